This is an optimization exercise on Yosys and OpenROAD, whose aim is small area, not a production implementation. Only simulation tests tie the RTL to the original design; equivalence was not proved. Order is by start time. A run may have started before the one above it ended, and the first run may already hold edits. Not every run is shown, and edits may drop behaviour that the tests do not exercise. Power and IR drop assume default switching activity.

### flow/run.sh
#!/bin/bash
# synth_recipe.tcl (not shown) runs the flow's synth.tcl, then flattens the netlist and writes it again
# the make line also repeats each setting of config.mk as NAME=value (left out here)
make -C /OpenROAD-flow-scripts/flow DESIGN_CONFIG=/design/flow/config.mk WORK_HOME=/design/flow/orfs CLKGATE_MAP_FILE= SYNTH_SCRIPT=/design/flow/synth_recipe.tcl finish
### flow/config.mk
export PLATFORM = sky130hd
export DESIGN_NAME = aesPanelTop
export DESIGN_NICKNAME = aesPanelTop
export VERILOG_FILES = /design/flow/design.v
export SDC_FILE = /design/flow/constraint.sdc
export NUM_CORES = 8
export LEC_CHECK = 0
export CAP_MARGIN = 20
export CORE_MARGIN = 2
export CORE_UTILIZATION = 40
export PLACE_DENSITY = 0.6
export SLEW_MARGIN = 20
### flow/design.v
`timescale 1ns/1ps
package aesPkg;
	localparam int BLOCK_BYTES = 128 / 8;
	localparam int BLOCK_COLS = BLOCK_BYTES / 4;
	localparam logic [2047:0] SBOX_TABLE = {
		256'h637c777bf26b6fc53001672bfed7ab76_ca82c97dfa5947f0add4a2af9ca472c0,
		256'hb7fd9326363ff7cc34a5e5f171d83115_04c723c31896059a071280e2eb27b275,
		256'h09832c1a1b6e5aa0523bd6b329e32f84_53d100ed20fcb15b6acbbe394a4c58cf,
		256'hd0efaafb434d338545f9027f503c9fa8_51a3408f929d38f5bcb6da2110fff3d2,
		256'hcd0c13ec5f974417c4a77e3d645d1973_60814fdc222a908846eeb814de5e0bdb,
		256'he0323a0a4906245cc2d3ac629195e479_e7c8376d8dd54ea96c56f4ea657aae08,
		256'hba78252e1ca6b4c6e8dd741f4bbd8b8a_703eb5664803f60e613557b986c11d9e,
		256'he1f8981169d98e949b1e87e9ce5528df_8ca1890dbfe6426841992d0fb054bb16
	};
	function automatic logic [7:0] sbox(input logic [7:0] din);
		sbox = SBOX_TABLE[{~din, 3'b000} +: 8];
	endfunction
	function automatic logic [7:0] xtime(input logic [7:0] din);
		xtime = {din[6:0], 1'b0} ^ (din[7] ? 8'h1b : 8'h00);
	endfunction
endpackage
`timescale 1ns/1ps
module encryptCtrl (
	input  logic clk,
	input  logic rstN,
	input  logic set,
	input  logic roundsDone,
	output logic cipherValid,
	output logic load,
	output logic step
);
	localparam logic [1:0] IDLE = 2'd0;
	localparam logic [1:0] LOAD = 2'd1;
	localparam logic [1:0] RUN  = 2'd2;
	localparam logic [1:0] DONE = 2'd3;
	logic [1:0] state;
	logic [1:0] nextState;
	logic       setQ;
	always_ff @(posedge clk) begin
		if (!rstN) begin
			state <= IDLE;
			setQ  <= 1'b0;
		end else begin
			state <= nextState;
			setQ  <= set;
		end
	end
	always_comb begin
		nextState = state;
		case (state)
			RUN:     if (roundsDone) nextState = DONE;
			DONE:    if (set) nextState = IDLE;
			LOAD:    nextState = RUN;
			default: nextState = state;
		endcase
		if (setQ && !set) begin
			nextState = LOAD;
		end
	end
	assign load = (state == LOAD);
	assign step = (state == RUN) && !roundsDone;
	assign cipherValid = (state == DONE);
endmodule
`timescale 1ns/1ps
module roundCounter (
	input  logic       clk,
	input  logic       rstN,
	input  logic       load,
	input  logic       step,
	output logic       roundsDone,
	output logic [3:0] roundNum
);
	logic lastRound;
	assign lastRound = (roundNum == 4'(10));
	always_ff @(posedge clk) begin
		if (!rstN) begin
			roundNum   <= 4'd0;
			roundsDone <= 1'b0;
		end else begin
			roundsDone <= step && lastRound;
			if (load) begin
				roundNum <= 4'd1;
			end else if (step && !lastRound) begin
				roundNum <= roundNum + 4'd1;
			end
		end
	end
endmodule
`timescale 1ns/1ps
module keySchedule (
	input  logic         clk,
	input  logic         rstN,
	input  logic [127:0] cipherKey,
	input  logic         load,
	input  logic         step,
	input  logic [3:0]   roundNum,
	output logic [127:0] roundKey
);
	logic [127:0] keyReg;
	logic [127:0] nextKey;
	logic [31:0]  rotSub;
	logic [7:0]   rcon;
	always_comb begin
		case (roundNum)
			4'd1:    rcon = 8'h01;
			4'd2:    rcon = 8'h02;
			4'd3:    rcon = 8'h04;
			4'd4:    rcon = 8'h08;
			4'd5:    rcon = 8'h10;
			4'd6:    rcon = 8'h20;
			4'd7:    rcon = 8'h40;
			4'd8:    rcon = 8'h80;
			4'd9:    rcon = 8'h1b;
			4'd10:   rcon = 8'h36;
			default: rcon = 8'h00;
		endcase
	end
	always_comb begin
		rotSub = {aesPkg::sbox(keyReg[23:16]), aesPkg::sbox(keyReg[15:8]), aesPkg::sbox(keyReg[7:0]), aesPkg::sbox(keyReg[31:24])};
		nextKey[127:96] = keyReg[127:96] ^ rotSub ^ {rcon, 24'h000000};
		nextKey[95:64]  = keyReg[95:64] ^ nextKey[127:96];
		nextKey[63:32]  = keyReg[63:32] ^ nextKey[95:64];
		nextKey[31:0]   = keyReg[31:0] ^ nextKey[63:32];
	end
	assign roundKey = load ? cipherKey : nextKey;
	always_ff @(posedge clk) begin
		if (!rstN) begin
			keyReg <= 128'd0;
		end else if (load) begin
			keyReg <= cipherKey;
		end else if (step) begin
			keyReg <= nextKey;
		end
	end
endmodule
`timescale 1ns/1ps
module roundDatapath (
	input  logic         clk,
	input  logic         rstN,
	input  logic [127:0] plainBlock,
	output logic [127:0] cipherBlock,
	input  logic         load,
	input  logic         step,
	input  logic [3:0]   roundNum,
	input  logic [127:0] roundKey
);
	logic [127:0] stateReg;
	logic [127:0] subShift;
	logic [127:0] mixed;
	logic [127:0] roundOut;
	logic         finalRound;
	function automatic logic [31:0] mixColumn(input logic [31:0] col);
		logic [7:0] a0;
		logic [7:0] a1;
		logic [7:0] a2;
		logic [7:0] a3;
		a0 = col[31:24];
		a1 = col[23:16];
		a2 = col[15:8];
		a3 = col[7:0];
		mixColumn = {aesPkg::xtime(a0) ^ aesPkg::xtime(a1) ^ a1 ^ a2 ^ a3,
			a0 ^ aesPkg::xtime(a1) ^ aesPkg::xtime(a2) ^ a2 ^ a3,
			a0 ^ a1 ^ aesPkg::xtime(a2) ^ aesPkg::xtime(a3) ^ a3,
			aesPkg::xtime(a0) ^ a0 ^ a1 ^ a2 ^ aesPkg::xtime(a3)};
	endfunction
	always_comb begin
		for (int c = 0; c < aesPkg::BLOCK_COLS; c++) begin
			for (int r = 0; r < 4; r++) begin
				subShift[127 - 8 * (r + 4 * c) -: 8] = aesPkg::sbox(stateReg[127 - 8 * (r + 4 * ((c + r) % 4)) -: 8]);
			end
		end
	end
	always_comb begin
		for (int c = 0; c < aesPkg::BLOCK_COLS; c++) begin
			mixed[127 - 32 * c -: 32] = mixColumn(subShift[127 - 32 * c -: 32]);
		end
	end
	assign finalRound = (roundNum == 4'(10));
	assign roundOut = (finalRound ? subShift : mixed) ^ roundKey;
	always_ff @(posedge clk) begin
		if (!rstN) begin
			stateReg <= 128'd0;
		end else if (load) begin
			stateReg <= plainBlock ^ roundKey;
		end else if (step) begin
			stateReg <= roundOut;
		end
	end
	assign cipherBlock = stateReg;
endmodule
`timescale 1ns/1ps
module panelEntry (
	input  logic         clk,
	input  logic         rstN,
	input  logic         set,
	input  logic         buttonU,
	input  logic         buttonD,
	input  logic         buttonL,
	input  logic         buttonR,
	input  logic         cipherValid,
	input  logic [127:0] cipherBlock,
	output logic [127:0] plainBlock,
	output logic [3:0]   curPhase,
	output logic [7:0]   sevenNum
);
	logic [7:0] plainSel;
	logic [7:0] cipherSel;
	assign plainSel  = plainBlock[8 * curPhase +: 8];
	assign cipherSel = cipherBlock[8 * curPhase +: 8];
	always_ff @(posedge clk) begin
		if (!rstN) begin
			curPhase <= 4'd0;
		end else if (buttonR) begin
			curPhase <= curPhase + 4'd1;
		end else if (buttonL) begin
			curPhase <= curPhase - 4'd1;
		end
	end
	always_ff @(posedge clk) begin
		if (!rstN) begin
			plainBlock <= 128'd0;
		end else if (set) begin
			if (buttonU) begin
				if (plainSel != 8'(255)) begin
					plainBlock[8 * curPhase +: 8] <= plainSel + 8'd1;
				end
			end else if (buttonD) begin
				if (plainSel != 8'(0)) begin
					plainBlock[8 * curPhase +: 8] <= plainSel - 8'd1;
				end
			end
		end
	end
	always_ff @(posedge clk) begin
		if (!rstN) begin
			sevenNum <= 8'd0;
		end else if (set) begin
			sevenNum <= plainSel;
		end else if (cipherValid) begin
			sevenNum <= cipherSel;
		end else begin
			sevenNum <= 8'd0;
		end
	end
endmodule
`timescale 1ns/1ps
module aesPanelTop (
	input  logic         clk,
	input  logic         rstN,
	input  logic         set,
	input  logic         buttonU,
	input  logic         buttonD,
	input  logic         buttonL,
	input  logic         buttonR,
	input  logic [127:0] cipherKey,
	output logic [3:0]   curPhase,
	output logic [7:0]   sevenNum,
	output logic         cipherValid
);
	logic [127:0] plainBlock;
	logic [127:0] cipherBlock;
	logic         roundsDone;
	logic         load;
	logic         step;
	logic [3:0]   roundNum;
	logic [127:0] roundKey;
	encryptCtrl uCtrl (
		.clk(clk),
		.rstN(rstN),
		.set(set),
		.roundsDone(roundsDone),
		.cipherValid(cipherValid),
		.load(load),
		.step(step)
	);
	roundCounter uCounter (
		.clk(clk),
		.rstN(rstN),
		.load(load),
		.step(step),
		.roundsDone(roundsDone),
		.roundNum(roundNum)
	);
	keySchedule uKeys (
		.clk(clk),
		.rstN(rstN),
		.cipherKey(cipherKey),
		.load(load),
		.step(step),
		.roundNum(roundNum),
		.roundKey(roundKey)
	);
	roundDatapath uDatapath (
		.clk(clk),
		.rstN(rstN),
		.plainBlock(plainBlock),
		.cipherBlock(cipherBlock),
		.load(load),
		.step(step),
		.roundNum(roundNum),
		.roundKey(roundKey)
	);
	panelEntry uPanel (
		.clk(clk),
		.rstN(rstN),
		.set(set),
		.buttonU(buttonU),
		.buttonD(buttonD),
		.buttonL(buttonL),
		.buttonR(buttonR),
		.cipherValid(cipherValid),
		.cipherBlock(cipherBlock),
		.plainBlock(plainBlock),
		.curPhase(curPhase),
		.sevenNum(sevenNum)
	);
endmodule
### flow/constraint.sdc
create_clock -name core_clock -period 10.0 [get_ports {clk}]
set_input_delay 2.0000 -clock core_clock [delete_from_list [all_inputs] [get_ports {clk}]]
set_output_delay 2.0000 -clock core_clock [all_outputs]
set_load 0.01 [all_outputs]
==> summary.md, run 1 <==
| Metric | Value |
|---|---|
| Share of cells above drive strength 1 | `9.32%` |
| CTS Buffer Depth | `3` |
| First-pass GRT wire length | `769 mm` |
| Pwr/cell area | `328 nW/um^2` |
| Area contributors post-synth | `dfxtp_1 8.2%, mux4_2 5.9%, a21oi_1 5.2%` |
| Top-level I/O count | `148` |
| Synthesized net count | `14500` |
| DIE WIDTH | `501 um` |
| H-tree levels | `2` |
| Crit Path Class | `reg2reg` |
| Area grow syn2layout | `2.85%` |
| Internal power | `13.8 mW` |
| Final Cycle Share | `62.8%` |
| Dpl ws | `3.98 ns` |
| Maximum vdd drop | `0.358 mV` |
| CP Capture Type | `flip-flop` |
| Final setup vio count | `0` |
| Hold buffer count at CTS | `0` |
| Core Box Area | `246000 um^2` |
| Unrepaired setup endpoints after global routing | `false` |
| Seq/Total Area, Yosys | `8.18%` |
| Fin Setup TNS | `0 ns` |
| Sw Ratio | `58.7%` |
| Synth unique cells | `120` |
| Clock power frac | `5.9%` |
| ANT nets after route | `0` |
| Mux contribution to synthesized area | `9.48%` |
| Crit path cell chain | `buf_4 -> clkinv_1 -> ha_1 -> nand2b_1 -> nand2_1 -> mux4_2 -> a221oi_1 -> a21oi_1 -> nor4b_1 -> buf_4 -> xnor2_1 -> xnor3_1 -> a21oi_1 -> o31a_1 -> nand3_1` |
| Tot GR Track Use | `40.1%` |
| Vias post-DR | `121000` |
| Multi-input logic area | `82300 um^2` |
| Buffer and inverter count on the worst path | `3` |
| Worst-margin pin slew | `1.30 ns` |
| NetSw | `19.6 mW` |
| CP delay by family, top | `compound AO/OA/AOI/OAI gates` |
| Share of the synthesized area in the top cell type | `8.18%` |
| Pre-antenna DRT Iters | `12` |
| Die area | `251000 um^2` |
| Clock sink total | `404` |
| Initial core utilization | `40.2%` |
| Async S/R FF share, synth | `0%` |
| Final min period | `6.28 ns` |
| CP arrival | `6.84 ns` |
| Reg area | `8300 um^2` |
| Status | `no timing/DRC/antenna violations` |
| Worst hold path type | `reg2reg` |
| Post-synthesis cell count | `14100` |
| Placed cell areas | `99800 um^2` |
| Post-CTS Resized | `0` |
| Startpoint types | `flip-flop` |
| Primary FF master, synth | `dfxtp_1` |
| Number of I/O port buffers | `147` |
| CTS root buf | `clkbuf_16` |
| Sequential share of power | `7.5%` |
| Initial antenna violation count | `39` |
| Most frequent cells in the layout | `1151 x nor2_1, 1026 x a21oi_1, 1002 x nand2_1, 972 x o21ai_0, 534 x nand2b_1` |
| Number of global-route vias before repair | `107000` |
| Post-route DRC | `0` |
| Hold Vio Cnt, Final | `0` |
| Chip height | `501 um` |
| #FFs+latches synth | `404` |
| Mapped Area | `98900 um^2` |
| Setup ws final | `3.72 ns` |
| Largest net degree at the start of global routing | `159` |
| DR iter-0 viols | `26600` |
| Max cap viols | `0` |
| Final #Nets | `13400` |
| Logic pwr share | `86.5%` |
| Adder-cell share of the synthesized area | `4.11%` |
| Fill cells | `25900` |
| CTS tree | `done` |
| Compound-Gate Fraction of Synth Area | `37.1%` |
| Clock skew | `0.101 ns` |
| GP Congestion | `1.07` |
| Clk slew on worst S/H paths | `0.07 ns` |
| Routed WL | `537 mm` |
| Xor/xnor share of the synthesized area | `7.02%` |
| Fmax | `0.159 GHz` |
| Most common cell after layout, fill and taps aside | `nor2_1` |
| Leak | `34.7 nW` |
| Core Rows | `182` |
| Required time worst endpoint | `10.56 ns` |
| Syn_area_per_cell | `7.02 um^2` |
| Largest family of logic cells by synthesized area | `compound AO/OA/AOI/OAI gates` |
| Synth Warn # | `5` |
| Largest area contributor in the netlist | `dfxtp_1` |
| EDFF count, synth | `0` |
| Final Max Tran Viols | `0` |
| Cts bufs inserted | `50` |
| Post-CTS Setup Bufs | `0` |
| CP max stage cell | `a21oi_1` |
| Via/cell ratio | `7.48` |
| Remaining Overflow, GRT | `0` |
| Max_slew headroom | `10.7%` |
| Crit path max fanout | `43` |
| Post-DP HPWL | `379 mm` |
| Clk latency of the worst-skew pair | `0.72 ns` |
| Final Cell Area | `102000 um^2` |
| Wire length per cell | `33.1 um` |
| Simple-Gate Fraction of Synth Area | `25.4%` |
| Slowest stage delay, CP | `0.85 ns` |
## power groups by stage
stage	logic [mW]	clock network, mW	registers, mW
5_1_grt	29.6	2.02	2.53
2_1_floorplan	19.0	0	1.94
4_1_cts	27.3	1.97	2.46
6_report	28.8	1.98	2.51
3_3_place_gp	27.3	0	2.50
3_5_place_dp	27.1	0	2.50
## synthesized netlist by cell type (all sizes together) (113+ instances only)
master	instances
dfxtp	404
or3	132
or2	131
ha	313
nor2	1156
nand2	1007
o311ai	227
clkbuf	925
and2	167
o21ai	995
a21oi	1030
o31ai	149
nor2b	408
buf	765
o22ai	113
inv	244
xnor3	115
mux2i	264
nand2b	537
a211oi	375
a31oi	300
xor2	150
a311oi	197
nor3	473
mux4	261
xnor2	301
nand3	406
o211ai	278
a221oi	125
## registers in the layout, indices dropped and copies added, names as in the netlist
signal,flops
uCounter.roundNum,4
uCounter.roundsDone,1
uCtrl.setQ,1
uCtrl.state,2
uDatapath.stateReg,128
uKeys.keyReg,128
uPanel.curPhase,4
uPanel.plainBlock,128
uPanel.sevenNum,8
## worst reg2reg max path, cell delays in order (launching register included)
cell      delay [ns]
dfxtp_1         0.31
buf_4           0.44
clkinv_1        0.53
ha_1            0.71
nand2b_1        0.47
nand2_1         0.09
mux4_2          0.46
a221oi_1        0.59
a21oi_1         0.14
nor4b_1         0.48
buf_4           0.24
xnor2_1         0.21
xnor3_1         0.27
a21oi_1         0.85
o31a_1          0.25
nand3_1         0.08
## area by class of cell
| class | instances | area share [%] |
|---|---|---|
| Antenna cell | 20 | 0.0492 |
| Clock buffer | 73 | 1.49 |
| Clock inverter | 21 | 0.202 |
| Inverter | 280 | 1.04 |
| Multi-Input combinational cell | 11700 | 80.9 |
| Sequential cell | 404 | 8.16 |
| Tap cell | 3220 | 3.96 |
| Timing Repair Buffer | 505 | 4.15 |
## through the flow
| stage | utilization, % | std cells | hold WS, ns | power, mW |
|---|---|---|---|---|
| 5_1_grt | 41.3 | 16200 | 0.478 | 34.2 |
| 6_report | 41.3 | 16200 | 0.457 | 33.3 |
| 3_5_place_dp | 40.6 | 16100 | 0.448 | 29.6 |
| 2_1_floorplan | - | 14100 | 0.432 | 20.9 |
| 4_1_cts | 41.3 | 16200 | 0.457 | 31.7 |
| 3_3_place_gp | 40.6 | 16100 | 0.447 | 29.8 |
## logic make-up after synthesis
| family | after synthesis |
|---|---|
| fa+ha+maj | 324 |
| compound gates | 5241 |
| mux | 599 |
| buf+inv | 1970 |
| xor+xnor | 579 |
| simple gates | 4958 |
| flops | 404 |
## path summary, 6_finish.rpt
| path | start | end | depth (start not counted) | slack, ns |
|---|---|---|---|---|
| setup reg to reg | uKeys.keyReg[24] | uDatapath.stateReg[3] | 15 | 3.72 |
| setup / recovery | uKeys.keyReg[24] | uDatapath.stateReg[3] | 15 | 3.72 |
| hold / removal | uKeys.keyReg[87] | uKeys.keyReg[87] | 2 | 0.46 |
| hold reg to reg | uKeys.keyReg[87] | uKeys.keyReg[87] | 2 | 0.46 |
## per-layer routing
| metal | vias up | track usage (%) | share of wire [%] |
|---|---|---|---|
| met5 | - | 0 | 0.018 |
| met4 | 14 | 26.2 | 8.2 |
| met3 | 2096 | 10.6 | 14 |
| met2 | 10600 | 57.4 | 41 |
| met1 | 57200 | 52.7 | 37 |
| li1 | 51400 | - | - |
==> inputs of run 2 (changes only) <==
==> flow/design.v (replaced) <==
`timescale 1ns/1ps
package aesPkg;
	function automatic logic [7:0] sbox(input logic [7:0] din);
		logic T1, T2, T3, T4, T5, T6, T7, T8, T9, T10, T11, T12;
		logic T13, T14, T15, T16, T17, T18, T19, T20, T21, T22, T23, T24;
		logic T25, T26, T27, M1, M2, M3, M4, M5, M6, M7, M8, M9;
		logic M10, M11, M12, M13, M14, M15, M16, M17, M18, M19, M20, M21;
		logic M22, M23, M24, M25, M26, M27, M28, M29, M30, M31, M32, M33;
		logic M34, M35, M36, M37, M38, M39, M40, M41, M42, M43, M44, M45;
		logic M46, M47, M48, M49, M50, M51, M52, M53, M54, M55, M56, M57;
		logic M58, M59, M60, M61, M62, M63, L0, L1, L2, L3, L4, L5;
		logic L6, L7, L8, L9, L10, L11, L12, L13, L14, L15, L16, L17;
		logic L18, L19, L20, L21, L22, L23, L24, L25, L26, L27, L28, L29;
		logic S0, S1, S2, S3, S4, S5, S6, S7;
		logic U0, U1, U2, U3, U4, U5, U6, U7;
		{U0, U1, U2, U3, U4, U5, U6, U7} = din;
		T1 = U0 ^ U3;
		T2 = U0 ^ U5;
		T3 = U0 ^ U6;
		T4 = U3 ^ U5;
		T5 = U4 ^ U6;
		T6 = T1 ^ T5;
		T7 = U1 ^ U2;
		T8 = U7 ^ T6;
		T9 = U7 ^ T7;
		T10 = T6 ^ T7;
		T11 = U1 ^ U5;
		T12 = U2 ^ U5;
		T13 = T3 ^ T4;
		T14 = T6 ^ T11;
		T15 = T5 ^ T11;
		T16 = T5 ^ T12;
		T17 = T9 ^ T16;
		T18 = U3 ^ U7;
		T19 = T7 ^ T18;
		T20 = T1 ^ T19;
		T21 = U6 ^ U7;
		T22 = T7 ^ T21;
		T23 = T2 ^ T22;
		T24 = T2 ^ T10;
		T25 = T20 ^ T17;
		T26 = T3 ^ T16;
		T27 = T1 ^ T12;
		M1 = T13 & T6;
		M2 = T23 & T8;
		M3 = T14 ^ M1;
		M4 = T19 & U7;
		M5 = M4 ^ M1;
		M6 = T3 & T16;
		M7 = T22 & T9;
		M8 = T26 ^ M6;
		M9 = T20 & T17;
		M10 = M9 ^ M6;
		M11 = T1 & T15;
		M12 = T4 & T27;
		M13 = M12 ^ M11;
		M14 = T2 & T10;
		M15 = M14 ^ M11;
		M16 = M3 ^ M2;
		M17 = M5 ^ T24;
		M18 = M8 ^ M7;
		M19 = M10 ^ M15;
		M20 = M16 ^ M13;
		M21 = M17 ^ M15;
		M22 = M18 ^ M13;
		M23 = M19 ^ T25;
		M24 = M22 ^ M23;
		M25 = M22 & M20;
		M26 = M21 ^ M25;
		M27 = M20 ^ M21;
		M28 = M23 ^ M25;
		M29 = M28 & M27;
		M30 = M26 & M24;
		M31 = M20 & M23;
		M32 = M27 & M31;
		M33 = M27 ^ M25;
		M34 = M21 & M22;
		M35 = M24 & M34;
		M36 = M24 ^ M25;
		M37 = M21 ^ M29;
		M38 = M32 ^ M33;
		M39 = M23 ^ M30;
		M40 = M35 ^ M36;
		M41 = M38 ^ M40;
		M42 = M37 ^ M39;
		M43 = M37 ^ M38;
		M44 = M39 ^ M40;
		M45 = M42 ^ M41;
		M46 = M44 & T6;
		M47 = M40 & T8;
		M48 = M39 & U7;
		M49 = M43 & T16;
		M50 = M38 & T9;
		M51 = M37 & T17;
		M52 = M42 & T15;
		M53 = M45 & T27;
		M54 = M41 & T10;
		M55 = M44 & T13;
		M56 = M40 & T23;
		M57 = M39 & T19;
		M58 = M43 & T3;
		M59 = M38 & T22;
		M60 = M37 & T20;
		M61 = M42 & T1;
		M62 = M45 & T4;
		M63 = M41 & T2;
		L0 = M61 ^ M62;
		L1 = M50 ^ M56;
		L2 = M46 ^ M48;
		L3 = M47 ^ M55;
		L4 = M54 ^ M58;
		L5 = M49 ^ M61;
		L6 = M62 ^ L5;
		L7 = M46 ^ L3;
		L8 = M51 ^ M59;
		L9 = M52 ^ M53;
		L10 = M53 ^ L4;
		L11 = M60 ^ L2;
		L12 = M48 ^ M51;
		L13 = M50 ^ L0;
		L14 = M52 ^ M61;
		L15 = M55 ^ L1;
		L16 = M56 ^ L0;
		L17 = M57 ^ L1;
		L18 = M58 ^ L8;
		L19 = M63 ^ L4;
		L20 = L0 ^ L1;
		L21 = L1 ^ L7;
		L22 = L3 ^ L12;
		L23 = L18 ^ L2;
		L24 = L15 ^ L9;
		L25 = L6 ^ L10;
		L26 = L7 ^ L9;
		L27 = L8 ^ L10;
		L28 = L11 ^ L14;
		L29 = L11 ^ L17;
		S0 = L6 ^ L24;
		S1 = ~(L16 ^ L26);
		S2 = ~(L19 ^ L28);
		S3 = L6 ^ L21;
		S4 = L20 ^ L22;
		S5 = L25 ^ L29;
		S6 = ~(L13 ^ L27);
		S7 = ~(L6 ^ L23);
		sbox = {S0, S1, S2, S3, S4, S5, S6, S7};
	endfunction
	function automatic logic [7:0] xtime(input logic [7:0] din);
		xtime = {din[6:0], 1'b0} ^ (din[7] ? 8'h1b : 8'h00);
	endfunction
endpackage
`timescale 1ns/1ps
module encryptCtrl (
	input  logic clk,
	input  logic rstN,
	input  logic set,
	input  logic lastStep,
	output logic start,
	output logic busy,
	output logic cipherValid
);
	logic setQ;
	assign start = rstN && setQ && !set;
	always_ff @(posedge clk) begin
		if (!rstN) begin
			setQ        <= 1'b0;
			busy        <= 1'b0;
			cipherValid <= 1'b0;
		end else begin
			setQ <= set;
			if (start) begin
				busy        <= 1'b1;
				cipherValid <= 1'b0;
			end else if (lastStep) begin
				busy        <= 1'b0;
				cipherValid <= 1'b1;
			end else if (set) begin
				cipherValid <= 1'b0;
			end
		end
	end
endmodule
`timescale 1ns/1ps
module roundCounter (
	input  logic       clk,
	input  logic       start,
	input  logic       busy,
	output logic [3:0] slot,
	output logic [2:0] rev,
	output logic [3:0] roundNum,
	output logic       lastStep
);
	logic revEnd;
	assign revEnd = busy && (slot == 4'd15);
	assign lastStep = revEnd && (roundNum == 4'd10) && (rev == 3'd2);
	always_ff @(posedge clk) begin
		if (start) begin
			slot     <= 4'd0;
			rev      <= 3'd0;
			roundNum <= 4'd0;
		end else begin
			slot <= slot + 4'd1;
			if (revEnd) begin
				if ((roundNum == 4'd0) || ((roundNum != 4'd10) && (rev == 3'd6))) begin
					roundNum <= roundNum + 4'd1;
					rev      <= 3'd0;
				end else begin
					rev <= rev + 3'd1;
				end
			end
		end
	end
endmodule
`timescale 1ns/1ps
module keySchedule (
	input  logic         clk,
	input  logic [127:0] cipherKey,
	input  logic [3:0]   slot,
	input  logic         loadKey,
	input  logic         expand,
	input  logic [7:0]   rcon,
	input  logic [1:0]   tapSel,
	input  logic [7:0]   sboxOut,
	output logic [7:0]   sboxSrc,
	output logic [7:0]   keyTap
);
	logic [127:0] ring;
	logic [7:0]   keyIn;
	logic [7:0]   keyByte;
	logic [7:0]   mixIn;
	assign keyByte = cipherKey[8 * (4'd15 - slot) +: 8];
	assign sboxSrc = (slot[1:0] == 2'd3) ? ring[79:72] : ring[111:104];
	always_comb begin
		if (!expand) begin
			mixIn = 8'h00;
		end else if (slot[3:2] == 2'd0) begin
			mixIn = sboxOut ^ ((slot[1:0] == 2'd0) ? rcon : 8'h00);
		end else begin
			mixIn = ring[103:96];
		end
		keyIn = loadKey ? keyByte : (ring[7:0] ^ mixIn);
	end
	assign keyTap = ring[{tapSel, 5'd0} +: 8];
	always_ff @(posedge clk) begin
		ring <= {keyIn, ring[127:8]};
	end
endmodule
`timescale 1ns/1ps
module roundDatapath (
	input  logic         clk,
	input  logic [7:0]   plainByte,
	input  logic         loadState,
	input  logic         subBytes,
	input  logic         addKey,
	input  logic         mixEn,
	input  logic         mixDouble,
	input  logic         keySbox,
	input  logic [7:0]   sboxSrc,
	input  logic [7:0]   keyTap,
	input  logic [3:0]   readIdx,
	output logic [7:0]   readByte,
	output logic [7:0]   sboxOut
);
	logic [127:0] ring;
	logic [7:0]   head;
	logic [7:0]   operand;
	logic [7:0]   sum;
	logic [7:0]   stateIn;
	assign head = ring[7:0];
	assign readByte = ring[8 * readIdx +: 8];
	always_comb begin
		if (addKey) begin
			operand = keyTap;
		end else if (mixEn) begin
			operand = mixDouble ? aesPkg::xtime(readByte) : readByte;
		end else begin
			operand = 8'h00;
		end
		sum = head ^ operand;
		sboxOut = aesPkg::sbox(keySbox ? sboxSrc : sum);
		if (loadState) begin
			stateIn = plainByte;
		end else if (subBytes) begin
			stateIn = sboxOut;
		end else begin
			stateIn = sum;
		end
	end
	always_ff @(posedge clk) begin
		ring <= {stateIn, ring[127:8]};
	end
endmodule
`timescale 1ns/1ps
module panelEntry (
	input  logic         clk,
	input  logic         rstN,
	input  logic         set,
	input  logic         buttonU,
	input  logic         buttonD,
	input  logic         buttonL,
	input  logic         buttonR,
	input  logic         cipherValid,
	input  logic [7:0]   cipherByte,
	input  logic         loadState,
	input  logic [3:0]   loadPhase,
	output logic [7:0]   plainByte,
	output logic [3:0]   curPhase,
	output logic [7:0]   sevenNum
);
	logic [127:0] plainBlock;
	logic [3:0]   readPhase;
	logic         edit;
	logic [7:0]   editByte;
	assign readPhase = loadState ? loadPhase : curPhase;
	assign plainByte = plainBlock[8 * readPhase +: 8];
	always_ff @(posedge clk) begin
		if (!rstN) begin
			curPhase <= 4'd0;
		end else if (buttonR) begin
			curPhase <= curPhase + 4'd1;
		end else if (buttonL) begin
			curPhase <= curPhase - 4'd1;
		end
	end
	assign edit = set && (buttonU ? (plainByte != 8'hff) : (buttonD && (plainByte != 8'h00)));
	assign editByte = buttonU ? (plainByte + 8'd1) : (plainByte - 8'd1);
	always_ff @(posedge clk) begin
		for (int b = 0; b < 16; b++) begin
			if (!rstN) begin
				plainBlock[8 * b +: 8] <= 8'd0;
			end else if (edit && (curPhase == 4'(b))) begin
				plainBlock[8 * b +: 8] <= editByte;
			end
		end
	end
	always_ff @(posedge clk) begin
		if (!rstN) begin
			sevenNum <= 8'd0;
		end else if (set) begin
			sevenNum <= plainByte;
		end else if (cipherValid) begin
			sevenNum <= cipherByte;
		end else begin
			sevenNum <= 8'd0;
		end
	end
endmodule
`timescale 1ns/1ps
module aesPanelTop (
	input  logic         clk,
	input  logic         rstN,
	input  logic         set,
	input  logic         buttonU,
	input  logic         buttonD,
	input  logic         buttonL,
	input  logic         buttonR,
	input  logic [127:0] cipherKey,
	output logic [3:0]   curPhase,
	output logic [7:0]   sevenNum,
	output logic         cipherValid
);
	logic       start;
	logic       busy;
	logic       lastStep;
	logic [3:0] slot;
	logic [2:0] rev;
	logic [3:0] roundNum;
	logic       loadState;
	logic       subBytes;
	logic       expand;
	logic       finalKey;
	logic       addKey;
	logic       keySbox;
	logic       mixRev;
	logic       mixEn;
	logic       mixDouble;
	logic [1:0] mixSrc;
	logic [1:0] row;
	logic [3:0] delta;
	logic [3:0] mixProd;
	logic [3:0] mixIdx;
	logic [1:0] dispRow;
	logic [1:0] dispCol;
	logic [3:0] dispSlot;
	logic [3:0] readIdx;
	logic [1:0] keyLayout;
	logic [1:0] tapSel;
	logic [7:0] rcon;
	logic [7:0] plainByte;
	logic [7:0] readByte;
	logic [7:0] sboxOut;
	logic [7:0] sboxSrc;
	logic [7:0] keyTap;
	encryptCtrl uCtrl (
		.clk(clk),
		.rstN(rstN),
		.set(set),
		.lastStep(lastStep),
		.start(start),
		.busy(busy),
		.cipherValid(cipherValid)
	);
	roundCounter uCounter (
		.clk(clk),
		.start(start),
		.busy(busy),
		.slot(slot),
		.rev(rev),
		.roundNum(roundNum),
		.lastStep(lastStep)
	);
	assign row       = slot[1:0];
	assign loadState = busy && (roundNum == 4'd0);
	assign subBytes  = busy && (roundNum != 4'd0) && (rev == 3'd0);
	assign expand    = busy && (roundNum != 4'd0) && (rev == 3'd1);
	assign finalKey  = busy && (roundNum == 4'd10) && (rev == 3'd2);
	assign addKey    = subBytes || finalKey;
	assign keySbox   = expand && (slot[3:2] == 2'd0);
	assign mixRev    = busy && (roundNum != 4'd0) && (roundNum != 4'd10) && (rev != 3'd0);
	always_comb begin
		mixEn     = 1'b0;
		mixDouble = 1'b0;
		mixSrc    = 2'd0;
		case ({rev, row})
			{3'd1, 2'd0}: begin mixEn = 1'b1; mixSrc = 2'd3; end
			{3'd1, 2'd1}: begin mixEn = 1'b1; mixSrc = 2'd3; end
			{3'd1, 2'd2}: begin mixEn = 1'b1; mixSrc = 2'd3; end
			{3'd2, 2'd0}: begin mixEn = 1'b1; mixSrc = 2'd2; end
			{3'd2, 2'd3}: begin mixEn = 1'b1; mixSrc = 2'd2; mixDouble = 1'b1; end
			{3'd3, 2'd1}: begin mixEn = 1'b1; mixSrc = 2'd0; end
			{3'd3, 2'd2}: begin mixEn = 1'b1; mixSrc = 2'd0; mixDouble = 1'b1; end
			{3'd3, 2'd3}: begin mixEn = 1'b1; mixSrc = 2'd0; mixDouble = 1'b1; end
			{3'd4, 2'd0}: begin mixEn = 1'b1; mixSrc = 2'd1; mixDouble = 1'b1; end
			{3'd4, 2'd3}: begin mixEn = 1'b1; mixSrc = 2'd1; end
			{3'd5, 2'd1}: begin mixEn = 1'b1; mixSrc = 2'd0; end
			{3'd5, 2'd2}: begin mixEn = 1'b1; mixSrc = 2'd3; end
			{3'd6, 2'd0}: begin mixEn = 1'b1; mixSrc = 2'd2; end
			{3'd6, 2'd1}: begin mixEn = 1'b1; mixSrc = 2'd3; end
			default: ;
		endcase
		mixEn = mixEn && mixRev;
	end
	assign delta   = {2'b00, mixSrc} - {2'b00, row};
	assign mixProd = {2'b00, roundNum[1:0]} * delta;
	assign mixIdx  = {mixProd[1:0], 2'b00} + delta;
	assign dispRow  = ~curPhase[1:0];
	assign dispCol  = ~curPhase[3:2] + {dispRow[0], 1'b0};
	assign dispSlot = {dispCol, dispRow};
	assign readIdx  = mixRev ? mixIdx : (dispSlot - slot);
	assign keyLayout = finalKey ? 2'd2 : (roundNum[1:0] - 2'd1);
	assign tapSel    = 2'd0 - (keyLayout * row);
	always_comb begin
		case (roundNum)
			4'd1:    rcon = 8'h01;
			4'd2:    rcon = 8'h02;
			4'd3:    rcon = 8'h04;
			4'd4:    rcon = 8'h08;
			4'd5:    rcon = 8'h10;
			4'd6:    rcon = 8'h20;
			4'd7:    rcon = 8'h40;
			4'd8:    rcon = 8'h80;
			4'd9:    rcon = 8'h1b;
			4'd10:   rcon = 8'h36;
			default: rcon = 8'h00;
		endcase
	end
	keySchedule uKeys (
		.clk(clk),
		.cipherKey(cipherKey),
		.slot(slot),
		.loadKey(loadState),
		.expand(expand),
		.rcon(rcon),
		.tapSel(tapSel),
		.sboxOut(sboxOut),
		.sboxSrc(sboxSrc),
		.keyTap(keyTap)
	);
	roundDatapath uDatapath (
		.clk(clk),
		.plainByte(plainByte),
		.loadState(loadState),
		.subBytes(subBytes),
		.addKey(addKey),
		.mixEn(mixEn),
		.mixDouble(mixDouble),
		.keySbox(keySbox),
		.sboxSrc(sboxSrc),
		.keyTap(keyTap),
		.readIdx(readIdx),
		.readByte(readByte),
		.sboxOut(sboxOut)
	);
	panelEntry uPanel (
		.clk(clk),
		.rstN(rstN),
		.set(set),
		.buttonU(buttonU),
		.buttonD(buttonD),
		.buttonL(buttonL),
		.buttonR(buttonR),
		.cipherValid(cipherValid),
		.cipherByte(readByte),
		.loadState(loadState),
		.loadPhase(4'd15 - slot),
		.plainByte(plainByte),
		.curPhase(curPhase),
		.sevenNum(sevenNum)
	);
endmodule
==> run 2 against run 1 <==
Sequential cell count up 14; register-to-register slack got worse by 3.3 ns; worst hold slack worse by 0.14 ns; wire length decreased by 90%; final cell count decreased by 83%; first-iteration DRC count is 96% lower; non-clock buffer count is 286 lower; die area is 80% lower; global-route usage is 18 points lower; still clean on timing, DRC and antenna.
==> summary.md, run 2 <==
| Metric | Value |
|---|---|
| Chip height | `225 um` |
| Core Box Area | `47900 um^2` |
| Number of I/O port buffers | `147` |
| Hold Vio Cnt, Final | `0` |
| Most frequent cells in the layout | `416 x dfxtp_1, 248 x nor2_1, 153 x mux2i_1, 147 x clkdlybuf4s50_1, 132 x nand2_1` |
| Crit path max fanout | `19` |
| Post-route DRC | `0` |
| Area contributors post-synth | `dfxtp_1 43%, mux4_2 8.9%, mux2i_1 8.0%` |
| Largest net degree at the start of global routing | `93` |
| Die area | `50500 um^2` |
| Status | `no timing/DRC/antenna violations` |
| H-tree levels | `2` |
| DR iter-0 viols | `1147` |
| CP delay by family, top | `compound AO/OA/AOI/OAI gates` |
| CP Capture Type | `flip-flop` |
| Hold buffer count at CTS | `0` |
| Share of the synthesized area in the top cell type | `42.9%` |
| Routed WL | `55.7 mm` |
| First-pass GRT wire length | `86.6 mm` |
| Pre-antenna DRT Iters | `6` |
| Initial antenna violation count | `1` |
| Max_slew headroom | `26.0%` |
| Crit path launch | `uCounter.slot[0]` |
| Fmax | `0.105 GHz` |
| Final #Nets | `2252` |
| Final Max Tran Viols | `0` |
| Tot GR Track Use | `21.9%` |
| Buffer and inverter count on the worst path | `7` |
| Clk slew on worst S/H paths | `0.06 ns` |
| Clk latency of the worst-skew pair | `0.58 ns` |
| CTS Buffer Depth | `3` |
| Worst Hold Launch | `uKeys.ring[93]` |
| Synthesized net count | `2090` |
| Startpoint types | `flip-flop` |
| Syn_area_per_cell | `10.2 um^2` |
| #FFs+latches synth | `418` |
| Final min period | `9.56 ns` |
| Synth unique cells | `96` |
| Clock skew | `0.0424 ns` |
| Async S/R FF share, synth | `0%` |
| Primary FF master, synth | `dfxtp_1` |
| Post-synthesis cell count | `1918` |
| # diodes | `0` |
| Worst-margin pin slew | `1.11 ns` |
| Final Cycle Share | `95.6%` |
| Reg area | `8370 um^2` |
| CP max stage cell | `a2111o_1` |
| EDFF count, synth | `0` |
| Via/cell ratio | `5.61` |
| Max cap viols | `0` |
| Clock sink total | `418` |
| Vias post-DR | `15300` |
| Number of global-route vias before repair | `15100` |
| CTS tree | `done` |
| Worst hold path type | `reg2reg` |
| Worst r2r src | `uCounter.slot[0]` |
| Post-DP HPWL | `40.7 mm` |
| Cts bufs inserted | `44` |
| Share of cells above drive strength 1 | `13.6%` |
| Biggest regs | `uDatapath.ring x128, uKeys.ring x128, uPanel.plainBlock x128` |
| Multi-input logic area | `10600 um^2` |
| Fill cells | `4362` |
| Most common cell in the netlist | `dfxtp_1` |
| Required time worst endpoint | `10.49 ns` |
| Hold_ws | `0.319 ns` |
| Core Rows | `80` |
| Remaining Overflow, GRT | `0` |
| Slowest stage delay, CP | `0.49 ns` |
| DIE WIDTH | `225 um` |
| CP arrival | `10.05 ns` |
| Synth Warn # | `6` |
| Final setup vio count | `0` |
| Most common cell after layout, fill and taps aside | `dfxtp_1` |
| Wire length per cell | `20.4 um` |
| Seq/Total Area, Yosys | `42.9%` |
| Mapped Area | `19500 um^2` |
| Area grow syn2layout | `20.1%` |
| CTS root buf | `clkbuf_16` |
| Top-level I/O count | `148` |
| Crit Path Class | `reg2reg` |
| Most frequent cells after synthesis | `418 x dfxtp_1, 251 x nor2_1, 155 x mux2i_1, 133 x nand2_1, 87 x a21oi_1` |
| Initial core utilization | `40.7%` |
| Largest area contributor in the netlist | `dfxtp_1` |
| ANT nets after route | `0` |
| GP Congestion | `0.950` |
run 2: cell types whose count changed in the layout (fill, tap and decap cells not counted), moves of 284 or more:
cell      change
a211oi_1    -284
nand3_1     -378
a21oi_1     -941
a31oi_1     -288
nor3_1      -447
nor2_1      -903
nand2b_1    -525
o21ai_0     -919
nand2_1     -870
nor2b_1     -378
run 2: final timing paths:
| path | end | cells past startpoint | slack [ns] |
|---|---|---|---|
| setup / recovery | uKeys.ring[122] | 37 | 0.44 |
| hold / removal | uKeys.ring[85] | 0 | 0.32 |
| setup reg to reg | uKeys.ring[122] | 37 | 0.44 |
| hold reg to reg | uKeys.ring[85] | 0 | 0.32 |
run 2: cell families after synthesis:
| logic type | after synthesis | synth area share (%) |
|---|---|---|
| AND/OR/NAND/NOR | 544 | 12.5 |
| flip-flops | 418 | 42.9 |
| AO/OA/AOI/OAI | 404 | 14.8 |
| multiplexers | 245 | 17.7 |
| buffers and inverters | 151 | 3.29 |
| XOR/XNOR | 119 | 6.26 |
| adder cells (fa/ha/maj) | 37 | 2.49 |
run 2: per-stage QoR:
step	TNS, ns	cells	utilization [%]	instance area [um^2]	setup slack [ns]
floorplan	0	1918	-	19500	0.987
global placement	0	2645	45.6	21900	0.355
detailed placement	0	2645	45.6	21900	0.187
CTS	0	2720	48.6	23300	0.0974
global route	-0.0139	2724	48.9	23400	-0.0139
finish	0	2724	48.9	23400	0.436
run 2: area by class of cell:
class | instances | share of cell area [%]
clock buffer | 59 | 5.20
clock inverter | 16 | 0.951
inverter | 48 | 0.780
multi-input combinational | 1349 | 45.4
sequential | 418 | 35.7
tap | 615 | 3.28
timing repair buffer | 219 | 8.66
run 2: worst reg2reg max path, delay by kind of cell (launching register included):
| family | cells | cell delay (ns) |
|---|---|---|
| and+or+nand+nor | 2 | 0.54 |
| adders and majority gates | 5 | 1.46 |
| xor gates and xnor gates | 9 | 2.61 |
| buffers and inverters | 7 | 1.06 |
| muxes | 2 | 0.54 |
| DFF | 1 | 0.44 |
| AOI/OAI and AO/OA | 12 | 2.85 |
run 2: metal layers:
metal	wire length [um]	track usage, %	vias up
met4	1510	7.18	2
li1	-	-	7295
met2	26300	36.0	449
met5	11	0	-
met1	24800	29.7	7431
met3	3030	3.28	100
run 2: timing repair:
action	in CTS	in global routing
gates resized for setup	0	15
setup buffers	0	3
endpoints found under the setup margin	0	16
Power of run 2 is left out: the tool's default activity adds up to more than one toggle a clock period on the data nets, which glitch-free logic cannot reach.
==> inputs of run 3 (changes only) <==
--- a/flow/design.v
+++ b/flow/design.v
@@ -1,151 +1,184 @@
 `timescale 1ns/1ps
-package aesPkg;
-	function automatic logic [7:0] sbox(input logic [7:0] din);
-		logic T1, T2, T3, T4, T5, T6, T7, T8, T9, T10, T11, T12;
-		logic T13, T14, T15, T16, T17, T18, T19, T20, T21, T22, T23, T24;
-		logic T25, T26, T27, M1, M2, M3, M4, M5, M6, M7, M8, M9;
-		logic M10, M11, M12, M13, M14, M15, M16, M17, M18, M19, M20, M21;
-		logic M22, M23, M24, M25, M26, M27, M28, M29, M30, M31, M32, M33;
-		logic M34, M35, M36, M37, M38, M39, M40, M41, M42, M43, M44, M45;
-		logic M46, M47, M48, M49, M50, M51, M52, M53, M54, M55, M56, M57;
-		logic M58, M59, M60, M61, M62, M63, L0, L1, L2, L3, L4, L5;
-		logic L6, L7, L8, L9, L10, L11, L12, L13, L14, L15, L16, L17;
-		logic L18, L19, L20, L21, L22, L23, L24, L25, L26, L27, L28, L29;
-		logic S0, S1, S2, S3, S4, S5, S6, S7;
-		logic U0, U1, U2, U3, U4, U5, U6, U7;
-		{U0, U1, U2, U3, U4, U5, U6, U7} = din;
-		T1 = U0 ^ U3;
-		T2 = U0 ^ U5;
-		T3 = U0 ^ U6;
-		T4 = U3 ^ U5;
-		T5 = U4 ^ U6;
-		T6 = T1 ^ T5;
-		T7 = U1 ^ U2;
-		T8 = U7 ^ T6;
-		T9 = U7 ^ T7;
-		T10 = T6 ^ T7;
-		T11 = U1 ^ U5;
-		T12 = U2 ^ U5;
-		T13 = T3 ^ T4;
-		T14 = T6 ^ T11;
-		T15 = T5 ^ T11;
-		T16 = T5 ^ T12;
-		T17 = T9 ^ T16;
-		T18 = U3 ^ U7;
-		T19 = T7 ^ T18;
-		T20 = T1 ^ T19;
-		T21 = U6 ^ U7;
-		T22 = T7 ^ T21;
-		T23 = T2 ^ T22;
-		T24 = T2 ^ T10;
-		T25 = T20 ^ T17;
-		T26 = T3 ^ T16;
-		T27 = T1 ^ T12;
-		M1 = T13 & T6;
-		M2 = T23 & T8;
-		M3 = T14 ^ M1;
-		M4 = T19 & U7;
-		M5 = M4 ^ M1;
-		M6 = T3 & T16;
-		M7 = T22 & T9;
-		M8 = T26 ^ M6;
-		M9 = T20 & T17;
-		M10 = M9 ^ M6;
-		M11 = T1 & T15;
-		M12 = T4 & T27;
-		M13 = M12 ^ M11;
-		M14 = T2 & T10;
-		M15 = M14 ^ M11;
-		M16 = M3 ^ M2;
-		M17 = M5 ^ T24;
-		M18 = M8 ^ M7;
-		M19 = M10 ^ M15;
-		M20 = M16 ^ M13;
-		M21 = M17 ^ M15;
-		M22 = M18 ^ M13;
-		M23 = M19 ^ T25;
-		M24 = M22 ^ M23;
-		M25 = M22 & M20;
-		M26 = M21 ^ M25;
-		M27 = M20 ^ M21;
-		M28 = M23 ^ M25;
-		M29 = M28 & M27;
-		M30 = M26 & M24;
-		M31 = M20 & M23;
-		M32 = M27 & M31;
-		M33 = M27 ^ M25;
-		M34 = M21 & M22;
-		M35 = M24 & M34;
-		M36 = M24 ^ M25;
-		M37 = M21 ^ M29;
-		M38 = M32 ^ M33;
-		M39 = M23 ^ M30;
-		M40 = M35 ^ M36;
-		M41 = M38 ^ M40;
-		M42 = M37 ^ M39;
-		M43 = M37 ^ M38;
-		M44 = M39 ^ M40;
-		M45 = M42 ^ M41;
-		M46 = M44 & T6;
-		M47 = M40 & T8;
-		M48 = M39 & U7;
-		M49 = M43 & T16;
-		M50 = M38 & T9;
-		M51 = M37 & T17;
-		M52 = M42 & T15;
-		M53 = M45 & T27;
-		M54 = M41 & T10;
-		M55 = M44 & T13;
-		M56 = M40 & T23;
-		M57 = M39 & T19;
-		M58 = M43 & T3;
-		M59 = M38 & T22;
-		M60 = M37 & T20;
-		M61 = M42 & T1;
-		M62 = M45 & T4;
-		M63 = M41 & T2;
-		L0 = M61 ^ M62;
-		L1 = M50 ^ M56;
-		L2 = M46 ^ M48;
-		L3 = M47 ^ M55;
-		L4 = M54 ^ M58;
-		L5 = M49 ^ M61;
-		L6 = M62 ^ L5;
-		L7 = M46 ^ L3;
-		L8 = M51 ^ M59;
-		L9 = M52 ^ M53;
-		L10 = M53 ^ L4;
-		L11 = M60 ^ L2;
-		L12 = M48 ^ M51;
-		L13 = M50 ^ L0;
-		L14 = M52 ^ M61;
-		L15 = M55 ^ L1;
-		L16 = M56 ^ L0;
-		L17 = M57 ^ L1;
-		L18 = M58 ^ L8;
-		L19 = M63 ^ L4;
-		L20 = L0 ^ L1;
-		L21 = L1 ^ L7;
-		L22 = L3 ^ L12;
-		L23 = L18 ^ L2;
-		L24 = L15 ^ L9;
-		L25 = L6 ^ L10;
-		L26 = L7 ^ L9;
-		L27 = L8 ^ L10;
-		L28 = L11 ^ L14;
-		L29 = L11 ^ L17;
-		S0 = L6 ^ L24;
-		S1 = ~(L16 ^ L26);
-		S2 = ~(L19 ^ L28);
-		S3 = L6 ^ L21;
-		S4 = L20 ^ L22;
-		S5 = L25 ^ L29;
-		S6 = ~(L13 ^ L27);
-		S7 = ~(L6 ^ L23);
-		sbox = {S0, S1, S2, S3, S4, S5, S6, S7};
-	endfunction
-	function automatic logic [7:0] xtime(input logic [7:0] din);
-		xtime = {din[6:0], 1'b0} ^ (din[7] ? 8'h1b : 8'h00);
-	endfunction
-endpackage
+module aesXor2 (
+	input  logic a,
+	input  logic b,
+	output logic y
+);
+	assign y = a ^ b;
+endmodule
+module aesXnor2 (
+	input  logic a,
+	input  logic b,
+	output logic y
+);
+	assign y = ~(a ^ b);
+endmodule
+module aesNand2 (
+	input  logic a,
+	input  logic b,
+	output logic y
+);
+	assign y = ~(a & b);
+endmodule
+module aesNor2 (
+	input  logic a,
+	input  logic b,
+	output logic y
+);
+	assign y = ~(a | b);
+endmodule
+module aesXor8 (
+	input  logic [7:0] a,
+	input  logic [7:0] b,
+	output logic [7:0] y
+);
+	for (genvar i = 0; i < 8; i++) begin : gBit
+		aesXor2 uXor (.a(a[i]), .b(b[i]), .y(y[i]));
+	end
+endmodule
+module aesSbox (
+	input  logic [7:0] din,
+	output logic [7:0] dout
+);
+	logic U0, U1, U2, U3, U4, U5, U6, U7;
+	logic T1, T2, T3, T4, T5, T6, T7, T8, T9, T10, T11, T12;
+	logic T13, T14, T15, T16, T17, T18, T19, T20, T21, T22, T23, T24;
+	logic T25, T26, T27, M1, M2, M3, M4, M5, M6, M7, M8, M9;
+	logic M10, M11, M12, M13, M14, M15, M16, M17, M18, M19, M20, M21;
+	logic M22, M23, M24, M25, M26, M27, M28, M29, M30, M31, M32, M33;
+	logic M34, M35, M36, M37, M38, M39, M40, M41, M42, M43, M44, M45;
+	logic M46, M47, M48, M49, M50, M51, M52, M53, M54, M55, M56, M57;
+	logic M58, M59, M60, M61, M62, M63, L0, L1, L2, L3, L4, L5;
+	logic L6, L7, L8, L9, L10, L11, L12, L13, L14, L15, L16, L17;
+	logic L18, L19, L20, L21, L22, L23, L24, L25, L26, L27, L28, L29;
+	assign {U0, U1, U2, U3, U4, U5, U6, U7} = din;
+	aesXor2 gT1 (.a(U0), .b(U3), .y(T1));
+	aesXor2 gT2 (.a(U0), .b(U5), .y(T2));
+	aesXor2 gT3 (.a(U0), .b(U6), .y(T3));
+	aesXor2 gT4 (.a(U3), .b(U5), .y(T4));
+	aesXor2 gT5 (.a(U4), .b(U6), .y(T5));
+	aesXor2 gT6 (.a(T1), .b(T5), .y(T6));
+	aesXor2 gT7 (.a(U1), .b(U2), .y(T7));
+	aesXor2 gT8 (.a(U7), .b(T6), .y(T8));
+	aesXor2 gT9 (.a(U7), .b(T7), .y(T9));
+	aesXor2 gT10 (.a(T6), .b(T7), .y(T10));
+	aesXor2 gT11 (.a(U1), .b(U5), .y(T11));
+	aesXor2 gT12 (.a(U2), .b(U5), .y(T12));
+	aesXor2 gT13 (.a(T3), .b(T4), .y(T13));
+	aesXor2 gT14 (.a(T6), .b(T11), .y(T14));
+	aesXor2 gT15 (.a(T5), .b(T11), .y(T15));
+	aesXor2 gT16 (.a(T5), .b(T12), .y(T16));
+	aesXor2 gT17 (.a(T9), .b(T16), .y(T17));
+	aesXor2 gT18 (.a(U3), .b(U7), .y(T18));
+	aesXor2 gT19 (.a(T7), .b(T18), .y(T19));
+	aesXor2 gT20 (.a(T1), .b(T19), .y(T20));
+	aesXor2 gT21 (.a(U6), .b(U7), .y(T21));
+	aesXor2 gT22 (.a(T7), .b(T21), .y(T22));
+	aesXor2 gT23 (.a(T2), .b(T22), .y(T23));
+	aesXor2 gT24 (.a(T2), .b(T10), .y(T24));
+	aesXor2 gT25 (.a(T20), .b(T17), .y(T25));
+	aesXor2 gT26 (.a(T3), .b(T16), .y(T26));
+	aesXor2 gT27 (.a(T1), .b(T12), .y(T27));
+	aesNand2 gM1 (.a(T13), .b(T6), .y(M1));
+	aesNand2 gM2 (.a(T23), .b(T8), .y(M2));
+	aesXnor2 gM3 (.a(T14), .b(M1), .y(M3));
+	aesNand2 gM4 (.a(T19), .b(U7), .y(M4));
+	aesXor2 gM5 (.a(M4), .b(M1), .y(M5));
+	aesNand2 gM6 (.a(T3), .b(T16), .y(M6));
+	aesNand2 gM7 (.a(T22), .b(T9), .y(M7));
+	aesXnor2 gM8 (.a(T26), .b(M6), .y(M8));
+	aesNand2 gM9 (.a(T20), .b(T17), .y(M9));
+	aesXor2 gM10 (.a(M9), .b(M6), .y(M10));
+	aesNand2 gM11 (.a(T1), .b(T15), .y(M11));
+	aesNand2 gM12 (.a(T4), .b(T27), .y(M12));
+	aesXor2 gM13 (.a(M12), .b(M11), .y(M13));
+	aesNand2 gM14 (.a(T2), .b(T10), .y(M14));
+	aesXor2 gM15 (.a(M14), .b(M11), .y(M15));
+	aesXnor2 gM16 (.a(M3), .b(M2), .y(M16));
+	aesXor2 gM17 (.a(M5), .b(T24), .y(M17));
+	aesXnor2 gM18 (.a(M8), .b(M7), .y(M18));
+	aesXor2 gM19 (.a(M10), .b(M15), .y(M19));
+	aesXor2 gM20 (.a(M16), .b(M13), .y(M20));
+	aesXor2 gM21 (.a(M17), .b(M15), .y(M21));
+	aesXor2 gM22 (.a(M18), .b(M13), .y(M22));
+	aesXor2 gM23 (.a(M19), .b(T25), .y(M23));
+	aesXnor2 gM24 (.a(M22), .b(M23), .y(M24));
+	aesNand2 gM25 (.a(M22), .b(M20), .y(M25));
+	aesXor2 gM26 (.a(M21), .b(M25), .y(M26));
+	aesXnor2 gM27 (.a(M20), .b(M21), .y(M27));
+	aesXor2 gM28 (.a(M23), .b(M25), .y(M28));
+	aesNor2 gM29 (.a(M28), .b(M27), .y(M29));
+	aesNor2 gM30 (.a(M26), .b(M24), .y(M30));
+	aesNand2 gM31 (.a(M20), .b(M23), .y(M31));
+	aesNor2 gM32 (.a(M27), .b(M31), .y(M32));
+	aesXor2 gM33 (.a(M27), .b(M25), .y(M33));
+	aesNand2 gM34 (.a(M21), .b(M22), .y(M34));
+	aesNor2 gM35 (.a(M24), .b(M34), .y(M35));
+	aesXor2 gM36 (.a(M24), .b(M25), .y(M36));
+	aesXor2 gM37 (.a(M21), .b(M29), .y(M37));
+	aesXor2 gM38 (.a(M32), .b(M33), .y(M38));
+	aesXor2 gM39 (.a(M23), .b(M30), .y(M39));
+	aesXor2 gM40 (.a(M35), .b(M36), .y(M40));
+	aesXor2 gM41 (.a(M38), .b(M40), .y(M41));
+	aesXor2 gM42 (.a(M37), .b(M39), .y(M42));
+	aesXor2 gM43 (.a(M37), .b(M38), .y(M43));
+	aesXor2 gM44 (.a(M39), .b(M40), .y(M44));
+	aesXor2 gM45 (.a(M42), .b(M41), .y(M45));
+	aesNand2 gM46 (.a(M44), .b(T6), .y(M46));
+	aesNand2 gM47 (.a(M40), .b(T8), .y(M47));
+	aesNand2 gM48 (.a(M39), .b(U7), .y(M48));
+	aesNand2 gM49 (.a(M43), .b(T16), .y(M49));
+	aesNand2 gM50 (.a(M38), .b(T9), .y(M50));
+	aesNand2 gM51 (.a(M37), .b(T17), .y(M51));
+	aesNand2 gM52 (.a(M42), .b(T15), .y(M52));
+	aesNand2 gM53 (.a(M45), .b(T27), .y(M53));
+	aesNand2 gM54 (.a(M41), .b(T10), .y(M54));
+	aesNand2 gM55 (.a(M44), .b(T13), .y(M55));
+	aesNand2 gM56 (.a(M40), .b(T23), .y(M56));
+	aesNand2 gM57 (.a(M39), .b(T19), .y(M57));
+	aesNand2 gM58 (.a(M43), .b(T3), .y(M58));
+	aesNand2 gM59 (.a(M38), .b(T22), .y(M59));
+	aesNand2 gM60 (.a(M37), .b(T20), .y(M60));
+	aesNand2 gM61 (.a(M42), .b(T1), .y(M61));
+	aesNand2 gM62 (.a(M45), .b(T4), .y(M62));
+	aesNand2 gM63 (.a(M41), .b(T2), .y(M63));
+	aesXor2 gL0 (.a(M61), .b(M62), .y(L0));
+	aesXor2 gL1 (.a(M50), .b(M56), .y(L1));
+	aesXor2 gL2 (.a(M46), .b(M48), .y(L2));
+	aesXor2 gL3 (.a(M47), .b(M55), .y(L3));
+	aesXor2 gL4 (.a(M54), .b(M58), .y(L4));
+	aesXor2 gL5 (.a(M49), .b(M61), .y(L5));
+	aesXnor2 gL6 (.a(M62), .b(L5), .y(L6));
+	aesXnor2 gL7 (.a(M46), .b(L3), .y(L7));
+	aesXor2 gL8 (.a(M51), .b(M59), .y(L8));
+	aesXor2 gL9 (.a(M52), .b(M53), .y(L9));
+	aesXnor2 gL10 (.a(M53), .b(L4), .y(L10));
+	aesXnor2 gL11 (.a(M60), .b(L2), .y(L11));
+	aesXor2 gL12 (.a(M48), .b(M51), .y(L12));
+	aesXnor2 gL13 (.a(M50), .b(L0), .y(L13));
+	aesXor2 gL14 (.a(M52), .b(M61), .y(L14));
+	aesXnor2 gL15 (.a(M55), .b(L1), .y(L15));
+	aesXnor2 gL16 (.a(M56), .b(L0), .y(L16));
+	aesXnor2 gL17 (.a(M57), .b(L1), .y(L17));
+	aesXnor2 gL18 (.a(M58), .b(L8), .y(L18));
+	aesXnor2 gL19 (.a(M63), .b(L4), .y(L19));
+	aesXor2 gL20 (.a(L0), .b(L1), .y(L20));
+	aesXor2 gL21 (.a(L1), .b(L7), .y(L21));
+	aesXor2 gL22 (.a(L3), .b(L12), .y(L22));
+	aesXor2 gL23 (.a(L18), .b(L2), .y(L23));
+	aesXor2 gL24 (.a(L15), .b(L9), .y(L24));
+	aesXor2 gL25 (.a(L6), .b(L10), .y(L25));
+	aesXor2 gL26 (.a(L7), .b(L9), .y(L26));
+	aesXor2 gL27 (.a(L8), .b(L10), .y(L27));
+	aesXor2 gL28 (.a(L11), .b(L14), .y(L28));
+	aesXor2 gL29 (.a(L11), .b(L17), .y(L29));
+	aesXor2 gS0 (.a(L6), .b(L24), .y(dout[7]));
+	aesXnor2 gS1 (.a(L16), .b(L26), .y(dout[6]));
+	aesXnor2 gS2 (.a(L19), .b(L28), .y(dout[5]));
+	aesXor2 gS3 (.a(L6), .b(L21), .y(dout[4]));
+	aesXor2 gS4 (.a(L20), .b(L22), .y(dout[3]));
+	aesXor2 gS5 (.a(L25), .b(L29), .y(dout[2]));
+	aesXnor2 gS6 (.a(L13), .b(L27), .y(dout[1]));
+	aesXnor2 gS7 (.a(L6), .b(L23), .y(dout[0]));
+endmodule
 `timescale 1ns/1ps
@@ -227,6 +260,13 @@
 	logic [7:0]   keyIn;
+	logic [3:0]   keySel;
 	logic [7:0]   keyByte;
 	logic [7:0]   mixIn;
-	assign keyByte = cipherKey[8 * (4'd15 - slot) +: 8];
+	logic [7:0]   rconIn;
+	logic [7:0]   sboxRcon;
+	logic [7:0]   expanded;
+	assign keySel = ~slot;
+	assign keyByte = cipherKey[8 * keySel +: 8];
 	assign sboxSrc = (slot[1:0] == 2'd3) ? ring[79:72] : ring[111:104];
+	assign rconIn = (slot[1:0] == 2'd0) ? rcon : 8'h00;
+	aesXor8 uRcon (.a(sboxOut), .b(rconIn), .y(sboxRcon));
 	always_comb begin
@@ -235,3 +275,3 @@
 		end else if (slot[3:2] == 2'd0) begin
-			mixIn = sboxOut ^ ((slot[1:0] == 2'd0) ? rcon : 8'h00);
+			mixIn = sboxRcon;
 		end else begin
@@ -239,4 +279,5 @@
 		end
-		keyIn = loadKey ? keyByte : (ring[7:0] ^ mixIn);
 	end
+	aesXor8 uExpand (.a(ring[7:0]), .b(mixIn), .y(expanded));
+	assign keyIn = loadKey ? keyByte : expanded;
 	assign keyTap = ring[{tapSel, 5'd0} +: 8];
@@ -267,4 +308,14 @@
 	logic [7:0]   stateIn;
+	logic [7:0]   doubled;
+	logic [7:0]   sboxIn;
 	assign head = ring[7:0];
 	assign readByte = ring[8 * readIdx +: 8];
+	assign doubled[0] = readByte[7];
+	assign doubled[2] = readByte[1];
+	assign doubled[5] = readByte[4];
+	assign doubled[6] = readByte[5];
+	assign doubled[7] = readByte[6];
+	aesXor2 uDbl1 (.a(readByte[0]), .b(readByte[7]), .y(doubled[1]));
+	aesXor2 uDbl3 (.a(readByte[2]), .b(readByte[7]), .y(doubled[3]));
+	aesXor2 uDbl4 (.a(readByte[3]), .b(readByte[7]), .y(doubled[4]));
 	always_comb begin
@@ -273,3 +324,3 @@
 		end else if (mixEn) begin
-			operand = mixDouble ? aesPkg::xtime(readByte) : readByte;
+			operand = mixDouble ? doubled : readByte;
 		end else begin
@@ -277,4 +328,7 @@
 		end
-		sum = head ^ operand;
-		sboxOut = aesPkg::sbox(keySbox ? sboxSrc : sum);
+	end
+	aesXor8 uSum (.a(head), .b(operand), .y(sum));
+	assign sboxIn = keySbox ? sboxSrc : sum;
+	aesSbox uSbox (.din(sboxIn), .dout(sboxOut));
+	always_comb begin
 		if (loadState) begin
@@ -312,2 +366,5 @@
 	logic [7:0]   editByte;
+	logic [8:0]   carry;
+	logic [7:0]   writeByte;
+	logic [15:0]  writeEn;
 	assign readPhase = loadState ? loadPhase : curPhase;
@@ -323,10 +380,20 @@
 	end
-	assign edit = set && (buttonU ? (plainByte != 8'hff) : (buttonD && (plainByte != 8'h00)));
-	assign editByte = buttonU ? (plainByte + 8'd1) : (plainByte - 8'd1);
+	always_comb begin
+		carry[0] = 1'b1;
+		for (int i = 0; i < 8; i++) begin
+			carry[i + 1] = carry[i] && (plainByte[i] == buttonU);
+		end
+	end
+	assign editByte = plainByte ^ carry[7:0];
+	assign edit = set && (buttonU || buttonD) && !carry[8];
+	assign writeByte = rstN ? editByte : 8'h00;
+	always_comb begin
+		for (int b = 0; b < 16; b++) begin
+			writeEn[b] = !rstN || (edit && (curPhase == 4'(b)));
+		end
+	end
 	always_ff @(posedge clk) begin
 		for (int b = 0; b < 16; b++) begin
-			if (!rstN) begin
-				plainBlock[8 * b +: 8] <= 8'd0;
-			end else if (edit && (curPhase == 4'(b))) begin
-				plainBlock[8 * b +: 8] <= editByte;
+			if (writeEn[b]) begin
+				plainBlock[8 * b +: 8] <= writeByte;
 			end
@@ -377,4 +444,2 @@
 	logic [1:0] row;
-	logic [3:0] delta;
-	logic [3:0] mixProd;
 	logic [3:0] mixIdx;
@@ -441,5 +506,63 @@
 	end
-	assign delta   = {2'b00, mixSrc} - {2'b00, row};
-	assign mixProd = {2'b00, roundNum[1:0]} * delta;
-	assign mixIdx  = {mixProd[1:0], 2'b00} + delta;
+	always_comb begin
+		case ({roundNum[1:0], rev, row})
+			{2'd0, 3'd1, 2'd0}: mixIdx = 4'd3;
+			{2'd0, 3'd1, 2'd1}: mixIdx = 4'd2;
+			{2'd0, 3'd1, 2'd2}: mixIdx = 4'd1;
+			{2'd0, 3'd2, 2'd0}: mixIdx = 4'd2;
+			{2'd0, 3'd2, 2'd3}: mixIdx = 4'd15;
+			{2'd0, 3'd3, 2'd1}: mixIdx = 4'd15;
+			{2'd0, 3'd3, 2'd2}: mixIdx = 4'd14;
+			{2'd0, 3'd3, 2'd3}: mixIdx = 4'd13;
+			{2'd0, 3'd4, 2'd0}: mixIdx = 4'd1;
+			{2'd0, 3'd4, 2'd3}: mixIdx = 4'd14;
+			{2'd0, 3'd5, 2'd1}: mixIdx = 4'd15;
+			{2'd0, 3'd5, 2'd2}: mixIdx = 4'd1;
+			{2'd0, 3'd6, 2'd0}: mixIdx = 4'd2;
+			{2'd0, 3'd6, 2'd1}: mixIdx = 4'd2;
+			{2'd1, 3'd1, 2'd0}: mixIdx = 4'd15;
+			{2'd1, 3'd1, 2'd1}: mixIdx = 4'd10;
+			{2'd1, 3'd1, 2'd2}: mixIdx = 4'd5;
+			{2'd1, 3'd2, 2'd0}: mixIdx = 4'd10;
+			{2'd1, 3'd2, 2'd3}: mixIdx = 4'd11;
+			{2'd1, 3'd3, 2'd1}: mixIdx = 4'd11;
+			{2'd1, 3'd3, 2'd2}: mixIdx = 4'd6;
+			{2'd1, 3'd3, 2'd3}: mixIdx = 4'd1;
+			{2'd1, 3'd4, 2'd0}: mixIdx = 4'd5;
+			{2'd1, 3'd4, 2'd3}: mixIdx = 4'd6;
+			{2'd1, 3'd5, 2'd1}: mixIdx = 4'd11;
+			{2'd1, 3'd5, 2'd2}: mixIdx = 4'd5;
+			{2'd1, 3'd6, 2'd0}: mixIdx = 4'd10;
+			{2'd1, 3'd6, 2'd1}: mixIdx = 4'd10;
+			{2'd2, 3'd1, 2'd0}: mixIdx = 4'd11;
+			{2'd2, 3'd1, 2'd1}: mixIdx = 4'd2;
+			{2'd2, 3'd1, 2'd2}: mixIdx = 4'd9;
+			{2'd2, 3'd2, 2'd0}: mixIdx = 4'd2;
+			{2'd2, 3'd2, 2'd3}: mixIdx = 4'd7;
+			{2'd2, 3'd3, 2'd1}: mixIdx = 4'd7;
+			{2'd2, 3'd3, 2'd2}: mixIdx = 4'd14;
+			{2'd2, 3'd3, 2'd3}: mixIdx = 4'd5;
+			{2'd2, 3'd4, 2'd0}: mixIdx = 4'd9;
+			{2'd2, 3'd4, 2'd3}: mixIdx = 4'd14;
+			{2'd2, 3'd5, 2'd1}: mixIdx = 4'd7;
+			{2'd2, 3'd5, 2'd2}: mixIdx = 4'd9;
+			{2'd2, 3'd6, 2'd0}: mixIdx = 4'd2;
+			{2'd2, 3'd6, 2'd1}: mixIdx = 4'd2;
+			{2'd3, 3'd1, 2'd0}: mixIdx = 4'd7;
+			{2'd3, 3'd1, 2'd1}: mixIdx = 4'd10;
+			{2'd3, 3'd1, 2'd2}: mixIdx = 4'd13;
+			{2'd3, 3'd2, 2'd0}: mixIdx = 4'd10;
+			{2'd3, 3'd2, 2'd3}: mixIdx = 4'd3;
+			{2'd3, 3'd3, 2'd1}: mixIdx = 4'd3;
+			{2'd3, 3'd3, 2'd2}: mixIdx = 4'd6;
+			{2'd3, 3'd3, 2'd3}: mixIdx = 4'd9;
+			{2'd3, 3'd4, 2'd0}: mixIdx = 4'd13;
+			{2'd3, 3'd4, 2'd3}: mixIdx = 4'd6;
+			{2'd3, 3'd5, 2'd1}: mixIdx = 4'd3;
+			{2'd3, 3'd5, 2'd2}: mixIdx = 4'd13;
+			{2'd3, 3'd6, 2'd0}: mixIdx = 4'd10;
+			{2'd3, 3'd6, 2'd1}: mixIdx = 4'd10;
+			default: mixIdx = 4'd0;
+		endcase
+	end
 	assign dispRow  = ~curPhase[1:0];
@@ -449,3 +572,23 @@
 	assign keyLayout = finalKey ? 2'd2 : (roundNum[1:0] - 2'd1);
-	assign tapSel    = 2'd0 - (keyLayout * row);
+	always_comb begin
+		case ({keyLayout, row})
+			{2'd0, 2'd0}: tapSel = 2'd0;
+			{2'd0, 2'd1}: tapSel = 2'd0;
+			{2'd0, 2'd2}: tapSel = 2'd0;
+			{2'd0, 2'd3}: tapSel = 2'd0;
+			{2'd1, 2'd0}: tapSel = 2'd0;
+			{2'd1, 2'd1}: tapSel = 2'd3;
+			{2'd1, 2'd2}: tapSel = 2'd2;
+			{2'd1, 2'd3}: tapSel = 2'd1;
+			{2'd2, 2'd0}: tapSel = 2'd0;
+			{2'd2, 2'd1}: tapSel = 2'd2;
+			{2'd2, 2'd2}: tapSel = 2'd0;
+			{2'd2, 2'd3}: tapSel = 2'd2;
+			{2'd3, 2'd0}: tapSel = 2'd0;
+			{2'd3, 2'd1}: tapSel = 2'd1;
+			{2'd3, 2'd2}: tapSel = 2'd2;
+			{2'd3, 2'd3}: tapSel = 2'd3;
+			default: tapSel = 2'd0;
+		endcase
+	end
 	always_comb begin
@@ -503,3 +646,3 @@
 		.loadState(loadState),
-		.loadPhase(4'd15 - slot),
+		.loadPhase(~slot),
 		.plainByte(plainByte),
--- a/flow/config.mk
+++ b/flow/config.mk
@@ -12 +12,2 @@
 export SLEW_MARGIN = 20
+export SYNTH_HIERARCHICAL = 1
==> run 3 against run 2 <==
Worst hold slack worse by 0.016 ns; register-to-register slack gained 0.30 ns; non-clock buffer count fell by 18; first-iteration DRC count fell by 31%; via count down 28%; core utilization up 0.65 points; still clean on timing, DRC and antenna; sequential cell count is 8 lower; global-route usage fell by 2.8 points; wire length decreased by 23%; design area down 11%; largest cell class is now sequential cells.
==> summary.md, run 3 <==
| Metric | Value |
|---|---|
| Status | `no timing/DRC/antenna violations` |
| Critical path destination | `uKeys.ring[121]` |
| Initial core utilization | `40.7%` |
| Worst Hold Launch | `uKeys.ring[89]` |
| Share of the synthesized area in the top cell type | `33.0%` |
| Max_slew headroom | `27.7%` |
| Clk slew on worst S/H paths | `0.07 ns` |
| Worst-margin pin slew | `1.08 ns` |
| First-pass GRT wire length | `65.6 mm` |
| EDFF count, synth | `128` |
| Required time worst endpoint | `10.47 ns` |
| Async S/R FF share, synth | `0%` |
| Share of cells above drive strength 1 | `15.7%` |
| Fin Setup TNS | `0 ns` |
| Worst reg2reg path endpoint | `uKeys.ring[121]` |
| Crit path launch | `uCounter.slot[0]` |
| Final core utilization | `49.5%` |
| Most frequent cells after synthesis | `282 x dfxtp_1, 128 x edfxtp_1, 114 x mux2i_1, 114 x nand2_1, 109 x xor2_1` |
| CTS root buf | `clkbuf_16` |
| Startpoint types | `flip-flop` |
| Area contributors post-synth | `dfxtp_1 33%, edfxtp_1 22%, mux4_2 7.9%` |
| Slowest stage delay, CP | `0.39 ns` |
| Via/cell ratio | `5.25` |
| Clock sink total | `410` |
| Hold Vio Cnt, Final | `0` |
| CP max stage cell | `ha_1` |
| CP arrival | `9.73 ns` |
| Seq/Total Area, Yosys | `55.5%` |
| CTS tree | `done` |
| Final setup vio count | `0` |
| Number of I/O port buffers | `147` |
| Cts bufs inserted | `41` |
| Number of global-route vias before repair | `11200` |
| Flop2flop setup slack | `0.73 ns` |
| DIE WIDTH | `211 um` |
| Post-DP HPWL | `30.1 mm` |
| Vias post-DR | `11100` |
| GP Congestion | `0.919` |
| Crit path max fanout | `14` |
| Primary FF master, synth | `dfxtp_1` |
| Clk latency of the worst-skew pair | `0.55 ns` |
| Post-route DRC | `0` |
| #FFs+latches synth | `410` |
| Post-synthesis cell count | `1358` |
| Top-level I/O count | `148` |
| Largest area contributor in the netlist | `dfxtp_1` |
| H-tree levels | `2` |
| Placed cell areas | `19400 um^2` |
| Synthesized net count | `1518` |
| Biggest regs | `uDatapath.ring x128, uKeys.ring x128, uPanel.plainBlock x128` |
| Most frequent cells in the layout | `280 x dfxtp_1, 147 x clkdlybuf4s50_1, 128 x edfxtp_1, 114 x nand2_1, 113 x mux2i_1` |
| Critical Path Most Common Cell | `xor2_1` |
| CTS Buffer Depth | `3` |
| Final Cycle Share | `92.7%` |
| Tot GR Track Use | `19.2%` |
| Unrepaired setup endpoints after global routing | `false` |
| Core Rows | `75` |
| Routed WL | `42.7 mm` |
| Synth unique cells | `77` |
| Fill cells | `3689` |
| Remaining Overflow, GRT | `0` |
| Chip height | `211 um` |
| Crit Path Class | `reg2reg` |
| Die area | `44400 um^2` |
| Worst r2r src | `uCounter.slot[0]` |
| Synth Warn # | `12` |
| Final min period | `9.27 ns` |
| CP Capture Type | `flip-flop` |
| Fmax | `0.108 GHz` |
| Clock skew | `0.0283 ns` |
| Most common cell in the netlist | `dfxtp_1` |
| Initial antenna violation count | `0` |
| Core Box Area | `42000 um^2` |
| Max cap viols | `0` |
| ANT nets after route | `0` |
| Mapped Area | `17100 um^2` |
| Largest net degree at the start of global routing | `47` |
| Final Cell Area | `20800 um^2` |
| Reg2reg path depth | `39` |
| Final #Nets | `1695` |
| Most common cell after layout, fill and taps aside | `dfxtp_1` |
| Area grow syn2layout | `21.6%` |
| Worst hold path type | `reg2reg` |
| Pre-antenna DRT Iters | `5` |
| Syn_area_per_cell | `12.6 um^2` |
| Wire length per cell | `20.3 um` |
| DR iter-0 viols | `792` |
| Final Max Tran Viols | `0` |
| # diodes | `0` |
run 3: worst min-delay path by stage:
stage                endpoint  slack (ns)  cells past startpoint
2_1_floorplan   uKeys.ring[0]        0.31                      0
6_report       uKeys.ring[81]        0.30                      0
4_1_cts        uKeys.ring[81]        0.31                      0
3_5_place_dp   uKeys.ring[42]        0.31                      0
3_3_place_gp   uKeys.ring[83]        0.31                      0
5_1_grt        uKeys.ring[81]        0.31                      0
run 3: what timing repair did:
action / 4_1_cts / 5_1_grt
setup buffers: 0 / 5
gates resized for setup: 0 / 8
hold buffers: 0 / 0
endpoints found under the setup margin: 0 / 9
run 3: through the flow:
stage	setup slack [ns]	std cells	hold WS [ns]
2_1_floorplan	1.25	1358	0.310
3_3_place_gp	0.734	2025	0.310
3_5_place_dp	0.516	2025	0.312
4_1_cts	0.467	2100	0.312
5_1_grt	0.0413	2106	0.314
6_report	0.734	2106	0.303
run 3: metal layers:
metal | wire length [um] | part of all wire [%] | global-route usage (%)
met3 | 2430 | 5.7 | 3.43
met4 | 888 | 2.1 | 5.08
met1 | 19900 | 47 | 27.9
met2 | 19500 | 46 | 29.5
met5 | 0 | 0 | 0
run 3: area by class of cell:
cell class / count / area [um^2] / area share [%]
Sequential cell: 410 / 9490 / 45.6
Multi-Input combinational cell: 846 / 7280 / 35.0
Timing Repair Buffer: 201 / 1880 / 9.02
Clock buffer: 56 / 1190 / 5.74
Tap cell: 539 / 674 / 3.24
Clock inverter: 19 / 166 / 0.800
Inverter: 35 / 131 / 0.631
run 3: critical path: cells and delay by family, from the launching register on:
family	cells	cell delay [ns]
AOI/OAI and AO/OA	8	2.12
DFF	1	0.38
xor gates and xnor gates	18	4.52
buffers and inverters	3	0.40
and+or+nand+nor	8	1.10
muxes	1	0.32
adders and majority gates	1	0.39
run 3: kinds of logic (layout without fill, tap and decap cells):
kind of cell	after synthesis	count (layout)	synth area share, %
AOI/OAI and AO/OA	184	185	7.74
buffers and inverters	103	311	3.08
DFF	410	410	55.5
muxes	195	195	16.0
and+or+nand+nor	299	299	8.61
adders and majority gates	25	25	1.87
xor gates and xnor gates	142	142	7.27
run 3: Yosys stat by module, one instance, submodules excluded, excerpt:
module | flops+latches | cells inside | area [um^2] | times used
aesNand2 | 0 | 1 | 3.75 | 30
aesNor2 | 0 | 1 | 3.75 | 4
aesXnor2 | 0 | 1 | 8.76 | 20
aesXor2 | 0 | 1 | 8.76 | 101
encryptCtrl | 3 | 12 | 126 | 1
keySchedule | 128 | 307 | 4190 | 1
panelEntry | 140 | 339 | 5890 | 1
roundCounter | 11 | 68 | 593 | 1
roundDatapath | 128 | 349 | 4230 | 1
Power of run 3 is left out for the same reason.
==> inputs of run 4 (changes only) <==
==> flow/design.v (replaced) <==
`timescale 1ns/1ps
module aesInv (
	input  logic a,
	output logic y
);
	assign y = ~a;
endmodule
module aesNand2 (
	input  logic a,
	input  logic b,
	output logic y
);
	assign y = ~(a & b);
endmodule
module aesNor2 (
	input  logic a,
	input  logic b,
	output logic y
);
	assign y = ~(a | b);
endmodule
module aesNand3 (
	input  logic a,
	input  logic b,
	input  logic c,
	output logic y
);
	assign y = ~(a & b & c);
endmodule
module aesNand4 (
	input  logic a,
	input  logic b,
	input  logic c,
	input  logic d,
	output logic y
);
	assign y = ~(a & b & c & d);
endmodule
module aesAnd2 (
	input  logic a,
	input  logic b,
	output logic y
);
	assign y = a & b;
endmodule
module aesOr2 (
	input  logic a,
	input  logic b,
	output logic y
);
	assign y = a | b;
endmodule
module aesXor2 (
	input  logic a,
	input  logic b,
	output logic y
);
	assign y = a ^ b;
endmodule
module aesXnor2 (
	input  logic a,
	input  logic b,
	output logic y
);
	assign y = ~(a ^ b);
endmodule
module aesAo21 (
	input  logic a1,
	input  logic a2,
	input  logic b,
	output logic y
);
	assign y = (a1 & a2) | b;
endmodule
module aesAo22 (
	input  logic a1,
	input  logic a2,
	input  logic b1,
	input  logic b2,
	output logic y
);
	assign y = (a1 & a2) | (b1 & b2);
endmodule
module aesAnd3 (
	input  logic a,
	input  logic b,
	input  logic c,
	output logic y
);
	assign y = a & b & c;
endmodule
module aesAnd4 (
	input  logic a,
	input  logic b,
	input  logic c,
	input  logic d,
	output logic y
);
	assign y = a & b & c & d;
endmodule
module aesAnd3b (
	input  logic an,
	input  logic b,
	input  logic c,
	output logic y
);
	assign y = ~an & b & c;
endmodule
module aesOr3 (
	input  logic a,
	input  logic b,
	input  logic c,
	output logic y
);
	assign y = a | b | c;
endmodule
module aesOr4 (
	input  logic a,
	input  logic b,
	input  logic c,
	input  logic d,
	output logic y
);
	assign y = a | b | c | d;
endmodule
module aesNand2b (
	input  logic an,
	input  logic b,
	output logic y
);
	assign y = ~(~an & b);
endmodule
module aesNand3b (
	input  logic an,
	input  logic b,
	input  logic c,
	output logic y
);
	assign y = ~(~an & b & c);
endmodule
module aesO21ai (
	input  logic a1,
	input  logic a2,
	input  logic b,
	output logic y
);
	assign y = ~((a1 | a2) & b);
endmodule
module aesO22ai (
	input  logic a1,
	input  logic a2,
	input  logic b1,
	input  logic b2,
	output logic y
);
	assign y = ~((a1 | a2) & (b1 | b2));
endmodule
module aesMux2i (
	input  logic a0,
	input  logic a1,
	input  logic s,
	output logic y
);
	assign y = ~(s ? a1 : a0);
endmodule
module aesAoi222 (
	input  logic a1,
	input  logic a2,
	input  logic b1,
	input  logic b2,
	input  logic c1,
	input  logic c2,
	output logic y
);
	assign y = ~((a1 & a2) | (b1 & b2) | (c1 & c2));
endmodule
module aesDec16n (
	input  logic [3:0]  aN,
	output logic [15:0] y
);
	logic [3:0] a;
	logic [3:0] lo;
	logic [3:0] hi;
	for (genvar i = 0; i < 4; i++) begin : gInv
		aesInv uInv (.a(aN[i]), .y(a[i]));
	end
	for (genvar k = 0; k < 4; k++) begin : gPre
		aesNand2 uLo (.a(((k >> 1) & 1) ? a[1] : aN[1]), .b((k & 1) ? a[0] : aN[0]), .y(lo[k]));
		aesNand2 uHi (.a(((k >> 1) & 1) ? a[3] : aN[3]), .b((k & 1) ? a[2] : aN[2]), .y(hi[k]));
	end
	for (genvar i = 0; i < 16; i++) begin : gOut
		aesNor2 uOut (.a(lo[i % 4]), .b(hi[i / 4]), .y(y[i]));
	end
endmodule
module aesSel16 (
	input  logic [15:0]  sel,
	input  logic [127:0] d,
	output logic [7:0]   y
);
	for (genvar b = 0; b < 8; b++) begin : gBit
		logic [5:0] t;
		logic [1:0] n;
		for (genvar k = 0; k < 5; k++) begin : gTri
			aesAoi222 uAoi (
				.a1(sel[3 * k]),     .a2(d[24 * k + b]),
				.b1(sel[3 * k + 1]), .b2(d[24 * k + 8 + b]),
				.c1(sel[3 * k + 2]), .c2(d[24 * k + 16 + b]),
				.y(t[k])
			);
		end
		aesNand2 uLast (.a(sel[15]), .b(d[120 + b]), .y(t[5]));
		aesNand4 uN0 (.a(t[0]), .b(t[1]), .c(t[2]), .d(t[3]), .y(n[0]));
		aesNand2 uN1 (.a(t[4]), .b(t[5]), .y(n[1]));
		aesOr2 uOr (.a(n[0]), .b(n[1]), .y(y[b]));
	end
endmodule
module aesSel4 (
	input  logic [3:0]  sel,
	input  logic [31:0] d,
	output logic [7:0]  y
);
	for (genvar b = 0; b < 8; b++) begin : gBit
		logic [1:0] t;
		aesAoi222 uAoi (
			.a1(sel[0]), .a2(d[b]),
			.b1(sel[1]), .b2(d[8 + b]),
			.c1(sel[2]), .c2(d[16 + b]),
			.y(t[0])
		);
		aesNand2 uLast (.a(sel[3]), .b(d[24 + b]), .y(t[1]));
		aesNand2 uOut (.a(t[0]), .b(t[1]), .y(y[b]));
	end
endmodule
module aesSboxN (
	input  logic [7:0] dinN,
	output logic [7:0] dout
);
	logic U0, U1, U2, U3, U4, U5, U6, U7;
	logic T1, T2, T3, T4, T5, T6, T7, T8, T9, T10, T11, T12;
	logic T13, T14, T15, T16, T17, T18, T19, T20, T21, T22, T23, T24;
	logic T25, T26, T27, M1, M2, M3, M4, M5, M6, M7, M8, M9;
	logic M10, M11, M12, M13, M14, M15, M16, M17, M18, M19, M20, M21;
	logic M22, M23, M24, M25, M26, M27, M28, M29, M30, M31, M32, M33;
	logic M34, M35, M36, M37, M38, M39, M40, M41, M42, M43, M44, M45;
	logic M46, M47, M48, M49, M50, M51, M52, M53, M54, M55, M56, M57;
	logic M58, M59, M60, M61, M62, M63, L0, L1, L2, L3, L4, L5;
	logic L6, L7, L8, L9, L10, L11, L12, L13, L14, L15, L16, L17;
	logic L18, L19, L20, L21, L22, L23, L24, L25, L26, L27, L28, L29;
	assign {U0, U1, U2, U3, U4, U5, U6, U7} = dinN;
	aesXor2 gT1 (.a(U0), .b(U3), .y(T1));
	aesXor2 gT2 (.a(U0), .b(U5), .y(T2));
	aesXor2 gT3 (.a(U0), .b(U6), .y(T3));
	aesXor2 gT4 (.a(U3), .b(U5), .y(T4));
	aesXor2 gT5 (.a(U4), .b(U6), .y(T5));
	aesXor2 gT6 (.a(T1), .b(T5), .y(T6));
	aesXor2 gT7 (.a(U1), .b(U2), .y(T7));
	aesXnor2 gT8 (.a(U7), .b(T6), .y(T8));
	aesXnor2 gT9 (.a(U7), .b(T7), .y(T9));
	aesXor2 gT10 (.a(T6), .b(T7), .y(T10));
	aesXor2 gT11 (.a(U1), .b(U5), .y(T11));
	aesXor2 gT12 (.a(U2), .b(U5), .y(T12));
	aesXor2 gT13 (.a(T3), .b(T4), .y(T13));
	aesXor2 gT14 (.a(T6), .b(T11), .y(T14));
	aesXor2 gT15 (.a(T5), .b(T11), .y(T15));
	aesXor2 gT16 (.a(T5), .b(T12), .y(T16));
	aesXor2 gT17 (.a(T9), .b(T16), .y(T17));
	aesXor2 gT18 (.a(U3), .b(U7), .y(T18));
	aesXnor2 gT19 (.a(T7), .b(T18), .y(T19));
	aesXnor2 gT20 (.a(T1), .b(T19), .y(T20));
	aesXor2 gT21 (.a(U6), .b(U7), .y(T21));
	aesXor2 gT22 (.a(T7), .b(T21), .y(T22));
	aesXor2 gT23 (.a(T2), .b(T22), .y(T23));
	aesXor2 gT24 (.a(T2), .b(T10), .y(T24));
	aesXor2 gT25 (.a(T20), .b(T17), .y(T25));
	aesXor2 gT26 (.a(T3), .b(T16), .y(T26));
	aesXor2 gT27 (.a(T1), .b(T12), .y(T27));
	aesNand2 gM1 (.a(T13), .b(T6), .y(M1));
	aesNand2 gM2 (.a(T23), .b(T8), .y(M2));
	aesXnor2 gM3 (.a(T14), .b(M1), .y(M3));
	aesNor2 gM4 (.a(T19), .b(U7), .y(M4));
	aesXnor2 gM5 (.a(M4), .b(M1), .y(M5));
	aesNand2 gM6 (.a(T3), .b(T16), .y(M6));
	aesNand2 gM7 (.a(T22), .b(T9), .y(M7));
	aesXnor2 gM8 (.a(T26), .b(M6), .y(M8));
	aesNand2 gM9 (.a(T20), .b(T17), .y(M9));
	aesXor2 gM10 (.a(M9), .b(M6), .y(M10));
	aesNand2 gM11 (.a(T1), .b(T15), .y(M11));
	aesNand2 gM12 (.a(T4), .b(T27), .y(M12));
	aesXor2 gM13 (.a(M12), .b(M11), .y(M13));
	aesNand2 gM14 (.a(T2), .b(T10), .y(M14));
	aesXor2 gM15 (.a(M14), .b(M11), .y(M15));
	aesXnor2 gM16 (.a(M3), .b(M2), .y(M16));
	aesXor2 gM17 (.a(M5), .b(T24), .y(M17));
	aesXnor2 gM18 (.a(M8), .b(M7), .y(M18));
	aesXor2 gM19 (.a(M10), .b(M15), .y(M19));
	aesXor2 gM20 (.a(M16), .b(M13), .y(M20));
	aesXor2 gM21 (.a(M17), .b(M15), .y(M21));
	aesXor2 gM22 (.a(M18), .b(M13), .y(M22));
	aesXor2 gM23 (.a(M19), .b(T25), .y(M23));
	aesXnor2 gM24 (.a(M22), .b(M23), .y(M24));
	aesNand2 gM25 (.a(M22), .b(M20), .y(M25));
	aesXor2 gM26 (.a(M21), .b(M25), .y(M26));
	aesXnor2 gM27 (.a(M20), .b(M21), .y(M27));
	aesXor2 gM28 (.a(M23), .b(M25), .y(M28));
	aesNor2 gM29 (.a(M28), .b(M27), .y(M29));
	aesNor2 gM30 (.a(M26), .b(M24), .y(M30));
	aesNand2 gM31 (.a(M20), .b(M23), .y(M31));
	aesNor2 gM32 (.a(M27), .b(M31), .y(M32));
	aesXor2 gM33 (.a(M27), .b(M25), .y(M33));
	aesNand2 gM34 (.a(M21), .b(M22), .y(M34));
	aesNor2 gM35 (.a(M24), .b(M34), .y(M35));
	aesXor2 gM36 (.a(M24), .b(M25), .y(M36));
	aesXor2 gM37 (.a(M21), .b(M29), .y(M37));
	aesXor2 gM38 (.a(M32), .b(M33), .y(M38));
	aesXnor2 gM39 (.a(M23), .b(M30), .y(M39));
	aesXor2 gM40 (.a(M35), .b(M36), .y(M40));
	aesXor2 gM41 (.a(M38), .b(M40), .y(M41));
	aesXnor2 gM42 (.a(M37), .b(M39), .y(M42));
	aesXor2 gM43 (.a(M37), .b(M38), .y(M43));
	aesXnor2 gM44 (.a(M39), .b(M40), .y(M44));
	aesXor2 gM45 (.a(M42), .b(M41), .y(M45));
	aesNand2 gM46 (.a(M44), .b(T6), .y(M46));
	aesNand2 gM47 (.a(M40), .b(T8), .y(M47));
	aesNor2 gM48 (.a(M39), .b(U7), .y(M48));
	aesNand2 gM49 (.a(M43), .b(T16), .y(M49));
	aesNand2 gM50 (.a(M38), .b(T9), .y(M50));
	aesNand2 gM51 (.a(M37), .b(T17), .y(M51));
	aesNand2 gM52 (.a(M42), .b(T15), .y(M52));
	aesNand2 gM53 (.a(M45), .b(T27), .y(M53));
	aesNand2 gM54 (.a(M41), .b(T10), .y(M54));
	aesNand2 gM55 (.a(M44), .b(T13), .y(M55));
	aesNand2 gM56 (.a(M40), .b(T23), .y(M56));
	aesNor2 gM57 (.a(M39), .b(T19), .y(M57));
	aesNand2 gM58 (.a(M43), .b(T3), .y(M58));
	aesNand2 gM59 (.a(M38), .b(T22), .y(M59));
	aesNand2 gM60 (.a(M37), .b(T20), .y(M60));
	aesNand2 gM61 (.a(M42), .b(T1), .y(M61));
	aesNand2 gM62 (.a(M45), .b(T4), .y(M62));
	aesNand2 gM63 (.a(M41), .b(T2), .y(M63));
	aesXor2 gL0 (.a(M61), .b(M62), .y(L0));
	aesXor2 gL1 (.a(M50), .b(M56), .y(L1));
	aesXnor2 gL2 (.a(M46), .b(M48), .y(L2));
	aesXor2 gL3 (.a(M47), .b(M55), .y(L3));
	aesXor2 gL4 (.a(M54), .b(M58), .y(L4));
	aesXor2 gL5 (.a(M49), .b(M61), .y(L5));
	aesXnor2 gL6 (.a(M62), .b(L5), .y(L6));
	aesXnor2 gL7 (.a(M46), .b(L3), .y(L7));
	aesXor2 gL8 (.a(M51), .b(M59), .y(L8));
	aesXor2 gL9 (.a(M52), .b(M53), .y(L9));
	aesXnor2 gL10 (.a(M53), .b(L4), .y(L10));
	aesXnor2 gL11 (.a(M60), .b(L2), .y(L11));
	aesXnor2 gL12 (.a(M48), .b(M51), .y(L12));
	aesXnor2 gL13 (.a(M50), .b(L0), .y(L13));
	aesXor2 gL14 (.a(M52), .b(M61), .y(L14));
	aesXnor2 gL15 (.a(M55), .b(L1), .y(L15));
	aesXnor2 gL16 (.a(M56), .b(L0), .y(L16));
	aesXor2 gL17 (.a(M57), .b(L1), .y(L17));
	aesXnor2 gL18 (.a(M58), .b(L8), .y(L18));
	aesXnor2 gL19 (.a(M63), .b(L4), .y(L19));
	aesXor2 gL20 (.a(L0), .b(L1), .y(L20));
	aesXor2 gL21 (.a(L1), .b(L7), .y(L21));
	aesXor2 gL22 (.a(L3), .b(L12), .y(L22));
	aesXor2 gL23 (.a(L18), .b(L2), .y(L23));
	aesXor2 gL24 (.a(L15), .b(L9), .y(L24));
	aesXor2 gL25 (.a(L6), .b(L10), .y(L25));
	aesXor2 gL26 (.a(L7), .b(L9), .y(L26));
	aesXor2 gL27 (.a(L8), .b(L10), .y(L27));
	aesXor2 gL28 (.a(L11), .b(L14), .y(L28));
	aesXor2 gL29 (.a(L11), .b(L17), .y(L29));
	aesXor2 gS0 (.a(L6), .b(L24), .y(dout[7]));
	aesXnor2 gS1 (.a(L16), .b(L26), .y(dout[6]));
	aesXnor2 gS2 (.a(L19), .b(L28), .y(dout[5]));
	aesXor2 gS3 (.a(L6), .b(L21), .y(dout[4]));
	aesXor2 gS4 (.a(L20), .b(L22), .y(dout[3]));
	aesXor2 gS5 (.a(L25), .b(L29), .y(dout[2]));
	aesXnor2 gS6 (.a(L13), .b(L27), .y(dout[1]));
	aesXnor2 gS7 (.a(L6), .b(L23), .y(dout[0]));
endmodule
`timescale 1ns/1ps
module encryptCtrl (
	input  logic clk,
	input  logic rstN,
	input  logic set,
	input  logic lastStep,
	output logic start,
	output logic busy,
	output logic cipherValid
);
	logic setQ;
	logic setN;
	logic setQNext;
	logic busyKeep;
	logic busyNext;
	logic validSet;
	logic validNext;
	aesAnd3b uStart (.an(set), .b(rstN), .c(setQ), .y(start));
	aesAnd2 uSetQ (.a(rstN), .b(set), .y(setQNext));
	aesAnd3b uKeep (.an(lastStep), .b(busy), .c(rstN), .y(busyKeep));
	aesOr2 uBusy (.a(start), .b(busyKeep), .y(busyNext));
	aesInv uSetN (.a(set), .y(setN));
	aesAo21 uValid (.a1(cipherValid), .a2(setN), .b(lastStep), .y(validSet));
	aesAnd3b uValidNext (.an(start), .b(rstN), .c(validSet), .y(validNext));
	always_ff @(posedge clk) begin
		setQ        <= setQNext;
		busy        <= busyNext;
		cipherValid <= validNext;
	end
endmodule
`timescale 1ns/1ps
module roundCounter (
	input  logic       clk,
	input  logic       start,
	input  logic       busy,
	input  logic [3:0] curPhase,
	output logic       lastStep,
	output logic       loadState,
	output logic       stateSbox,
	output logic       stateSum,
	output logic       opKey,
	output logic       opByte,
	output logic       opDouble,
	output logic       sboxKeyLo,
	output logic       sboxKeyHi,
	output logic       sboxData,
	output logic [3:0] readIdxN,
	output logic [3:0] readPhaseN,
	output logic       keyLoad,
	output logic       keyKeep,
	output logic       mixSbox,
	output logic       mixPrev,
	output logic       mixRcon,
	output logic [7:0] rcon,
	output logic [3:0] tapSel
);
	logic [3:0] slot;
	logic [2:0] rev;
	logic [3:0] roundNum;
	logic [3:0] slotNext;
	logic [2:0] revNext;
	logic [3:0] roundNext;
	logic       revEn;
	logic       roundEn;
	logic s10, s210, slotAll, revEnd;
	logic slotX1, slotX2, slotX3;
	aesAnd2 uS10 (.a(slot[1]), .b(slot[0]), .y(s10));
	aesAnd2 uS210 (.a(s10), .b(slot[2]), .y(s210));
	aesAnd2 uSAll (.a(s210), .b(slot[3]), .y(slotAll));
	aesXnor2 uSX1 (.a(slot[1]), .b(slot[0]), .y(slotX1));
	aesXnor2 uSX2 (.a(slot[2]), .b(s10), .y(slotX2));
	aesXnor2 uSX3 (.a(slot[3]), .b(s210), .y(slotX3));
	aesNor2 uSN0 (.a(slot[0]), .b(start), .y(slotNext[0]));
	aesNor2 uSN1 (.a(slotX1), .b(start), .y(slotNext[1]));
	aesNor2 uSN2 (.a(slotX2), .b(start), .y(slotNext[2]));
	aesNor2 uSN3 (.a(slotX3), .b(start), .y(slotNext[3]));
	aesAnd2 uRevEnd (.a(busy), .b(slotAll), .y(revEnd));
	logic r0N, r0, r20N, r10, rev6, rev3, revAN, v21N, v20N, revEN, revCN;
	aesOr4 uR0N (.a(roundNum[0]), .b(roundNum[1]), .c(roundNum[2]), .d(roundNum[3]), .y(r0N));
	aesInv uR0 (.a(r0N), .y(r0));
	aesNor2 uR20 (.a(roundNum[2]), .b(roundNum[0]), .y(r20N));
	aesAnd3 uR10 (.a(roundNum[3]), .b(roundNum[1]), .c(r20N), .y(r10));
	aesAnd3b uRev6 (.an(rev[0]), .b(rev[1]), .c(rev[2]), .y(rev6));
	aesAnd3b uRev3 (.an(rev[2]), .b(rev[1]), .c(rev[0]), .y(rev3));
	aesOr3 uRevA (.a(rev[0]), .b(rev[1]), .c(rev[2]), .y(revAN));
	aesNor2 uV21 (.a(rev[2]), .b(rev[1]), .y(v21N));
	aesNor2 uV20 (.a(rev[2]), .b(rev[0]), .y(v20N));
	aesNand2 uRevE (.a(v21N), .b(rev[0]), .y(revEN));
	aesNand2 uRevC (.a(v20N), .b(rev[1]), .y(revCN));
	logic roundOrSix, nextRound, revClr;
	aesNand2b uROS (.an(rev6), .b(r0N), .y(roundOrSix));
	aesAnd2 uNext (.a(revEnd), .b(roundOrSix), .y(nextRound));
	aesAnd3 uLast (.a(revEnd), .b(r10), .c(rev3), .y(lastStep));
	logic v10, vX1, vX2;
	aesOr2 uRevEn (.a(start), .b(revEnd), .y(revEn));
	aesOr2 uRevClr (.a(start), .b(nextRound), .y(revClr));
	aesAnd2 uV10 (.a(rev[1]), .b(rev[0]), .y(v10));
	aesXnor2 uVX1 (.a(rev[1]), .b(rev[0]), .y(vX1));
	aesXnor2 uVX2 (.a(rev[2]), .b(v10), .y(vX2));
	aesNor2 uVN0 (.a(rev[0]), .b(revClr), .y(revNext[0]));
	aesNor2 uVN1 (.a(vX1), .b(revClr), .y(revNext[1]));
	aesNor2 uVN2 (.a(vX2), .b(revClr), .y(revNext[2]));
	logic q10, q210, qX1, qX2, qX3;
	aesOr2 uRoundEn (.a(start), .b(nextRound), .y(roundEn));
	aesAnd2 uQ10 (.a(roundNum[1]), .b(roundNum[0]), .y(q10));
	aesAnd2 uQ210 (.a(q10), .b(roundNum[2]), .y(q210));
	aesXnor2 uQX1 (.a(roundNum[1]), .b(roundNum[0]), .y(qX1));
	aesXnor2 uQX2 (.a(roundNum[2]), .b(q10), .y(qX2));
	aesXnor2 uQX3 (.a(roundNum[3]), .b(q210), .y(qX3));
	aesNor2 uQN0 (.a(roundNum[0]), .b(start), .y(roundNext[0]));
	aesNor2 uQN1 (.a(qX1), .b(start), .y(roundNext[1]));
	aesNor2 uQN2 (.a(qX2), .b(start), .y(roundNext[2]));
	aesNor2 uQN3 (.a(qX3), .b(start), .y(roundNext[3]));
	always_ff @(posedge clk) begin
		slot <= slotNext;
		if (revEn) begin
			rev <= revNext;
		end
		if (roundEn) begin
			roundNum <= roundNext;
		end
	end
	logic actN, subBytes, expand, rconRev, finalKey, mixRev, mixRevPre, firstCol, firstColN;
	logic keySbox, keySboxN, row3N, row0;
	aesNand2 uActN (.a(busy), .b(r0N), .y(actN));
	aesAnd2 uLoad (.a(busy), .b(r0), .y(loadState));
	aesNand2 uKeep (.a(busy), .b(r0), .y(keyKeep));
	assign keyLoad = loadState;
	aesNor2 uSub (.a(actN), .b(revAN), .y(subBytes));
	aesNor2 uExpand (.a(actN), .b(revEN), .y(expand));
	aesNor2 uRcon (.a(actN), .b(revCN), .y(rconRev));
	aesAnd3 uFinal (.a(busy), .b(r10), .c(rev3), .y(finalKey));
	aesNor2 uMixRevN (.a(actN), .b(r10), .y(mixRevPre));
	aesAnd2 uMixRev (.a(mixRevPre), .b(revAN), .y(mixRev));
	aesNor2 uFirst (.a(slot[3]), .b(slot[2]), .y(firstCol));
	aesOr2 uFirstN (.a(slot[3]), .b(slot[2]), .y(firstColN));
	aesAnd2 uKeySbox (.a(expand), .b(firstCol), .y(keySbox));
	aesNand2 uRow3N (.a(slot[1]), .b(slot[0]), .y(row3N));
	aesNor2 uRow0 (.a(slot[1]), .b(slot[0]), .y(row0));
	assign stateSbox = subBytes;
	aesNor2 uStateSum (.a(loadState), .b(subBytes), .y(stateSum));
	assign opKey = finalKey;
	aesNor2 uSboxLo (.a(keySboxN), .b(row3N), .y(sboxKeyLo));
	aesNand2 uKeySboxN (.a(expand), .b(firstCol), .y(keySboxN));
	aesAnd2 uSboxHi (.a(keySbox), .b(row3N), .y(sboxKeyHi));
	assign sboxData = keySboxN;
	assign mixSbox = keySbox;
	aesAnd2 uMixPrev (.a(expand), .b(firstColN), .y(mixPrev));
	aesAnd2 uMixRcon (.a(rconRev), .b(row0), .y(mixRcon));
	logic       mixByte, mixDouble;
	logic [3:0] mixIdx;
	scheduleRom uRom (
		.roundNum(roundNum),
		.rev(rev),
		.row(slot[1:0]),
		.finalKey(finalKey),
		.mixByte(mixByte),
		.mixDouble(mixDouble),
		.mixIdx(mixIdx),
		.tapSel(tapSel),
		.rcon(rcon)
	);
	aesAnd2 uOpByte (.a(mixRev), .b(mixByte), .y(opByte));
	aesAnd2 uOpDbl (.a(mixRev), .b(mixDouble), .y(opDouble));
	logic [3:0] dispIdx;
	logic b1, p1, g1, b2, p2, g2, b3, x3, y3;
	aesXnor2 uD0 (.a(curPhase[0]), .b(slot[0]), .y(dispIdx[0]));
	aesAnd2 uB1 (.a(curPhase[0]), .b(slot[0]), .y(b1));
	aesXor2 uP1 (.a(curPhase[1]), .b(slot[1]), .y(p1));
	aesAnd2 uG1 (.a(curPhase[1]), .b(slot[1]), .y(g1));
	aesXnor2 uD1 (.a(p1), .b(b1), .y(dispIdx[1]));
	aesAo21 uB2 (.a1(p1), .a2(b1), .b(g1), .y(b2));
	aesXor2 uP2 (.a(curPhase[2]), .b(slot[2]), .y(p2));
	aesAnd2 uG2 (.a(curPhase[2]), .b(slot[2]), .y(g2));
	aesXnor2 uD2 (.a(p2), .b(b2), .y(dispIdx[2]));
	aesAo21 uB3 (.a1(p2), .a2(b2), .b(g2), .y(b3));
	aesXor2 uX3 (.a(curPhase[3]), .b(curPhase[0]), .y(x3));
	aesXor2 uY3 (.a(slot[3]), .b(b3), .y(y3));
	aesXor2 uD3 (.a(x3), .b(y3), .y(dispIdx[3]));
	for (genvar i = 0; i < 4; i++) begin : gIdx
		aesMux2i uIdx (.a0(dispIdx[i]), .a1(mixIdx[i]), .s(mixRev), .y(readIdxN[i]));
	end
	logic [3:0] slotN;
	for (genvar i = 0; i < 4; i++) begin : gPhase
		aesInv uSlotN (.a(slot[i]), .y(slotN[i]));
		aesMux2i uPh (.a0(curPhase[i]), .a1(slotN[i]), .s(loadState), .y(readPhaseN[i]));
	end
endmodule
module scheduleRom (
	input  logic [3:0] roundNum,
	input  logic [2:0] rev,
	input  logic [1:0] row,
	input  logic       finalKey,
	output logic       mixByte,
	output logic       mixDouble,
	output logic [3:0] mixIdx,
	output logic [3:0] tapSel,
	output logic [7:0] rcon
);
	logic [1:0] tapNum;
	always_comb begin
		mixByte   = 1'b0;
		mixDouble = 1'b0;
		mixIdx    = 4'd0;
		case ({roundNum[1:0], rev, row})
			{2'd0, 3'd1, 2'd0}: begin mixByte = 1'b1; mixDouble = 1'b0; mixIdx = 4'd3; end
			{2'd1, 3'd1, 2'd0}: begin mixByte = 1'b1; mixDouble = 1'b0; mixIdx = 4'd15; end
			{2'd2, 3'd1, 2'd0}: begin mixByte = 1'b1; mixDouble = 1'b0; mixIdx = 4'd11; end
			{2'd3, 3'd1, 2'd0}: begin mixByte = 1'b1; mixDouble = 1'b0; mixIdx = 4'd7; end
			{2'd0, 3'd1, 2'd1}: begin mixByte = 1'b1; mixDouble = 1'b0; mixIdx = 4'd2; end
			{2'd1, 3'd1, 2'd1}: begin mixByte = 1'b1; mixDouble = 1'b0; mixIdx = 4'd10; end
			{2'd2, 3'd1, 2'd1}: begin mixByte = 1'b1; mixDouble = 1'b0; mixIdx = 4'd2; end
			{2'd3, 3'd1, 2'd1}: begin mixByte = 1'b1; mixDouble = 1'b0; mixIdx = 4'd10; end
			{2'd0, 3'd1, 2'd2}: begin mixByte = 1'b1; mixDouble = 1'b0; mixIdx = 4'd1; end
			{2'd1, 3'd1, 2'd2}: begin mixByte = 1'b1; mixDouble = 1'b0; mixIdx = 4'd5; end
			{2'd2, 3'd1, 2'd2}: begin mixByte = 1'b1; mixDouble = 1'b0; mixIdx = 4'd9; end
			{2'd3, 3'd1, 2'd2}: begin mixByte = 1'b1; mixDouble = 1'b0; mixIdx = 4'd13; end
			{2'd0, 3'd2, 2'd0}: begin mixByte = 1'b1; mixDouble = 1'b0; mixIdx = 4'd2; end
			{2'd1, 3'd2, 2'd0}: begin mixByte = 1'b1; mixDouble = 1'b0; mixIdx = 4'd10; end
			{2'd2, 3'd2, 2'd0}: begin mixByte = 1'b1; mixDouble = 1'b0; mixIdx = 4'd2; end
			{2'd3, 3'd2, 2'd0}: begin mixByte = 1'b1; mixDouble = 1'b0; mixIdx = 4'd10; end
			{2'd0, 3'd2, 2'd3}: begin mixByte = 1'b0; mixDouble = 1'b1; mixIdx = 4'd15; end
			{2'd1, 3'd2, 2'd3}: begin mixByte = 1'b0; mixDouble = 1'b1; mixIdx = 4'd11; end
			{2'd2, 3'd2, 2'd3}: begin mixByte = 1'b0; mixDouble = 1'b1; mixIdx = 4'd7; end
			{2'd3, 3'd2, 2'd3}: begin mixByte = 1'b0; mixDouble = 1'b1; mixIdx = 4'd3; end
			{2'd0, 3'd3, 2'd1}: begin mixByte = 1'b1; mixDouble = 1'b0; mixIdx = 4'd15; end
			{2'd1, 3'd3, 2'd1}: begin mixByte = 1'b1; mixDouble = 1'b0; mixIdx = 4'd11; end
			{2'd2, 3'd3, 2'd1}: begin mixByte = 1'b1; mixDouble = 1'b0; mixIdx = 4'd7; end
			{2'd3, 3'd3, 2'd1}: begin mixByte = 1'b1; mixDouble = 1'b0; mixIdx = 4'd3; end
			{2'd0, 3'd3, 2'd2}: begin mixByte = 1'b0; mixDouble = 1'b1; mixIdx = 4'd14; end
			{2'd1, 3'd3, 2'd2}: begin mixByte = 1'b0; mixDouble = 1'b1; mixIdx = 4'd6; end
			{2'd2, 3'd3, 2'd2}: begin mixByte = 1'b0; mixDouble = 1'b1; mixIdx = 4'd14; end
			{2'd3, 3'd3, 2'd2}: begin mixByte = 1'b0; mixDouble = 1'b1; mixIdx = 4'd6; end
			{2'd0, 3'd3, 2'd3}: begin mixByte = 1'b0; mixDouble = 1'b1; mixIdx = 4'd13; end
			{2'd1, 3'd3, 2'd3}: begin mixByte = 1'b0; mixDouble = 1'b1; mixIdx = 4'd1; end
			{2'd2, 3'd3, 2'd3}: begin mixByte = 1'b0; mixDouble = 1'b1; mixIdx = 4'd5; end
			{2'd3, 3'd3, 2'd3}: begin mixByte = 1'b0; mixDouble = 1'b1; mixIdx = 4'd9; end
			{2'd0, 3'd4, 2'd0}: begin mixByte = 1'b0; mixDouble = 1'b1; mixIdx = 4'd1; end
			{2'd1, 3'd4, 2'd0}: begin mixByte = 1'b0; mixDouble = 1'b1; mixIdx = 4'd5; end
			{2'd2, 3'd4, 2'd0}: begin mixByte = 1'b0; mixDouble = 1'b1; mixIdx = 4'd9; end
			{2'd3, 3'd4, 2'd0}: begin mixByte = 1'b0; mixDouble = 1'b1; mixIdx = 4'd13; end
			{2'd0, 3'd4, 2'd3}: begin mixByte = 1'b1; mixDouble = 1'b0; mixIdx = 4'd14; end
			{2'd1, 3'd4, 2'd3}: begin mixByte = 1'b1; mixDouble = 1'b0; mixIdx = 4'd6; end
			{2'd2, 3'd4, 2'd3}: begin mixByte = 1'b1; mixDouble = 1'b0; mixIdx = 4'd14; end
			{2'd3, 3'd4, 2'd3}: begin mixByte = 1'b1; mixDouble = 1'b0; mixIdx = 4'd6; end
			{2'd0, 3'd5, 2'd1}: begin mixByte = 1'b1; mixDouble = 1'b0; mixIdx = 4'd15; end
			{2'd1, 3'd5, 2'd1}: begin mixByte = 1'b1; mixDouble = 1'b0; mixIdx = 4'd11; end
			{2'd2, 3'd5, 2'd1}: begin mixByte = 1'b1; mixDouble = 1'b0; mixIdx = 4'd7; end
			{2'd3, 3'd5, 2'd1}: begin mixByte = 1'b1; mixDouble = 1'b0; mixIdx = 4'd3; end
			{2'd0, 3'd5, 2'd2}: begin mixByte = 1'b1; mixDouble = 1'b0; mixIdx = 4'd1; end
			{2'd1, 3'd5, 2'd2}: begin mixByte = 1'b1; mixDouble = 1'b0; mixIdx = 4'd5; end
			{2'd2, 3'd5, 2'd2}: begin mixByte = 1'b1; mixDouble = 1'b0; mixIdx = 4'd9; end
			{2'd3, 3'd5, 2'd2}: begin mixByte = 1'b1; mixDouble = 1'b0; mixIdx = 4'd13; end
			{2'd0, 3'd6, 2'd0}: begin mixByte = 1'b1; mixDouble = 1'b0; mixIdx = 4'd2; end
			{2'd1, 3'd6, 2'd0}: begin mixByte = 1'b1; mixDouble = 1'b0; mixIdx = 4'd10; end
			{2'd2, 3'd6, 2'd0}: begin mixByte = 1'b1; mixDouble = 1'b0; mixIdx = 4'd2; end
			{2'd3, 3'd6, 2'd0}: begin mixByte = 1'b1; mixDouble = 1'b0; mixIdx = 4'd10; end
			{2'd0, 3'd6, 2'd1}: begin mixByte = 1'b1; mixDouble = 1'b0; mixIdx = 4'd2; end
			{2'd1, 3'd6, 2'd1}: begin mixByte = 1'b1; mixDouble = 1'b0; mixIdx = 4'd10; end
			{2'd2, 3'd6, 2'd1}: begin mixByte = 1'b1; mixDouble = 1'b0; mixIdx = 4'd2; end
			{2'd3, 3'd6, 2'd1}: begin mixByte = 1'b1; mixDouble = 1'b0; mixIdx = 4'd10; end
			default: ;
		endcase
	end
	always_comb begin
		case ({finalKey, roundNum[1:0], row})
			{1'b0, 2'd0, 2'd0}: tapNum = 2'd0;
			{1'b0, 2'd0, 2'd1}: tapNum = 2'd1;
			{1'b0, 2'd0, 2'd2}: tapNum = 2'd2;
			{1'b0, 2'd0, 2'd3}: tapNum = 2'd3;
			{1'b0, 2'd1, 2'd0}: tapNum = 2'd0;
			{1'b0, 2'd1, 2'd1}: tapNum = 2'd0;
			{1'b0, 2'd1, 2'd2}: tapNum = 2'd0;
			{1'b0, 2'd1, 2'd3}: tapNum = 2'd0;
			{1'b0, 2'd2, 2'd0}: tapNum = 2'd0;
			{1'b0, 2'd2, 2'd1}: tapNum = 2'd3;
			{1'b0, 2'd2, 2'd2}: tapNum = 2'd2;
			{1'b0, 2'd2, 2'd3}: tapNum = 2'd1;
			{1'b0, 2'd3, 2'd0}: tapNum = 2'd0;
			{1'b0, 2'd3, 2'd1}: tapNum = 2'd2;
			{1'b0, 2'd3, 2'd2}: tapNum = 2'd0;
			{1'b0, 2'd3, 2'd3}: tapNum = 2'd2;
			{1'b1, 2'd0, 2'd0}: tapNum = 2'd0;
			{1'b1, 2'd0, 2'd1}: tapNum = 2'd2;
			{1'b1, 2'd0, 2'd2}: tapNum = 2'd0;
			{1'b1, 2'd0, 2'd3}: tapNum = 2'd2;
			{1'b1, 2'd1, 2'd0}: tapNum = 2'd0;
			{1'b1, 2'd1, 2'd1}: tapNum = 2'd2;
			{1'b1, 2'd1, 2'd2}: tapNum = 2'd0;
			{1'b1, 2'd1, 2'd3}: tapNum = 2'd2;
			{1'b1, 2'd2, 2'd0}: tapNum = 2'd0;
			{1'b1, 2'd2, 2'd1}: tapNum = 2'd2;
			{1'b1, 2'd2, 2'd2}: tapNum = 2'd0;
			{1'b1, 2'd2, 2'd3}: tapNum = 2'd2;
			{1'b1, 2'd3, 2'd0}: tapNum = 2'd0;
			{1'b1, 2'd3, 2'd1}: tapNum = 2'd2;
			{1'b1, 2'd3, 2'd2}: tapNum = 2'd0;
			{1'b1, 2'd3, 2'd3}: tapNum = 2'd2;
			default: tapNum = 2'd0;
		endcase
		for (int i = 0; i < 4; i++) begin
			tapSel[i] = (tapNum == 2'(i));
		end
	end
	always_comb begin
		case (roundNum)
			4'd1:    rcon = 8'h01;
			4'd2:    rcon = 8'h02;
			4'd3:    rcon = 8'h04;
			4'd4:    rcon = 8'h08;
			4'd5:    rcon = 8'h10;
			4'd6:    rcon = 8'h20;
			4'd7:    rcon = 8'h40;
			4'd8:    rcon = 8'h80;
			4'd9:    rcon = 8'h1b;
			4'd10:   rcon = 8'h36;
			default: rcon = 8'h00;
		endcase
	end
endmodule
`timescale 1ns/1ps
module keySchedule (
	input  logic         clk,
	input  logic [127:0] cipherKey,
	input  logic [15:0]  loadSel,
	input  logic         keyLoad,
	input  logic         keyKeep,
	input  logic         mixSbox,
	input  logic         mixPrev,
	input  logic         mixRcon,
	input  logic [7:0]   rcon,
	input  logic [3:0]   tapSel,
	input  logic [7:0]   sboxOut,
	output logic [7:0]   keyByteLo,
	output logic [7:0]   keyByteHi,
	output logic [7:0]   keyTap
);
	logic [127:0] ring;
	logic [7:0]   keyByte;
	logic [7:0]   mixInN;
	logic [7:0]   expanded;
	logic [7:0]   keyIn;
	aesSel16 uLoad (.sel(loadSel), .d(cipherKey), .y(keyByte));
	assign keyByteHi = ring[111:104];
	assign keyByteLo = ring[79:72];
	aesSel4 uTap (.sel(tapSel), .d({ring[103:96], ring[71:64], ring[39:32], ring[7:0]}), .y(keyTap));
	for (genvar b = 0; b < 8; b++) begin : gBit
		aesAoi222 uMix (
			.a1(mixSbox), .a2(sboxOut[b]),
			.b1(mixPrev), .b2(ring[96 + b]),
			.c1(mixRcon), .c2(rcon[b]),
			.y(mixInN[b])
		);
		aesXnor2 uExp (.a(ring[b]), .b(mixInN[b]), .y(expanded[b]));
		aesAo22 uIn (.a1(keyLoad), .a2(keyByte[b]), .b1(keyKeep), .b2(expanded[b]), .y(keyIn[b]));
	end
	always_ff @(posedge clk) begin
		ring <= {keyIn, ring[127:8]};
	end
endmodule
`timescale 1ns/1ps
module roundDatapath (
	input  logic         clk,
	input  logic [7:0]   plainByte,
	input  logic         loadState,
	input  logic         stateSbox,
	input  logic         stateSum,
	input  logic         opKey,
	input  logic         opByte,
	input  logic         opDouble,
	input  logic         sboxKeyLo,
	input  logic         sboxKeyHi,
	input  logic         sboxData,
	input  logic [7:0]   keyByteLo,
	input  logic [7:0]   keyByteHi,
	input  logic [7:0]   keyTap,
	input  logic [15:0]  readSel,
	output logic [7:0]   readByte,
	output logic [7:0]   sboxOut
);
	logic [127:0] ring;
	logic [7:0]   doubled;
	logic [7:0]   operandN;
	logic [7:0]   sum;
	logic [7:0]   keyed;
	logic [7:0]   sboxInN;
	logic [7:0]   stateInN;
	logic [7:0]   stateIn;
	aesSel16 uRead (.sel(readSel), .d(ring), .y(readByte));
	assign doubled[0] = readByte[7];
	assign doubled[2] = readByte[1];
	assign doubled[5] = readByte[4];
	assign doubled[6] = readByte[5];
	assign doubled[7] = readByte[6];
	aesXor2 uDbl1 (.a(readByte[0]), .b(readByte[7]), .y(doubled[1]));
	aesXor2 uDbl3 (.a(readByte[2]), .b(readByte[7]), .y(doubled[3]));
	aesXor2 uDbl4 (.a(readByte[3]), .b(readByte[7]), .y(doubled[4]));
	for (genvar b = 0; b < 8; b++) begin : gBit
		aesAoi222 uOp (
			.a1(opKey),    .a2(keyTap[b]),
			.b1(opByte),   .b2(readByte[b]),
			.c1(opDouble), .c2(doubled[b]),
			.y(operandN[b])
		);
		aesXnor2 uSum (.a(ring[b]), .b(operandN[b]), .y(sum[b]));
		aesXor2 uKeyed (.a(ring[b]), .b(keyTap[b]), .y(keyed[b]));
		aesAoi222 uSbIn (
			.a1(sboxKeyLo), .a2(keyByteLo[b]),
			.b1(sboxKeyHi), .b2(keyByteHi[b]),
			.c1(sboxData),  .c2(keyed[b]),
			.y(sboxInN[b])
		);
		aesAoi222 uIn (
			.a1(loadState), .a2(plainByte[b]),
			.b1(stateSbox), .b2(sboxOut[b]),
			.c1(stateSum),  .c2(sum[b]),
			.y(stateInN[b])
		);
		aesInv uInv (.a(stateInN[b]), .y(stateIn[b]));
	end
	aesSboxN uSbox (.dinN(sboxInN), .dout(sboxOut));
	always_ff @(posedge clk) begin
		ring <= {stateIn, ring[127:8]};
	end
endmodule
`timescale 1ns/1ps
module panelEntry (
	input  logic         clk,
	input  logic         rstN,
	input  logic         set,
	input  logic         buttonU,
	input  logic         buttonD,
	input  logic         buttonL,
	input  logic         buttonR,
	input  logic         cipherValid,
	input  logic [7:0]   cipherByte,
	input  logic [15:0]  phaseSel,
	output logic [7:0]   plainByte,
	output logic [3:0]   curPhase,
	output logic [7:0]   sevenNum
);
	logic [127:0] plainBlock;
	logic         rst;
	logic [7:0]   same;
	logic [8:0]   carry;
	logic [7:0]   editByte;
	logic [7:0]   writeByte;
	logic         edit;
	logic [15:0]  writeEn;
	logic         showPlain;
	logic         showCipher;
	logic [7:0]   display;
	aesSel16 uRead (.sel(phaseSel), .d(plainBlock), .y(plainByte));
	always_ff @(posedge clk) begin
		if (!rstN) begin
			curPhase <= 4'd0;
		end else if (buttonR) begin
			curPhase <= curPhase + 4'd1;
		end else if (buttonL) begin
			curPhase <= curPhase - 4'd1;
		end
	end
	assign carry[0] = 1'b1;
	for (genvar i = 0; i < 8; i++) begin : gEdit
		aesXnor2 uSame (.a(plainByte[i]), .b(buttonU), .y(same[i]));
		if (i == 0) begin : gFirst
			assign carry[1] = same[0];
		end else begin : gNext
			aesAnd2 uCarry (.a(carry[i]), .b(same[i]), .y(carry[i + 1]));
		end
	end
	aesInv uRst (.a(rstN), .y(rst));
	aesNor2 uWr0 (.a(rst), .b(plainByte[0]), .y(writeByte[0]));
	for (genvar i = 1; i < 8; i++) begin : gWrite
		aesXor2 uToggle (.a(plainByte[i]), .b(carry[i]), .y(editByte[i]));
		aesAnd2 uZero (.a(rstN), .b(editByte[i]), .y(writeByte[i]));
	end
	assign editByte[0] = ~plainByte[0];
	assign edit = set && (buttonU || buttonD) && !carry[8];
	for (genvar b = 0; b < 16; b++) begin : gEnable
		aesAo21 uEn (.a1(edit), .a2(phaseSel[b]), .b(rst), .y(writeEn[b]));
	end
	always_ff @(posedge clk) begin
		for (int b = 0; b < 16; b++) begin
			if (writeEn[b]) begin
				plainBlock[8 * b +: 8] <= writeByte;
			end
		end
	end
	assign showPlain  = rstN && set;
	assign showCipher = rstN && !set && cipherValid;
	for (genvar i = 0; i < 8; i++) begin : gShow
		aesAo22 uShow (.a1(showPlain), .a2(plainByte[i]), .b1(showCipher), .b2(cipherByte[i]), .y(display[i]));
	end
	always_ff @(posedge clk) begin
		sevenNum <= display;
	end
endmodule
`timescale 1ns/1ps
module aesPanelTop (
	input  logic         clk,
	input  logic         rstN,
	input  logic         set,
	input  logic         buttonU,
	input  logic         buttonD,
	input  logic         buttonL,
	input  logic         buttonR,
	input  logic [127:0] cipherKey,
	output logic [3:0]   curPhase,
	output logic [7:0]   sevenNum,
	output logic         cipherValid
);
	logic        start;
	logic        busy;
	logic        lastStep;
	logic        loadState;
	logic        stateSbox;
	logic        stateSum;
	logic        opKey;
	logic        opByte;
	logic        opDouble;
	logic        sboxKeyLo;
	logic        sboxKeyHi;
	logic        sboxData;
	logic [3:0]  readIdxN;
	logic [3:0]  readPhaseN;
	logic        keyLoad;
	logic        keyKeep;
	logic        mixSbox;
	logic        mixPrev;
	logic        mixRcon;
	logic [7:0]  rcon;
	logic [3:0]  tapSel;
	logic [15:0] readSel;
	logic [15:0] phaseSel;
	logic [7:0]  plainByte;
	logic [7:0]  readByte;
	logic [7:0]  sboxOut;
	logic [7:0]  keyByteLo;
	logic [7:0]  keyByteHi;
	logic [7:0]  keyTap;
	encryptCtrl uCtrl (
		.clk(clk),
		.rstN(rstN),
		.set(set),
		.lastStep(lastStep),
		.start(start),
		.busy(busy),
		.cipherValid(cipherValid)
	);
	roundCounter uCounter (
		.clk(clk),
		.start(start),
		.busy(busy),
		.curPhase(curPhase),
		.lastStep(lastStep),
		.loadState(loadState),
		.stateSbox(stateSbox),
		.stateSum(stateSum),
		.opKey(opKey),
		.opByte(opByte),
		.opDouble(opDouble),
		.sboxKeyLo(sboxKeyLo),
		.sboxKeyHi(sboxKeyHi),
		.sboxData(sboxData),
		.readIdxN(readIdxN),
		.readPhaseN(readPhaseN),
		.keyLoad(keyLoad),
		.keyKeep(keyKeep),
		.mixSbox(mixSbox),
		.mixPrev(mixPrev),
		.mixRcon(mixRcon),
		.rcon(rcon),
		.tapSel(tapSel)
	);
	aesDec16n uReadDec (.aN(readIdxN), .y(readSel));
	aesDec16n uPhaseDec (.aN(readPhaseN), .y(phaseSel));
	keySchedule uKeys (
		.clk(clk),
		.cipherKey(cipherKey),
		.loadSel(phaseSel),
		.keyLoad(keyLoad),
		.keyKeep(keyKeep),
		.mixSbox(mixSbox),
		.mixPrev(mixPrev),
		.mixRcon(mixRcon),
		.rcon(rcon),
		.tapSel(tapSel),
		.sboxOut(sboxOut),
		.keyByteLo(keyByteLo),
		.keyByteHi(keyByteHi),
		.keyTap(keyTap)
	);
	roundDatapath uDatapath (
		.clk(clk),
		.plainByte(plainByte),
		.loadState(loadState),
		.stateSbox(stateSbox),
		.stateSum(stateSum),
		.opKey(opKey),
		.opByte(opByte),
		.opDouble(opDouble),
		.sboxKeyLo(sboxKeyLo),
		.sboxKeyHi(sboxKeyHi),
		.sboxData(sboxData),
		.keyByteLo(keyByteLo),
		.keyByteHi(keyByteHi),
		.keyTap(keyTap),
		.readSel(readSel),
		.readByte(readByte),
		.sboxOut(sboxOut)
	);
	panelEntry uPanel (
		.clk(clk),
		.rstN(rstN),
		.set(set),
		.buttonU(buttonU),
		.buttonD(buttonD),
		.buttonL(buttonL),
		.buttonR(buttonR),
		.cipherValid(cipherValid),
		.cipherByte(readByte),
		.phaseSel(phaseSel),
		.plainByte(plainByte),
		.curPhase(curPhase),
		.sevenNum(sevenNum)
	);
endmodule
==> run 4 against run 3 <==
First-iteration DRC count rose by 68%; still clean; non-clock buffer count fell by 30; die area fell by 10%.
==> summary.md, run 4 <==
| Metric | Value |
|---|---|
| Required time worst endpoint | `10.45 ns` |
| Fin Setup TNS | `0 ns` |
| Final core utilization | `50.1%` |
| Inst Count DP | `1859` |
| Post-CTS Resized | `0` |
| Critical path destination | `uKeys.ring[122]` |
| Number of global-route vias before repair | `10600` |
| Reg2reg path depth | `28` |
| Share of cells above drive strength 1 | `7.79%` |
| Final min period | `8.96 ns` |
| Vias post-DR | `10800` |
| H-tree levels | `2` |
| Core Rows | `71` |
| Worst reg2reg path endpoint | `uKeys.ring[122]` |
| GP Congestion | `0.865` |
| Cts bufs inserted | `42` |
| Max cap viols | `0` |
| Most frequent cells in the layout | `275 x dfxtp_1, 160 x a222oi_1, 147 x clkdlybuf4s50_1, 135 x edfxtp_1, 121 x nand2_1` |
| Biggest regs | `uDatapath.ring x128, uKeys.ring x128, uPanel.plainBlock x128` |
| Critical Path Most Common Cell | `xor2_1` |
| Crit Path Class | `reg2reg` |
| Tot Pwr | `5.57 mW` |
| #FFs+latches synth | `410` |
| Final cell count without fillers | `1937` |
| Wire length per cell | `21.8 um` |
| Max_slew headroom | `37.2%` |
| CTS root buf | `clkbuf_16` |
| Post-route DRC | `0` |
| Most frequent cells after synthesis | `275 x dfxtp_1, 160 x a222oi_1, 135 x edfxtp_1, 121 x nand2_1, 88 x xor2_1` |
| Unrepaired setup endpoints after global routing | `false` |
| DR iter-0 viols | `1330` |
| Setup ws final | `1.04 ns` |
| Area grow syn2layout | `23.4%` |
| Final setup vio count | `0` |
| Largest net degree at the start of global routing | `28` |
| Die area | `39800 um^2` |
| Initial core utilization | `40.6%` |
| Synth Warn # | `12` |
| Seq/Total Area, Yosys | `62.5%` |
| Hold Vio Cnt, Final | `0` |
| Crit path launch | `uCounter.rev[2]` |
| Routed WL | `42.2 mm` |
| Worst-margin pin slew | `0.941 ns` |
| Fmax | `0.112 GHz` |
| Clk slew on worst S/H paths | `0.07 ns` |
| Largest area contributor in the netlist | `dfxtp_1` |
| CP arrival | `9.41 ns` |
| Mapped Area | `15300 um^2` |
| Hold buffer count at CTS | `0` |
| Leak | `7.41 nW` |
| Final #Nets | `1540` |
| Worst r2r src | `uCounter.rev[2]` |
| Final Cycle Share | `89.6%` |
| CTS Buffer Depth | `3` |
| Clk latency of the worst-skew pair | `0.57 ns` |
| Primary FF master, synth | `dfxtp_1` |
| Routed wl met3 | `2.89 mm` |
| CTS tree | `done` |
| Clock sink total | `410` |
| Share of the synthesized area in the top cell type | `36.0%` |
| Pre-antenna DRT Iters | `10` |
| Core Box Area | `37700 um^2` |
| Met1 wire length | `17.6 mm` |
| Post-CTS Setup Bufs | `0` |
| Met2 WL | `20.1 mm` |
| Uppermost layer routed | `met5` |
| Via/cell ratio | `5.55` |
| Most common cell in the netlist | `dfxtp_1` |
| Top-level I/O count | `148` |
| Flop2flop setup slack | `1.04 ns` |
| Number of I/O port buffers | `147` |
| Maximum vdd drop | `0.203 mV` |
| Pwr/cell area | `295 nW/um^2` |
| DIE WIDTH | `199 um` |
| Remaining Overflow, GRT | `0` |
| First-pass GRT wire length | `63.4 mm` |
| Initial antenna violation count | `1` |
| Clock skew | `0.0298 ns` |
| Post-DP HPWL | `29.9 mm` |
| ANT nets after route | `0` |
| Area contributors post-synth | `dfxtp_1 36%, edfxtp_1 27%, a222oi_1 10%` |
| Fill cells | `3358` |
| Dpl ws | `1.02 ns` |
| Chip height | `199 um` |
| Status | `no timing/DRC/antenna violations` |
| EDFF count, synth | `135` |
| Post-synthesis cell count | `1201` |
| CP Capture Type | `flip-flop` |
| Synth unique cells | `58` |
| Startpoint types | `flip-flop` |
| Synthesized net count | `1349` |
| CP max stage cell | `a222oi_1` |
| Syn_area_per_cell | `12.7 um^2` |
| Crit path max fanout | `18` |
| Async S/R FF share, synth | `0%` |
| Slowest stage delay, CP | `0.73 ns` |
| Most common cell after layout, fill and taps aside | `dfxtp_1` |
| Final Max Tran Viols | `0` |
| Tot GR Track Use | `21.4%` |
| Worst hold path type | `reg2reg` |
run 4: cell types whose count changed in the layout (fill, tap and decap cells not counted), moves of 23 or more:
cell and change:
buf_4 -30, a21oi_1 -23, nand3_1 -37, xnor2_1 +35, a222oi_1 +160, mux4_2 -59, nor2_1 +23, or2_1 +29
a22oi_1 -44, mux2i_1 -101, and2_1 +24, o21ai_0 -25
run 4: worst min path at each step:
stage	start	endpoint	slack, ns	cells past startpoint
6_report	uKeys.ring[116]	uKeys.ring[108]	0.30	0
5_1_grt	uKeys.ring[115]	uKeys.ring[107]	0.31	0
4_1_cts	uKeys.ring[116]	uKeys.ring[108]	0.30	0
3_5_place_dp	uKeys.ring[8]	uKeys.ring[0]	0.31	0
3_3_place_gp	uKeys.ring[8]	uKeys.ring[0]	0.31	0
2_1_floorplan	uKeys.ring[8]	uKeys.ring[0]	0.31	0
run 4: per-module statistics from Yosys, one instance, submodules excluded, excerpt:
module	times used	area, um^2
panelEntry	1	4310
aesXor2	88	8.76
aesAnd3b	5	8.76
roundCounter	1	298
encryptCtrl	1	60.1
aesNand4	24	6.26
aesAo21	19	7.51
aesOr2	29	6.26
aesAoi222	160	10.0
aesMux2i	8	10.0
scheduleRom	1	704
aesInv	23	3.75
aesNand2	113	3.75
aesAo22	16	8.76
run 4: report_power, final:
part | internal, mW | total [mW] | switching, mW | leakage [nW]
Sequential | 2.05 | 2.15 | 0.0987 | 3.60
Combinational | 0.645 | 1.82 | 1.17 | 3.08
Clock | 0.945 | 1.60 | 0.657 | 0.727
run 4: cell type report:
class	instances	area, um^2	share of cell area [%]
Sequential cell	410	9560	50.7
Multi-Input combinational cell	736	5430	28.8
Inverter	31	116	0.617
Antenna cell	1	2.50	0.0133
Tap cell	511	639	3.39
Clock buffer	61	1310	6.93
Timing Repair Buffer	171	1650	8.76
Clock inverter	16	149	0.790
run 4: cell families after synthesis:
kind of cell    Yosys count  share of synthesized area [%]
flops                   410                           62.5
simple gates            317                           10.1
compound gates          236                           14.3
xor+xnor                155                           8.88
buf+inv                  55                           1.99
mux                      15                           1.11
fa+ha+maj                13                           1.11
run 4: critical path: cells and delay by family (launching register included):
kind / cells / cell delay [ns]
AND/OR/NAND/NOR: 6 / 1.32
flip-flops: 1 / 0.62
XOR/XNOR: 16 / 4.69
AO/OA/AOI/OAI: 6 / 2.22
run 4: routing by layer:
metal,global-route usage [%],vias to the layer above
met5,0,-
met4,9.33,2
met3,3.93,93
met2,35.8,448
met1,27.2,5215
li1,-,4994
run 4: metrics by stage:
step	hold WS, ns	instance area, um^2
floorplan	0.310	15300
global placement	0.310	17400
detailed placement	0.312	17400
CTS	0.296	18900
global route	0.305	18900
finish	0.301	18900
==> inputs of run 5 (changes only) <==
--- a/flow/design.v
+++ b/flow/design.v
@@ -157,2 +157,10 @@
 endmodule
+module aesMaj3 (
+	input  logic a,
+	input  logic b,
+	input  logic c,
+	output logic y
+);
+	assign y = (a & b) | (a & c) | (b & c);
+endmodule
 module aesMux2i (
@@ -455,3 +463,3 @@
 	aesAnd2 uRevEnd (.a(busy), .b(slotAll), .y(revEnd));
-	logic r0N, r0, r20N, r10, rev6, rev3, revAN, v21N, v20N, revEN, revCN;
+	logic r0N, r0, r20N, r10, rev7, rev3, revAN, v21N, v20N, v10N, revEN, revCN;
 	aesOr4 uR0N (.a(roundNum[0]), .b(roundNum[1]), .c(roundNum[2]), .d(roundNum[3]), .y(r0N));
@@ -460,3 +468,3 @@
 	aesAnd3 uR10 (.a(roundNum[3]), .b(roundNum[1]), .c(r20N), .y(r10));
-	aesAnd3b uRev6 (.an(rev[0]), .b(rev[1]), .c(rev[2]), .y(rev6));
+	aesAnd3 uRev7 (.a(rev[0]), .b(rev[1]), .c(rev[2]), .y(rev7));
 	aesAnd3b uRev3 (.an(rev[2]), .b(rev[1]), .c(rev[0]), .y(rev3));
@@ -467,15 +475,15 @@
 	aesNand2 uRevC (.a(v20N), .b(rev[1]), .y(revCN));
-	logic roundOrSix, nextRound, revClr;
-	aesNand2b uROS (.an(rev6), .b(r0N), .y(roundOrSix));
-	aesAnd2 uNext (.a(revEnd), .b(roundOrSix), .y(nextRound));
+	logic nextRound;
+	aesAnd2 uNext (.a(revEnd), .b(rev7), .y(nextRound));
 	aesAnd3 uLast (.a(revEnd), .b(r10), .c(rev3), .y(lastStep));
-	logic v10, vX1, vX2;
+	logic v10;
 	aesOr2 uRevEn (.a(start), .b(revEnd), .y(revEn));
-	aesOr2 uRevClr (.a(start), .b(nextRound), .y(revClr));
+	logic vI0, vI1, vI2;
 	aesAnd2 uV10 (.a(rev[1]), .b(rev[0]), .y(v10));
-	aesXnor2 uVX1 (.a(rev[1]), .b(rev[0]), .y(vX1));
-	aesXnor2 uVX2 (.a(rev[2]), .b(v10), .y(vX2));
-	aesNor2 uVN0 (.a(rev[0]), .b(revClr), .y(revNext[0]));
-	aesNor2 uVN1 (.a(vX1), .b(revClr), .y(revNext[1]));
-	aesNor2 uVN2 (.a(vX2), .b(revClr), .y(revNext[2]));
+	aesInv uVI0 (.a(rev[0]), .y(vI0));
+	aesXor2 uVI1 (.a(rev[1]), .b(rev[0]), .y(vI1));
+	aesXor2 uVI2 (.a(rev[2]), .b(v10), .y(vI2));
+	aesOr2 uVN0 (.a(vI0), .b(start), .y(revNext[0]));
+	aesOr2 uVN1 (.a(vI1), .b(start), .y(revNext[1]));
+	aesOr2 uVN2 (.a(vI2), .b(start), .y(revNext[2]));
 	logic q10, q210, qX1, qX2, qX3;
@@ -527,35 +535,88 @@
 	aesAnd2 uMixRcon (.a(rconRev), .b(row0), .y(mixRcon));
-	logic       mixByte, mixDouble;
-	logic [3:0] mixIdx;
-	scheduleRom uRom (
-		.roundNum(roundNum),
-		.rev(rev),
-		.row(slot[1:0]),
-		.finalKey(finalKey),
-		.mixByte(mixByte),
-		.mixDouble(mixDouble),
-		.mixIdx(mixIdx),
-		.tapSel(tapSel),
-		.rcon(rcon)
-	);
+	logic v1r1N, mbA, mbB, mbC, mbD, mixByte, v10N2, mdA0, mdA, mdB, mdC, mixDouble;
+	aesNor2 uV1r1 (.a(rev[1]), .b(slot[1]), .y(v1r1N));
+	aesAnd2 uMbA (.a(v1r1N), .b(rev[0]), .y(mbA));
+	aesAnd3b uMbB (.an(slot[1]), .b(rev[1]), .c(slot[0]), .y(mbB));
+	aesAnd3b uMbC (.an(rev[1]), .b(rev[0]), .c(slot[0]), .y(mbC));
+	aesNor2 uV10N (.a(rev[1]), .b(rev[0]), .y(v10N2));
+	aesAnd3b uMbD (.an(slot[0]), .b(v10N2), .c(slot[1]), .y(mbD));
+	aesOr4 uMb (.a(mbA), .b(mbB), .c(mbC), .d(mbD), .y(mixByte));
+	aesAnd3b uMdA0 (.an(rev[2]), .b(rev[1]), .c(rev[0]), .y(mdA0));
+	aesAnd3 uMdA (.a(mdA0), .b(slot[1]), .c(slot[0]), .y(mdA));
+	aesAnd2 uMdB (.a(v10N2), .b(row0), .y(mdB));
+	aesAnd3b uMdC (.an(slot[0]), .b(v20N), .c(slot[1]), .y(mdC));
+	aesOr3 uMd (.a(mdA), .b(mdB), .c(mdC), .y(mixDouble));
+	logic sd1a, sd1b, sd0, sd1, sq0, sqa, sqb, sq1, sh1a, sh1b;
+	logic [3:0] mixSlotN;
+	assign mixSlotN[0] = rev[0];
+	aesXnor2 uMs1 (.a(rev[1]), .b(rev[0]), .y(mixSlotN[1]));
+	aesXnor2 uSd0 (.a(rev[0]), .b(slot[0]), .y(sd0));
+	aesAnd2 uSd1a (.a(rev[0]), .b(slot[0]), .y(sd1a));
+	aesXnor2 uSd1b (.a(mixSlotN[1]), .b(slot[1]), .y(sd1b));
+	aesXor2 uSd1 (.a(sd1b), .b(sd1a), .y(sd1));
+	aesAnd2 uSq0 (.a(roundNum[0]), .b(sd0), .y(sq0));
+	aesAnd2 uSqa (.a(roundNum[1]), .b(sd0), .y(sqa));
+	aesAnd2 uSqb (.a(roundNum[0]), .b(sd1), .y(sqb));
+	aesXor2 uSq1 (.a(sqa), .b(sqb), .y(sq1));
+	aesXnor2 uMs2 (.a(slot[2]), .b(sq0), .y(mixSlotN[2]));
+	aesAnd2 uSh1a (.a(slot[2]), .b(sq0), .y(sh1a));
+	aesXor2 uSh1b (.a(slot[3]), .b(sq1), .y(sh1b));
+	aesXnor2 uMs3 (.a(sh1b), .b(sh1a), .y(mixSlotN[3]));
+	logic [3:0] dispSlotN;
+	assign dispSlotN[2:0] = curPhase[2:0];
+	aesXnor2 uDs3 (.a(curPhase[3]), .b(curPhase[0]), .y(dispSlotN[3]));
+	logic mixRevN;
+	logic [3:0] pickN;
+	aesInv uMixRevInv (.a(mixRev), .y(mixRevN));
+	for (genvar i = 0; i < 4; i++) begin : gPick
+		aesAo22 uPick (.a1(mixRev), .a2(mixSlotN[i]), .b1(mixRevN), .b2(dispSlotN[i]), .y(pickN[i]));
+	end
+	logic ic1, ic2, ic3, ix1, ix2, ix3;
+	aesXor2 uI0 (.a(pickN[0]), .b(slot[0]), .y(readIdxN[0]));
+	aesAnd2 uIc1 (.a(pickN[0]), .b(slot[0]), .y(ic1));
+	aesXor2 uIx1 (.a(pickN[1]), .b(slot[1]), .y(ix1));
+	aesXor2 uI1 (.a(ix1), .b(ic1), .y(readIdxN[1]));
+	aesMaj3 uIc2 (.a(pickN[1]), .b(slot[1]), .c(ic1), .y(ic2));
+	aesXor2 uIx2 (.a(pickN[2]), .b(slot[2]), .y(ix2));
+	aesXor2 uI2 (.a(ix2), .b(ic2), .y(readIdxN[2]));
+	aesMaj3 uIc3 (.a(pickN[2]), .b(slot[2]), .c(ic2), .y(ic3));
+	aesXor2 uIx3 (.a(pickN[3]), .b(slot[3]), .y(ix3));
+	aesXor2 uI3 (.a(ix3), .b(ic3), .y(readIdxN[3]));
+	logic kl0, kl1, klx, kp0, kpa, kpb, kp1, kt1, kt0N, kt1N;
+	aesNor2 uKl0 (.a(roundNum[0]), .b(finalKey), .y(kl0));
+	aesXnor2 uKlx (.a(roundNum[1]), .b(roundNum[0]), .y(klx));
+	aesOr2 uKl1 (.a(finalKey), .b(klx), .y(kl1));
+	aesAnd2 uKp0 (.a(kl0), .b(slot[0]), .y(kp0));
+	aesAnd2 uKpa (.a(kl1), .b(slot[0]), .y(kpa));
+	aesAnd2 uKpb (.a(kl0), .b(slot[1]), .y(kpb));
+	aesXor2 uKp1 (.a(kpa), .b(kpb), .y(kp1));
+	aesXor2 uKt1 (.a(kp1), .b(kp0), .y(kt1));
+	aesInv uKt0N (.a(kp0), .y(kt0N));
+	aesInv uKt1N (.a(kt1), .y(kt1N));
+	aesNor2 uTap0 (.a(kt1), .b(kp0), .y(tapSel[0]));
+	aesNor2 uTap1 (.a(kt1), .b(kt0N), .y(tapSel[1]));
+	aesNor2 uTap2 (.a(kt1N), .b(kp0), .y(tapSel[2]));
+	aesAnd2 uTap3 (.a(kt1), .b(kp0), .y(tapSel[3]));
+	logic n21, n10, n20, rc1a, r30, r21, r210, rc2a, rc3a, r10x, r32x;
+	aesNor2 uN21 (.a(roundNum[2]), .b(roundNum[1]), .y(n21));
+	aesNor2 uN10 (.a(roundNum[1]), .b(roundNum[0]), .y(n10));
+	aesAnd2 uRc0 (.a(n21), .b(roundNum[0]), .y(rcon[0]));
+	aesAnd2 uR30 (.a(roundNum[3]), .b(roundNum[0]), .y(r30));
+	aesNor2 uN20 (.a(roundNum[2]), .b(roundNum[0]), .y(n20));
+	aesAnd2 uRc1a (.a(n20), .b(roundNum[1]), .y(rc1a));
+	aesOr2 uRc1 (.a(rc1a), .b(r30), .y(rcon[1]));
+	aesAnd3b uRc2a (.an(roundNum[2]), .b(roundNum[1]), .c(roundNum[0]), .y(rc2a));
+	aesAnd2 uR31 (.a(roundNum[3]), .b(roundNum[1]), .y(r21));
+	aesOr2 uRc2 (.a(rc2a), .b(r21), .y(rcon[2]));
+	aesAnd2 uRc3a (.a(n10), .b(roundNum[2]), .y(rc3a));
+	aesOr2 uRc3 (.a(rc3a), .b(r30), .y(rcon[3]));
+	aesAnd3b uRc4a (.an(roundNum[1]), .b(roundNum[2]), .c(roundNum[0]), .y(r210));
+	aesXor2 uR10x (.a(roundNum[1]), .b(roundNum[0]), .y(r10x));
+	aesAo21 uRc4 (.a1(roundNum[3]), .a2(r10x), .b(r210), .y(rcon[4]));
+	aesXor2 uR32x (.a(roundNum[3]), .b(roundNum[2]), .y(r32x));
+	aesAnd3b uRc5 (.an(roundNum[0]), .b(roundNum[1]), .c(r32x), .y(rcon[5]));
+	aesAnd3 uRc6 (.a(roundNum[2]), .b(roundNum[1]), .c(roundNum[0]), .y(rcon[6]));
+	aesAnd2 uRc7 (.a(roundNum[3]), .b(n10), .y(rcon[7]));
 	aesAnd2 uOpByte (.a(mixRev), .b(mixByte), .y(opByte));
 	aesAnd2 uOpDbl (.a(mixRev), .b(mixDouble), .y(opDouble));
-	logic [3:0] dispIdx;
-	logic b1, p1, g1, b2, p2, g2, b3, x3, y3;
-	aesXnor2 uD0 (.a(curPhase[0]), .b(slot[0]), .y(dispIdx[0]));
-	aesAnd2 uB1 (.a(curPhase[0]), .b(slot[0]), .y(b1));
-	aesXor2 uP1 (.a(curPhase[1]), .b(slot[1]), .y(p1));
-	aesAnd2 uG1 (.a(curPhase[1]), .b(slot[1]), .y(g1));
-	aesXnor2 uD1 (.a(p1), .b(b1), .y(dispIdx[1]));
-	aesAo21 uB2 (.a1(p1), .a2(b1), .b(g1), .y(b2));
-	aesXor2 uP2 (.a(curPhase[2]), .b(slot[2]), .y(p2));
-	aesAnd2 uG2 (.a(curPhase[2]), .b(slot[2]), .y(g2));
-	aesXnor2 uD2 (.a(p2), .b(b2), .y(dispIdx[2]));
-	aesAo21 uB3 (.a1(p2), .a2(b2), .b(g2), .y(b3));
-	aesXor2 uX3 (.a(curPhase[3]), .b(curPhase[0]), .y(x3));
-	aesXor2 uY3 (.a(slot[3]), .b(b3), .y(y3));
-	aesXor2 uD3 (.a(x3), .b(y3), .y(dispIdx[3]));
-	for (genvar i = 0; i < 4; i++) begin : gIdx
-		aesMux2i uIdx (.a0(dispIdx[i]), .a1(mixIdx[i]), .s(mixRev), .y(readIdxN[i]));
-	end
 	logic [3:0] slotN;
@@ -565,134 +626,2 @@
 	end
-endmodule
-module scheduleRom (
-	input  logic [3:0] roundNum,
-	input  logic [2:0] rev,
-	input  logic [1:0] row,
-	input  logic       finalKey,
-	output logic       mixByte,
-	output logic       mixDouble,
-	output logic [3:0] mixIdx,
-	output logic [3:0] tapSel,
-	output logic [7:0] rcon
-);
-	logic [1:0] tapNum;
-	always_comb begin
-		mixByte   = 1'b0;
-		mixDouble = 1'b0;
-		mixIdx    = 4'd0;
-		case ({roundNum[1:0], rev, row})
-			{2'd0, 3'd1, 2'd0}: begin mixByte = 1'b1; mixDouble = 1'b0; mixIdx = 4'd3; end
-			{2'd1, 3'd1, 2'd0}: begin mixByte = 1'b1; mixDouble = 1'b0; mixIdx = 4'd15; end
-			{2'd2, 3'd1, 2'd0}: begin mixByte = 1'b1; mixDouble = 1'b0; mixIdx = 4'd11; end
-			{2'd3, 3'd1, 2'd0}: begin mixByte = 1'b1; mixDouble = 1'b0; mixIdx = 4'd7; end
-			{2'd0, 3'd1, 2'd1}: begin mixByte = 1'b1; mixDouble = 1'b0; mixIdx = 4'd2; end
-			{2'd1, 3'd1, 2'd1}: begin mixByte = 1'b1; mixDouble = 1'b0; mixIdx = 4'd10; end
-			{2'd2, 3'd1, 2'd1}: begin mixByte = 1'b1; mixDouble = 1'b0; mixIdx = 4'd2; end
-			{2'd3, 3'd1, 2'd1}: begin mixByte = 1'b1; mixDouble = 1'b0; mixIdx = 4'd10; end
-			{2'd0, 3'd1, 2'd2}: begin mixByte = 1'b1; mixDouble = 1'b0; mixIdx = 4'd1; end
-			{2'd1, 3'd1, 2'd2}: begin mixByte = 1'b1; mixDouble = 1'b0; mixIdx = 4'd5; end
-			{2'd2, 3'd1, 2'd2}: begin mixByte = 1'b1; mixDouble = 1'b0; mixIdx = 4'd9; end
-			{2'd3, 3'd1, 2'd2}: begin mixByte = 1'b1; mixDouble = 1'b0; mixIdx = 4'd13; end
-			{2'd0, 3'd2, 2'd0}: begin mixByte = 1'b1; mixDouble = 1'b0; mixIdx = 4'd2; end
-			{2'd1, 3'd2, 2'd0}: begin mixByte = 1'b1; mixDouble = 1'b0; mixIdx = 4'd10; end
-			{2'd2, 3'd2, 2'd0}: begin mixByte = 1'b1; mixDouble = 1'b0; mixIdx = 4'd2; end
-			{2'd3, 3'd2, 2'd0}: begin mixByte = 1'b1; mixDouble = 1'b0; mixIdx = 4'd10; end
-			{2'd0, 3'd2, 2'd3}: begin mixByte = 1'b0; mixDouble = 1'b1; mixIdx = 4'd15; end
-			{2'd1, 3'd2, 2'd3}: begin mixByte = 1'b0; mixDouble = 1'b1; mixIdx = 4'd11; end
-			{2'd2, 3'd2, 2'd3}: begin mixByte = 1'b0; mixDouble = 1'b1; mixIdx = 4'd7; end
-			{2'd3, 3'd2, 2'd3}: begin mixByte = 1'b0; mixDouble = 1'b1; mixIdx = 4'd3; end
-			{2'd0, 3'd3, 2'd1}: begin mixByte = 1'b1; mixDouble = 1'b0; mixIdx = 4'd15; end
-			{2'd1, 3'd3, 2'd1}: begin mixByte = 1'b1; mixDouble = 1'b0; mixIdx = 4'd11; end
-			{2'd2, 3'd3, 2'd1}: begin mixByte = 1'b1; mixDouble = 1'b0; mixIdx = 4'd7; end
-			{2'd3, 3'd3, 2'd1}: begin mixByte = 1'b1; mixDouble = 1'b0; mixIdx = 4'd3; end
-			{2'd0, 3'd3, 2'd2}: begin mixByte = 1'b0; mixDouble = 1'b1; mixIdx = 4'd14; end
-			{2'd1, 3'd3, 2'd2}: begin mixByte = 1'b0; mixDouble = 1'b1; mixIdx = 4'd6; end
-			{2'd2, 3'd3, 2'd2}: begin mixByte = 1'b0; mixDouble = 1'b1; mixIdx = 4'd14; end
-			{2'd3, 3'd3, 2'd2}: begin mixByte = 1'b0; mixDouble = 1'b1; mixIdx = 4'd6; end
-			{2'd0, 3'd3, 2'd3}: begin mixByte = 1'b0; mixDouble = 1'b1; mixIdx = 4'd13; end
-			{2'd1, 3'd3, 2'd3}: begin mixByte = 1'b0; mixDouble = 1'b1; mixIdx = 4'd1; end
-			{2'd2, 3'd3, 2'd3}: begin mixByte = 1'b0; mixDouble = 1'b1; mixIdx = 4'd5; end
-			{2'd3, 3'd3, 2'd3}: begin mixByte = 1'b0; mixDouble = 1'b1; mixIdx = 4'd9; end
-			{2'd0, 3'd4, 2'd0}: begin mixByte = 1'b0; mixDouble = 1'b1; mixIdx = 4'd1; end
-			{2'd1, 3'd4, 2'd0}: begin mixByte = 1'b0; mixDouble = 1'b1; mixIdx = 4'd5; end
-			{2'd2, 3'd4, 2'd0}: begin mixByte = 1'b0; mixDouble = 1'b1; mixIdx = 4'd9; end
-			{2'd3, 3'd4, 2'd0}: begin mixByte = 1'b0; mixDouble = 1'b1; mixIdx = 4'd13; end
-			{2'd0, 3'd4, 2'd3}: begin mixByte = 1'b1; mixDouble = 1'b0; mixIdx = 4'd14; end
-			{2'd1, 3'd4, 2'd3}: begin mixByte = 1'b1; mixDouble = 1'b0; mixIdx = 4'd6; end
-			{2'd2, 3'd4, 2'd3}: begin mixByte = 1'b1; mixDouble = 1'b0; mixIdx = 4'd14; end
-			{2'd3, 3'd4, 2'd3}: begin mixByte = 1'b1; mixDouble = 1'b0; mixIdx = 4'd6; end
-			{2'd0, 3'd5, 2'd1}: begin mixByte = 1'b1; mixDouble = 1'b0; mixIdx = 4'd15; end
-			{2'd1, 3'd5, 2'd1}: begin mixByte = 1'b1; mixDouble = 1'b0; mixIdx = 4'd11; end
-			{2'd2, 3'd5, 2'd1}: begin mixByte = 1'b1; mixDouble = 1'b0; mixIdx = 4'd7; end
-			{2'd3, 3'd5, 2'd1}: begin mixByte = 1'b1; mixDouble = 1'b0; mixIdx = 4'd3; end
-			{2'd0, 3'd5, 2'd2}: begin mixByte = 1'b1; mixDouble = 1'b0; mixIdx = 4'd1; end
-			{2'd1, 3'd5, 2'd2}: begin mixByte = 1'b1; mixDouble = 1'b0; mixIdx = 4'd5; end
-			{2'd2, 3'd5, 2'd2}: begin mixByte = 1'b1; mixDouble = 1'b0; mixIdx = 4'd9; end
-			{2'd3, 3'd5, 2'd2}: begin mixByte = 1'b1; mixDouble = 1'b0; mixIdx = 4'd13; end
-			{2'd0, 3'd6, 2'd0}: begin mixByte = 1'b1; mixDouble = 1'b0; mixIdx = 4'd2; end
-			{2'd1, 3'd6, 2'd0}: begin mixByte = 1'b1; mixDouble = 1'b0; mixIdx = 4'd10; end
-			{2'd2, 3'd6, 2'd0}: begin mixByte = 1'b1; mixDouble = 1'b0; mixIdx = 4'd2; end
-			{2'd3, 3'd6, 2'd0}: begin mixByte = 1'b1; mixDouble = 1'b0; mixIdx = 4'd10; end
-			{2'd0, 3'd6, 2'd1}: begin mixByte = 1'b1; mixDouble = 1'b0; mixIdx = 4'd2; end
-			{2'd1, 3'd6, 2'd1}: begin mixByte = 1'b1; mixDouble = 1'b0; mixIdx = 4'd10; end
-			{2'd2, 3'd6, 2'd1}: begin mixByte = 1'b1; mixDouble = 1'b0; mixIdx = 4'd2; end
-			{2'd3, 3'd6, 2'd1}: begin mixByte = 1'b1; mixDouble = 1'b0; mixIdx = 4'd10; end
-			default: ;
-		endcase
-	end
-	always_comb begin
-		case ({finalKey, roundNum[1:0], row})
-			{1'b0, 2'd0, 2'd0}: tapNum = 2'd0;
-			{1'b0, 2'd0, 2'd1}: tapNum = 2'd1;
-			{1'b0, 2'd0, 2'd2}: tapNum = 2'd2;
-			{1'b0, 2'd0, 2'd3}: tapNum = 2'd3;
-			{1'b0, 2'd1, 2'd0}: tapNum = 2'd0;
-			{1'b0, 2'd1, 2'd1}: tapNum = 2'd0;
-			{1'b0, 2'd1, 2'd2}: tapNum = 2'd0;
-			{1'b0, 2'd1, 2'd3}: tapNum = 2'd0;
-			{1'b0, 2'd2, 2'd0}: tapNum = 2'd0;
-			{1'b0, 2'd2, 2'd1}: tapNum = 2'd3;
-			{1'b0, 2'd2, 2'd2}: tapNum = 2'd2;
-			{1'b0, 2'd2, 2'd3}: tapNum = 2'd1;
-			{1'b0, 2'd3, 2'd0}: tapNum = 2'd0;
-			{1'b0, 2'd3, 2'd1}: tapNum = 2'd2;
-			{1'b0, 2'd3, 2'd2}: tapNum = 2'd0;
-			{1'b0, 2'd3, 2'd3}: tapNum = 2'd2;
-			{1'b1, 2'd0, 2'd0}: tapNum = 2'd0;
-			{1'b1, 2'd0, 2'd1}: tapNum = 2'd2;
-			{1'b1, 2'd0, 2'd2}: tapNum = 2'd0;
-			{1'b1, 2'd0, 2'd3}: tapNum = 2'd2;
-			{1'b1, 2'd1, 2'd0}: tapNum = 2'd0;
-			{1'b1, 2'd1, 2'd1}: tapNum = 2'd2;
-			{1'b1, 2'd1, 2'd2}: tapNum = 2'd0;
-			{1'b1, 2'd1, 2'd3}: tapNum = 2'd2;
-			{1'b1, 2'd2, 2'd0}: tapNum = 2'd0;
-			{1'b1, 2'd2, 2'd1}: tapNum = 2'd2;
-			{1'b1, 2'd2, 2'd2}: tapNum = 2'd0;
-			{1'b1, 2'd2, 2'd3}: tapNum = 2'd2;
-			{1'b1, 2'd3, 2'd0}: tapNum = 2'd0;
-			{1'b1, 2'd3, 2'd1}: tapNum = 2'd2;
-			{1'b1, 2'd3, 2'd2}: tapNum = 2'd0;
-			{1'b1, 2'd3, 2'd3}: tapNum = 2'd2;
-			default: tapNum = 2'd0;
-		endcase
-		for (int i = 0; i < 4; i++) begin
-			tapSel[i] = (tapNum == 2'(i));
-		end
-	end
-	always_comb begin
-		case (roundNum)
-			4'd1:    rcon = 8'h01;
-			4'd2:    rcon = 8'h02;
-			4'd3:    rcon = 8'h04;
-			4'd4:    rcon = 8'h08;
-			4'd5:    rcon = 8'h10;
-			4'd6:    rcon = 8'h20;
-			4'd7:    rcon = 8'h40;
-			4'd8:    rcon = 8'h80;
-			4'd9:    rcon = 8'h1b;
-			4'd10:   rcon = 8'h36;
-			default: rcon = 8'h00;
-		endcase
-	end
 endmodule
==> flow/flow/run.sh (new file) <==
#!/bin/bash
# Layout flow: the standard synthesis, unchanged, then the standard
# layout with two settings of its own:
#  - each input and output port gets the smallest buffer cell (buf_1)
#    instead of the flow's default port buffer;
#  - the clock tree uses clkbuf_4 and clkbuf_8, clusters of up to 16 sinks
#    within 60 um, and no dummy loads.
# Each step's full output goes to a log file in the work folder.
set -euo pipefail

bash standard.sh synth > synth.log 2>&1

bash standard.sh \
	"BUFFER_PORTS_ARGS=-buffer_cell sky130_fd_sc_hd__buf_1" \
	"CTS_ARGS=-sink_clustering_enable -repair_clock_nets -dont_use_dummy_load -buf_list {sky130_fd_sc_hd__clkbuf_4 sky130_fd_sc_hd__clkbuf_8} -sink_clustering_size 16 -sink_clustering_max_diameter 60" \
	finish > layout.log 2>&1
==> flow/standard.sh (new file) <==
#!/bin/bash
# synth_recipe.tcl (not shown) runs the flow's synth.tcl, then flattens the netlist and writes it again
# the make line also repeats each setting of config.mk as NAME=value (left out here)
make -C /OpenROAD-flow-scripts/flow DESIGN_CONFIG=/design/flow/config.mk WORK_HOME=/design/flow/orfs CLKGATE_MAP_FILE= SYNTH_SCRIPT=/design/flow/synth_recipe.tcl "${@:-finish}"
removed: flow/run.sh
==> run 5 against run 4 <==
Core utilization is 4.9 points lower; critical path depth is 3 higher; register-to-register slack better by 0.06 ns; largest cell class unchanged; fmax is 0.67% higher; global-route usage is 0.21 points lower; critical endpoint unchanged; wire length is 0.82% lower; highest routed layer is now met4; sequential share of layout area is 7.0 points higher.
==> summary.md, run 5 <==
| Metric | Value |
|---|---|
| Status | `no timing/DRC/antenna violations` |
| Primary FF master, synth | `dfxtp_1` |
| Worst-margin pin slew | `1.04 ns` |
| Core Rows | `70` |
| Slowest stage delay, CP | `0.64 ns` |
| Largest area contributor in the netlist | `dfxtp_1` |
| Initial antenna violation count | `1` |
| Via/cell ratio | `5.73` |
| Fmax | `0.112 GHz` |
| Clock sink total | `410` |
| Post-synthesis cell count | `1165` |
| Die area | `39000 um^2` |
| Max_slew headroom | `30.6%` |
| Crit Path Class | `reg2reg` |
| Final Cycle Share | `89.0%` |
| Tot GR Track Use | `21.2%` |
| Clk slew on worst S/H paths | `0.11 ns` |
| Final setup vio count | `0` |
| Clk latency of the worst-skew pair | `0.60 ns` |
| Chip height | `197 um` |
| Crit path max fanout | `18` |
| Post-route DRC | `0` |
| CP Capture Type | `flip-flop` |
| Setup ws final | `1.10 ns` |
| Pre-antenna DRT Iters | `8` |
| Unrepaired setup endpoints after global routing | `false` |
| EDFF count, synth | `135` |
| Clock skew | `0.101 ns` |
| Share of the synthesized area in the top cell type | `36.8%` |
| Worst hold path type | `reg2reg` |
| Seq/Total Area, Yosys | `63.9%` |
| Post-CTS Setup Bufs | `0` |
| #FFs+latches synth | `410` |
| Syn_area_per_cell | `12.8 um^2` |
| Final Max Tran Viols | `0` |
| Most common cell in the netlist | `dfxtp_1` |
| Synth unique cells | `35` |
| Biggest regs | `uDatapath.ring x128, uKeys.ring x128, uPanel.plainBlock x128` |
| GP Congestion | `0.991` |
| CP arrival | `9.35 ns` |
| Area grow syn2layout | `10.7%` |
| CTS Buffer Depth | `3` |
| Area contributors post-synth | `dfxtp_1 37%, edfxtp_1 27%, a222oi_1 11%` |
| Number of I/O port buffers | `147` |
| Vias post-DR | `10400` |
| Synthesized net count | `1303` |
| Max cap viols | `0` |
| Final min period | `8.90 ns` |
| Routed WL | `41.8 mm` |
| Synth Warn # | `11` |
| Most frequent cells after synthesis | `275 x dfxtp_1, 160 x a222oi_1, 135 x edfxtp_1, 116 x nand2_1, 99 x xor2_1` |
| Remaining Overflow, GRT | `0` |
| Startpoint types | `flip-flop` |
| CTS tree | `done` |
| Hold Vio Cnt, Final | `0` |
| Mapped Area | `15000 um^2` |
| First-pass GRT wire length | `61.9 mm` |
| Initial core utilization | `40.8%` |
| Number of global-route vias before repair | `10100` |
| Dpl ws | `1.23 ns` |
| DR iter-0 viols | `1540` |
| Largest net degree at the start of global routing | `22` |
| CTS root buf | `clkbuf_8` |
| Top-level I/O count | `148` |
| Hold buffer count at CTS | `0` |
| Post-DP HPWL | `29.9 mm` |
| Wire length per cell | `23.1 um` |
| Core Box Area | `36700 um^2` |
| Most common cell after layout, fill and taps aside | `dfxtp_1` |
| ANT nets after route | `0` |
| DIE WIDTH | `197 um` |
| Share of cells above drive strength 1 | `4.63%` |
| H-tree levels | `2` |
| Final #Nets | `1480` |
| Most frequent cells in the layout | `275 x dfxtp_1, 160 x a222oi_1, 147 x buf_1, 135 x edfxtp_1, 116 x nand2_1` |
| Post-CTS Resized | `0` |
| Required time worst endpoint | `10.45 ns` |
| Async S/R FF share, synth | `0%` |
| CP max stage cell | `a222oi_1` |
| Critical Path Most Common Cell | `xor2_1` |
| Fin Setup TNS | `0 ns` |
| Cts bufs inserted | `35` |
run 5: kinds of logic after synthesis:
| family | Yosys count | share of synthesized area, % |
|---|---|---|
| AND/OR/NAND/NOR | 325 | 10.7 |
| multiplexers | 4 | 0.268 |
| adder cells (fa/ha/maj) | 5 | 0.452 |
| flip-flops | 410 | 63.9 |
| AO/OA/AOI/OAI | 208 | 13.3 |
| buffers and inverters | 46 | 1.59 |
| XOR/XNOR | 167 | 9.78 |
run 5: routing by layer:
layer	global-route usage, %	part of all wire (%)	up-vias
met5	0	0	-
met4	6.40	2.5	0
met3	4.99	7.8	72
met2	34.2	46	387
met1	28.4	43	5131
li1	-	-	4768
run 5: final timing paths:
path,to,startpoint,slack (ns),depth (start not counted)
worst min-delay path,uKeys.ring[106],uKeys.ring[114],0.29,0
worst min register to register,uKeys.ring[106],uKeys.ring[114],0.29,0
worst max register to register,uKeys.ring[122],uCounter.roundNum[0],1.10,31
worst max-delay path,uKeys.ring[122],uCounter.roundNum[0],1.10,31
run 5: metrics by stage:
stage	cells	cell area (um^2)	hold slack (ns)	util [%]
2_1_floorplan	1165	15000	0.310	-
3_3_place_gp	1772	16100	0.310	43.8
3_5_place_dp	1772	16100	0.312	43.8
4_1_cts	1807	16500	0.296	45.1
5_1_grt	1808	16600	0.292	45.1
6_report	1809	16600	0.289	45.1
run 5: cell type report:
type	count	area [um^2]
Clock buffer	35	482
Fill cell	3393	20100
Multi-Input combinational cell	709	5190
Timing Repair Buffer	158	632
Tap cell	468	586
Sequential cell	410	9560
Inverter	28	105
Antenna cell	1	2.50
run 5: Yosys stat by module, one instance, submodules excluded, a selection:
module         copies in the design  area (um^2)  flip-flops and latches  cells inside
aesAo21                          18         7.51                       0             1
aesInv                           27         3.75                       0             1
aesMux2i                          4         10.0                       0             1
aesNor2                          68         3.75                       0             1
aesOr4                            2         7.51                       0             1
aesXnor2                         66         8.76                       0             1
aesXor2                          99         8.76                       0             1
encryptCtrl                       1         60.1                       3             3
roundDatapath                     1         2560                     128           128
run 5: worst max-delay path, delay by kind of cell (launching register included):
kind | cells | cell delay, ns
XOR/XNOR | 18 | 5.01
AND/OR/NAND/NOR | 9 | 1.64
AO/OA/AOI/OAI | 4 | 1.56
flip-flops | 1 | 0.61
Power of run 5 is not shown: the default activity estimate is doubtful for this run.
==> inputs of run 6 (changes only) <==
--- a/flow/design.v
+++ b/flow/design.v
@@ -246,40 +246,37 @@
 	logic U0, U1, U2, U3, U4, U5, U6, U7;
-	logic T1, T2, T3, T4, T5, T6, T7, T8, T9, T10, T11, T12;
-	logic T13, T14, T15, T16, T17, T18, T19, T20, T21, T22, T23, T24;
-	logic T25, T26, T27, M1, M2, M3, M4, M5, M6, M7, M8, M9;
-	logic M10, M11, M12, M13, M14, M15, M16, M17, M18, M19, M20, M21;
-	logic M22, M23, M24, M25, M26, M27, M28, M29, M30, M31, M32, M33;
-	logic M34, M35, M36, M37, M38, M39, M40, M41, M42, M43, M44, M45;
-	logic M46, M47, M48, M49, M50, M51, M52, M53, M54, M55, M56, M57;
-	logic M58, M59, M60, M61, M62, M63, L0, L1, L2, L3, L4, L5;
-	logic L6, L7, L8, L9, L10, L11, L12, L13, L14, L15, L16, L17;
-	logic L18, L19, L20, L21, L22, L23, L24, L25, L26, L27, L28, L29;
+	logic X1, T1, X2, X3, T9, T16, T6, T3, T4, T15, T8, T17;
+	logic T22, T2, T10, T19, T20, T25, T26, T14, T27, T13, T23, T24;
+	logic M1, M2, M3, M4, M5, M6, M7, M8, M9, M10, M11, M12;
+	logic M13, M14, M15, M16, M17, M18, M19, M20, M21, M22, M23, M24;
+	logic M25, M26, M27, M28, M29, M30, M31, M32, M33, M34, M35, M36;
+	logic M37, M38, M39, M40, M41, M42, M43, M44, M45, M46, M47, M48;
+	logic M49, M50, M51, M52, M53, M54, M55, M56, M57, M58, M59, M60;
+	logic M61, M62, M63, L0, L1, L2, L3, L4, L5, L6, L7, L8;
+	logic L9, L10, L11, L12, L13, L14, L15, L16, L17, L18, L19, L20;
+	logic L21, L22, L23, L24, L25, L26, L27, L28, L29;
 	assign {U0, U1, U2, U3, U4, U5, U6, U7} = dinN;
-	aesXor2 gT1 (.a(U0), .b(U3), .y(T1));
-	aesXor2 gT2 (.a(U0), .b(U5), .y(T2));
-	aesXor2 gT3 (.a(U0), .b(U6), .y(T3));
-	aesXor2 gT4 (.a(U3), .b(U5), .y(T4));
-	aesXor2 gT5 (.a(U4), .b(U6), .y(T5));
-	aesXor2 gT6 (.a(T1), .b(T5), .y(T6));
-	aesXor2 gT7 (.a(U1), .b(U2), .y(T7));
+	aesXor2 gX1 (.a(U6), .b(U4), .y(X1));
+	aesXor2 gT1 (.a(U3), .b(U0), .y(T1));
+	aesXor2 gX2 (.a(U2), .b(U1), .y(X2));
+	aesXnor2 gX3 (.a(U5), .b(X1), .y(X3));
+	aesXnor2 gT9 (.a(U7), .b(X2), .y(T9));
+	aesXnor2 gT16 (.a(U2), .b(X3), .y(T16));
+	aesXor2 gT6 (.a(X1), .b(T1), .y(T6));
+	aesXor2 gT3 (.a(U6), .b(U0), .y(T3));
+	aesXor2 gT4 (.a(U5), .b(U3), .y(T4));
+	aesXnor2 gT15 (.a(U1), .b(X3), .y(T15));
 	aesXnor2 gT8 (.a(U7), .b(T6), .y(T8));
-	aesXnor2 gT9 (.a(U7), .b(T7), .y(T9));
-	aesXor2 gT10 (.a(T6), .b(T7), .y(T10));
-	aesXor2 gT11 (.a(U1), .b(U5), .y(T11));
-	aesXor2 gT12 (.a(U2), .b(U5), .y(T12));
+	aesXnor2 gT17 (.a(U7), .b(T15), .y(T17));
+	aesXnor2 gT22 (.a(U6), .b(T9), .y(T22));
+	aesXor2 gT2 (.a(U5), .b(U0), .y(T2));
+	aesXor2 gT10 (.a(X2), .b(T6), .y(T10));
+	aesXor2 gT19 (.a(U3), .b(T9), .y(T19));
+	aesXnor2 gT20 (.a(U0), .b(T9), .y(T20));
+	aesXnor2 gT25 (.a(U0), .b(T16), .y(T25));
+	aesXnor2 gT26 (.a(U6), .b(T25), .y(T26));
+	aesXor2 gT14 (.a(T1), .b(T15), .y(T14));
+	aesXor2 gT27 (.a(T16), .b(T6), .y(T27));
 	aesXor2 gT13 (.a(T3), .b(T4), .y(T13));
-	aesXor2 gT14 (.a(T6), .b(T11), .y(T14));
-	aesXor2 gT15 (.a(T5), .b(T11), .y(T15));
-	aesXor2 gT16 (.a(T5), .b(T12), .y(T16));
-	aesXor2 gT17 (.a(T9), .b(T16), .y(T17));
-	aesXor2 gT18 (.a(U3), .b(U7), .y(T18));
-	aesXnor2 gT19 (.a(T7), .b(T18), .y(T19));
-	aesXnor2 gT20 (.a(T1), .b(T19), .y(T20));
-	aesXor2 gT21 (.a(U6), .b(U7), .y(T21));
-	aesXor2 gT22 (.a(T7), .b(T21), .y(T22));
-	aesXor2 gT23 (.a(T2), .b(T22), .y(T23));
+	aesXor2 gT23 (.a(T22), .b(T2), .y(T23));
 	aesXor2 gT24 (.a(T2), .b(T10), .y(T24));
-	aesXor2 gT25 (.a(T20), .b(T17), .y(T25));
-	aesXor2 gT26 (.a(T3), .b(T16), .y(T26));
-	aesXor2 gT27 (.a(T1), .b(T12), .y(T27));
 	aesNand2 gM1 (.a(T13), .b(T6), .y(M1));
@@ -434,3 +431,2 @@
 	output logic [3:0] readPhaseN,
-	output logic       keyLoad,
 	output logic       keyKeep,
@@ -513,3 +509,2 @@
 	aesNand2 uKeep (.a(busy), .b(r0), .y(keyKeep));
-	assign keyLoad = loadState;
 	aesNor2 uSub (.a(actN), .b(revAN), .y(subBytes));
@@ -640,4 +635,7 @@
 	input  logic [7:0]   sboxOut,
-	output logic [7:0]   keyByteLo,
-	output logic [7:0]   keyByteHi,
+	input  logic         sboxKeyLo,
+	input  logic         sboxKeyHi,
+	input  logic         sboxData,
+	input  logic [7:0]   keyed,
+	output logic [7:0]   sboxInN,
 	output logic [7:0]   keyTap
@@ -650,4 +648,10 @@
 	aesSel16 uLoad (.sel(loadSel), .d(cipherKey), .y(keyByte));
-	assign keyByteHi = ring[111:104];
-	assign keyByteLo = ring[79:72];
+	for (genvar b = 0; b < 8; b++) begin : gSbIn
+		aesAoi222 uSbIn (
+			.a1(sboxKeyLo), .a2(ring[72 + b]),
+			.b1(sboxKeyHi), .b2(ring[104 + b]),
+			.c1(sboxData),  .c2(keyed[b]),
+			.y(sboxInN[b])
+		);
+	end
 	aesSel4 uTap (.sel(tapSel), .d({ring[103:96], ring[71:64], ring[39:32], ring[7:0]}), .y(keyTap));
@@ -677,10 +681,7 @@
 	input  logic         opDouble,
-	input  logic         sboxKeyLo,
-	input  logic         sboxKeyHi,
-	input  logic         sboxData,
-	input  logic [7:0]   keyByteLo,
-	input  logic [7:0]   keyByteHi,
 	input  logic [7:0]   keyTap,
+	input  logic [7:0]   sboxInN,
 	input  logic [15:0]  readSel,
 	output logic [7:0]   readByte,
+	output logic [7:0]   keyed,
 	output logic [7:0]   sboxOut
@@ -691,4 +692,2 @@
 	logic [7:0]   sum;
-	logic [7:0]   keyed;
-	logic [7:0]   sboxInN;
 	logic [7:0]   stateInN;
@@ -713,8 +712,2 @@
 		aesXor2 uKeyed (.a(ring[b]), .b(keyTap[b]), .y(keyed[b]));
-		aesAoi222 uSbIn (
-			.a1(sboxKeyLo), .a2(keyByteLo[b]),
-			.b1(sboxKeyHi), .b2(keyByteHi[b]),
-			.c1(sboxData),  .c2(keyed[b]),
-			.y(sboxInN[b])
-		);
 		aesAoi222 uIn (
@@ -760,10 +753,22 @@
 	aesSel16 uRead (.sel(phaseSel), .d(plainBlock), .y(plainByte));
+	logic       phaseMove;
+	logic [2:0] phaseSame;
+	logic [3:0] phaseCarry;
+	logic [3:0] phaseToggle;
+	logic [3:0] phaseKeep;
+	logic [3:0] phaseNext;
+	aesOr2 uMove (.a(buttonR), .b(buttonL), .y(phaseMove));
+	for (genvar i = 0; i < 3; i++) begin : gPhaseSame
+		aesXnor2 uSame (.a(curPhase[i]), .b(buttonR), .y(phaseSame[i]));
+	end
+	assign phaseCarry[0] = phaseMove;
+	for (genvar i = 1; i < 4; i++) begin : gPhaseCarry
+		aesAnd2 uCarry (.a(phaseCarry[i - 1]), .b(phaseSame[i - 1]), .y(phaseCarry[i]));
+	end
+	for (genvar i = 0; i < 4; i++) begin : gPhaseNext
+		aesXnor2 uKeep (.a(curPhase[i]), .b(phaseCarry[i]), .y(phaseKeep[i]));
+		aesNor2 uNext (.a(rst), .b(phaseKeep[i]), .y(phaseNext[i]));
+	end
 	always_ff @(posedge clk) begin
-		if (!rstN) begin
-			curPhase <= 4'd0;
-		end else if (buttonR) begin
-			curPhase <= curPhase + 4'd1;
-		end else if (buttonL) begin
-			curPhase <= curPhase - 4'd1;
-		end
+		curPhase <= phaseNext;
 	end
@@ -785,15 +790,23 @@
 	assign editByte[0] = ~plainByte[0];
-	assign edit = set && (buttonU || buttonD) && !carry[8];
+	logic editButton;
+	aesOr2 uEditButton (.a(buttonU), .b(buttonD), .y(editButton));
+	aesAnd3b uEdit (.an(carry[8]), .b(set), .c(editButton), .y(edit));
+	logic [15:0]  writeEnN;
+	logic [127:0] plainNext;
 	for (genvar b = 0; b < 16; b++) begin : gEnable
 		aesAo21 uEn (.a1(edit), .a2(phaseSel[b]), .b(rst), .y(writeEn[b]));
+		aesInv uEnN (.a(writeEn[b]), .y(writeEnN[b]));
+		for (genvar i = 0; i < 8; i++) begin : gHold
+			aesAo22 uHold (
+				.a1(writeEn[b]),  .a2(writeByte[i]),
+				.b1(writeEnN[b]), .b2(plainBlock[8 * b + i]),
+				.y(plainNext[8 * b + i])
+			);
+		end
 	end
 	always_ff @(posedge clk) begin
-		for (int b = 0; b < 16; b++) begin
-			if (writeEn[b]) begin
-				plainBlock[8 * b +: 8] <= writeByte;
-			end
-		end
+		plainBlock <= plainNext;
 	end
-	assign showPlain  = rstN && set;
-	assign showCipher = rstN && !set && cipherValid;
+	aesAnd2 uShowPlain (.a(rstN), .b(set), .y(showPlain));
+	aesAnd3b uShowCipher (.an(set), .b(rstN), .c(cipherValid), .y(showCipher));
 	for (genvar i = 0; i < 8; i++) begin : gShow
@@ -833,3 +846,2 @@
 	logic [3:0]  readPhaseN;
-	logic        keyLoad;
 	logic        keyKeep;
@@ -845,4 +857,4 @@
 	logic [7:0]  sboxOut;
-	logic [7:0]  keyByteLo;
-	logic [7:0]  keyByteHi;
+	logic [7:0]  keyed;
+	logic [7:0]  sboxInN;
 	logic [7:0]  keyTap;
@@ -874,3 +886,2 @@
 		.readPhaseN(readPhaseN),
-		.keyLoad(keyLoad),
 		.keyKeep(keyKeep),
@@ -888,3 +899,3 @@
 		.loadSel(phaseSel),
-		.keyLoad(keyLoad),
+		.keyLoad(loadState),
 		.keyKeep(keyKeep),
@@ -896,4 +907,7 @@
 		.sboxOut(sboxOut),
-		.keyByteLo(keyByteLo),
-		.keyByteHi(keyByteHi),
+		.sboxKeyLo(sboxKeyLo),
+		.sboxKeyHi(sboxKeyHi),
+		.sboxData(sboxData),
+		.keyed(keyed),
+		.sboxInN(sboxInN),
 		.keyTap(keyTap)
@@ -909,10 +923,7 @@
 		.opDouble(opDouble),
-		.sboxKeyLo(sboxKeyLo),
-		.sboxKeyHi(sboxKeyHi),
-		.sboxData(sboxData),
-		.keyByteLo(keyByteLo),
-		.keyByteHi(keyByteHi),
 		.keyTap(keyTap),
+		.sboxInN(sboxInN),
 		.readSel(readSel),
 		.readByte(readByte),
+		.keyed(keyed),
 		.sboxOut(sboxOut)
==> flow/flow/run.sh (replaced) <==
#!/bin/bash
# Layout flow: the standard synthesis, unchanged, then the standard
# layout with two settings of its own:
#  - each input and output port gets the smallest buffer cell (buf_1)
#    instead of the flow's default port buffer;
#  - the clock tree uses clkbuf_4, clusters of up to 11 sinks
#    within 45 um, and no dummy loads.
# Each step's full output goes to a log file in the work folder.
set -euo pipefail

bash standard.sh synth > synth.log 2>&1

bash standard.sh \
	"BUFFER_PORTS_ARGS=-buffer_cell sky130_fd_sc_hd__buf_1" \
	"CTS_ARGS=-sink_clustering_enable -repair_clock_nets -dont_use_dummy_load -buf_list sky130_fd_sc_hd__clkbuf_4 -sink_clustering_size 11 -sink_clustering_max_diameter 45" \
	finish > layout.log 2>&1
==> run 6 against run 5 <==
Still clean on timing, DRC and antenna; fmax is 1.9% lower; setup slack worse by 0.17 ns; area after synthesis is 2.3% lower; non-clock buffer count is 7 higher; final cell count is 8.0% higher.
==> summary.md, run 6 <==
| Metric | Value |
|---|---|
| Multi-input logic area | `6180 um^2` |
| Max cap viols | `0` |
| Initial antenna violation count | `2` |
| Initial core utilization | `40.9%` |
| Worst r2r src | `uCounter.roundNum[0]` |
| Fill cells | `3447` |
| Synthesized net count | `1412` |
| Die area | `38100 um^2` |
| Via/cell ratio | `5.92` |
| Fin Setup TNS | `0 ns` |
| DIE WIDTH | `195 um` |
| Max_slew headroom | `27.1%` |
| Startpoint types | `flip-flop` |
| Flop2flop setup slack | `0.93 ns` |
| Required time worst endpoint | `10.63 ns` |
| Post-route DRC | `0` |
| Number of global-route vias before repair | `11300` |
| Fmax | `0.110 GHz` |
| Status | `no timing/DRC/antenna violations` |
| Reg area | `8280 um^2` |
| Biggest regs | `uDatapath.ring x128, uKeys.ring x128, uPanel.plainBlock x128` |
| Unrepaired setup endpoints after global routing | `false` |
| Crit path max fanout | `18` |
| ANT nets after route | `0` |
| Clk latency of the worst-skew pair | `0.77 ns` |
| Final setup vio count | `0` |
| Area grow syn2layout | `11.2%` |
| Top-level I/O count | `148` |
| Tot GR Track Use | `22.8%` |
| Most frequent cells in the layout | `403 x dfxtp_1, 160 x a222oi_1, 148 x a22o_1, 147 x buf_1, 113 x nand2_1` |
| Worst hold path depth | `0` |
| Core Box Area | `35700 um^2` |
| Most common cell in the netlist | `dfxtp_1` |
| Share of cells above drive strength 1 | `4.77%` |
| Clock sink total | `410` |
| Worst hold path type | `reg2reg` |
| Hold buffer count at CTS | `0` |
| Primary FF master, synth | `dfxtp_1` |
| CP Capture Type | `flip-flop` |
| DR iter-0 viols | `1688` |
| Worst-margin pin slew | `1.09 ns` |
| Most common cell after layout, fill and taps aside | `dfxtp_1` |
| Wire length per cell | `22.8 um` |
| Syn_area_per_cell | `11.4 um^2` |
| Slowest stage delay, CP | `0.63 ns` |
| Critical Path Most Common Cell | `xor2_1` |
| CTS Buffer Depth | `3` |
| Chip height | `195 um` |
| Seq/Total Area, Yosys | `56.7%` |
| Post-synthesis cell count | `1277` |
| GP Congestion | `0.933` |
| Reg2reg path depth | `32` |
| Async S/R FF share, synth | `0%` |
| Final Cycle Share | `90.7%` |
| CP max stage cell | `edfxtp_1` |
| WHS Endpoint | `uKeys.ring[45]` |
| Synth unique cells | `19` |
| Post-CTS Setup Bufs | `0` |
| Crit Path Class | `reg2reg` |
| Largest net degree at the start of global routing | `22` |
| Core Rows | `69` |
| Routed WL | `44.6 mm` |
| Worst Hold Launch | `uKeys.ring[53]` |
| CP arrival | `9.70 ns` |
| First-pass GRT wire length | `66.9 mm` |
| Most frequent cells after synthesis | `403 x dfxtp_1, 160 x a222oi_1, 148 x a22o_1, 113 x nand2_1, 90 x xor2_1` |
| Largest area contributor in the netlist | `dfxtp_1` |
| Area contributors post-synth | `dfxtp_1 55%, a222oi_1 11%, a22o_1 8.9%` |
| CTS root buf | `clkbuf_4` |
| Vias post-DR | `11600` |
| Remaining Overflow, GRT | `0` |
| Number of I/O port buffers | `147` |
| EDFF count, synth | `7` |
| Cts bufs inserted | `48` |
| Synth Warn # | `11` |
| Post-CTS Resized | `0` |
| Hold Vio Cnt, Final | `0` |
| Clk slew on worst S/H paths | `0.11 ns` |
| Share of the synthesized area in the top cell type | `55.2%` |
| Mapped Area | `14600 um^2` |
| Pre-antenna DRT Iters | `9` |
| Post-DP HPWL | `32.0 mm` |
| Final #Nets | `1627` |
| CTS tree | `done` |
| Final min period | `9.07 ns` |
| Final Max Tran Viols | `0` |
| Clock skew | `0.0838 ns` |
| #FFs+latches synth | `410` |
| H-tree levels | `2` |
| Worst reg2reg path endpoint | `uKeys.ring[122]` |
-- run 6: cell count changes after synthesis, sizes merged, moves of 3 or more --
| cell | previous run | this run |
|---|---|---|
| xnor2 | 68 | 79 |
| edfxtp | 135 | 7 |
| inv | 28 | 43 |
| buf | 17 | 0 |
| dfxtp | 275 | 403 |
| nand2 | 116 | 113 |
| xor2 | 99 | 90 |
| a22o | 20 | 148 |
-- run 6: cell families (layout without fill, tap and decap cells) --
logic type	after synthesis	count (layout)	share of synthesized area [%]
fa+ha+maj	2	2	0.154
buf+inv	43	256	1.10
xor+xnor	169	169	10.1
simple gates	323	323	10.9
flops	410	410	56.7
mux	4	4	0.274
other cells	0	3	0
compound gates	326	326	20.8
-- run 6: area by class of cell --
| type | instances | area share (%) |
|---|---|---|
| tap | 461 | 3.55 |
| timing repair buffer | 165 | 4.23 |
| clock buffer | 48 | 2.22 |
| multi-input combinational | 824 | 38.0 |
| antenna | 3 | 0.0462 |
| inverter | 43 | 0.993 |
| sequential | 410 | 50.9 |
-- run 6: worst max-delay path by stage --
stage / start / to / slack [ns] / cells after the start
after floorplan: uCounter.roundNum[0] / uKeys.ring[122] / 2.19 / 31
after global placement: uCounter.roundNum[0] / uKeys.ring[122] / 1.39 / 31
after detailed placement: uCounter.roundNum[0] / uKeys.ring[122] / 1.16 / 34
after CTS: uCounter.roundNum[0] / uKeys.ring[122] / 1.06 / 32
after global routing: uCounter.roundNum[0] / uKeys.ring[122] / 0.22 / 32
final: uCounter.roundNum[0] / uKeys.ring[122] / 0.93 / 32
-- run 6: worst max-delay path: cells and delay by family (launching register included) --
family | cells | cell delay (ns)
xor+xnor | 18 | 4.94
simple gates | 9 | 1.95
compound gates | 4 | 1.37
flops | 1 | 0.63
buf+inv | 1 | 0.07
-- run 6: metal layers --
layer	GRT usage (%)	vias up	routed length, um
met5	0	-	0
met4	7.44	0	1200
met3	4.80	78	3300
met2	37.2	539	20600
met1	30.1	5652	19400
li1	-	5306	-
-- run 6: Yosys stat by module (local to each module, per instance), a selection --
module       cells inside  flops+latches  copies in the design
aesInv                  1              0                    43
aesAo21                 1              0                    18
aesNand4                1              0                    24
encryptCtrl             3              3                     1
aesOr4                  1              0                     2
aesMaj3                 1              0                     2
aesMux2i                1              0                     4
panelEntry            140            140                     1
-- run 6: metrics by stage --
stage / utilization (%) / cell area [um^2] / cells / setup slack (ns) / hold slack (ns)
2_1_floorplan: - / 14600 / 1277 / 2.19 / 0.310
3_3_place_gp: 44.4 / 15900 / 1903 / 1.39 / 0.310
3_5_place_dp: 44.4 / 15900 / 1903 / 1.16 / 0.312
4_1_cts: 45.4 / 16200 / 1951 / 1.06 / 0.292
5_1_grt: 45.5 / 16200 / 1953 / 0.218 / 0.304
6_report: 45.5 / 16200 / 1954 / 0.927 / 0.294
Power of run 6 is not shown: the default activity estimate is doubtful for this run.
==> inputs of run 7 (changes only) <==
--- a/flow/design.v
+++ b/flow/design.v
@@ -100,2 +100,11 @@
 endmodule
+module aesAnd4b (
+	input  logic an,
+	input  logic b,
+	input  logic c,
+	input  logic d,
+	output logic y
+);
+	assign y = ~an & b & c & d;
+endmodule
 module aesAnd3b (
@@ -140,2 +149,10 @@
 endmodule
+module aesO21a (
+	input  logic a1,
+	input  logic a2,
+	input  logic b,
+	output logic y
+);
+	assign y = (a1 | a2) & b;
+endmodule
 module aesO21ai (
@@ -202,2 +219,66 @@
 endmodule
+module aesDec16ne (
+	input  logic [3:0]  aN,
+	input  logic        en,
+	output logic [15:0] y
+);
+	logic [3:0] a;
+	logic [3:0] lo;
+	logic [3:0] hi;
+	for (genvar i = 0; i < 4; i++) begin : gInv
+		aesInv uInv (.a(aN[i]), .y(a[i]));
+	end
+	for (genvar k = 0; k < 4; k++) begin : gPre
+		aesNand2 uLo (.a(((k >> 1) & 1) ? a[1] : aN[1]), .b((k & 1) ? a[0] : aN[0]), .y(lo[k]));
+		aesNand3 uHi (.a(((k >> 1) & 1) ? a[3] : aN[3]), .b((k & 1) ? a[2] : aN[2]), .c(en), .y(hi[k]));
+	end
+	for (genvar i = 0; i < 16; i++) begin : gOut
+		aesNor2 uOut (.a(lo[i % 4]), .b(hi[i / 4]), .y(y[i]));
+	end
+endmodule
+module aesDec16ne2 (
+	input  logic [3:0]  aN,
+	input  logic        en,
+	output logic [15:0] y,
+	output logic [15:0] y2
+);
+	logic [3:0] a;
+	logic [3:0] lo;
+	logic [3:0] hi;
+	for (genvar i = 0; i < 4; i++) begin : gInv
+		aesInv uInv (.a(aN[i]), .y(a[i]));
+	end
+	for (genvar k = 0; k < 4; k++) begin : gPre
+		aesNand2 uLo (.a(((k >> 1) & 1) ? a[1] : aN[1]), .b((k & 1) ? a[0] : aN[0]), .y(lo[k]));
+		aesNand3 uHi (.a(((k >> 1) & 1) ? a[3] : aN[3]), .b((k & 1) ? a[2] : aN[2]), .c(en), .y(hi[k]));
+	end
+	for (genvar i = 0; i < 16; i++) begin : gOut
+		aesNor2 uOut (.a(lo[i % 4]), .b(hi[i / 4]), .y(y[i]));
+		aesNor2 uOut2 (.a(lo[i % 4]), .b(hi[i / 4]), .y(y2[i]));
+	end
+endmodule
+module aesSel32 (
+	input  logic [31:0]  sel,
+	input  logic [255:0] d,
+	output logic [7:0]   y
+);
+	for (genvar b = 0; b < 8; b++) begin : gBit
+		logic [11:0] t;
+		logic [2:0]  n;
+		for (genvar k = 0; k < 10; k++) begin : gTri
+			aesAoi222 uAoi (
+				.a1(sel[3 * k]),     .a2(d[24 * k + b]),
+				.b1(sel[3 * k + 1]), .b2(d[24 * k + 8 + b]),
+				.c1(sel[3 * k + 2]), .c2(d[24 * k + 16 + b]),
+				.y(t[k])
+			);
+		end
+		aesNand2 uLast0 (.a(sel[30]), .b(d[240 + b]), .y(t[10]));
+		aesNand2 uLast1 (.a(sel[31]), .b(d[248 + b]), .y(t[11]));
+		aesNand4 uN0 (.a(t[0]), .b(t[1]), .c(t[2]), .d(t[3]), .y(n[0]));
+		aesNand4 uN1 (.a(t[4]), .b(t[5]), .c(t[6]), .d(t[7]), .y(n[1]));
+		aesNand4 uN2 (.a(t[8]), .b(t[9]), .c(t[10]), .d(t[11]), .y(n[2]));
+		aesOr3 uOr (.a(n[0]), .b(n[1]), .c(n[2]), .y(y[b]));
+	end
+endmodule
 module aesSel16 (
@@ -579,6 +660,6 @@
 	aesXor2 uI3 (.a(ix3), .b(ic3), .y(readIdxN[3]));
-	logic kl0, kl1, klx, kp0, kpa, kpb, kp1, kt1, kt0N, kt1N;
-	aesNor2 uKl0 (.a(roundNum[0]), .b(finalKey), .y(kl0));
-	aesXnor2 uKlx (.a(roundNum[1]), .b(roundNum[0]), .y(klx));
-	aesOr2 uKl1 (.a(finalKey), .b(klx), .y(kl1));
+	logic kl0, kl1, klc, kp0, kpa, kpb, kp1, kt1, kt0N, kt1N;
+	aesXnor2 uKl0 (.a(roundNum[0]), .b(rev[0]), .y(kl0));
+	aesOr2 uKlc (.a(roundNum[0]), .b(rev[0]), .y(klc));
+	aesXnor2 uKl1 (.a(roundNum[1]), .b(klc), .y(kl1));
 	aesAnd2 uKp0 (.a(kl0), .b(slot[0]), .y(kp0));
@@ -674,3 +755,3 @@
 	input  logic         clk,
-	input  logic [7:0]   plainByte,
+	input  logic [7:0]   rd,
 	input  logic         loadState,
@@ -683,4 +764,3 @@
 	input  logic [7:0]   sboxInN,
-	input  logic [15:0]  readSel,
-	output logic [7:0]   readByte,
+	output logic [127:0] ring,
 	output logic [7:0]   keyed,
@@ -688,3 +768,2 @@
 );
-	logic [127:0] ring;
 	logic [7:0]   doubled;
@@ -694,11 +773,10 @@
 	logic [7:0]   stateIn;
-	aesSel16 uRead (.sel(readSel), .d(ring), .y(readByte));
-	assign doubled[0] = readByte[7];
-	assign doubled[2] = readByte[1];
-	assign doubled[5] = readByte[4];
-	assign doubled[6] = readByte[5];
-	assign doubled[7] = readByte[6];
-	aesXor2 uDbl1 (.a(readByte[0]), .b(readByte[7]), .y(doubled[1]));
-	aesXor2 uDbl3 (.a(readByte[2]), .b(readByte[7]), .y(doubled[3]));
-	aesXor2 uDbl4 (.a(readByte[3]), .b(readByte[7]), .y(doubled[4]));
+	assign doubled[0] = rd[7];
+	assign doubled[2] = rd[1];
+	assign doubled[5] = rd[4];
+	assign doubled[6] = rd[5];
+	assign doubled[7] = rd[6];
+	aesXor2 uDbl1 (.a(rd[0]), .b(rd[7]), .y(doubled[1]));
+	aesXor2 uDbl3 (.a(rd[2]), .b(rd[7]), .y(doubled[3]));
+	aesXor2 uDbl4 (.a(rd[3]), .b(rd[7]), .y(doubled[4]));
 	for (genvar b = 0; b < 8; b++) begin : gBit
@@ -706,3 +784,3 @@
 			.a1(opKey),    .a2(keyTap[b]),
-			.b1(opByte),   .b2(readByte[b]),
+			.b1(opByte),   .b2(rd[b]),
 			.c1(opDouble), .c2(doubled[b]),
@@ -713,3 +791,3 @@
 		aesAoi222 uIn (
-			.a1(loadState), .a2(plainByte[b]),
+			.a1(loadState), .a2(rd[b]),
 			.b1(stateSbox), .b2(sboxOut[b]),
@@ -735,5 +813,5 @@
 	input  logic         cipherValid,
-	input  logic [7:0]   cipherByte,
 	input  logic [15:0]  phaseSel,
-	output logic [7:0]   plainByte,
+	input  logic [7:0]   rd,
+	output logic [127:0] plainBlock,
 	output logic [3:0]   curPhase,
@@ -741,3 +819,2 @@
 );
-	logic [127:0] plainBlock;
 	logic         rst;
@@ -746,9 +823,5 @@
 	logic [7:0]   editByte;
-	logic [7:0]   writeByte;
 	logic         edit;
 	logic [15:0]  writeEn;
-	logic         showPlain;
-	logic         showCipher;
 	logic [7:0]   display;
-	aesSel16 uRead (.sel(phaseSel), .d(plainBlock), .y(plainByte));
 	logic       phaseMove;
@@ -776,3 +849,3 @@
 	for (genvar i = 0; i < 8; i++) begin : gEdit
-		aesXnor2 uSame (.a(plainByte[i]), .b(buttonU), .y(same[i]));
+		aesXnor2 uSame (.a(rd[i]), .b(buttonU), .y(same[i]));
 		if (i == 0) begin : gFirst
@@ -784,20 +857,18 @@
 	aesInv uRst (.a(rstN), .y(rst));
-	aesNor2 uWr0 (.a(rst), .b(plainByte[0]), .y(writeByte[0]));
-	for (genvar i = 1; i < 8; i++) begin : gWrite
-		aesXor2 uToggle (.a(plainByte[i]), .b(carry[i]), .y(editByte[i]));
-		aesAnd2 uZero (.a(rstN), .b(editByte[i]), .y(writeByte[i]));
+	aesInv uToggle0 (.a(rd[0]), .y(editByte[0]));
+	for (genvar i = 1; i < 8; i++) begin : gToggle
+		aesXor2 uToggle (.a(rd[i]), .b(carry[i]), .y(editByte[i]));
 	end
-	assign editByte[0] = ~plainByte[0];
 	logic editButton;
 	aesOr2 uEditButton (.a(buttonU), .b(buttonD), .y(editButton));
-	aesAnd3b uEdit (.an(carry[8]), .b(set), .c(editButton), .y(edit));
-	logic [15:0]  writeEnN;
+	aesAnd4b uEdit (.an(carry[8]), .b(set), .c(editButton), .d(rstN), .y(edit));
+	logic [15:0]  keep;
 	logic [127:0] plainNext;
 	for (genvar b = 0; b < 16; b++) begin : gEnable
-		aesAo21 uEn (.a1(edit), .a2(phaseSel[b]), .b(rst), .y(writeEn[b]));
-		aesInv uEnN (.a(writeEn[b]), .y(writeEnN[b]));
+		aesAnd2 uEn (.a(edit), .b(phaseSel[b]), .y(writeEn[b]));
+		aesNor2 uKeep (.a(writeEn[b]), .b(rst), .y(keep[b]));
 		for (genvar i = 0; i < 8; i++) begin : gHold
 			aesAo22 uHold (
-				.a1(writeEn[b]),  .a2(writeByte[i]),
-				.b1(writeEnN[b]), .b2(plainBlock[8 * b + i]),
+				.a1(writeEn[b]), .a2(editByte[i]),
+				.b1(keep[b]),    .b2(plainBlock[8 * b + i]),
 				.y(plainNext[8 * b + i])
@@ -809,6 +880,6 @@
 	end
-	aesAnd2 uShowPlain (.a(rstN), .b(set), .y(showPlain));
-	aesAnd3b uShowCipher (.an(set), .b(rstN), .c(cipherValid), .y(showCipher));
+	logic showAny;
+	aesO21a uShow (.a1(set), .a2(cipherValid), .b(rstN), .y(showAny));
 	for (genvar i = 0; i < 8; i++) begin : gShow
-		aesAo22 uShow (.a1(showPlain), .a2(plainByte[i]), .b1(showCipher), .b2(cipherByte[i]), .y(display[i]));
+		aesAnd2 uShow (.a(showAny), .b(rd[i]), .y(display[i]));
 	end
@@ -854,4 +925,8 @@
 	logic [15:0] phaseSel;
-	logic [7:0]  plainByte;
-	logic [7:0]  readByte;
+	logic [15:0] keySel;
+	logic [7:0]  rd;
+	logic [127:0] plainBlock;
+	logic [127:0] stateRing;
+	logic        selPlain;
+	logic        selState;
 	logic [7:0]  sboxOut;
@@ -893,4 +968,7 @@
 	);
-	aesDec16n uReadDec (.aN(readIdxN), .y(readSel));
-	aesDec16n uPhaseDec (.aN(readPhaseN), .y(phaseSel));
+	aesOr2 uSelPlain (.a(set), .b(loadState), .y(selPlain));
+	aesNor2 uSelState (.a(set), .b(loadState), .y(selState));
+	aesDec16ne uReadDec (.aN(readIdxN), .en(selState), .y(readSel));
+	aesDec16ne2 uPhaseDec (.aN(readPhaseN), .en(selPlain), .y(phaseSel), .y2(keySel));
+	aesSel32 uRead (.sel({readSel, phaseSel}), .d({stateRing, plainBlock}), .y(rd));
 	keySchedule uKeys (
@@ -898,3 +976,3 @@
 		.cipherKey(cipherKey),
-		.loadSel(phaseSel),
+		.loadSel(keySel),
 		.keyLoad(loadState),
@@ -916,3 +994,3 @@
 		.clk(clk),
-		.plainByte(plainByte),
+		.rd(rd),
 		.loadState(loadState),
@@ -925,4 +1003,3 @@
 		.sboxInN(sboxInN),
-		.readSel(readSel),
-		.readByte(readByte),
+		.ring(stateRing),
 		.keyed(keyed),
@@ -939,5 +1016,5 @@
 		.cipherValid(cipherValid),
-		.cipherByte(readByte),
 		.phaseSel(phaseSel),
-		.plainByte(plainByte),
+		.rd(rd),
+		.plainBlock(plainBlock),
 		.curPhase(curPhase),
==> flow/flow/run.sh (replaced) <==
#!/bin/bash
# Layout flow: the standard synthesis, unchanged, then the standard
# layout with two settings of its own:
#  - each input and output port gets the smallest buffer cell (buf_1)
#    instead of the flow's default port buffer;
#  - the clock tree uses clkbuf_4, clusters of up to 10 sinks
#    within 40 um, and no dummy loads.
# Each step's full output goes to a log file in the work folder.
set -euo pipefail

bash standard.sh synth > synth.log 2>&1

bash standard.sh \
	"BUFFER_PORTS_ARGS=-buffer_cell sky130_fd_sc_hd__buf_1" \
	"CTS_ARGS=-sink_clustering_enable -repair_clock_nets -dont_use_dummy_load -buf_list sky130_fd_sc_hd__clkbuf_4 -sink_clustering_size 10 -sink_clustering_max_diameter 40" \
	finish > layout.log 2>&1
--- a/flow/config.mk
+++ b/flow/config.mk
@@ -9,4 +9,4 @@
 export CORE_MARGIN = 2
-export CORE_UTILIZATION = 40
-export PLACE_DENSITY = 0.6
+export CORE_UTILIZATION = 60
+export PLACE_DENSITY = 0.75
 export SLEW_MARGIN = 20
==> run 7 against run 6 <==
Synthesized cell count down 0.47%; first-iteration DRC count rose by 20%; non-clock buffer count shrank 12; worst hold slack worse by 0.067 ns; fmax grew 6.5%; global-route usage increased by 7.3 points; sequential share of layout area increased by 1.0 points; design area is 2.0% lower; critical endpoint unchanged.
==> summary.md, run 7 <==
| Metric | Value |
|---|---|
| Sw Ratio | `41.0%` |
| Clk latency of the worst-skew pair | `0.72 ns` |
| Final Cycle Share | `85.2%` |
| Final setup vio count | `0` |
| Tot Pwr | `4.49 mW` |
| EDFF count, synth | `7` |
| Post-synthesis cell count | `1271` |
| Primary FF master, synth | `dfxtp_1` |
| Via/cell ratio | `6.39` |
| Clk slew on worst S/H paths | `0.11 ns` |
| GP Congestion | `0.949` |
| Vias post-DR | `11500` |
| Cts bufs inserted | `50` |
| Final Max Tran Viols | `0` |
| Async S/R FF share, synth | `0%` |
| #FFs+latches synth | `410` |
| CP delay by family, top | `XOR/XNOR gates` |
| Dpl ws | `1.45 ns` |
| Max cap viols | `0` |
| Slowest stage delay, CP | `0.84 ns` |
| Final cell count without fillers | `1794` |
| DR iter-0 viols | `2033` |
| Remaining Overflow, GRT | `0` |
| Share of the synthesized area in the top cell type | `55.5%` |
| Pre-antenna DRT Iters | `8` |
| Die area | `25500 um^2` |
| Hold buffer count at CTS | `0` |
| Syn_area_per_cell | `11.4 um^2` |
| Clock skew | `0.124 ns` |
| Most frequent cells after synthesis | `403 x dfxtp_1, 160 x a222oi_1, 140 x a22o_1, 103 x nor2_1, 90 x xor2_1` |
| Fin Setup TNS | `0 ns` |
| Area grow syn2layout | `9.53%` |
| Largest area contributor in the netlist | `dfxtp_1` |
| Final Cell Area | `15900 um^2` |
| Biggest regs | `uDatapath.ring x128, uKeys.ring x128, uPanel.plainBlock x128` |
| Core Box Area | `23600 um^2` |
| First-pass GRT wire length | `61.4 mm` |
| Fmax | `0.117 GHz` |
| H-tree levels | `2` |
| ANT nets after route | `0` |
| Top-level I/O count | `148` |
| Most common cell in the netlist | `dfxtp_1` |
| Mapped Area | `14500 um^2` |
| Worst hold path type | `reg2reg` |
| Worst-margin pin slew | `1.04 ns` |
| Post-DP HPWL | `28.3 mm` |
| Pwr/cell area | `282 nW/um^2` |
| Initial core utilization | `61.6%` |
| Logic pwr share | `44.8%` |
| Final min period | `8.52 ns` |
| CP arrival | `9.15 ns` |
| Internal power | `2.65 mW` |
| Most common cell after layout, fill and taps aside | `dfxtp_1` |
| Final #Nets | `1611` |
| CP Capture Type | `flip-flop` |
| Seq/Total Area, Yosys | `56.9%` |
| Number of I/O port buffers | `147` |
| Clock sink total | `410` |
| Share of cells above drive strength 1 | `4.07%` |
| Post-CTS Setup Bufs | `0` |
| Routed WL | `38.9 mm` |
| Max_slew headroom | `30.8%` |
| Synth Warn # | `11` |
| Status | `no timing/DRC/antenna violations` |
| NetSw | `1.84 mW` |
| CP max stage cell | `a222oi_1` |
| Leak | `6.24 nW` |
| Critical Path Most Common Cell | `xor2_1` |
| Hold Vio Cnt, Final | `0` |
| Inst Count DP | `1742` |
| Wire length per cell | `21.7 um` |
| Area contributors post-synth | `dfxtp_1 55%, a222oi_1 11%, a22o_1 8.4%` |
| Startpoint types | `flip-flop` |
| Synthesized net count | `1406` |
| Chip height | `160 um` |
| Most frequent cells in the layout | `403 x dfxtp_1, 160 x a222oi_1, 147 x buf_1, 140 x a22o_1, 103 x nor2_1` |
| Synth unique cells | `22` |
| Tot GR Track Use | `30.0%` |
| Setup ws final | `1.48 ns` |
| Core Rows | `56` |
| Largest net degree at the start of global routing | `24` |
| Crit path max fanout | `18` |
| Initial antenna violation count | `1` |
| Clock power frac | `15.9%` |
| Post-CTS Resized | `0` |
| Maximum vdd drop | `0.500 mV` |
| Required time worst endpoint | `10.63 ns` |
| Crit Path Class | `reg2reg` |
| Unrepaired setup endpoints after global routing | `false` |
| CTS root buf | `clkbuf_4` |
| CTS Buffer Depth | `3` |
| Buffer and inverter count on the worst path | `1` |
| DIE WIDTH | `160 um` |
| Number of global-route vias before repair | `10800` |
| Placed cell areas | `15500 um^2` |
| Sequential share of power | `39.3%` |
| CTS tree | `done` |
| Post-route DRC | `0` |
==> run 7: cell count changes in the layout (fill, tap and decap cells not counted), moves of 3 or more <==
cell / delta
inv_1: -15
nor2_2: -3
or3_1: +8
nand4_1: +8
buf_4: -13
nand2_1: -24
nand3_1: +8
or2_1: -15
a21o_1: -16
nor2_1: +34
and2_1: +16
a22o_1: -8
==> run 7: final cells by class <==
type	instances	area (um^2)
Inverter	28	105
Timing Repair Buffer	153	594
Antenna cell	1	2.50
Tap cell	319	399
Multi-Input combinational cell	833	6180
Sequential cell	410	8280
Clock buffer	50	375
Fill cell	1904	7680
==> run 7: path summary, 6_finish.rpt <==
path                                   endpoint  slack [ns]             from  cells after the start
worst min register to register   uKeys.ring[38]        0.23   uKeys.ring[46]                      0
worst max-delay path            uKeys.ring[122]        1.48  uCounter.rev[0]                     30
worst max register to register  uKeys.ring[122]        1.48  uCounter.rev[0]                     30
worst min-delay path             uKeys.ring[38]        0.23   uKeys.ring[46]                      0
==> run 7: worst register-to-register path: cells and delay by family (launching register included) <==
family	cells	cell delay, ns
xor gates and xnor gates	19	4.94
DFF	1	0.62
and+or+nand+nor	6	1.30
AOI/OAI and AO/OA	4	1.59
buffers and inverters	1	0.07
==> run 7: metal layers <==
layer	share of wire (%)	track usage [%]	up-vias
met1	46	44.6	5527
li1	-	-	5285
met4	2.4	8.51	0
met3	8.4	4.91	67
met5	0	0	-
met2	43	45.3	588
==> run 7: power by group through the flow <==
stage / clock network (mW) / registers, mW / logic [mW]
floorplan: 0 / 1.78 / 1.51
global placement: 0 / 1.80 / 1.96
detailed placement: 0 / 1.80 / 1.95
CTS: 0.730 / 1.76 / 1.98
global route: 0.794 / 1.77 / 2.16
finish: 0.714 / 1.76 / 2.01
==> run 7: logic make-up (layout without fill, tap and decap cells) <==
kind of cell	Yosys count	count (layout)	synth area share, %
compound gates	303	303	19.6
simple gates	354	354	12.1
fa+ha+maj	2	2	0.155
flops	410	410	56.9
other cells	0	1	0
buf+inv	28	231	0.723
xor+xnor	170	170	10.2
mux	4	4	0.275
==> run 7: modules after synthesis (local to each module, per instance), excerpt <==
module | cells inside | flops+latches | copies in the design
aesAnd2 | 1 | 0 | 69
aesAnd4b | 1 | 0 | 1
aesMux2i | 1 | 0 | 4
aesNand2 | 1 | 0 | 89
aesNand4 | 1 | 0 | 32
aesOr4 | 1 | 0 | 2
roundCounter | 11 | 11 | 1
==> run 7: through the flow <==
stage | utilization (%) | hold WS [ns]
detailed placement | 65.8 | 0.312
global route | 67.5 | 0.216
CTS | 67.4 | 0.225
floorplan | - | 0.310
finish | 67.5 | 0.227
global placement | 65.8 | 0.309
==> inputs of run 8 (changes only) <==
--- a/flow/design.v
+++ b/flow/design.v
@@ -334,5 +334,5 @@
 	logic M49, M50, M51, M52, M53, M54, M55, M56, M57, M58, M59, M60;
-	logic M61, M62, M63, L0, L1, L2, L3, L4, L5, L6, L7, L8;
-	logic L9, L10, L11, L12, L13, L14, L15, L16, L17, L18, L19, L20;
-	logic L21, L22, L23, L24, L25, L26, L27, L28, L29;
+	logic M61, M62, M63, Y1, Y2, Y3, Y4, Y5, Y6, Y7, Y8, Y9;
+	logic Y10, Y11, Y12, Y13, Y14, Y15, Y16, Y17, Y18, Y19;
+	logic Y20, Y21, Y22, Y23, Y24, Y25, Y26;
 	assign {U0, U1, U2, U3, U4, U5, U6, U7} = dinN;
@@ -425,40 +425,36 @@
 	aesNand2 gM63 (.a(M41), .b(T2), .y(M63));
-	aesXor2 gL0 (.a(M61), .b(M62), .y(L0));
-	aesXor2 gL1 (.a(M50), .b(M56), .y(L1));
-	aesXnor2 gL2 (.a(M46), .b(M48), .y(L2));
-	aesXor2 gL3 (.a(M47), .b(M55), .y(L3));
-	aesXor2 gL4 (.a(M54), .b(M58), .y(L4));
-	aesXor2 gL5 (.a(M49), .b(M61), .y(L5));
-	aesXnor2 gL6 (.a(M62), .b(L5), .y(L6));
-	aesXnor2 gL7 (.a(M46), .b(L3), .y(L7));
-	aesXor2 gL8 (.a(M51), .b(M59), .y(L8));
-	aesXor2 gL9 (.a(M52), .b(M53), .y(L9));
-	aesXnor2 gL10 (.a(M53), .b(L4), .y(L10));
-	aesXnor2 gL11 (.a(M60), .b(L2), .y(L11));
-	aesXnor2 gL12 (.a(M48), .b(M51), .y(L12));
-	aesXnor2 gL13 (.a(M50), .b(L0), .y(L13));
-	aesXor2 gL14 (.a(M52), .b(M61), .y(L14));
-	aesXnor2 gL15 (.a(M55), .b(L1), .y(L15));
-	aesXnor2 gL16 (.a(M56), .b(L0), .y(L16));
-	aesXor2 gL17 (.a(M57), .b(L1), .y(L17));
-	aesXnor2 gL18 (.a(M58), .b(L8), .y(L18));
-	aesXnor2 gL19 (.a(M63), .b(L4), .y(L19));
-	aesXor2 gL20 (.a(L0), .b(L1), .y(L20));
-	aesXor2 gL21 (.a(L1), .b(L7), .y(L21));
-	aesXor2 gL22 (.a(L3), .b(L12), .y(L22));
-	aesXor2 gL23 (.a(L18), .b(L2), .y(L23));
-	aesXor2 gL24 (.a(L15), .b(L9), .y(L24));
-	aesXor2 gL25 (.a(L6), .b(L10), .y(L25));
-	aesXor2 gL26 (.a(L7), .b(L9), .y(L26));
-	aesXor2 gL27 (.a(L8), .b(L10), .y(L27));
-	aesXor2 gL28 (.a(L11), .b(L14), .y(L28));
-	aesXor2 gL29 (.a(L11), .b(L17), .y(L29));
-	aesXor2 gS0 (.a(L6), .b(L24), .y(dout[7]));
-	aesXnor2 gS1 (.a(L16), .b(L26), .y(dout[6]));
-	aesXnor2 gS2 (.a(L19), .b(L28), .y(dout[5]));
-	aesXor2 gS3 (.a(L6), .b(L21), .y(dout[4]));
-	aesXor2 gS4 (.a(L20), .b(L22), .y(dout[3]));
-	aesXor2 gS5 (.a(L25), .b(L29), .y(dout[2]));
-	aesXnor2 gS6 (.a(L13), .b(L27), .y(dout[1]));
-	aesXnor2 gS7 (.a(L6), .b(L23), .y(dout[0]));
+	aesXor2 gY1 (.a(M61), .b(M62), .y(Y1));
+	aesXnor2 gY2 (.a(M50), .b(Y1), .y(Y2));
+	aesXor2 gY3 (.a(M55), .b(M56), .y(Y3));
+	aesXnor2 gY4 (.a(M48), .b(M58), .y(Y4));
+	aesXnor2 gY5 (.a(M47), .b(Y3), .y(Y5));
+	aesXor2 gY6 (.a(M46), .b(M49), .y(Y6));
+	aesXnor2 gY7 (.a(M53), .b(Y2), .y(Y7));
+	aesXor2 gY8 (.a(M51), .b(M59), .y(Y8));
+	aesXor2 gY9 (.a(Y4), .b(Y6), .y(Y9));
+	aesXor2 gY10 (.a(Y2), .b(Y5), .y(Y10));
+	aesXor2 gY11 (.a(M46), .b(M52), .y(Y11));
+	aesXor2 gY12 (.a(M54), .b(M60), .y(Y12));
+	aesXor2 gY13 (.a(M49), .b(M52), .y(Y13));
+	aesXor2 gY14 (.a(Y3), .b(Y13), .y(Y14));
+	aesXor2 gS0 (.a(Y14), .b(Y7), .y(dout[7]));
+	aesXnor2 gY15 (.a(M53), .b(Y1), .y(Y15));
+	aesXor2 gY16 (.a(Y11), .b(Y5), .y(Y16));
+	aesXnor2 gS1 (.a(Y15), .b(Y16), .y(dout[6]));
+	aesXor2 gY17 (.a(M61), .b(M63), .y(Y17));
+	aesXor2 gY18 (.a(Y4), .b(Y11), .y(Y18));
+	aesXor2 gY19 (.a(Y12), .b(Y17), .y(Y19));
+	aesXnor2 gS2 (.a(Y18), .b(Y19), .y(dout[5]));
+	aesXor2 gS3 (.a(Y6), .b(Y10), .y(dout[4]));
+	aesXnor2 gY20 (.a(M48), .b(M51), .y(Y20));
+	aesXor2 gS4 (.a(Y20), .b(Y10), .y(dout[3]));
+	aesXnor2 gY21 (.a(M56), .b(M57), .y(Y21));
+	aesXor2 gY22 (.a(Y12), .b(Y21), .y(Y22));
+	aesXor2 gY23 (.a(Y9), .b(Y22), .y(Y23));
+	aesXor2 gS5 (.a(Y7), .b(Y23), .y(dout[2]));
+	aesXor2 gY24 (.a(M54), .b(M58), .y(Y24));
+	aesXor2 gY25 (.a(Y8), .b(Y24), .y(Y25));
+	aesXnor2 gS6 (.a(Y25), .b(Y7), .y(dout[1]));
+	aesXor2 gY26 (.a(Y1), .b(Y8), .y(Y26));
+	aesXnor2 gS7 (.a(Y9), .b(Y26), .y(dout[0]));
 endmodule
@@ -525,4 +521,2 @@
 	logic [3:0] roundNext;
-	logic       revEn;
-	logic       roundEn;
 	logic s10, s210, slotAll, revEnd;
@@ -555,9 +549,8 @@
 	aesAnd3 uLast (.a(revEnd), .b(r10), .c(rev3), .y(lastStep));
-	logic v10;
-	aesOr2 uRevEn (.a(start), .b(revEnd), .y(revEn));
-	logic vI0, vI1, vI2;
-	aesAnd2 uV10 (.a(rev[1]), .b(rev[0]), .y(v10));
-	aesInv uVI0 (.a(rev[0]), .y(vI0));
-	aesXor2 uVI1 (.a(rev[1]), .b(rev[0]), .y(vI1));
-	aesXor2 uVI2 (.a(rev[2]), .b(v10), .y(vI2));
+	logic vt1, vt2, vI0, vI1, vI2;
+	aesAnd2 uVt1 (.a(slotAll), .b(rev[0]), .y(vt1));
+	aesAnd2 uVt2 (.a(vt1), .b(rev[1]), .y(vt2));
+	aesXor2 uVI0 (.a(rev[0]), .b(slotAll), .y(vI0));
+	aesXor2 uVI1 (.a(rev[1]), .b(vt1), .y(vI1));
+	aesXor2 uVI2 (.a(rev[2]), .b(vt2), .y(vI2));
 	aesOr2 uVN0 (.a(vI0), .b(start), .y(revNext[0]));
@@ -565,21 +558,18 @@
 	aesOr2 uVN2 (.a(vI2), .b(start), .y(revNext[2]));
-	logic q10, q210, qX1, qX2, qX3;
-	aesOr2 uRoundEn (.a(start), .b(nextRound), .y(roundEn));
-	aesAnd2 uQ10 (.a(roundNum[1]), .b(roundNum[0]), .y(q10));
-	aesAnd2 uQ210 (.a(q10), .b(roundNum[2]), .y(q210));
-	aesXnor2 uQX1 (.a(roundNum[1]), .b(roundNum[0]), .y(qX1));
-	aesXnor2 uQX2 (.a(roundNum[2]), .b(q10), .y(qX2));
-	aesXnor2 uQX3 (.a(roundNum[3]), .b(q210), .y(qX3));
-	aesNor2 uQN0 (.a(roundNum[0]), .b(start), .y(roundNext[0]));
-	aesNor2 uQN1 (.a(qX1), .b(start), .y(roundNext[1]));
-	aesNor2 uQN2 (.a(qX2), .b(start), .y(roundNext[2]));
-	aesNor2 uQN3 (.a(qX3), .b(start), .y(roundNext[3]));
+	logic qt1, qt2, qt3;
+	logic [3:0] qX;
+	aesAnd2 uQt1 (.a(nextRound), .b(roundNum[0]), .y(qt1));
+	aesAnd2 uQt2 (.a(qt1), .b(roundNum[1]), .y(qt2));
+	aesAnd2 uQt3 (.a(qt2), .b(roundNum[2]), .y(qt3));
+	aesXnor2 uQX0 (.a(roundNum[0]), .b(nextRound), .y(qX[0]));
+	aesXnor2 uQX1 (.a(roundNum[1]), .b(qt1), .y(qX[1]));
+	aesXnor2 uQX2 (.a(roundNum[2]), .b(qt2), .y(qX[2]));
+	aesXnor2 uQX3 (.a(roundNum[3]), .b(qt3), .y(qX[3]));
+	for (genvar i = 0; i < 4; i++) begin : gRound
+		aesNor2 uQN (.a(qX[i]), .b(start), .y(roundNext[i]));
+	end
 	always_ff @(posedge clk) begin
-		slot <= slotNext;
-		if (revEn) begin
-			rev <= revNext;
-		end
-		if (roundEn) begin
-			roundNum <= roundNext;
-		end
+		slot     <= slotNext;
+		rev      <= revNext;
+		roundNum <= roundNext;
 	end
==> run 8 against run 7 <==
Core utilization shrank 0.17 points; power grew 21%; first-iteration DRC count shrank 15%; still clean; register-to-register slack lost 0.31 ns; synthesized cell count shrank 0.24%; non-clock buffer count is the same; die area shrank 0.61%; sequential power grew 3%; clock power is essentially flat; largest power group unchanged; count of clock-buffer cells in the layout is the same; combinational power grew 45%.
==> summary.md, run 8 <==
| Metric | Value |
|---|---|
| Status | `no timing/DRC/antenna violations` |
| Post-CTS Setup Bufs | `0` |
| Fin Setup TNS | `0 ns` |
| Busiest grt layer | `met2` |
| Core Rows | `56` |
| EDFF count, synth | `0` |
| Critical Path Most Common Cell | `xor2_1` |
| Synth unique cells | `21` |
| Final min period | `8.83 ns` |
| DIE WIDTH | `159 um` |
| Synth Warn # | `11` |
| Core Box Area | `23500 um^2` |
| Top-level I/O count | `148` |
| CP arrival | `9.41 ns` |
| Final Cycle Share | `88.3%` |
| Vias post-DR | `11400` |
| CP Capture Type | `flip-flop` |
| Post-CTS Resized | `0` |
| Maximum vdd drop | `0.661 mV` |
| Post-synthesis cell count | `1268` |
| Worst-margin pin slew | `1.08 ns` |
| H-tree levels | `2` |
| Initial core utilization | `61.4%` |
| Chip height | `159 um` |
| Placed cell areas | `15500 um^2` |
| WHS Endpoint | `uKeys.ring[46]` |
| Unrepaired setup endpoints after global routing | `false` |
| GP Congestion | `0.948` |
| Hold buffer count at CTS | `0` |
| ANT nets after route | `0` |
| Syn_area_per_cell | `11.4 um^2` |
| Area contributors post-synth | `dfxtp_1 57%, a222oi_1 11%, a22o_1 8.5%` |
| Number of global-route vias before repair | `11000` |
| GRT met1 Usage | `43.5%` |
| CTS root buf | `clkbuf_4` |
| Via/cell ratio | `6.34` |
| Required time worst endpoint | `10.57 ns` |
| Biggest regs | `uDatapath.ring x128, uKeys.ring x128, uPanel.plainBlock x128` |
| Most frequent cells after synthesis | `410 x dfxtp_1, 160 x a222oi_1, 140 x a22o_1, 103 x nor2_1, 91 x xor2_1` |
| Seq/Total Area, Yosys | `56.8%` |
| Final Cell Area | `15800 um^2` |
| Crit path launch | `uCounter.rev[0]` |
| Mapped Area | `14500 um^2` |
| Slowest stage delay, CP | `0.83 ns` |
| Met2 usage | `44.9%` |
| Final Max Tran Viols | `0` |
| Clock skew | `0.0993 ns` |
| Max cap viols | `0` |
| Hold_ws | `0.248 ns` |
| Clock sink total | `410` |
| Hold Vio Cnt, Final | `0` |
| Final #Nets | `1608` |
| First-pass GRT wire length | `60.8 mm` |
| Pre-antenna DRT Iters | `9` |
| Largest net degree at the start of global routing | `21` |
| Synthesized net count | `1403` |
| Area grow syn2layout | `9.63%` |
| Reg2reg path depth | `31` |
| Worst r2r src | `uCounter.rev[0]` |
| Post-DP HPWL | `27.9 mm` |
| Crit path max fanout | `17` |
| Met3 usage | `5.24%` |
| Clk latency of the worst-skew pair | `0.70 ns` |
| Most common cell after layout, fill and taps aside | `dfxtp_1` |
| #FFs+latches synth | `410` |
| Final setup vio count | `0` |
| Tot Pwr | `5.45 mW` |
| CP delay by family, top | `XOR/XNOR gates` |
| Share of the synthesized area in the top cell type | `56.8%` |
| CTS Buffer Depth | `3` |
| CP max stage cell | `a222oi_1` |
| Fmax | `0.113 GHz` |
| Most common cell in the netlist | `dfxtp_1` |
| Primary FF master, synth | `dfxtp_1` |
| Most frequent cells in the layout | `410 x dfxtp_1, 160 x a222oi_1, 147 x buf_1, 140 x a22o_1, 103 x nor2_1` |
| Pwr/cell area | `344 nW/um^2` |
| Die area | `25300 um^2` |
| Initial antenna violation count | `2` |
| CTS tree | `done` |
| Async S/R FF share, synth | `0%` |
| Flop2flop setup slack | `1.17 ns` |
| Max_slew headroom | `28.3%` |
| Buffer and inverter count on the worst path | `1` |
| Wire length per cell | `21.3 um` |
| Leak | `6.24 nW` |
| Tot GR Track Use | `29.9%` |
| Number of I/O port buffers | `147` |
| WP depth | `31` |
| Clk slew on worst S/H paths | `0.10 ns` |
| Routed WL | `38.1 mm` |
| Worst Hold Launch | `uKeys.ring[54]` |
| Worst hold path type | `reg2reg` |
| DR iter-0 viols | `1732` |
| Worst reg2reg path endpoint | `uKeys.ring[122]` |
| Share of cells above drive strength 1 | `4.08%` |
| Remaining Overflow, GRT | `0` |
| Crit Path Class | `reg2reg` |
| Fill cells | `1882` |
| Cts bufs inserted | `50` |
| Startpoint types | `flip-flop` |
| Largest area contributor in the netlist | `dfxtp_1` |
| Post-route DRC | `0` |
| Worst hold path depth | `0` |
[run 8: per-layer routing]
layer,vias to the layer above,part of all wire [%]
met4,0,3.0
met5,-,0
met3,82,9.1
met2,571,43
li1,5281,-
met1,5424,45
[run 8: modules after synthesis, one instance, submodules excluded, excerpt]
| module | times used | cells inside | flops+latches | cell area (um^2) |
|---|---|---|---|---|
| encryptCtrl | 1 | 3 | 3 | 60.1 |
| aesO21a | 1 | 1 | 0 | 7.51 |
| aesAo22 | 140 | 1 | 0 | 8.76 |
| roundDatapath | 1 | 128 | 128 | 2560 |
| aesAnd3 | 6 | 1 | 0 | 6.26 |
| aesAoi222 | 160 | 1 | 0 | 10.0 |
[run 8: layout make-up]
| class | count | area (um^2) | area share, % |
|---|---|---|---|
| inverters | 27 | 101 | 0.640 |
| well taps | 319 | 399 | 2.52 |
| clock buffers | 50 | 375 | 2.37 |
| flip-flops and latches | 410 | 8210 | 51.8 |
| repair buffers | 153 | 597 | 3.77 |
| multi-input cells | 831 | 6160 | 38.9 |
| diodes | 2 | 5.00 | 0.0316 |
[run 8: metrics by stage]
stage / util, % / instances / worst slack [ns]
after floorplan: - / 1268 / 2.39
after CTS: 67.3 / 1790 / 1.25
after detailed placement: 65.7 / 1740 / 1.30
after global routing: 67.3 / 1792 / 0.197
final: 67.3 / 1792 / 1.17
after global placement: 65.7 / 1740 / 1.54
[run 8: worst max path at each step]
stage                       to  slack, ns
6_report       uKeys.ring[122]       1.17
5_1_grt        uKeys.ring[122]       0.20
4_1_cts        uKeys.ring[121]       1.25
3_5_place_dp   uKeys.ring[122]       1.30
3_3_place_gp   uKeys.ring[122]       1.54
2_1_floorplan  uKeys.ring[121]       2.39
[run 8: worst register-to-register path, delay by kind of cell (launching register included)]
kind,cells,cell delay [ns]
XOR/XNOR,20,5.33
AO/OA/AOI/OAI,4,1.57
AND/OR/NAND/NOR,6,1.09
flip-flops,1,0.69
buffers and inverters,1,0.11
[run 8: kinds of logic after synthesis]
kind of cell | count (synthesis) | synth area share, %
fa+ha+maj | 2 | 0.156
compound gates | 303 | 19.7
flops | 410 | 56.8
simple gates | 354 | 12.2
mux | 4 | 0.277
buf+inv | 27 | 0.701
xor+xnor | 168 | 10.2
[run 8: power by group]
group	leakage [nW]	internal [mW]	switching [mW]
combinational	2.69	1.00	1.92
sequential	3.31	1.73	0.0916
clock	0.230	0.229	0.482
==> inputs of run 9 (changes only) <==
--- a/flow/design.v
+++ b/flow/design.v
@@ -241,2 +241,3 @@
 	input  logic        en,
+	input  logic        en2,
 	output logic [15:0] y,
@@ -247,2 +248,3 @@
 	logic [3:0] hi;
+	logic [3:0] hi2;
 	for (genvar i = 0; i < 4; i++) begin : gInv
@@ -253,2 +255,3 @@
 		aesNand3 uHi (.a(((k >> 1) & 1) ? a[3] : aN[3]), .b((k & 1) ? a[2] : aN[2]), .c(en), .y(hi[k]));
+		aesNand3 uHi2 (.a(((k >> 1) & 1) ? a[3] : aN[3]), .b((k & 1) ? a[2] : aN[2]), .c(en2), .y(hi2[k]));
 	end
@@ -256,3 +259,25 @@
 		aesNor2 uOut (.a(lo[i % 4]), .b(hi[i / 4]), .y(y[i]));
-		aesNor2 uOut2 (.a(lo[i % 4]), .b(hi[i / 4]), .y(y2[i]));
+		aesNor2 uOut2 (.a(lo[i % 4]), .b(hi2[i / 4]), .y(y2[i]));
+	end
+endmodule
+module aesSel48 (
+	input  logic [47:0]  sel,
+	input  logic [383:0] d,
+	output logic [7:0]   y
+);
+	for (genvar b = 0; b < 8; b++) begin : gBit
+		logic [15:0] t;
+		logic [3:0]  n;
+		for (genvar k = 0; k < 16; k++) begin : gTri
+			aesAoi222 uAoi (
+				.a1(sel[3 * k]),     .a2(d[24 * k + b]),
+				.b1(sel[3 * k + 1]), .b2(d[24 * k + 8 + b]),
+				.c1(sel[3 * k + 2]), .c2(d[24 * k + 16 + b]),
+				.y(t[k])
+			);
+		end
+		for (genvar k = 0; k < 4; k++) begin : gNand
+			aesNand4 uN (.a(t[4 * k]), .b(t[4 * k + 1]), .c(t[4 * k + 2]), .d(t[4 * k + 3]), .y(n[k]));
+		end
+		aesOr4 uOr (.a(n[0]), .b(n[1]), .c(n[2]), .d(n[3]), .y(y[b]));
 	end
@@ -497,2 +522,3 @@
 	output logic       lastStep,
+	output logic       loadAny,
 	output logic       loadState,
@@ -508,2 +534,3 @@
 	output logic [3:0] readPhaseN,
+	output logic       keyLoad,
 	output logic       keyKeep,
@@ -549,9 +576,9 @@
 	aesAnd3 uLast (.a(revEnd), .b(r10), .c(rev3), .y(lastStep));
-	logic vt1, vt2, vI0, vI1, vI2;
+	logic vt1, vt2, vI0N, vI1, vI2;
 	aesAnd2 uVt1 (.a(slotAll), .b(rev[0]), .y(vt1));
 	aesAnd2 uVt2 (.a(vt1), .b(rev[1]), .y(vt2));
-	aesXor2 uVI0 (.a(rev[0]), .b(slotAll), .y(vI0));
+	aesXnor2 uVI0 (.a(rev[0]), .b(slotAll), .y(vI0N));
 	aesXor2 uVI1 (.a(rev[1]), .b(vt1), .y(vI1));
 	aesXor2 uVI2 (.a(rev[2]), .b(vt2), .y(vI2));
-	aesOr2 uVN0 (.a(vI0), .b(start), .y(revNext[0]));
+	aesNor2 uVN0 (.a(vI0N), .b(start), .y(revNext[0]));
 	aesOr2 uVN1 (.a(vI1), .b(start), .y(revNext[1]));
@@ -578,4 +605,6 @@
 	aesNand2 uActN (.a(busy), .b(r0N), .y(actN));
-	aesAnd2 uLoad (.a(busy), .b(r0), .y(loadState));
-	aesNand2 uKeep (.a(busy), .b(r0), .y(keyKeep));
+	aesAnd2 uLoad (.a(busy), .b(r0), .y(loadAny));
+	aesAnd2 uLoadState (.a(loadAny), .b(rev[0]), .y(loadState));
+	aesAnd3b uLoadKey (.an(rev[0]), .b(busy), .c(r0), .y(keyLoad));
+	aesNand3b uKeep (.an(rev[0]), .b(busy), .c(r0), .y(keyKeep));
 	aesNor2 uSub (.a(actN), .b(revAN), .y(subBytes));
@@ -690,3 +719,3 @@
 		aesInv uSlotN (.a(slot[i]), .y(slotN[i]));
-		aesMux2i uPh (.a0(curPhase[i]), .a1(slotN[i]), .s(loadState), .y(readPhaseN[i]));
+		aesMux2i uPh (.a0(curPhase[i]), .a1(slotN[i]), .s(loadAny), .y(readPhaseN[i]));
 	end
@@ -696,4 +725,3 @@
 	input  logic         clk,
-	input  logic [127:0] cipherKey,
-	input  logic [15:0]  loadSel,
+	input  logic [7:0]   rd,
 	input  logic         keyLoad,
@@ -714,3 +742,2 @@
 	logic [127:0] ring;
-	logic [7:0]   keyByte;
 	logic [7:0]   mixInN;
@@ -718,3 +745,2 @@
 	logic [7:0]   keyIn;
-	aesSel16 uLoad (.sel(loadSel), .d(cipherKey), .y(keyByte));
 	for (genvar b = 0; b < 8; b++) begin : gSbIn
@@ -736,3 +762,3 @@
 		aesXnor2 uExp (.a(ring[b]), .b(mixInN[b]), .y(expanded[b]));
-		aesAo22 uIn (.a1(keyLoad), .a2(keyByte[b]), .b1(keyKeep), .b2(expanded[b]), .y(keyIn[b]));
+		aesAo22 uIn (.a1(keyLoad), .a2(rd[b]), .b1(keyKeep), .b2(expanded[b]), .y(keyIn[b]));
 	end
@@ -896,3 +922,5 @@
 	logic        lastStep;
+	logic        loadAny;
 	logic        loadState;
+	logic        keyLoad;
 	logic        stateSbox;
@@ -940,2 +968,3 @@
 		.lastStep(lastStep),
+		.loadAny(loadAny),
 		.loadState(loadState),
@@ -951,2 +980,3 @@
 		.readPhaseN(readPhaseN),
+		.keyLoad(keyLoad),
 		.keyKeep(keyKeep),
@@ -959,11 +989,10 @@
 	aesOr2 uSelPlain (.a(set), .b(loadState), .y(selPlain));
-	aesNor2 uSelState (.a(set), .b(loadState), .y(selState));
+	aesNor2 uSelState (.a(set), .b(loadAny), .y(selState));
 	aesDec16ne uReadDec (.aN(readIdxN), .en(selState), .y(readSel));
-	aesDec16ne2 uPhaseDec (.aN(readPhaseN), .en(selPlain), .y(phaseSel), .y2(keySel));
-	aesSel32 uRead (.sel({readSel, phaseSel}), .d({stateRing, plainBlock}), .y(rd));
+	aesDec16ne2 uPhaseDec (.aN(readPhaseN), .en(selPlain), .en2(keyLoad), .y(phaseSel), .y2(keySel));
+	aesSel48 uRead (.sel({readSel, keySel, phaseSel}), .d({stateRing, cipherKey, plainBlock}), .y(rd));
 	keySchedule uKeys (
 		.clk(clk),
-		.cipherKey(cipherKey),
-		.loadSel(keySel),
-		.keyLoad(loadState),
+		.rd(rd),
+		.keyLoad(keyLoad),
 		.keyKeep(keyKeep),
==> run 9 against run 8 <==
Sequential power is 4% lower; fmax decreased by 0.95%; count of clock-buffer cells in the layout stayed put; first-iteration DRC count up 2.0%; combinational power shrank 62%; non-clock buffer count increased by 4; critical path type unchanged; largest cell class unchanged; highest routed layer is now met5.
==> summary.md, run 9 <==
| Metric | Value |
|---|---|
| Remaining Overflow, GRT | `0` |
| Chip height | `159 um` |
| Met2 usage | `53.2%` |
| Largest net degree at the start of global routing | `21` |
| Worst hold path type | `reg2reg` |
| Clock sink total | `410` |
| Worst-margin pin slew | `1.07 ns` |
| Mapped Area | `14400 um^2` |
| Final #Nets | `1586` |
| Max cap viols | `0` |
| Hold buffer count at CTS | `0` |
| Post-synthesis cell count | `1242` |
| Adder-cell share of the synthesized area | `0.156%` |
| Met3 usage | `5.99%` |
| Compound-Gate Fraction of Synth Area | `20.3%` |
| Busiest grt layer | `met2` |
| Routed WL | `41.7 mm` |
| Unrepaired setup endpoints after global routing | `false` |
| Multi-input logic area | `6150 um^2` |
| Final min period | `8.92 ns` |
| Number of I/O port buffers | `147` |
| Initial core utilization | `61.2%` |
| Slowest stage delay, CP | `0.81 ns` |
| Tot GR Track Use | `31.9%` |
| GP Congestion | `0.986` |
| Synthesized net count | `1377` |
| Mux contribution to synthesized area | `0.278%` |
| Pre-antenna DRT Iters | `11` |
| CTS tree | `done` |
| Number of global-route vias before repair | `11100` |
| Die area | `25300 um^2` |
| Clk slew on worst S/H paths | `0.11 ns` |
| Max_slew headroom | `28.5%` |
| Largest family of logic cells by synthesized area | `compound AO/OA/AOI/OAI gates` |
| Seq/Total Area, Yosys | `57.0%` |
| Share of the synthesized area in the top cell type | `57.0%` |
| First-pass GRT wire length | `62.9 mm` |
| Crit path max fanout | `20` |
| Clock skew | `0.0758 ns` |
| Fmax | `0.112 GHz` |
| Via/cell ratio | `6.56` |
| Xor/xnor share of the synthesized area | `10.2%` |
| Leak | `6.19 nW` |
| Hold_ws | `0.267 ns` |
| Largest area contributor in the netlist | `dfxtp_1` |
| Core Rows | `56` |
| Clk latency of the worst-skew pair | `0.72 ns` |
| Most common cell in the netlist | `dfxtp_1` |
| Reg area | `8210 um^2` |
| ANT nets after route | `0` |
| Post-CTS Setup Bufs | `0` |
| Startpoint types | `flip-flop` |
| Post-CTS Resized | `0` |
| Primary FF master, synth | `dfxtp_1` |
| GRT met1 Usage | `41.2%` |
| Most frequent cells after synthesis | `410 x dfxtp_1, 168 x a222oi_1, 140 x a22o_1, 104 x nor2_1, 90 x xor2_1` |
| Most common cell after layout, fill and taps aside | `dfxtp_1` |
| Synth Warn # | `11` |
| EDFF count, synth | `0` |
| Fin Setup TNS | `0 ns` |
| Fill cells | `1903` |
| Wire length per cell | `23.6 um` |
| Required time worst endpoint | `10.56 ns` |
| Most frequent cells in the layout | `410 x dfxtp_1, 168 x a222oi_1, 147 x buf_1, 140 x a22o_1, 104 x nor2_1` |
| Area contributors post-synth | `dfxtp_1 57%, a222oi_1 12%, a22o_1 8.5%` |
| Vias post-DR | `11600` |
| Final Cycle Share | `89.2%` |
| CTS root buf | `clkbuf_4` |
| H-tree levels | `2` |
| CP arrival | `9.48 ns` |
| CP Capture Type | `flip-flop` |
| Syn_area_per_cell | `11.6 um^2` |
| Maximum vdd drop | `0.223 mV` |
| DR iter-0 viols | `1766` |
| CTS Buffer Depth | `3` |
| CP max stage cell | `a222oi_1` |
| Core Box Area | `23500 um^2` |
| Synth unique cells | `22` |
| Pwr/cell area | `226 nW/um^2` |
| Initial antenna violation count | `2` |
| Share of cells above drive strength 1 | `4.76%` |
| Biggest regs | `uDatapath.ring x128, uKeys.ring x128, uPanel.plainBlock x128` |
| Crit Path Class | `reg2reg` |
| Post-DP HPWL | `30.6 mm` |
| Critical Path Most Common Cell | `xor2_1` |
| Top-level I/O count | `148` |
| Hold Vio Cnt, Final | `0` |
| Cts bufs inserted | `50` |
| Final Max Tran Viols | `0` |
| Status | `no timing/DRC/antenna violations` |
| Area grow syn2layout | `10.1%` |
| #FFs+latches synth | `410` |
| Final setup vio count | `0` |
| DIE WIDTH | `159 um` |
| Simple-Gate Fraction of Synth Area | `11.4%` |
| Async S/R FF share, synth | `0%` |
| Post-route DRC | `0` |
## run 9: cell types whose count changed after synthesis
| cell | before | now |
|---|---|---|
| nand3_1 | 8 | 12 |
| and3b_1 | 12 | 13 |
| or4_1 | 2 | 10 |
| and2_1 | 71 | 72 |
| or2_1 | 20 | 11 |
| xnor2_1 | 77 | 78 |
| a222oi_1 | 160 | 168 |
| xor2_1 | 91 | 90 |
| or3_1 | 10 | 2 |
| nor2_1 | 103 | 104 |
| nand3b_1 | 0 | 1 |
| nand2_1 | 89 | 56 |
## run 9: final cells by class
type | count | area share, %
Clock buffer | 50 | 2.37
Inverter | 27 | 0.639
Multi-Input combinational cell | 805 | 38.8
Sequential cell | 410 | 51.7
Timing Repair Buffer | 157 | 3.94
Tap cell | 319 | 2.52
Antenna cell | 1 | 0.0158
## run 9: worst paths after layout
path,startpoint,end,slack (ns),cells after the start
max,uCounter.rev[0],uKeys.ring[127],1.08,30
min,uKeys.ring[124],uKeys.ring[116],0.27,0
max reg2reg,uCounter.rev[0],uKeys.ring[127],1.08,30
min reg2reg,uKeys.ring[124],uKeys.ring[116],0.27,0
## run 9: logic make-up (layout without fill, tap and decap cells)
logic type	Yosys count	after routing
flip-flops	410	410
AND/OR/NAND/NOR	320	320
AO/OA/AOI/OAI	311	311
XOR/XNOR	168	168
buffers and inverters	27	234
multiplexers	4	4
adder cells (fa/ha/maj)	2	2
other	0	1
## run 9: critical path, delay by kind of cell (launching register included)
family	cells	cell delay, ns
compound gates	4	1.79
xor+xnor	20	5.38
flops	1	0.72
simple gates	6	0.90
## run 9: power by group
group | leakage, nW | switching [mW] | internal (mW)
clock | 0.230 | 0.492 | 0.229
sequential | 3.31 | 0.0664 | 1.68
combinational | 2.65 | 0.737 | 0.382
## run 9: per-layer routing
metal	share of wire [%]	up-vias	wire, um
met5	0.031	-	13
met4	4.2	2	1760
met3	10	137	4160
met2	47	726	19400
met1	39	5491	16300
li1	-	5252	-
## run 9: metrics by stage
step	setup slack, ns	util (%)	total power [mW]	area [um^2]	cells
floorplan	2.36	-	2.58	14400	1242
global placement	1.62	65.8	2.85	15500	1717
detailed placement	1.27	65.8	2.88	15500	1717
CTS	1.22	67.4	3.58	15900	1767
global route	0.304	67.4	3.76	15900	1769
finish	1.08	67.4	3.59	15900	1769
## run 9: per-module statistics from Yosys, one instance, submodules excluded, excerpt
module,cell area (um^2),cells inside
aesInv,3.75,1
aesAoi222,10.0,1
aesXnor2,8.76,1
aesMux2i,10.0,1
aesAnd2,6.26,1
aesNand3b,7.51,1
aesNand2,3.75,1
aesAnd4b,10.0,1
aesAo22,8.76,1
aesXor2,8.76,1
keySchedule,2560,128
aesAo21,7.51,1
aesAnd3b,8.76,1
==> inputs of run 10 (changes only) <==
--- a/flow/design.v
+++ b/flow/design.v
@@ -262,2 +262,31 @@
 endmodule
+module aesDec16ne3 (
+	input  logic [3:0]  aN,
+	input  logic        en,
+	input  logic        en2,
+	input  logic        en3,
+	output logic [15:0] y,
+	output logic [15:0] y2,
+	output logic [15:0] y3
+);
+	logic [3:0] a;
+	logic [3:0] lo;
+	logic [3:0] hi;
+	logic [3:0] hi2;
+	logic [3:0] hi3;
+	for (genvar i = 0; i < 4; i++) begin : gInv
+		aesInv uInv (.a(aN[i]), .y(a[i]));
+	end
+	for (genvar k = 0; k < 4; k++) begin : gPre
+		aesNand2 uLo (.a(((k >> 1) & 1) ? a[1] : aN[1]), .b((k & 1) ? a[0] : aN[0]), .y(lo[k]));
+		aesNand3 uHi (.a(((k >> 1) & 1) ? a[3] : aN[3]), .b((k & 1) ? a[2] : aN[2]), .c(en), .y(hi[k]));
+		aesNand3 uHi2 (.a(((k >> 1) & 1) ? a[3] : aN[3]), .b((k & 1) ? a[2] : aN[2]), .c(en2), .y(hi2[k]));
+		aesNand3 uHi3 (.a(((k >> 1) & 1) ? a[3] : aN[3]), .b((k & 1) ? a[2] : aN[2]), .c(en3), .y(hi3[k]));
+	end
+	for (genvar i = 0; i < 16; i++) begin : gOut
+		aesNor2 uOut (.a(lo[i % 4]), .b(hi[i / 4]), .y(y[i]));
+		aesNor2 uOut2 (.a(lo[i % 4]), .b(hi2[i / 4]), .y(y2[i]));
+		aesNor2 uOut3 (.a(lo[i % 4]), .b(hi3[i / 4]), .y(y3[i]));
+	end
+endmodule
 module aesSel48 (
@@ -829,5 +858,6 @@
 	input  logic         cipherValid,
-	input  logic [15:0]  phaseSel,
+	input  logic [15:0]  writeEn,
 	input  logic [7:0]   rd,
 	output logic [127:0] plainBlock,
+	output logic         edit,
 	output logic [3:0]   curPhase,
@@ -839,4 +869,2 @@
 	logic [7:0]   editByte;
-	logic         edit;
-	logic [15:0]  writeEn;
 	logic [7:0]   display;
@@ -883,3 +911,2 @@
 	for (genvar b = 0; b < 16; b++) begin : gEnable
-		aesAnd2 uEn (.a(edit), .b(phaseSel[b]), .y(writeEn[b]));
 		aesNor2 uKeep (.a(writeEn[b]), .b(rst), .y(keep[b]));
@@ -944,2 +971,4 @@
 	logic [15:0] keySel;
+	logic [15:0] writeEn;
+	logic        edit;
 	logic [7:0]  rd;
@@ -991,3 +1020,3 @@
 	aesDec16ne uReadDec (.aN(readIdxN), .en(selState), .y(readSel));
-	aesDec16ne2 uPhaseDec (.aN(readPhaseN), .en(selPlain), .en2(keyLoad), .y(phaseSel), .y2(keySel));
+	aesDec16ne3 uPhaseDec (.aN(readPhaseN), .en(selPlain), .en2(keyLoad), .en3(edit), .y(phaseSel), .y2(keySel), .y3(writeEn));
 	aesSel48 uRead (.sel({readSel, keySel, phaseSel}), .d({stateRing, cipherKey, plainBlock}), .y(rd));
@@ -1035,3 +1064,4 @@
 		.cipherValid(cipherValid),
-		.phaseSel(phaseSel),
+		.writeEn(writeEn),
+		.edit(edit),
 		.rd(rd),
==> run 10 against run 9 <==
Still clean; first-iteration DRC count is 24% higher; via count is 0.96% higher; die area is 0.14% lower; largest power group unchanged; sequential cell count stayed put; critical path type unchanged; register-to-register slack hardly changed; critical path depth is 2 higher; synthesized cell count is 0.32% higher; wire length is 1.8% higher.
==> summary.md, run 10 <==
| Metric | Value |
|---|---|
| Startpoint types | `flip-flop` |
| Number of I/O port buffers | `147` |
| Inst Count DP | `1717` |
| Clk slew on worst S/H paths | `0.10 ns` |
| Critical Path Most Common Cell | `xnor2_1` |
| Crit path max fanout | `20` |
| Cts bufs inserted | `51` |
| Wire length per cell | `24.0 um` |
| Post-route DRC | `0` |
| Maximum vdd drop | `0.229 mV` |
| Initial core utilization | `61.1%` |
| Syn_area_per_cell | `11.5 um^2` |
| Synthesized net count | `1381` |
| Initial antenna violation count | `1` |
| Synth Warn # | `11` |
| Final core utilization | `67.1%` |
| Worst-margin pin slew | `1.02 ns` |
| Number of global-route vias before repair | `11000` |
| Chip height | `159 um` |
| Seq/Total Area, Yosys | `57.0%` |
| Share of cells above drive strength 1 | `4.28%` |
| Area contributors post-synth | `dfxtp_1 57%, a222oi_1 12%, a22o_1 8.5%` |
| Vias post-DR | `11700` |
| Most frequent cells in the layout | `410 x dfxtp_1, 168 x a222oi_1, 147 x buf_1, 140 x a22o_1, 120 x nor2_1` |
| Flop2flop setup slack | `1.08 ns` |
| Pre-antenna DRT Iters | `13` |
| Mapped Area | `14400 um^2` |
| Clk latency of the worst-skew pair | `0.69 ns` |
| EDFF count, synth | `0` |
| Status | `no timing/DRC/antenna violations` |
| Max cap viols | `0` |
| Clock skew | `0.0823 ns` |
| CTS tree | `done` |
| Final Cycle Share | `89.2%` |
| ANT nets after route | `0` |
| DIE WIDTH | `159 um` |
| Clock sink total | `410` |
| Setup ws final | `1.08 ns` |
| Post-CTS Resized | `0` |
| Primary FF master, synth | `dfxtp_1` |
| Final #Nets | `1587` |
| Required time worst endpoint | `10.52 ns` |
| CP arrival | `9.44 ns` |
| Tot GR Track Use | `32.0%` |
| CTS Buffer Depth | `3` |
| Via/cell ratio | `6.62` |
| Most frequent cells after synthesis | `410 x dfxtp_1, 168 x a222oi_1, 140 x a22o_1, 120 x nor2_1, 90 x xor2_1` |
| Slowest stage delay, CP | `0.78 ns` |
| Fill cells | `1858` |
| CTS root buf | `clkbuf_4` |
| DR iter-0 viols | `2192` |
| Most common cell after layout, fill and taps aside | `dfxtp_1` |
| Hold_ws | `0.277 ns` |
| Area grow syn2layout | `9.74%` |
| Post-synthesis cell count | `1246` |
| Pwr/cell area | `234 nW/um^2` |
| First-pass GRT wire length | `63.4 mm` |
| #FFs+latches synth | `410` |
| Max_slew headroom | `32.0%` |
| H-tree levels | `2` |
| Leak | `6.14 nW` |
| CP max stage cell | `a222oi_1` |
| Most common cell in the netlist | `dfxtp_1` |
| Final Max Tran Viols | `0` |
| Crit Path Class | `reg2reg` |
| Largest area contributor in the netlist | `dfxtp_1` |
| Synth unique cells | `22` |
| Core Box Area | `23500 um^2` |
| CP Capture Type | `flip-flop` |
| Remaining Overflow, GRT | `0` |
| Largest net degree at the start of global routing | `21` |
| Share of the synthesized area in the top cell type | `57.0%` |
| Final setup vio count | `0` |
| Final min period | `8.92 ns` |
| Async S/R FF share, synth | `0%` |
| Fmax | `0.112 GHz` |
| Post-DP HPWL | `31.2 mm` |
| GP Congestion | `1.01` |
| Routed WL | `42.4 mm` |
| Biggest regs | `uDatapath.ring x128, uKeys.ring x128, uPanel.plainBlock x128` |
| Post-CTS Setup Bufs | `0` |
| Top-level I/O count | `148` |
| Hold buffer count at CTS | `0` |
| Core Rows | `56` |
| Fin Setup TNS | `0 ns` |
| Unrepaired setup endpoints after global routing | `false` |
| Dpl ws | `1.11 ns` |
| Hold Vio Cnt, Final | `0` |
| Final cell count without fillers | `1770` |
| Die area | `25200 um^2` |
| Worst hold path type | `reg2reg` |
run 10: cell types whose count changed in the layout (fill, tap and decap cells not counted):
cell,delta
buf_2,-1
clkbuf_4,+1
xor2_1,+4
clkbuf_2,+1
buf_4,-4
and2_1,-16
nor2_1,+16
xor2_2,-4
nand3_1,+4
run 10: metrics by stage:
step / total power [mW] / instance area [um^2]
3_5_place_dp: 2.99 / 15400
3_3_place_gp: 2.97 / 15400
2_1_floorplan: 2.65 / 14400
5_1_grt: 3.87 / 15800
6_report: 3.70 / 15800
4_1_cts: 3.68 / 15800
run 10: cell type report:
class / count / area (um^2) / area share [%]
Sequential cell: 410 / 8210 / 52.0
Multi-Input combinational cell: 809 / 6100 / 38.6
Timing Repair Buffer: 153 / 594 / 3.76
Tap cell: 319 / 399 / 2.53
Clock buffer: 51 / 383 / 2.42
Inverter: 27 / 101 / 0.642
Antenna cell: 1 / 2.50 / 0.0158
run 10: path summary, 6_finish.rpt:
kind                          end       startpoint  cells after the start
setup / recovery  uKeys.ring[121]  uCounter.rev[0]                     32
hold / removal    uKeys.ring[115]  uKeys.ring[123]                      0
setup reg to reg  uKeys.ring[121]  uCounter.rev[0]                     32
hold reg to reg   uKeys.ring[115]  uKeys.ring[123]                      0
run 10: logic make-up after synthesis:
| family | count (synthesis) | synth area share, % |
|---|---|---|
| compound gates | 311 | 20.4 |
| xor+xnor | 168 | 10.2 |
| fa+ha+maj | 2 | 0.156 |
| buf+inv | 27 | 0.704 |
| flops | 410 | 57.0 |
| mux | 4 | 0.278 |
| simple gates | 324 | 11.2 |
run 10: layer usage:
layer | wire length, um | GRT usage, % | share of wire, %
met2 | 19600 | 51.5 | 46
met5 | 0 | 0 | 0
met1 | 17400 | 42.6 | 41
met3 | 3920 | 6.69 | 9.2
met4 | 1520 | 12.5 | 3.6
run 10: Yosys stat by module (local to each module, per instance), excerpt:
module         cell area, um^2  cells  flops+latches
aesAnd3                   6.26      1              0
roundDatapath             2560    128            128
aesOr2                    6.26      1              0
aesNand3b                 7.51      1              0
aesNand3                  5.00      1              0
roundCounter               220     11             11
aesInv                    3.75      1              0
aesAnd2                   6.26      1              0
aesMux2i                  10.0      1              0
encryptCtrl               60.1      3              3
aesNor2                   3.75      1              0
aesXnor2                  8.76      1              0
aesNand4                  6.26      1              0
run 10: power by group:
part | switching, mW | internal, mW | leakage (nW)
clock | 0.481 | 0.234 | 0.235
combinational | 0.815 | 0.401 | 2.60
sequential | 0.0748 | 1.69 | 3.31
total | 1.37 | 2.33 | 6.14
run 10: critical path, delay by kind of cell (launching register included):
family / cells / cell delay [ns]
and+or+nand+nor: 7 / 1.18
xor gates and xnor gates: 21 / 5.07
AOI/OAI and AO/OA: 4 / 1.81
DFF: 1 / 0.74

## port drivers added, routing unchanged
No port has a modelled driver above. Below, the same layouts with a new extraction and two added sets of constraints.
Step 1 sets driving cells, clkbuf_16 on the clock port and buf_2 on the other inputs (assumed; they add their load-dependent delay and slew).
Step 2 times the ports against the registers' clock, not the clock port: input delays grow and output delays shrink by t, the midpoint of the rising clock arrivals with the driver on.
Three values: no drivers, after step 1, after step 2; two values: the first two.
| run | t, ns | slack for setup (ns) | slew at the worst register clock pin (ns) | worst slew at a driven data input, ns | pins driven straight from the clock port |
|---|---|---|---|---|---|
| run 1 | 0.760 | 3.719 / 3.719 / 3.719 | 0.08 / 0.08 | 0.11 | 1 |
| run 2 | 0.619 | 0.436 / 0.436 / 0.436 | 0.06 / 0.06 | 0.07 | 1 |
| run 3 | 0.593 | 0.734 / 0.734 / 0.734 | 0.07 / 0.07 | 0.08 | 1 |
| run 4 | 0.608 | 1.036 / 1.036 / 1.036 | 0.07 / 0.07 | 0.06 | 1 |
| run 5 | 0.594 | 1.096 / 1.096 / 1.096 | 0.11 / 0.11 | 0.09 | 1 |
| run 6 | 0.771 | 0.927 / 0.927 / 0.927 | 0.12 / 0.12 | 0.06 | 1 |
| run 7 | 0.710 | 1.477 / 1.477 / 1.477 | 0.11 / 0.11 | 0.07 | 1 |
| run 8 | 0.694 | 1.167 / 1.167 / 1.167 | 0.11 / 0.11 | 0.09 | 1 |
| run 9 | 0.725 | 1.083 / 1.083 / 1.083 | 0.11 / 0.11 | 0.08 | 1 |
| run 10 | 0.693 | 1.080 / 1.080 / 1.080 | 0.11 / 0.11 | 0.05 | 1 |
After both steps setup and hold are still met in every run listed.
